From an optimization exercise on the open Yosys and OpenROAD flow, aimed at small area, a short achievable clock period and few clock cycles per item; shortcuts taken in it are not production practice.
The RTL was checked by simulation tests, not by an equivalence proof against the original design.
Runs are listed by start time; runs that overlapped did not see each other's results, and the first one shown may already differ from the original design.
The series may have gaps, and a smaller design here may also do less where the tests do not look.

==> flow/design.v <==
`timescale 1ns / 1ps
package pidaw_pkg;
  localparam int SAMPLE_WIDTH = 16;
  localparam int FRAC_BITS    = 8;
  localparam int SETPOINT_W   = 16;
  localparam int GAIN_W       = 16;
  localparam int TIME_W       = 32;
  localparam int LIMIT_W      = 47;
  localparam int INTEG_W      = 48;
  localparam int DERIV_W      = 32;
  localparam int DRIVE_W      = 32;
  localparam int CFG_IDX_W  = 3;
  localparam int CFG_DATA_W = LIMIT_W;
  localparam int ERR_W = ((SAMPLE_WIDTH > SETPOINT_W) ? SAMPLE_WIDTH : SETPOINT_W) + 1;
  localparam int MAG_W = ERR_W - 1;
  localparam int PROD_W     = MAG_W + TIME_W;
  localparam int PROD_LIM_W = 48;
  localparam int PCMP_W     = (PROD_W > PROD_LIM_W) ? PROD_W + 1 : PROD_LIM_W + 1;
  localparam int ACC_W      = INTEG_W + 2;
  localparam logic [PCMP_W-1:0] PROD_LIM = PCMP_W'(1) << PROD_LIM_W;
  localparam int DIFF_W = ERR_W + 1;
  localparam int QMAG_W = DIFF_W - 1 + FRAC_BITS;
  localparam int CMP_W  = ((QMAG_W > DERIV_W) ? QMAG_W : DERIV_W) + 1;
  localparam logic [CMP_W-1:0] DERIV_POS     = (CMP_W'(1) << (DERIV_W - 1)) - CMP_W'(1);
  localparam logic [CMP_W-1:0] DERIV_NEG_MAG = CMP_W'(1) << (DERIV_W - 1);
  localparam int PTERM_W = GAIN_W + ERR_W;
  localparam int ITERM_W = GAIN_W + INTEG_W;
  localparam int DTERM_W = GAIN_W + DERIV_W;
  localparam int SUM_W   = ITERM_W + 2;
  localparam logic signed [SUM_W-1:0] DRIVE_HI =
    $signed((SUM_W'(1) << (DRIVE_W - 1)) - SUM_W'(1));
  localparam logic signed [SUM_W-1:0] DRIVE_LO = ~DRIVE_HI;
  localparam int RUN1_STEPS = (QMAG_W > MAG_W) ? QMAG_W : MAG_W;
  localparam int CNT_MAX    = (RUN1_STEPS > GAIN_W) ? RUN1_STEPS : GAIN_W;
  localparam int CNT_W      = $clog2(CNT_MAX + 1);
  typedef enum logic [CFG_IDX_W-1:0] {
    REG_SETPOINT      = 3'd0,
    REG_GAIN_P        = 3'd1,
    REG_GAIN_I        = 3'd2,
    REG_GAIN_D        = 3'd3,
    REG_SAMPLE_PERIOD = 3'd4,
    REG_WINDUP_LIMIT  = 3'd5
  } cfg_reg_t;
endpackage
`timescale 1ns / 1ps
import pidaw_pkg::*;
module pid_controller_anti_windup_core (
  input  logic                                      clk,
  input  logic                                      rst,
  input  logic                                      wr_en,
  input  logic [pidaw_pkg::CFG_IDX_W-1:0]           wr_index,
  input  logic [pidaw_pkg::CFG_DATA_W-1:0]          wr_data,
  input  logic                                      in_valid,
  output logic                                      in_stall,
  input  logic signed [pidaw_pkg::SAMPLE_WIDTH-1:0] feedback,
  input  logic [pidaw_pkg::TIME_W-1:0]              now_ms,
  output logic                                      out_valid,
  input  logic                                      out_stall,
  output logic signed [pidaw_pkg::DRIVE_W-1:0]      drive,
  output logic                                      sampled
);
  typedef enum logic [2:0] {
    ST_IDLE,
    ST_RUN1,
    ST_INTEG,
    ST_RUN2,
    ST_SUM,
    ST_SAT,
    ST_EMIT
  } state_t;
  state_t state;
  logic signed [SETPOINT_W-1:0] setpoint;
  logic signed [GAIN_W-1:0]     gain_p;
  logic signed [GAIN_W-1:0]     gain_i;
  logic signed [GAIN_W-1:0]     gain_d;
  logic [TIME_W-1:0]            sample_period;
  logic [LIMIT_W-1:0]           windup_limit;
  logic [TIME_W-1:0]          prev_time;
  logic signed [ERR_W-1:0]    prev_error;
  logic signed [INTEG_W-1:0]  integral;
  logic signed [DERIV_W-1:0]  derivative;
  logic signed [DRIVE_W-1:0]  held_drive;
  logic signed [ERR_W-1:0] err_r;
  logic                    err_neg_r;
  logic [TIME_W-1:0]       dt_r;
  logic [TIME_W-1:0]       now_r;
  logic                    taken_r;
  logic [CNT_W-1:0]        cnt;
  logic [MAG_W-1:0]  pm_mult;
  logic [PROD_W-1:0] pm_mcand;
  logic [PROD_W-1:0] pm_acc;
  logic [QMAG_W-1:0] div_dvd;
  logic [TIME_W-1:0] div_rem;
  logic              div_neg;
  logic [GAIN_W-1:0]         gp_m, gi_m, gd_m;
  logic signed [PTERM_W-1:0] p_mc, p_acc;
  logic signed [ITERM_W-1:0] i_mc, i_acc;
  logic signed [DTERM_W-1:0] d_mc, d_acc;
  logic signed [SUM_W-1:0]   sum;
  logic                    in_take;
  logic signed [ERR_W-1:0] err_in;
  logic [TIME_W-1:0]       dt_in;
  logic                    gate_in;
  logic signed [DIFF_W-1:0] diff_in;
  logic [DIFF_W-1:0]       diff_mag;
  assign in_stall = (state != ST_IDLE);
  assign in_take  = in_valid && !in_stall;
  assign err_in   = ERR_W'(setpoint) - ERR_W'(feedback);
  assign dt_in    = now_ms - prev_time;
  assign gate_in  = (dt_in >= sample_period);
  assign diff_in  = DIFF_W'(err_in) - DIFF_W'(prev_error);
  assign diff_mag = diff_in[DIFF_W-1] ? DIFF_W'(-diff_in) : DIFF_W'(diff_in);
  logic [TIME_W:0]   rem_sh;
  logic              q_bit;
  logic [TIME_W-1:0] rem_next;
  always_comb begin
    rem_sh = {div_rem, div_dvd[QMAG_W-1]};
    q_bit  = (rem_sh >= {1'b0, dt_r});
    if (q_bit) begin
      rem_next = TIME_W'(rem_sh - {1'b0, dt_r});
    end else begin
      rem_next = TIME_W'(rem_sh);
    end
  end
  logic [PCMP_W-1:0]        prod_wide, prod_sat;
  logic signed [ACC_W-1:0]  prod_pos, prod_signed, acc_sum, lim_pos, lim_neg, acc_clamp;
  logic signed [INTEG_W-1:0] integral_next;
  always_comb begin
    prod_wide   = PCMP_W'(pm_acc);
    prod_sat    = (prod_wide > PROD_LIM) ? PROD_LIM : prod_wide;
    prod_pos    = $signed(ACC_W'(prod_sat));
    prod_signed = err_neg_r ? -prod_pos : prod_pos;
    acc_sum     = ACC_W'(integral) + prod_signed;
    lim_pos     = $signed(ACC_W'(windup_limit));
    lim_neg     = -lim_pos;
    if (acc_sum > lim_pos) begin
      acc_clamp = lim_pos;
    end else if (acc_sum < lim_neg) begin
      acc_clamp = lim_neg;
    end else begin
      acc_clamp = acc_sum;
    end
    integral_next = INTEG_W'(acc_clamp);
  end
  logic [CMP_W-1:0]          q_wide;
  logic signed [DERIV_W-1:0] derivative_next;
  always_comb begin
    q_wide = CMP_W'(div_dvd);
    if (dt_r == '0) begin
      derivative_next = derivative;
    end else if (!div_neg) begin
      derivative_next = (q_wide > DERIV_POS) ? DERIV_W'(DERIV_POS) : DERIV_W'(q_wide);
    end else begin
      derivative_next = (q_wide > DERIV_NEG_MAG) ? DERIV_W'(DERIV_NEG_MAG) : DERIV_W'(-q_wide);
    end
  end
  logic sign_step;
  assign sign_step = (cnt == CNT_W'(GAIN_W - 1));
  logic signed [SUM_W-1:0] sum_sh;
  assign sum_sh = sum >>> FRAC_BITS;
  always_ff @(posedge clk) begin
    if (rst) begin
      setpoint      <= '0;
      gain_p        <= '0;
      gain_i        <= '0;
      gain_d        <= '0;
      sample_period <= '0;
      windup_limit  <= '0;
    end else if (wr_en) begin
      unique case (wr_index)
        REG_SETPOINT:      setpoint      <= wr_data[SETPOINT_W-1:0];
        REG_GAIN_P:        gain_p        <= wr_data[GAIN_W-1:0];
        REG_GAIN_I:        gain_i        <= wr_data[GAIN_W-1:0];
        REG_GAIN_D:        gain_d        <= wr_data[GAIN_W-1:0];
        REG_SAMPLE_PERIOD: sample_period <= wr_data[TIME_W-1:0];
        REG_WINDUP_LIMIT:  windup_limit  <= wr_data[LIMIT_W-1:0];
        default: begin
        end
      endcase
    end
  end
  always_ff @(posedge clk) begin
    if (rst) begin
      prev_time  <= '0;
      prev_error <= '0;
      integral   <= '0;
      derivative <= '0;
      held_drive <= '0;
    end else if (state == ST_INTEG) begin
      prev_time  <= now_r;
      prev_error <= err_r;
      integral   <= integral_next;
      derivative <= derivative_next;
    end else if (state == ST_SAT) begin
      if (sum_sh > DRIVE_HI) begin
        held_drive <= DRIVE_W'(DRIVE_HI);
      end else if (sum_sh < DRIVE_LO) begin
        held_drive <= DRIVE_W'(DRIVE_LO);
      end else begin
        held_drive <= DRIVE_W'(sum_sh);
      end
    end
  end
  always_ff @(posedge clk) begin
    case (state)
      ST_IDLE: begin
        if (in_take) begin
          err_r     <= err_in;
          err_neg_r <= err_in[ERR_W-1];
          dt_r      <= dt_in;
          now_r     <= now_ms;
          taken_r   <= gate_in;
          cnt       <= '0;
          pm_mult   <= err_in[ERR_W-1] ? MAG_W'(-err_in) : MAG_W'(err_in);
          pm_mcand  <= PROD_W'(dt_in);
          pm_acc    <= '0;
          div_dvd   <= QMAG_W'(diff_mag) << FRAC_BITS;
          div_rem   <= '0;
          div_neg   <= diff_in[DIFF_W-1];
        end
      end
      ST_RUN1: begin
        if (cnt < CNT_W'(MAG_W)) begin
          if (pm_mult[0]) begin
            pm_acc <= pm_acc + pm_mcand;
          end
          pm_mcand <= pm_mcand << 1;
          pm_mult  <= pm_mult >> 1;
        end
        if (cnt < CNT_W'(QMAG_W)) begin
          div_rem <= rem_next;
          div_dvd <= {div_dvd[QMAG_W-2:0], q_bit};
        end
        cnt <= cnt + CNT_W'(1);
      end
      ST_INTEG: begin
        cnt   <= '0;
        gp_m  <= gain_p;
        gi_m  <= gain_i;
        gd_m  <= gain_d;
        p_mc  <= PTERM_W'(err_r);
        i_mc  <= ITERM_W'(integral_next);
        d_mc  <= DTERM_W'(derivative_next);
        p_acc <= '0;
        i_acc <= '0;
        d_acc <= '0;
      end
      ST_RUN2: begin
        if (gp_m[0]) begin
          p_acc <= sign_step ? p_acc - p_mc : p_acc + p_mc;
        end
        if (gi_m[0]) begin
          i_acc <= sign_step ? i_acc - i_mc : i_acc + i_mc;
        end
        if (gd_m[0]) begin
          d_acc <= sign_step ? d_acc - d_mc : d_acc + d_mc;
        end
        p_mc <= p_mc << 1;
        i_mc <= i_mc << 1;
        d_mc <= d_mc << 1;
        gp_m <= gp_m >> 1;
        gi_m <= gi_m >> 1;
        gd_m <= gd_m >> 1;
        cnt  <= cnt + CNT_W'(1);
      end
      ST_SUM: begin
        sum <= SUM_W'(p_acc) + SUM_W'(i_acc) + SUM_W'(d_acc >>> FRAC_BITS);
      end
      default: begin
      end
    endcase
  end
  always_ff @(posedge clk) begin
    if (rst) begin
      state     <= ST_IDLE;
      out_valid <= 1'b0;
    end else begin
      if (state == ST_EMIT && (!out_valid || !out_stall)) begin
        out_valid <= 1'b1;
        drive     <= held_drive;
        sampled   <= taken_r;
      end else if (out_valid && !out_stall) begin
        out_valid <= 1'b0;
      end
      unique case (state)
        ST_IDLE: begin
          if (in_take) begin
            state <= gate_in ? ST_RUN1 : ST_EMIT;
          end
        end
        ST_RUN1: begin
          if (cnt == CNT_W'(RUN1_STEPS - 1)) begin
            state <= ST_INTEG;
          end
        end
        ST_INTEG: begin
          state <= ST_RUN2;
        end
        ST_RUN2: begin
          if (sign_step) begin
            state <= ST_SUM;
          end
        end
        ST_SUM: begin
          state <= ST_SAT;
        end
        ST_SAT: begin
          state <= ST_EMIT;
        end
        ST_EMIT: begin
          if (!out_valid || !out_stall) begin
            state <= ST_IDLE;
          end
        end
        default: begin
          state <= ST_IDLE;
        end
      endcase
    end
  end
endmodule
==> flow/run.sh <==
#!/bin/bash
# synth_recipe.tcl (not shown) runs the flow's synth.tcl, then flattens the netlist and writes it again
# the make line also repeats each setting of config.mk as NAME=value (left out here)
make -C /OpenROAD-flow-scripts/flow DESIGN_CONFIG=/design/flow/config.mk WORK_HOME=/design/flow/orfs CLKGATE_MAP_FILE= SYNTH_SCRIPT=/design/flow/synth_recipe.tcl finish
==> flow/config.mk <==
export PLATFORM = sky130hd
export DESIGN_NAME = pid_controller_anti_windup_core
export DESIGN_NICKNAME = pid_controller_anti_windup_core
export VERILOG_FILES = /design/flow/design.v
export SDC_FILE = /design/flow/constraint.sdc
export NUM_CORES = 4
export LEC_CHECK = 0
export CAP_MARGIN = 20
export CORE_MARGIN = 2
export CORE_UTILIZATION = 40
export SLEW_MARGIN = 20
==> flow/constraint.sdc <==
create_clock -name core_clock -period 10.0 [get_ports {clk}]
set_input_delay 2.0000 -clock core_clock [delete_from_list [all_inputs] [get_ports {clk}]]
set_output_delay 2.0000 -clock core_clock [all_outputs]
set_load 0.01 [all_outputs]
==> results of run 1 <==
## worst register-to-register path: cells and delay by family (launching register included)
family                     cells  cell delay (ns)
adders and majority gates      2             0.63
xor gates and xnor gates       2             0.40
buffers and inverters          1             0.24
AOI/OAI and AO/OA             17             3.92
and+or+nand+nor               11             3.16
DFF                            1             0.45
## sequential cells by signal (all words and copies together) (netlist names), 33 cells and up
signal        count
d_acc            48
d_mc             48
i_acc            64
i_mc             64
integral         48
p_acc            33
p_mc             33
pm_acc           48
pm_mcand         48
sum              58
windup_limit     47
## per-stage QoR
step	util (%)	cells
global route	45.0	9688
global placement	42.4	9470
floorplan	-	7377
finish	45.0	9689
detailed placement	42.5	9471
CTS	44.9	9687
## final timing paths
check,startpoint,cells after the start,end,slack (ns)
worst max-delay path,pm_acc[11],33,i_mc[10],0.94
worst max register to register,pm_acc[11],33,i_mc[10],0.94
worst min register to register,held_drive[7],0,drive[7],0.42
worst min-delay path,held_drive[7],0,drive[7],0.42
## per-layer routing
| layer | up-vias | wire length, um |
|---|---|---|
| met5 | - | 0 |
| met4 | 0 | 4070 |
| met3 | 210 | 7970 |
| met2 | 1124 | 79700 |
| met1 | 24911 | 83800 |
| li1 | 26392 | - |
## cells in the mapped netlist (14+ instances only)
cell type	count
nand2_1	1062
a21oi_1	791
edfxtp_1	686
nor2_1	673
ha_1	537
xnor2_1	421
inv_1	359
o21ai_0	342
dfxtp_1	308
a21o_1	274
clkbuf_1	257
xor2_1	172
nor3_1	145
nand3_1	90
nand4_1	79
nand2b_1	74
fa_1	72
nor2b_1	72
o21a_1	68
a31oi_1	65
and2_1	63
a211oi_1	59
nor4_1	59
o21bai_1	52
o31ai_1	50
o21ai_1	46
or3_1	45
o211ai_1	40
and3_1	39
o22ai_1	37
or2_2	21
nor3b_1	20
or4_1	20
buf_1	18
mux2i_1	18
a211o_1	17
o31a_1	16
o41ai_1	14
## final cells by class
type,count,share of cell area [%]
clock inverter,53,0.939
multi-input combinational,5736,50.3
tap,2189,3.70
sequential,994,36.1
timing repair buffer,193,2.52
clock buffer,163,4.59
inverter,360,1.84
antenna,1,0.00338
## logic make-up (layout without fill, tap and decap cells)
| kind of cell | count (synthesis) | in the layout |
|---|---|---|
| simple gates | 2505 | 2505 |
| compound gates | 1997 | 1997 |
| flops | 994 | 994 |
| buf+inv | 647 | 769 |
| fa+ha+maj | 609 | 609 |
| xor+xnor | 594 | 594 |
| mux | 31 | 31 |
| other cells | 0 | 1 |
==> results.yml, run 1 <==
setup_path:
  cpMaxStageDelayCell: "or4_1"
  critical_path.top_delay_family: "compound AO/OA/AOI/OAI gates"
  endpoint_kind_of_the_worst_setup_timing_path: "flip-flop"
  critPathKind: "flip-flop to flip-flop"
  bufs_and_invs_on_worst_path: 1
  cp-start-kind: "flip-flop"
  critPathArrivalTime_ns: 9.54
  max_stage_delay_ns: 0.62
  critPathMaxFanout: 24
  crit_required_ns: 10.49
logic_synthesis:
  synth_adder_area_share_pct: 12.3
  yosys.area.top_type_share_pct: 31.1
  synth_largest_area_cell: "edfxtp_1"
  flops_latches_synth: 994
  mappedNetlistArea_mm2: 0.0663
  synthSimpleGateAreaFrac_pct: 16.9
  postSynthAreaPerCell_um2: 8.99
  synth_flop_cell: "edfxtp_1"
  synthXorXnorAreaFrac_pct: 7.86
  synthTopCellsByArea: "edfxtp_1 (31%), ha_1 (10%), dfxtp_1 (9.3%), nand2_1 (6.0%), a21oi_1 (6.0%)"
  complex_gate_fraction_of_the_synthesized_area_pct: 18.3
  ys.warnings.count: 1
  synth_sequential_area_ratio_pct: 40.4
  synthDistinctLibCells: 88
  mappedNetlistNets: 8089
  synth-edff-count: 686
  synth-async-reset-ratio_pct: 0
  synthMuxAreaShare_pct: 0.492
  largest_family_of_logic_cells_by_synthesized_area: "compound AO/OA/AOI/OAI gates"
  synthesis.instances: 7377
final_layout:
  most_common_cell_after_layout_fill_and_taps_aside: "nand2_1"
  seq_area_mm2: 0.0268
  finish.instance_area_mm2: 0.0741
  nNetsFinal: 8110
  layout-area-overhead-vs-synth_pct: 11.7
  proportion_of_layout_cells_with_a_drive_suffix_above_1_pct: 4.48
  multi_input_comb_area_mm2: 0.0373
  layout.cells.most_common_list: "nand2_1 (1061), a21oi_1 (788), edfxtp_1 (686)"
  fillerInstances: 16048
clock_network:
  postCtsSetupBuffers: 0
  tritoncts: "done"
  holdBufCountCts: 0
  numClockSinks: 994
  cts_repair_resize_count: 0
  clock-root-buffer: "clkbuf_16"
  htree_levels: 3
  cts_inserted_buffers: 113
  cts.path.max_buffers: 3
  clkLatencyLatePin_ns: 0.77
  cts.clk_slew.worst_paths_ns: 0.06
placement:
  detailed_place.area_mm2: 0.0700
  post-place-ws_ns: 0.964
  numPortBuffers: 137
  weighted_congestion_reported_at_the_end_of_routability_driven_placement: 0.929
  detailed_place_hpwl_um: 132000
floorplan:
  die_footprint_mm2: 0.169
  initial_core_util_pct: 40.2
  fp_rows: 149
  die_h_um: 411
  die_width_um: 411
  floorplan_core_area_mm2: 0.165
  design.portCount: 138
timing:
  portion_of_the_clock_cycle_consumed_by_the_worst_path_in_the_final_layout_pct: 90.6
  fmax_ghz: 0.110
  worst-slew-pin-transition_ns: 1.07
  setup_tns_ns: 0
  fin_worst_hold_slack_ns: 0.422
  fin_skew_ns: 0.0855
  final_period_minus_worst_setup_slack_ns: 9.06
  worst_slack_ns: 0.945
  slew-limit-headroom_pct: 28.7
  unrepaired_setup_endpoints_after_global_routing: "false"
  setup-violations-final: 0
  drv_slew: 0
  hold_viol: 0
global_routing:
  groute.usage.overall_pct: 20.4
  grt_pass1_wl_um: 279000
  grt_overflow_total: 0
  grt_use_met3_pct: 1.92
  grt_busiest_layer: "met2"
  met2_usage_pct: 33.4
  global_route.usage.met1_pct: 28.8
  vias_in_the_first_global_route: 50446
  grt_max_degree: 126
  antenna_found_initial: 0
drt:
  vias_per_cell: 5.43
  drt_wl_total_um: 176000
  detail_route.wl_per_cell_um: 18.1
  route.antenna.remaining_nets: 0
  drtPass1Iterations: 6
  first_iter_violations: 3636
  routed-via-count: 52637
  post-route-drc-count: 0
outcome:
  run_status: "finished clean"
flow_run:
  cap_viol_max_count: 0
hold_path:
  hold_crit_class: "flip-flop to flip-flop"
Testbench counts, summed over its fixed seeds: cycles 112,492, items 3,840.
Power of run 1 is not shown: the default activity estimate is doubtful for this run.
## Run 2: large edit since run 1, in outline
flow/design.v: 321 -> 4805 lines; modules unchanged: 0
  pid_controller_anti_windup_core: edited, 275 -> 4787 lines, shown in part
  code outside the modules changed too, not shown
==> module pid_controller_anti_windup_core as of run 2, first 45 of 4787 lines <==
module pid_controller_anti_windup_core (
  input  logic                                      clk,
  input  logic                                      rst,
  input  logic                                      wr_en,
  input  logic [pidaw_pkg::CFG_IDX_W-1:0]           wr_index,
  input  logic [pidaw_pkg::CFG_DATA_W-1:0]          wr_data,
  input  logic                                      in_valid,
  output logic                                      in_stall,
  input  logic signed [pidaw_pkg::SAMPLE_WIDTH-1:0] feedback,
  input  logic [pidaw_pkg::TIME_W-1:0]              now_ms,
  output logic                                      out_valid,
  input  logic                                      out_stall,
  output logic signed [pidaw_pkg::DRIVE_W-1:0]      drive,
  output logic                                      sampled
);
  logic [15:0] setpoint;
  logic [23:0] gain_p, gain_i, gain_d;
  logic [31:0] sample_period;
  logic [46:0] windup_limit;
  logic [23:0] gain_enc;
  always_comb begin
    for (int i = 0; i < 8; i++) begin
      logic y1, y0, ym;
      y1 = wr_data[2*i+1];
      y0 = wr_data[2*i];
      ym = (i == 0) ? 1'b0 : wr_data[2*i-1];
      gain_enc[3*i]   = y0 ^ ym;
      gain_enc[3*i+1] = (y1 & ~y0 & ~ym) | (~y1 & y0 & ym);
      gain_enc[3*i+2] = y1;
    end
  end
  logic [31:0] prev_time;
  logic [16:0] prev_error;
  logic [47:0] integral;
  logic        deriv_neg;      
  logic [24:0] deriv_mag;
  logic        skid_v, skid_v_n, skid_sampled;
  logic [31:0] skid_drive;
  logic        adv, slow_stall;
  logic        v1, v1_n, md1, md1_n, s_done, s_done_n;
  assign slow_stall = v1 & md1 & ~s_done;
  assign adv        = ~skid_v & ~slow_stall;
  always_ff @(posedge clk) begin
    in_stall <= skid_v_n | (v1_n & md1_n & ~s_done_n);
  end
--- a/flow/config.mk
+++ b/flow/config.mk
@@ -5,7 +5,9 @@
 export SDC_FILE = /design/flow/constraint.sdc
 export NUM_CORES = 4
 export LEC_CHECK = 0
+export ABC_AREA = 1
 export CAP_MARGIN = 20
 export CORE_MARGIN = 2
 export CORE_UTILIZATION = 40
+export SETUP_SLACK_MARGIN = 5
 export SLEW_MARGIN = 20
==> results.yml, run 2 <==
setup_path:
  cp-start-kind: "flip-flop"
  crit_required_ns: 10.57
  r2r_end: "mcs[53]"
  r2r_cell_count: 11
  r2r-start: "gain_i[9]"
  endpoint_kind_of_the_worst_setup_timing_path: "flip-flop"
  reg2reg_setup_slack_ns: 5.01
  critPathKind: "flip-flop to flip-flop"
  critPathArrivalTime_ns: 5.56
  critPathMaxFanout: 37
floorplan:
  initial_core_util_pct: 40.3
  floorplan_core_area_mm2: 0.277
  design.portCount: 138
  die_width_um: 532
  fp_rows: 193
  die_h_um: 532
  die_footprint_mm2: 0.283
logic_synthesis:
  synth_sequential_area_ratio_pct: 23.8
  synthTopCellsByArea: "fa_1 (22%), edfxtp_1 (17%), xor2_1 (11%), inv_1 (7.3%), o22ai_1 (6.9%)"
  yosys.area.top_type_share_pct: 22.1
  postSynthAreaPerCell_um2: 8.53
  synth-edff-count: 639
  ys_top_cells_by_count: "inv_1 (2169), nand2_1 (1644), xor2_1 (1416)"
  flops_latches_synth: 1005
  mappedNetlistNets: 14959
  ys.warnings.count: 1
  mappedNetlistArea_mm2: 0.111
  yosysMostFrequentCell: "inv_1"
  synthesis.instances: 13074
  synthDistinctLibCells: 66
  synth_flop_cell: "edfxtp_1"
  synth-async-reset-ratio_pct: 0
  synth_largest_area_cell: "fa_1"
placement:
  weighted_congestion_reported_at_the_end_of_routability_driven_placement: 1.01
  detailed_place.area_mm2: 0.116
  detailed_place_hpwl_um: 291000
  numPortBuffers: 137
global_routing:
  groute.usage.overall_pct: 27.1
  antenna_found_initial: 26
  grt_overflow_total: 0
  grt_pass1_wl_um: 586000
  grt_max_degree: 122
  vias_in_the_first_global_route: 91704
drt:
  route.antenna.remaining_nets: 0
  drt_wl_total_um: 395000
  post-route-drc-count: 0
  first_iter_violations: 10144
  detail_route.wl_per_cell_um: 23.7
  drtPass1Iterations: 6
  routed-via-count: 92937
  vias_per_cell: 5.57
clock_network:
  clkLatencyLatePin_ns: 0.96
  cts.clk_slew.worst_paths_ns: 0.06
  cts.path.max_buffers: 4
  htree_levels: 3
  numClockSinks: 1005
  cts_inserted_buffers: 123
  tritoncts: "done"
  clock-root-buffer: "clkbuf_16"
  holdBufCountCts: 0
timing:
  setup-violations-final: 0
  slew-limit-headroom_pct: 19.5
  portion_of_the_clock_cycle_consumed_by_the_worst_path_in_the_final_layout_pct: 49.9
  fin_worst_hold_slack_ns: 0.420
  drv_slew: 0
  fmax_ghz: 0.200
  worst-slew-pin-transition_ns: 1.21
  final_period_minus_worst_setup_slack_ns: 4.99
  hold_viol: 0
  unrepaired_setup_endpoints_after_global_routing: "true"
  fin_skew_ns: 0.120
  setup_tns_ns: 0
hold_path:
  worst_hold_startpoint: "err2[2]"
  cells_on_worst_hold_path: 0
  hold_crit_class: "flip-flop to flip-flop"
  worstHoldEndpoint: "erri[2]"
final_layout:
  layout-area-overhead-vs-synth_pct: 9.09
  proportion_of_layout_cells_with_a_drive_suffix_above_1_pct: 5.81
  final_standard_cell_utilization_of_the_core_pct: 43.9
  registers.top_by_ff_count: "mcs"
  largest_register_ffs: 204
  layout_top_registers: "mcs (204), pa2 (49)"
  layout.cells.most_common_list: "inv_1 (2131), nand2_1 (1639), xor2_1 (1413)"
  nNetsFinal: 14748
  finish.instance_area_mm2: 0.122
  most_common_cell_after_layout_fill_and_taps_aside: "inv_1"
flow_run:
  cap_viol_max_count: 0
outcome:
  run_status: "finished clean"
## run 2: cell count changes after synthesis, sizes merged, moves of 94 or more
cell | previous run | this run
nand2 | 1063 | 1663
a21o | 274 | 13
clkbuf | 257 | 599
nand3 | 90 | 349
clkinv | 1 | 113
xnor2 | 422 | 76
o21ai | 388 | 635
o22ai | 37 | 1227
buf | 30 | 132
fa | 72 | 1230
a21oi | 792 | 698
xor2 | 172 | 1416
inv | 359 | 2219
## run 2: worst max-delay path by stage
stage                          from  slack [ns]  cells after the start   endpoint
after detailed placement     dm1[1]        4.67                     13    qa2[33]
after floorplan           gain_i[8]        5.16                     13    mcs[74]
after global placement       dm1[1]        4.74                     13    qa2[33]
final                     gain_i[9]        5.01                     11    mcs[53]
after CTS                    dm1[3]        4.96                     12    qa2[33]
after global routing       mcs[143]        4.98                     22  drive[16]
## run 2: critical path: stages (launching register included)
cell	delay, ns
dfxtp_1	0.36
inv_1	0.51
buf_4	0.63
o22ai_1	0.20
xor2_1	0.20
fa_1	0.60
inv_1	0.10
fa_1	0.48
fa_1	0.54
inv_1	0.05
fa_1	0.51
fa_1	0.48
## run 2: routing by layer
layer  share of wire (%)  up-vias  GRT usage (%)
met2                  44     4803           41.4
met4                 5.5        2           12.8
met5               0.019        -          0.202
met1                  41    44702           35.7
li1                    -    42337              -
met3                  10     1093           6.93
## run 2: cell families (layout without fill, tap and decap cells)
kind of cell | count (synthesis) | in the layout | share of synthesized area [%]
mux | 7 | 7 | 0.0685
other cells | 0 | 6 | 0
xor+xnor | 1492 | 1492 | 11.7
compound gates | 2873 | 2878 | 15.0
fa+ha+maj | 1782 | 1782 | 28.3
simple gates | 2852 | 2854 | 10.7
buf+inv | 3063 | 2949 | 10.4
flops | 1005 | 1005 | 23.8
## run 2: metrics by stage
| stage | cells | worst slack (ns) |
|---|---|---|
| global route | 16678 | 4.98 |
| finish | 16678 | 5.01 |
| floorplan | 13074 | 5.16 |
| CTS | 16605 | 4.96 |
| global placement | 16343 | 4.74 |
| detailed placement | 16344 | 4.67 |
## run 2: what timing repair did
action / 4_1_cts / 5_1_grt
setup buffers: 27 / 62
endpoints found under the hold margin: 0 / 0
endpoints found under the setup margin: 192 / 265
cloned: 5 / 4
pin swaps: 4 / 6
resized for setup: 53 / 104
## run 2: cell type report
class,count,area (um2)
Antenna cell,6,15.0
Clock buffer,157,3300
Clock inverter,72,761
Fill cell,27499,155000
Inverter,2332,8920
Multi-Input combinational cell,9013,73800
Sequential cell,1005,26500
Tap cell,3705,4640
Timing Repair Buffer,386,3670
Timing Repair inverter,2,15.0
Testbench counts for the RTL of run 2, summed over its fixed seeds: cycles 4,128, items 3,840.
Power of run 2 is left out: the tool's default activity adds up to more than one toggle a clock period on the data nets, which glitch-free logic cannot reach.
==> run 3, diff against run 2 <==
--- a/flow/design.v
+++ b/flow/design.v
@@ -107,8 +107,10 @@
   assign gate_a = gt_a[33] | (db_a[32] & gt_a[32]);
   assign tk_a   = v0 & gate_a;
   assign md_a   = tk_a & |dt_a[31:6] & ~|dt_a[31:25];
-  assign diff_a = {err_a[16], err_a} - {prev_error[16], prev_error};
-  assign dmag_a = diff_a[17] ? 17'(-diff_a) : diff_a[16:0];
+  logic [17:0] ndiff_a;
+  assign diff_a  = {{2{setpoint[15]}}, setpoint} - {{2{fb0[15]}}, fb0} - {prev_error[16], prev_error};
+  assign ndiff_a = {{2{fb0[15]}}, fb0} + {prev_error[16], prev_error} - {{2{setpoint[15]}}, setpoint};
+  assign dmag_a  = diff_a[17] ? ndiff_a[16:0] : diff_a[16:0];
   always_ff @(posedge clk) begin
     if (rst) begin
       prev_time  <= '0;
@@ -136,6 +138,38 @@
       bg1  <= |dt_a[31:25];
     end
   end
+  logic [26:0] err_enc_a;
+  always_comb begin
+    for (int i = 0; i < 9; i++) begin
+      logic y1, y0, ym;
+      y1 = (2*i+1 < 17) ? err_a[2*i+1] : err_a[16];
+      y0 = err_a[2*i];
+      ym = (i == 0) ? 1'b0 : err_a[2*i-1];
+      err_enc_a[3*i]   = y0 ^ ym;
+      err_enc_a[3*i+1] = (y1 & ~y0 & ~ym) | (~y1 & y0 & ym);
+      err_enc_a[3*i+2] = y1;
+    end
+  end
+  wire [17:0] dm18_a = {1'b0, dmag_a};
+  logic [26:0] dm_enc_a;
+  always_comb begin
+    for (int i = 0; i < 9; i++) begin
+      logic y1, y0, ym;
+      y1 = (2*i+1 < 18) ? dm18_a[2*i+1] : dm18_a[17];
+      y0 = dm18_a[2*i];
+      ym = (i == 0) ? 1'b0 : dm18_a[2*i-1];
+      dm_enc_a[3*i]   = y0 ^ ym;
+      dm_enc_a[3*i+1] = (y1 & ~y0 & ~ym) | (~y1 & y0 & ym);
+      dm_enc_a[3*i+2] = y1;
+    end
+  end
+  logic [26:0] err_enc1, dm_enc1;
+  always_ff @(posedge clk) begin
+    if (adv) begin
+      err_enc1 <= err_enc_a;
+      dm_enc1  <= dm_enc_a;
+    end
+  end
   logic [31:0] recip;
   always_comb begin
     case (dt1[5:0])
@@ -206,9 +240,9 @@
       default: recip = '0;
     endcase
   end
-  wire qmone1 = dm1[0] ^ 1'b0;
-  wire qmtwo2 = (dm1[1] & ~dm1[0] & ~1'b0) | (~dm1[1] & dm1[0] & 1'b0);
-  wire qmneg3 = dm1[1];
+  wire qmone1 = dm_enc1[0];
+  wire qmtwo2 = dm_enc1[1];
+  wire qmneg3 = dm_enc1[2];
   wire qms4 = ((qmone1 & recip[0]) | (qmtwo2 & 1'b0)) ^ qmneg3;
   wire qms5 = ((qmone1 & recip[1]) | (qmtwo2 & recip[0])) ^ qmneg3;
   wire qms6 = ((qmone1 & recip[2]) | (qmtwo2 & recip[1])) ^ qmneg3;
@@ -243,9 +277,9 @@
   wire qms35 = ((qmone1 & recip[31]) | (qmtwo2 & recip[30])) ^ qmneg3;
   wire qms36 = ((qmone1 & 1'b0) | (qmtwo2 & recip[31])) ^ qmneg3;
   wire qms37 = ((qmone1 & 1'b0) | (qmtwo2 & 1'b0)) ^ qmneg3;
-  wire qmone38 = dm1[2] ^ dm1[1];
-  wire qmtwo39 = (dm1[3] & ~dm1[2] & ~dm1[1]) | (~dm1[3] & dm1[2] & dm1[1]);
-  wire qmneg40 = dm1[3];
+  wire qmone38 = dm_enc1[3];
+  wire qmtwo39 = dm_enc1[4];
+  wire qmneg40 = dm_enc1[5];
   wire qms41 = ((qmone38 & recip[0]) | (qmtwo39 & 1'b0)) ^ qmneg40;
   wire qms42 = ((qmone38 & recip[1]) | (qmtwo39 & recip[0])) ^ qmneg40;
   wire qms43 = ((qmone38 & recip[2]) | (qmtwo39 & recip[1])) ^ qmneg40;
@@ -280,9 +314,9 @@
   wire qms72 = ((qmone38 & recip[31]) | (qmtwo39 & recip[30])) ^ qmneg40;
   wire qms73 = ((qmone38 & 1'b0) | (qmtwo39 & recip[31])) ^ qmneg40;
   wire qms74 = ((qmone38 & 1'b0) | (qmtwo39 & 1'b0)) ^ qmneg40;
-  wire qmone75 = dm1[4] ^ dm1[3];
-  wire qmtwo76 = (dm1[5] & ~dm1[4] & ~dm1[3]) | (~dm1[5] & dm1[4] & dm1[3]);
-  wire qmneg77 = dm1[5];
+  wire qmone75 = dm_enc1[6];
+  wire qmtwo76 = dm_enc1[7];
+  wire qmneg77 = dm_enc1[8];
   wire qms78 = ((qmone75 & recip[0]) | (qmtwo76 & 1'b0)) ^ qmneg77;
   wire qms79 = ((qmone75 & recip[1]) | (qmtwo76 & recip[0])) ^ qmneg77;
   wire qms80 = ((qmone75 & recip[2]) | (qmtwo76 & recip[1])) ^ qmneg77;
@@ -317,9 +351,9 @@
   wire qms109 = ((qmone75 & recip[31]) | (qmtwo76 & recip[30])) ^ qmneg77;
   wire qms110 = ((qmone75 & 1'b0) | (qmtwo76 & recip[31])) ^ qmneg77;
   wire qms111 = ((qmone75 & 1'b0) | (qmtwo76 & 1'b0)) ^ qmneg77;
-  wire qmone112 = dm1[6] ^ dm1[5];
-  wire qmtwo113 = (dm1[7] & ~dm1[6] & ~dm1[5]) | (~dm1[7] & dm1[6] & dm1[5]);
-  wire qmneg114 = dm1[7];
+  wire qmone112 = dm_enc1[9];
+  wire qmtwo113 = dm_enc1[10];
+  wire qmneg114 = dm_enc1[11];
   wire qms115 = ((qmone112 & recip[0]) | (qmtwo113 & 1'b0)) ^ qmneg114;
   wire qms116 = ((qmone112 & recip[1]) | (qmtwo113 & recip[0])) ^ qmneg114;
   wire qms117 = ((qmone112 & recip[2]) | (qmtwo113 & recip[1])) ^ qmneg114;
@@ -354,9 +388,9 @@
   wire qms146 = ((qmone112 & recip[31]) | (qmtwo113 & recip[30])) ^ qmneg114;
   wire qms147 = ((qmone112 & 1'b0) | (qmtwo113 & recip[31])) ^ qmneg114;
   wire qms148 = ((qmone112 & 1'b0) | (qmtwo113 & 1'b0)) ^ qmneg114;
-  wire qmone149 = dm1[8] ^ dm1[7];
-  wire qmtwo150 = (dm1[9] & ~dm1[8] & ~dm1[7]) | (~dm1[9] & dm1[8] & dm1[7]);
-  wire qmneg151 = dm1[9];
+  wire qmone149 = dm_enc1[12];
+  wire qmtwo150 = dm_enc1[13];
+  wire qmneg151 = dm_enc1[14];
   wire qms152 = ((qmone149 & recip[0]) | (qmtwo150 & 1'b0)) ^ qmneg151;
   wire qms153 = ((qmone149 & recip[1]) | (qmtwo150 & recip[0])) ^ qmneg151;
   wire qms154 = ((qmone149 & recip[2]) | (qmtwo150 & recip[1])) ^ qmneg151;
@@ -391,9 +425,9 @@
   wire qms183 = ((qmone149 & recip[31]) | (qmtwo150 & recip[30])) ^ qmneg151;
   wire qms184 = ((qmone149 & 1'b0) | (qmtwo150 & recip[31])) ^ qmneg151;
   wire qms185 = ((qmone149 & 1'b0) | (qmtwo150 & 1'b0)) ^ qmneg151;
-  wire qmone186 = dm1[10] ^ dm1[9];
-  wire qmtwo187 = (dm1[11] & ~dm1[10] & ~dm1[9]) | (~dm1[11] & dm1[10] & dm1[9]);
-  wire qmneg188 = dm1[11];
+  wire qmone186 = dm_enc1[15];
+  wire qmtwo187 = dm_enc1[16];
+  wire qmneg188 = dm_enc1[17];
   wire qms189 = ((qmone186 & recip[0]) | (qmtwo187 & 1'b0)) ^ qmneg188;
   wire qms190 = ((qmone186 & recip[1]) | (qmtwo187 & recip[0])) ^ qmneg188;
   wire qms191 = ((qmone186 & recip[2]) | (qmtwo187 & recip[1])) ^ qmneg188;
@@ -428,9 +462,9 @@
   wire qms220 = ((qmone186 & recip[31]) | (qmtwo187 & recip[30])) ^ qmneg188;
   wire qms221 = ((qmone186 & 1'b0) | (qmtwo187 & recip[31])) ^ qmneg188;
   wire qms222 = ((qmone186 & 1'b0) | (qmtwo187 & 1'b0)) ^ qmneg188;
-  wire qmone223 = dm1[12] ^ dm1[11];
-  wire qmtwo224 = (dm1[13] & ~dm1[12] & ~dm1[11]) | (~dm1[13] & dm1[12] & dm1[11]);
-  wire qmneg225 = dm1[13];
+  wire qmone223 = dm_enc1[18];
+  wire qmtwo224 = dm_enc1[19];
+  wire qmneg225 = dm_enc1[20];
   wire qms226 = ((qmone223 & recip[0]) | (qmtwo224 & 1'b0)) ^ qmneg225;
   wire qms227 = ((qmone223 & recip[1]) | (qmtwo224 & recip[0])) ^ qmneg225;
   wire qms228 = ((qmone223 & recip[2]) | (qmtwo224 & recip[1])) ^ qmneg225;
@@ -465,9 +499,9 @@
   wire qms257 = ((qmone223 & recip[31]) | (qmtwo224 & recip[30])) ^ qmneg225;
   wire qms258 = ((qmone223 & 1'b0) | (qmtwo224 & recip[31])) ^ qmneg225;
   wire qms259 = ((qmone223 & 1'b0) | (qmtwo224 & 1'b0)) ^ qmneg225;
-  wire qmone260 = dm1[14] ^ dm1[13];
-  wire qmtwo261 = (dm1[15] & ~dm1[14] & ~dm1[13]) | (~dm1[15] & dm1[14] & dm1[13]);
-  wire qmneg262 = dm1[15];
+  wire qmone260 = dm_enc1[21];
+  wire qmtwo261 = dm_enc1[22];
+  wire qmneg262 = dm_enc1[23];
   wire qms263 = ((qmone260 & recip[0]) | (qmtwo261 & 1'b0)) ^ qmneg262;
   wire qms264 = ((qmone260 & recip[1]) | (qmtwo261 & recip[0])) ^ qmneg262;
   wire qms265 = ((qmone260 & recip[2]) | (qmtwo261 & recip[1])) ^ qmneg262;
@@ -502,9 +536,9 @@
   wire qms294 = ((qmone260 & recip[31]) | (qmtwo261 & recip[30])) ^ qmneg262;
   wire qms295 = ((qmone260 & 1'b0) | (qmtwo261 & recip[31])) ^ qmneg262;
   wire qms296 = ((qmone260 & 1'b0) | (qmtwo261 & 1'b0)) ^ qmneg262;
-  wire qmone297 = dm1[16] ^ dm1[15];
-  wire qmtwo298 = (1'b0 & ~dm1[16] & ~dm1[15]) | (~1'b0 & dm1[16] & dm1[15]);
-  wire qmneg299 = 1'b0;
+  wire qmone297 = dm_enc1[24];
+  wire qmtwo298 = dm_enc1[25];
+  wire qmneg299 = dm_enc1[26];
   wire qms300 = ((qmone297 & recip[0]) | (qmtwo298 & 1'b0)) ^ qmneg299;
   wire qms301 = ((qmone297 & recip[1]) | (qmtwo298 & recip[0])) ^ qmneg299;
   wire qms302 = ((qmone297 & recip[2]) | (qmtwo298 & recip[1])) ^ qmneg299;
@@ -1067,9 +1101,9 @@
   wire fc859 = (~qms296 & qms331) | (hc767 & (~qms296 ^ qms331));
   wire hs860 = qms332 ^ 1'b1;
   wire hc861 = qms332 & 1'b1;
-  wire pmone862 = err1[0] ^ 1'b0;
-  wire pmtwo863 = (err1[1] & ~err1[0] & ~1'b0) | (~err1[1] & err1[0] & 1'b0);
-  wire pmneg864 = err1[1];
+  wire pmone862 = err_enc1[0];
+  wire pmtwo863 = err_enc1[1];
+  wire pmneg864 = err_enc1[2];
   wire pms865 = ((pmone862 & dt1[0]) | (pmtwo863 & 1'b0)) ^ pmneg864;
   wire pms866 = ((pmone862 & dt1[1]) | (pmtwo863 & dt1[0])) ^ pmneg864;
   wire pms867 = ((pmone862 & dt1[2]) | (pmtwo863 & dt1[1])) ^ pmneg864;
@@ -1104,9 +1138,9 @@
   wire pms896 = ((pmone862 & dt1[31]) | (pmtwo863 & dt1[30])) ^ pmneg864;
   wire pms897 = ((pmone862 & 1'b0) | (pmtwo863 & dt1[31])) ^ pmneg864;
   wire pms898 = ((pmone862 & 1'b0) | (pmtwo863 & 1'b0)) ^ pmneg864;
-  wire pmone899 = err1[2] ^ err1[1];
-  wire pmtwo900 = (err1[3] & ~err1[2] & ~err1[1]) | (~err1[3] & err1[2] & err1[1]);
-  wire pmneg901 = err1[3];
+  wire pmone899 = err_enc1[3];
+  wire pmtwo900 = err_enc1[4];
+  wire pmneg901 = err_enc1[5];
   wire pms902 = ((pmone899 & dt1[0]) | (pmtwo900 & 1'b0)) ^ pmneg901;
   wire pms903 = ((pmone899 & dt1[1]) | (pmtwo900 & dt1[0])) ^ pmneg901;
   wire pms904 = ((pmone899 & dt1[2]) | (pmtwo900 & dt1[1])) ^ pmneg901;
@@ -1141,9 +1175,9 @@
   wire pms933 = ((pmone899 & dt1[31]) | (pmtwo900 & dt1[30])) ^ pmneg901;
   wire pms934 = ((pmone899 & 1'b0) | (pmtwo900 & dt1[31])) ^ pmneg901;
   wire pms935 = ((pmone899 & 1'b0) | (pmtwo900 & 1'b0)) ^ pmneg901;
-  wire pmone936 = err1[4] ^ err1[3];
-  wire pmtwo937 = (err1[5] & ~err1[4] & ~err1[3]) | (~err1[5] & err1[4] & err1[3]);
-  wire pmneg938 = err1[5];
+  wire pmone936 = err_enc1[6];
+  wire pmtwo937 = err_enc1[7];
+  wire pmneg938 = err_enc1[8];
   wire pms939 = ((pmone936 & dt1[0]) | (pmtwo937 & 1'b0)) ^ pmneg938;
   wire pms940 = ((pmone936 & dt1[1]) | (pmtwo937 & dt1[0])) ^ pmneg938;
   wire pms941 = ((pmone936 & dt1[2]) | (pmtwo937 & dt1[1])) ^ pmneg938;
@@ -1178,9 +1212,9 @@
   wire pms970 = ((pmone936 & dt1[31]) | (pmtwo937 & dt1[30])) ^ pmneg938;
   wire pms971 = ((pmone936 & 1'b0) | (pmtwo937 & dt1[31])) ^ pmneg938;
   wire pms972 = ((pmone936 & 1'b0) | (pmtwo937 & 1'b0)) ^ pmneg938;
-  wire pmone973 = err1[6] ^ err1[5];
-  wire pmtwo974 = (err1[7] & ~err1[6] & ~err1[5]) | (~err1[7] & err1[6] & err1[5]);
-  wire pmneg975 = err1[7];
+  wire pmone973 = err_enc1[9];
+  wire pmtwo974 = err_enc1[10];
+  wire pmneg975 = err_enc1[11];
   wire pms976 = ((pmone973 & dt1[0]) | (pmtwo974 & 1'b0)) ^ pmneg975;
   wire pms977 = ((pmone973 & dt1[1]) | (pmtwo974 & dt1[0])) ^ pmneg975;
   wire pms978 = ((pmone973 & dt1[2]) | (pmtwo974 & dt1[1])) ^ pmneg975;
@@ -1215,9 +1249,9 @@
   wire pms1007 = ((pmone973 & dt1[31]) | (pmtwo974 & dt1[30])) ^ pmneg975;
   wire pms1008 = ((pmone973 & 1'b0) | (pmtwo974 & dt1[31])) ^ pmneg975;
   wire pms1009 = ((pmone973 & 1'b0) | (pmtwo974 & 1'b0)) ^ pmneg975;
-  wire pmone1010 = err1[8] ^ err1[7];
-  wire pmtwo1011 = (err1[9] & ~err1[8] & ~err1[7]) | (~err1[9] & err1[8] & err1[7]);
-  wire pmneg1012 = err1[9];
+  wire pmone1010 = err_enc1[12];
+  wire pmtwo1011 = err_enc1[13];
+  wire pmneg1012 = err_enc1[14];
   wire pms1013 = ((pmone1010 & dt1[0]) | (pmtwo1011 & 1'b0)) ^ pmneg1012;
   wire pms1014 = ((pmone1010 & dt1[1]) | (pmtwo1011 & dt1[0])) ^ pmneg1012;
   wire pms1015 = ((pmone1010 & dt1[2]) | (pmtwo1011 & dt1[1])) ^ pmneg1012;
@@ -1252,9 +1286,9 @@
   wire pms1044 = ((pmone1010 & dt1[31]) | (pmtwo1011 & dt1[30])) ^ pmneg1012;
   wire pms1045 = ((pmone1010 & 1'b0) | (pmtwo1011 & dt1[31])) ^ pmneg1012;
   wire pms1046 = ((pmone1010 & 1'b0) | (pmtwo1011 & 1'b0)) ^ pmneg1012;
-  wire pmone1047 = err1[10] ^ err1[9];
-  wire pmtwo1048 = (err1[11] & ~err1[10] & ~err1[9]) | (~err1[11] & err1[10] & err1[9]);
-  wire pmneg1049 = err1[11];
+  wire pmone1047 = err_enc1[15];
+  wire pmtwo1048 = err_enc1[16];
+  wire pmneg1049 = err_enc1[17];
   wire pms1050 = ((pmone1047 & dt1[0]) | (pmtwo1048 & 1'b0)) ^ pmneg1049;
   wire pms1051 = ((pmone1047 & dt1[1]) | (pmtwo1048 & dt1[0])) ^ pmneg1049;
   wire pms1052 = ((pmone1047 & dt1[2]) | (pmtwo1048 & dt1[1])) ^ pmneg1049;
@@ -1289,9 +1323,9 @@
   wire pms1081 = ((pmone1047 & dt1[31]) | (pmtwo1048 & dt1[30])) ^ pmneg1049;
   wire pms1082 = ((pmone1047 & 1'b0) | (pmtwo1048 & dt1[31])) ^ pmneg1049;
   wire pms1083 = ((pmone1047 & 1'b0) | (pmtwo1048 & 1'b0)) ^ pmneg1049;
-  wire pmone1084 = err1[12] ^ err1[11];
-  wire pmtwo1085 = (err1[13] & ~err1[12] & ~err1[11]) | (~err1[13] & err1[12] & err1[11]);
-  wire pmneg1086 = err1[13];
+  wire pmone1084 = err_enc1[18];
+  wire pmtwo1085 = err_enc1[19];
+  wire pmneg1086 = err_enc1[20];
   wire pms1087 = ((pmone1084 & dt1[0]) | (pmtwo1085 & 1'b0)) ^ pmneg1086;
   wire pms1088 = ((pmone1084 & dt1[1]) | (pmtwo1085 & dt1[0])) ^ pmneg1086;
   wire pms1089 = ((pmone1084 & dt1[2]) | (pmtwo1085 & dt1[1])) ^ pmneg1086;
@@ -1326,9 +1360,9 @@
   wire pms1118 = ((pmone1084 & dt1[31]) | (pmtwo1085 & dt1[30])) ^ pmneg1086;
   wire pms1119 = ((pmone1084 & 1'b0) | (pmtwo1085 & dt1[31])) ^ pmneg1086;
   wire pms1120 = ((pmone1084 & 1'b0) | (pmtwo1085 & 1'b0)) ^ pmneg1086;
-  wire pmone1121 = err1[14] ^ err1[13];
-  wire pmtwo1122 = (err1[15] & ~err1[14] & ~err1[13]) | (~err1[15] & err1[14] & err1[13]);
-  wire pmneg1123 = err1[15];
+  wire pmone1121 = err_enc1[21];
+  wire pmtwo1122 = err_enc1[22];
+  wire pmneg1123 = err_enc1[23];
   wire pms1124 = ((pmone1121 & dt1[0]) | (pmtwo1122 & 1'b0)) ^ pmneg1123;
   wire pms1125 = ((pmone1121 & dt1[1]) | (pmtwo1122 & dt1[0])) ^ pmneg1123;
   wire pms1126 = ((pmone1121 & dt1[2]) | (pmtwo1122 & dt1[1])) ^ pmneg1123;
@@ -1363,9 +1397,9 @@
   wire pms1155 = ((pmone1121 & dt1[31]) | (pmtwo1122 & dt1[30])) ^ pmneg1123;
   wire pms1156 = ((pmone1121 & 1'b0) | (pmtwo1122 & dt1[31])) ^ pmneg1123;
   wire pms1157 = ((pmone1121 & 1'b0) | (pmtwo1122 & 1'b0)) ^ pmneg1123;
-  wire pmone1158 = err1[16] ^ err1[15];
-  wire pmtwo1159 = (err1[16] & ~err1[16] & ~err1[15]) | (~err1[16] & err1[16] & err1[15]);
-  wire pmneg1160 = err1[16];
+  wire pmone1158 = err_enc1[24];
+  wire pmtwo1159 = err_enc1[25];
+  wire pmneg1160 = err_enc1[26];
   wire pms1161 = ((pmone1158 & dt1[0]) | (pmtwo1159 & 1'b0)) ^ pmneg1160;
   wire pms1162 = ((pmone1158 & dt1[1]) | (pmtwo1159 & dt1[0])) ^ pmneg1160;
   wire pms1163 = ((pmone1158 & dt1[2]) | (pmtwo1159 & dt1[1])) ^ pmneg1160;
@@ -4485,137 +4519,9 @@
   wire fc4188 = (~mis2650 & mis2700) | (mis2750 & (~mis2650 ^ mis2700));
   wire hs4189 = mis2701 ^ mis2751;
   wire hc4190 = mis2701 & mis2751;
-  wire hs4191 = mds2814 ^ mds2842;
-  wire hc4192 = mds2814 & mds2842;
-  wire hs4193 = mds2815 ^ mds2843;
-  wire hc4194 = mds2815 & mds2843;
-  wire fs4195 = hs3959 ^ mds2872 ^ mds2900;
-  wire fc4196 = (hs3959 & mds2872) | (mds2900 & (hs3959 ^ mds2872));
-  wire fs4197 = hs3961 ^ mds2873 ^ mds2901;
-  wire fc4198 = (hs3961 & mds2873) | (mds2901 & (hs3961 ^ mds2873));
-  wire fs4199 = fs3963 ^ hs3965 ^ mdneg2929;
-  wire fc4200 = (fs3963 & hs3965) | (mdneg2929 & (fs3963 ^ hs3965));
-  wire fs4201 = fs3967 ^ fs3969 ^ fc3964;
-  wire fc4202 = (fs3967 & fs3969) | (fc3964 & (fs3967 ^ fs3969));
-  wire fs4203 = fs3971 ^ fs3973 ^ fc3968;
-  wire fc4204 = (fs3971 & fs3973) | (fc3968 & (fs3971 ^ fs3973));
-  wire fs4205 = fs3975 ^ fs3977 ^ fc3972;
-  wire fc4206 = (fs3975 & fs3977) | (fc3972 & (fs3975 ^ fs3977));
-  wire fs4207 = fs3979 ^ fs3981 ^ fc3976;
-  wire fc4208 = (fs3979 & fs3981) | (fc3976 & (fs3979 ^ fs3981));
-  wire fs4209 = fs3983 ^ fs3985 ^ fc3980;
-  wire fc4210 = (fs3983 & fs3985) | (fc3980 & (fs3983 ^ fs3985));
-  wire fs4211 = fs3987 ^ fs3989 ^ fc3984;
-  wire fc4212 = (fs3987 & fs3989) | (fc3984 & (fs3987 ^ fs3989));
-  wire fs4213 = fs3991 ^ fs3993 ^ fc3988;
-  wire fc4214 = (fs3991 & fs3993) | (fc3988 & (fs3991 ^ fs3993));
-  wire fs4215 = fs3995 ^ fs3997 ^ fc3992;
-  wire fc4216 = (fs3995 & fs3997) | (fc3992 & (fs3995 ^ fs3997));
-  wire fs4217 = fs3999 ^ fs4001 ^ fc3996;
-  wire fc4218 = (fs3999 & fs4001) | (fc3996 & (fs3999 ^ fs4001));
-  wire fs4219 = fs4003 ^ fs4005 ^ fc4000;
-  wire fc4220 = (fs4003 & fs4005) | (fc4000 & (fs4003 ^ fs4005));
-  wire fs4221 = fs4007 ^ fs4009 ^ fc4004;
-  wire fc4222 = (fs4007 & fs4009) | (fc4004 & (fs4007 ^ fs4009));
-  wire fs4223 = fs4011 ^ fs4013 ^ fc4008;
-  wire fc4224 = (fs4011 & fs4013) | (fc4008 & (fs4011 ^ fs4013));
-  wire fs4225 = fs4015 ^ fs4017 ^ fc4012;
-  wire fc4226 = (fs4015 & fs4017) | (fc4012 & (fs4015 ^ fs4017));
-  wire fs4227 = fs4019 ^ fs4021 ^ fc4016;
-  wire fc4228 = (fs4019 & fs4021) | (fc4016 & (fs4019 ^ fs4021));
-  wire fs4229 = fs4023 ^ fs4025 ^ fc4020;
-  wire fc4230 = (fs4023 & fs4025) | (fc4020 & (fs4023 ^ fs4025));
-  wire fs4231 = fs4027 ^ fs4029 ^ fc4024;
-  wire fc4232 = (fs4027 & fs4029) | (fc4024 & (fs4027 ^ fs4029));
-  wire fs4233 = fs4031 ^ fs4033 ^ fc4028;
-  wire fc4234 = (fs4031 & fs4033) | (fc4028 & (fs4031 ^ fs4033));
-  wire fs4235 = fs4035 ^ fs4037 ^ fc4032;
-  wire fc4236 = (fs4035 & fs4037) | (fc4032 & (fs4035 ^ fs4037));
-  wire fs4237 = fs4039 ^ fs4041 ^ fc4036;
-  wire fc4238 = (fs4039 & fs4041) | (fc4036 & (fs4039 ^ fs4041));
-  wire fs4239 = fs4043 ^ fs4045 ^ fc4040;
-  wire fc4240 = (fs4043 & fs4045) | (fc4040 & (fs4043 ^ fs4045));
-  wire fs4241 = fs4047 ^ fs4049 ^ fc4044;
-  wire fc4242 = (fs4047 & fs4049) | (fc4044 & (fs4047 ^ fs4049));
-  wire fs4243 = fs4051 ^ fs4053 ^ fc4048;
-  wire fc4244 = (fs4051 & fs4053) | (fc4048 & (fs4051 ^ fs4053));
-  wire fs4245 = fs4055 ^ fs4057 ^ fc4052;
-  wire fc4246 = (fs4055 & fs4057) | (fc4052 & (fs4055 ^ fs4057));
-  wire fs4247 = fs4059 ^ fs4061 ^ fc4056;
-  wire fc4248 = (fs4059 & fs4061) | (fc4056 & (fs4059 ^ fs4061));
-  wire fs4249 = fs4063 ^ fs4065 ^ fc4060;
-  wire fc4250 = (fs4063 & fs4065) | (fc4060 & (fs4063 ^ fs4065));
-  wire fs4251 = fs4067 ^ fs4069 ^ fc4064;
-  wire fc4252 = (fs4067 & fs4069) | (fc4064 & (fs4067 ^ fs4069));
-  wire fs4253 = fs4071 ^ fs4073 ^ fc4068;
-  wire fc4254 = (fs4071 & fs4073) | (fc4068 & (fs4071 ^ fs4073));
-  wire fs4255 = fs4075 ^ fs4077 ^ fc4072;
-  wire fc4256 = (fs4075 & fs4077) | (fc4072 & (fs4075 ^ fs4077));
-  wire fs4257 = fs4079 ^ fs4081 ^ fc4076;
-  wire fc4258 = (fs4079 & fs4081) | (fc4076 & (fs4079 ^ fs4081));
-  wire fs4259 = fs4083 ^ fs4085 ^ fc4080;
-  wire fc4260 = (fs4083 & fs4085) | (fc4080 & (fs4083 ^ fs4085));
-  wire fs4261 = fs4087 ^ fs4089 ^ fc4084;
-  wire fc4262 = (fs4087 & fs4089) | (fc4084 & (fs4087 ^ fs4089));
-  wire fs4263 = fs4091 ^ fs4093 ^ fc4088;
-  wire fc4264 = (fs4091 & fs4093) | (fc4088 & (fs4091 ^ fs4093));
-  wire fs4265 = fs4095 ^ fs4097 ^ fc4092;
-  wire fc4266 = (fs4095 & fs4097) | (fc4092 & (fs4095 ^ fs4097));
-  wire fs4267 = fs4099 ^ fs4101 ^ fc4096;
-  wire fc4268 = (fs4099 & fs4101) | (fc4096 & (fs4099 ^ fs4101));
-  wire fs4269 = fs4103 ^ fs4105 ^ fc4100;
-  wire fc4270 = (fs4103 & fs4105) | (fc4100 & (fs4103 ^ fs4105));
-  wire fs4271 = fs4107 ^ fs4109 ^ fc4104;
-  wire fc4272 = (fs4107 & fs4109) | (fc4104 & (fs4107 ^ fs4109));
-  wire fs4273 = fs4111 ^ fs4113 ^ fc4108;
-  wire fc4274 = (fs4111 & fs4113) | (fc4108 & (fs4111 ^ fs4113));
-  wire fs4275 = fs4115 ^ fs4117 ^ fc4112;
-  wire fc4276 = (fs4115 & fs4117) | (fc4112 & (fs4115 ^ fs4117));
-  wire fs4277 = fs4119 ^ fs4121 ^ fc4116;
-  wire fc4278 = (fs4119 & fs4121) | (fc4116 & (fs4119 ^ fs4121));
-  wire fs4279 = fs4123 ^ fs4125 ^ fc4120;
-  wire fc4280 = (fs4123 & fs4125) | (fc4120 & (fs4123 ^ fs4125));
-  wire fs4281 = fs4127 ^ fs4129 ^ fc4124;
-  wire fc4282 = (fs4127 & fs4129) | (fc4124 & (fs4127 ^ fs4129));
-  wire fs4283 = fs4131 ^ fs4133 ^ fc4128;
-  wire fc4284 = (fs4131 & fs4133) | (fc4128 & (fs4131 ^ fs4133));
-  wire fs4285 = fs4135 ^ fs4137 ^ fc4132;
-  wire fc4286 = (fs4135 & fs4137) | (fc4132 & (fs4135 ^ fs4137));
-  wire fs4287 = fs4139 ^ fs4141 ^ fc4136;
-  wire fc4288 = (fs4139 & fs4141) | (fc4136 & (fs4139 ^ fs4141));
-  wire fs4289 = fs4143 ^ fs4145 ^ fc4140;
-  wire fc4290 = (fs4143 & fs4145) | (fc4140 & (fs4143 ^ fs4145));
-  wire fs4291 = fs4147 ^ fs4149 ^ fc4144;
-  wire fc4292 = (fs4147 & fs4149) | (fc4144 & (fs4147 ^ fs4149));
-  wire fs4293 = fs4151 ^ fs4153 ^ fc4148;
-  wire fc4294 = (fs4151 & fs4153) | (fc4148 & (fs4151 ^ fs4153));
-  wire fs4295 = fs4155 ^ fs4157 ^ fc4152;
-  wire fc4296 = (fs4155 & fs4157) | (fc4152 & (fs4155 ^ fs4157));
-  wire fs4297 = fs4159 ^ fs4161 ^ fc4156;
-  wire fc4298 = (fs4159 & fs4161) | (fc4156 & (fs4159 ^ fs4161));
-  wire fs4299 = fs4163 ^ fs4165 ^ fc4160;
-  wire fc4300 = (fs4163 & fs4165) | (fc4160 & (fs4163 ^ fs4165));
-  wire fs4301 = fs4167 ^ fs4169 ^ fc4164;
-  wire fc4302 = (fs4167 & fs4169) | (fc4164 & (fs4167 ^ fs4169));
-  wire fs4303 = fs4171 ^ fs4173 ^ fc4168;
-  wire fc4304 = (fs4171 & fs4173) | (fc4168 & (fs4171 ^ fs4173));
-  wire fs4305 = fs4175 ^ fs4177 ^ fc4172;
-  wire fc4306 = (fs4175 & fs4177) | (fc4172 & (fs4175 ^ fs4177));
-  wire fs4307 = fs4179 ^ fs4181 ^ fc4176;
-  wire fc4308 = (fs4179 & fs4181) | (fc4176 & (fs4179 ^ fs4181));
-  wire fs4309 = fs4183 ^ hs4185 ^ fc4180;
-  wire fc4310 = (fs4183 & hs4185) | (fc4180 & (fs4183 ^ hs4185));
-  wire fs4311 = fs4187 ^ mis2800 ^ fc4184;
-  wire fc4312 = (fs4187 & mis2800) | (fc4184 & (fs4187 ^ mis2800));
-  wire fs4313 = hs4189 ^ mis2801 ^ 1'b1;
-  wire fc4314 = (hs4189 & mis2801) | (1'b1 & (hs4189 ^ mis2801));
-  wire fs4315 = ~mis2702 ^ mis2752 ^ mis2802;
-  wire fc4316 = (~mis2702 & mis2752) | (mis2802 & (~mis2702 ^ mis2752));
-  wire hs4317 = mis2753 ^ mis2803;
-  wire hc4318 = mis2753 & mis2803;
-  wire [203:0] mcs_w = {~mis2806, mis2805, hc4318, mis2804, ~mis2754, fc4316, hs4317, fc4314, hc4190, fs4315, fc4312, fc4188, fs4313, fc4310, hc4186, fs4311, fc4308, fc4182, fs4309, fc4306, fc4178, fs4307, fc4304, fc4174, fs4305, fc4302, fc4170, fs4303, fc4300, fc4166, fs4301, fc4298, fc4162, fs4299, fc4296, fc4158, fs4297, fc4294, fc4154, fs4295, fc4292, fc4150, fs4293, fc4290, fc4146, fs4291, fc4288, fc4142, fs4289, fc4286, fc4138, fs4287, fc4284, fc4134, fs4285, fc4282, fc4130, fs4283, fc4280, fc4126, fs4281, fc4278, fc4122, fs4279, fc4276, fc4118, fs4277, fc4274, fc4114, fs4275, fc4272, fc4110, fs4273, fc4270, fc4106, fs4271, fc4268, fc4102, fs4269, fc4266, fc4098, fs4267, fc4264, fc4094, fs4265, fc4262, fc4090, fs4263, fc4260, fc4086, fs4261, fc4258, fc4082, fs4259, fc4256, fc4078, fs4257, fc4254, fc4074, fs4255, fc4252, fc4070, fs4253, fc4250, fc4066, fs4251, fc4248, fc4062, fs4249, fc4246, fc4058, fs4247, fc4244, fc4054, fs4245, fc4242, fc4050, fs4243, fc4240, fc4046, fs4241, fc4238, fc4042, fs4239, fc4236, fc4038, fs4237, fc4234, fc4034, fs4235, fc4232, fc4030, fs4233, fc4230, fc4026, fs4231, fc4228, fc4022, fs4229, fc4226, fc4018, fs4227, fc4224, fc4014, fs4225, fc4222, fc4010, fs4223, fc4220, fc4006, fs4221, fc4218, fc4002, fs4219, fc4216, fc3998, fs4217, fc4214, fc3994, fs4215, fc4212, fc3990, fs4213, fc4210, fc3986, fs4211, fc4208, fc3982, fs4209, fc4206, fc3978, fs4207, fc4204, fc3974, fs4205, fc4202, fc3970, fs4203, fc4200, hc3966, fs4201, fc4198, hc3962, fs4199, fc4196, hc3960, fs4197, hc4194, mdneg2899, fs4195, hc4192, mds2871, hs4193, mdneg2869, mds2870, hs4191, mds2841, mds2813, mdneg2839, mds2840, mds2812, mds2811, mdneg2809, mds2810};
+  wire [263:0] mcs_w = {~mis2806, mis2805, mis2804, ~mis2754, mis2803, mis2753, hc4190, mis2802, mis2752, ~mis2702, fc4188, mis2801, hs4189, hc4186, fc4184, mis2800, fs4187, fc4182, fc4180, hs4185, fs4183, fc4178, fc4176, fs4181, fs4179, fc4174, fc4172, fs4177, fs4175, fc4170, fc4168, fs4173, fs4171, fc4166, fc4164, fs4169, fs4167, fc4162, fc4160, fs4165, fs4163, fc4158, fc4156, fs4161, fs4159, fc4154, fc4152, fs4157, fs4155, fc4150, fc4148, fs4153, fs4151, fc4146, fc4144, fs4149, fs4147, fc4142, fc4140, fs4145, fs4143, fc4138, fc4136, fs4141, fs4139, fc4134, fc4132, fs4137, fs4135, fc4130, fc4128, fs4133, fs4131, fc4126, fc4124, fs4129, fs4127, fc4122, fc4120, fs4125, fs4123, fc4118, fc4116, fs4121, fs4119, fc4114, fc4112, fs4117, fs4115, fc4110, fc4108, fs4113, fs4111, fc4106, fc4104, fs4109, fs4107, fc4102, fc4100, fs4105, fs4103, fc4098, fc4096, fs4101, fs4099, fc4094, fc4092, fs4097, fs4095, fc4090, fc4088, fs4093, fs4091, fc4086, fc4084, fs4089, fs4087, fc4082, fc4080, fs4085, fs4083, fc4078, fc4076, fs4081, fs4079, fc4074, fc4072, fs4077, fs4075, fc4070, fc4068, fs4073, fs4071, fc4066, fc4064, fs4069, fs4067, fc4062, fc4060, fs4065, fs4063, fc4058, fc4056, fs4061, fs4059, fc4054, fc4052, fs4057, fs4055, fc4050, fc4048, fs4053, fs4051, fc4046, fc4044, fs4049, fs4047, fc4042, fc4040, fs4045, fs4043, fc4038, fc4036, fs4041, fs4039, fc4034, fc4032, fs4037, fs4035, fc4030, fc4028, fs4033, fs4031, fc4026, fc4024, fs4029, fs4027, fc4022, fc4020, fs4025, fs4023, fc4018, fc4016, fs4021, fs4019, fc4014, fc4012, fs4017, fs4015, fc4010, fc4008, fs4013, fs4011, fc4006, fc4004, fs4009, fs4007, fc4002, fc4000, fs4005, fs4003, fc3998, fc3996, fs4001, fs3999, fc3994, fc3992, fs3997, fs3995, fc3990, fc3988, fs3993, fs3991, fc3986, fc3984, fs3989, fs3987, fc3982, fc3980, fs3985, fs3983, fc3978, fc3976, fs3981, fs3979, fc3974, fc3972, fs3977, fs3975, fc3970, fc3968, fs3973, fs3971, hc3966, fc3964, fs3969, fs3967, hc3962, mdneg2929, hs3965, fs3963, hc3960, mds2901, mds2873, hs3961, mdneg2899, mds2900, mds2872, hs3959, mds2871, mds2843, mds2815, mdneg2869, mds2870, mds2842, mds2814, mds2841, mds2813, mdneg2839, mds2840, mds2812, mds2811, mdneg2809, mds2810};
   logic vm, tkm;
-  logic [203:0] mcs;
+  logic [263:0] mcs;
   always_ff @(posedge clk) begin
     if (rst) vm <= 1'b0;
     else if (adv) vm <= vi;
@@ -4624,143 +4530,271 @@
       mcs <= mcs_w;
     end
   end
+  wire hs4191 = mcs[8] ^ mcs[9];
+  wire hc4192 = mcs[8] & mcs[9];
+  wire hs4193 = mcs[12] ^ mcs[13];
+  wire hc4194 = mcs[12] & mcs[13];
+  wire fs4195 = mcs[15] ^ mcs[16] ^ mcs[17];
+  wire fc4196 = (mcs[15] & mcs[16]) | (mcs[17] & (mcs[15] ^ mcs[16]));
+  wire fs4197 = mcs[19] ^ mcs[20] ^ mcs[21];
+  wire fc4198 = (mcs[19] & mcs[20]) | (mcs[21] & (mcs[19] ^ mcs[20]));
+  wire fs4199 = mcs[23] ^ mcs[24] ^ mcs[25];
+  wire fc4200 = (mcs[23] & mcs[24]) | (mcs[25] & (mcs[23] ^ mcs[24]));
+  wire fs4201 = mcs[27] ^ mcs[28] ^ mcs[29];
+  wire fc4202 = (mcs[27] & mcs[28]) | (mcs[29] & (mcs[27] ^ mcs[28]));
+  wire fs4203 = mcs[31] ^ mcs[32] ^ mcs[33];
+  wire fc4204 = (mcs[31] & mcs[32]) | (mcs[33] & (mcs[31] ^ mcs[32]));
+  wire fs4205 = mcs[35] ^ mcs[36] ^ mcs[37];
+  wire fc4206 = (mcs[35] & mcs[36]) | (mcs[37] & (mcs[35] ^ mcs[36]));
+  wire fs4207 = mcs[39] ^ mcs[40] ^ mcs[41];
+  wire fc4208 = (mcs[39] & mcs[40]) | (mcs[41] & (mcs[39] ^ mcs[40]));
+  wire fs4209 = mcs[43] ^ mcs[44] ^ mcs[45];
+  wire fc4210 = (mcs[43] & mcs[44]) | (mcs[45] & (mcs[43] ^ mcs[44]));
+  wire fs4211 = mcs[47] ^ mcs[48] ^ mcs[49];
+  wire fc4212 = (mcs[47] & mcs[48]) | (mcs[49] & (mcs[47] ^ mcs[48]));
+  wire fs4213 = mcs[51] ^ mcs[52] ^ mcs[53];
+  wire fc4214 = (mcs[51] & mcs[52]) | (mcs[53] & (mcs[51] ^ mcs[52]));
+  wire fs4215 = mcs[55] ^ mcs[56] ^ mcs[57];
+  wire fc4216 = (mcs[55] & mcs[56]) | (mcs[57] & (mcs[55] ^ mcs[56]));
+  wire fs4217 = mcs[59] ^ mcs[60] ^ mcs[61];
+  wire fc4218 = (mcs[59] & mcs[60]) | (mcs[61] & (mcs[59] ^ mcs[60]));
+  wire fs4219 = mcs[63] ^ mcs[64] ^ mcs[65];
+  wire fc4220 = (mcs[63] & mcs[64]) | (mcs[65] & (mcs[63] ^ mcs[64]));
+  wire fs4221 = mcs[67] ^ mcs[68] ^ mcs[69];
+  wire fc4222 = (mcs[67] & mcs[68]) | (mcs[69] & (mcs[67] ^ mcs[68]));
+  wire fs4223 = mcs[71] ^ mcs[72] ^ mcs[73];
+  wire fc4224 = (mcs[71] & mcs[72]) | (mcs[73] & (mcs[71] ^ mcs[72]));
+  wire fs4225 = mcs[75] ^ mcs[76] ^ mcs[77];
+  wire fc4226 = (mcs[75] & mcs[76]) | (mcs[77] & (mcs[75] ^ mcs[76]));
+  wire fs4227 = mcs[79] ^ mcs[80] ^ mcs[81];
+  wire fc4228 = (mcs[79] & mcs[80]) | (mcs[81] & (mcs[79] ^ mcs[80]));
+  wire fs4229 = mcs[83] ^ mcs[84] ^ mcs[85];
+  wire fc4230 = (mcs[83] & mcs[84]) | (mcs[85] & (mcs[83] ^ mcs[84]));
+  wire fs4231 = mcs[87] ^ mcs[88] ^ mcs[89];
+  wire fc4232 = (mcs[87] & mcs[88]) | (mcs[89] & (mcs[87] ^ mcs[88]));
+  wire fs4233 = mcs[91] ^ mcs[92] ^ mcs[93];
+  wire fc4234 = (mcs[91] & mcs[92]) | (mcs[93] & (mcs[91] ^ mcs[92]));
+  wire fs4235 = mcs[95] ^ mcs[96] ^ mcs[97];
+  wire fc4236 = (mcs[95] & mcs[96]) | (mcs[97] & (mcs[95] ^ mcs[96]));
+  wire fs4237 = mcs[99] ^ mcs[100] ^ mcs[101];
+  wire fc4238 = (mcs[99] & mcs[100]) | (mcs[101] & (mcs[99] ^ mcs[100]));
+  wire fs4239 = mcs[103] ^ mcs[104] ^ mcs[105];
+  wire fc4240 = (mcs[103] & mcs[104]) | (mcs[105] & (mcs[103] ^ mcs[104]));
+  wire fs4241 = mcs[107] ^ mcs[108] ^ mcs[109];
+  wire fc4242 = (mcs[107] & mcs[108]) | (mcs[109] & (mcs[107] ^ mcs[108]));
+  wire fs4243 = mcs[111] ^ mcs[112] ^ mcs[113];
+  wire fc4244 = (mcs[111] & mcs[112]) | (mcs[113] & (mcs[111] ^ mcs[112]));
+  wire fs4245 = mcs[115] ^ mcs[116] ^ mcs[117];
+  wire fc4246 = (mcs[115] & mcs[116]) | (mcs[117] & (mcs[115] ^ mcs[116]));
+  wire fs4247 = mcs[119] ^ mcs[120] ^ mcs[121];
+  wire fc4248 = (mcs[119] & mcs[120]) | (mcs[121] & (mcs[119] ^ mcs[120]));
+  wire fs4249 = mcs[123] ^ mcs[124] ^ mcs[125];
+  wire fc4250 = (mcs[123] & mcs[124]) | (mcs[125] & (mcs[123] ^ mcs[124]));
+  wire fs4251 = mcs[127] ^ mcs[128] ^ mcs[129];
+  wire fc4252 = (mcs[127] & mcs[128]) | (mcs[129] & (mcs[127] ^ mcs[128]));
+  wire fs4253 = mcs[131] ^ mcs[132] ^ mcs[133];
+  wire fc4254 = (mcs[131] & mcs[132]) | (mcs[133] & (mcs[131] ^ mcs[132]));
+  wire fs4255 = mcs[135] ^ mcs[136] ^ mcs[137];
+  wire fc4256 = (mcs[135] & mcs[136]) | (mcs[137] & (mcs[135] ^ mcs[136]));
+  wire fs4257 = mcs[139] ^ mcs[140] ^ mcs[141];
+  wire fc4258 = (mcs[139] & mcs[140]) | (mcs[141] & (mcs[139] ^ mcs[140]));
+  wire fs4259 = mcs[143] ^ mcs[144] ^ mcs[145];
+  wire fc4260 = (mcs[143] & mcs[144]) | (mcs[145] & (mcs[143] ^ mcs[144]));
+  wire fs4261 = mcs[147] ^ mcs[148] ^ mcs[149];
+  wire fc4262 = (mcs[147] & mcs[148]) | (mcs[149] & (mcs[147] ^ mcs[148]));
+  wire fs4263 = mcs[151] ^ mcs[152] ^ mcs[153];
+  wire fc4264 = (mcs[151] & mcs[152]) | (mcs[153] & (mcs[151] ^ mcs[152]));
+  wire fs4265 = mcs[155] ^ mcs[156] ^ mcs[157];
+  wire fc4266 = (mcs[155] & mcs[156]) | (mcs[157] & (mcs[155] ^ mcs[156]));
+  wire fs4267 = mcs[159] ^ mcs[160] ^ mcs[161];
+  wire fc4268 = (mcs[159] & mcs[160]) | (mcs[161] & (mcs[159] ^ mcs[160]));
+  wire fs4269 = mcs[163] ^ mcs[164] ^ mcs[165];
+  wire fc4270 = (mcs[163] & mcs[164]) | (mcs[165] & (mcs[163] ^ mcs[164]));
+  wire fs4271 = mcs[167] ^ mcs[168] ^ mcs[169];
+  wire fc4272 = (mcs[167] & mcs[168]) | (mcs[169] & (mcs[167] ^ mcs[168]));
+  wire fs4273 = mcs[171] ^ mcs[172] ^ mcs[173];
+  wire fc4274 = (mcs[171] & mcs[172]) | (mcs[173] & (mcs[171] ^ mcs[172]));
+  wire fs4275 = mcs[175] ^ mcs[176] ^ mcs[177];
+  wire fc4276 = (mcs[175] & mcs[176]) | (mcs[177] & (mcs[175] ^ mcs[176]));
+  wire fs4277 = mcs[179] ^ mcs[180] ^ mcs[181];
+  wire fc4278 = (mcs[179] & mcs[180]) | (mcs[181] & (mcs[179] ^ mcs[180]));
+  wire fs4279 = mcs[183] ^ mcs[184] ^ mcs[185];
+  wire fc4280 = (mcs[183] & mcs[184]) | (mcs[185] & (mcs[183] ^ mcs[184]));
+  wire fs4281 = mcs[187] ^ mcs[188] ^ mcs[189];
+  wire fc4282 = (mcs[187] & mcs[188]) | (mcs[189] & (mcs[187] ^ mcs[188]));
+  wire fs4283 = mcs[191] ^ mcs[192] ^ mcs[193];
+  wire fc4284 = (mcs[191] & mcs[192]) | (mcs[193] & (mcs[191] ^ mcs[192]));
+  wire fs4285 = mcs[195] ^ mcs[196] ^ mcs[197];
+  wire fc4286 = (mcs[195] & mcs[196]) | (mcs[197] & (mcs[195] ^ mcs[196]));
+  wire fs4287 = mcs[199] ^ mcs[200] ^ mcs[201];
+  wire fc4288 = (mcs[199] & mcs[200]) | (mcs[201] & (mcs[199] ^ mcs[200]));
+  wire fs4289 = mcs[203] ^ mcs[204] ^ mcs[205];
+  wire fc4290 = (mcs[203] & mcs[204]) | (mcs[205] & (mcs[203] ^ mcs[204]));
+  wire fs4291 = mcs[207] ^ mcs[208] ^ mcs[209];
+  wire fc4292 = (mcs[207] & mcs[208]) | (mcs[209] & (mcs[207] ^ mcs[208]));
+  wire fs4293 = mcs[211] ^ mcs[212] ^ mcs[213];
+  wire fc4294 = (mcs[211] & mcs[212]) | (mcs[213] & (mcs[211] ^ mcs[212]));
+  wire fs4295 = mcs[215] ^ mcs[216] ^ mcs[217];
+  wire fc4296 = (mcs[215] & mcs[216]) | (mcs[217] & (mcs[215] ^ mcs[216]));
+  wire fs4297 = mcs[219] ^ mcs[220] ^ mcs[221];
+  wire fc4298 = (mcs[219] & mcs[220]) | (mcs[221] & (mcs[219] ^ mcs[220]));
+  wire fs4299 = mcs[223] ^ mcs[224] ^ mcs[225];
+  wire fc4300 = (mcs[223] & mcs[224]) | (mcs[225] & (mcs[223] ^ mcs[224]));
+  wire fs4301 = mcs[227] ^ mcs[228] ^ mcs[229];
+  wire fc4302 = (mcs[227] & mcs[228]) | (mcs[229] & (mcs[227] ^ mcs[228]));
+  wire fs4303 = mcs[231] ^ mcs[232] ^ mcs[233];
+  wire fc4304 = (mcs[231] & mcs[232]) | (mcs[233] & (mcs[231] ^ mcs[232]));
+  wire fs4305 = mcs[235] ^ mcs[236] ^ mcs[237];
+  wire fc4306 = (mcs[235] & mcs[236]) | (mcs[237] & (mcs[235] ^ mcs[236]));
+  wire fs4307 = mcs[239] ^ mcs[240] ^ mcs[241];
+  wire fc4308 = (mcs[239] & mcs[240]) | (mcs[241] & (mcs[239] ^ mcs[240]));
+  wire fs4309 = mcs[243] ^ mcs[244] ^ mcs[245];
+  wire fc4310 = (mcs[243] & mcs[244]) | (mcs[245] & (mcs[243] ^ mcs[244]));
+  wire fs4311 = mcs[247] ^ mcs[248] ^ mcs[249];
+  wire fc4312 = (mcs[247] & mcs[248]) | (mcs[249] & (mcs[247] ^ mcs[248]));
+  wire fs4313 = mcs[251] ^ mcs[252] ^ 1'b1;
+  wire fc4314 = (mcs[251] & mcs[252]) | (1'b1 & (mcs[251] ^ mcs[252]));
+  wire fs4315 = mcs[254] ^ mcs[255] ^ mcs[256];
+  wire fc4316 = (mcs[254] & mcs[255]) | (mcs[256] & (mcs[254] ^ mcs[255]));
+  wire hs4317 = mcs[258] ^ mcs[259];
+  wire hc4318 = mcs[258] & mcs[259];
   wire hs4319 = mcs[3] ^ mcs[4];
   wire hc4320 = mcs[3] & mcs[4];
   wire hs4321 = mcs[6] ^ mcs[7];
   wire hc4322 = mcs[6] & mcs[7];
-  wire fs4323 = mcs[8] ^ mcs[9] ^ mcs[10];
-  wire fc4324 = (mcs[8] & mcs[9]) | (mcs[10] & (mcs[8] ^ mcs[9]));
-  wire fs4325 = mcs[11] ^ mcs[12] ^ mcs[13];
-  wire fc4326 = (mcs[11] & mcs[12]) | (mcs[13] & (mcs[11] ^ mcs[12]));
-  wire fs4327 = mcs[14] ^ mcs[15] ^ mcs[16];
-  wire fc4328 = (mcs[14] & mcs[15]) | (mcs[16] & (mcs[14] ^ mcs[15]));
-  wire fs4329 = mcs[17] ^ mcs[18] ^ mcs[19];
-  wire fc4330 = (mcs[17] & mcs[18]) | (mcs[19] & (mcs[17] ^ mcs[18]));
-  wire fs4331 = mcs[20] ^ mcs[21] ^ mcs[22];
-  wire fc4332 = (mcs[20] & mcs[21]) | (mcs[22] & (mcs[20] ^ mcs[21]));
-  wire fs4333 = mcs[23] ^ mcs[24] ^ mcs[25];
-  wire fc4334 = (mcs[23] & mcs[24]) | (mcs[25] & (mcs[23] ^ mcs[24]));
-  wire fs4335 = mcs[26] ^ mcs[27] ^ mcs[28];
-  wire fc4336 = (mcs[26] & mcs[27]) | (mcs[28] & (mcs[26] ^ mcs[27]));
-  wire fs4337 = mcs[29] ^ mcs[30] ^ mcs[31];
-  wire fc4338 = (mcs[29] & mcs[30]) | (mcs[31] & (mcs[29] ^ mcs[30]));
-  wire fs4339 = mcs[32] ^ mcs[33] ^ mcs[34];
-  wire fc4340 = (mcs[32] & mcs[33]) | (mcs[34] & (mcs[32] ^ mcs[33]));
-  wire fs4341 = mcs[35] ^ mcs[36] ^ mcs[37];
-  wire fc4342 = (mcs[35] & mcs[36]) | (mcs[37] & (mcs[35] ^ mcs[36]));
-  wire fs4343 = mcs[38] ^ mcs[39] ^ mcs[40];
-  wire fc4344 = (mcs[38] & mcs[39]) | (mcs[40] & (mcs[38] ^ mcs[39]));
-  wire fs4345 = mcs[41] ^ mcs[42] ^ mcs[43];
-  wire fc4346 = (mcs[41] & mcs[42]) | (mcs[43] & (mcs[41] ^ mcs[42]));
-  wire fs4347 = mcs[44] ^ mcs[45] ^ mcs[46];
-  wire fc4348 = (mcs[44] & mcs[45]) | (mcs[46] & (mcs[44] ^ mcs[45]));
-  wire fs4349 = mcs[47] ^ mcs[48] ^ mcs[49];
-  wire fc4350 = (mcs[47] & mcs[48]) | (mcs[49] & (mcs[47] ^ mcs[48]));
-  wire fs4351 = mcs[50] ^ mcs[51] ^ mcs[52];
-  wire fc4352 = (mcs[50] & mcs[51]) | (mcs[52] & (mcs[50] ^ mcs[51]));
-  wire fs4353 = mcs[53] ^ mcs[54] ^ mcs[55];
-  wire fc4354 = (mcs[53] & mcs[54]) | (mcs[55] & (mcs[53] ^ mcs[54]));
-  wire fs4355 = mcs[56] ^ mcs[57] ^ mcs[58];
-  wire fc4356 = (mcs[56] & mcs[57]) | (mcs[58] & (mcs[56] ^ mcs[57]));
-  wire fs4357 = mcs[59] ^ mcs[60] ^ mcs[61];
-  wire fc4358 = (mcs[59] & mcs[60]) | (mcs[61] & (mcs[59] ^ mcs[60]));
-  wire fs4359 = mcs[62] ^ mcs[63] ^ mcs[64];
-  wire fc4360 = (mcs[62] & mcs[63]) | (mcs[64] & (mcs[62] ^ mcs[63]));
-  wire fs4361 = mcs[65] ^ mcs[66] ^ mcs[67];
-  wire fc4362 = (mcs[65] & mcs[66]) | (mcs[67] & (mcs[65] ^ mcs[66]));
-  wire fs4363 = mcs[68] ^ mcs[69] ^ mcs[70];
-  wire fc4364 = (mcs[68] & mcs[69]) | (mcs[70] & (mcs[68] ^ mcs[69]));
-  wire fs4365 = mcs[71] ^ mcs[72] ^ mcs[73];
-  wire fc4366 = (mcs[71] & mcs[72]) | (mcs[73] & (mcs[71] ^ mcs[72]));
-  wire fs4367 = mcs[74] ^ mcs[75] ^ mcs[76];
-  wire fc4368 = (mcs[74] & mcs[75]) | (mcs[76] & (mcs[74] ^ mcs[75]));
-  wire fs4369 = mcs[77] ^ mcs[78] ^ mcs[79];
-  wire fc4370 = (mcs[77] & mcs[78]) | (mcs[79] & (mcs[77] ^ mcs[78]));
-  wire fs4371 = mcs[80] ^ mcs[81] ^ mcs[82];
-  wire fc4372 = (mcs[80] & mcs[81]) | (mcs[82] & (mcs[80] ^ mcs[81]));
-  wire fs4373 = mcs[83] ^ mcs[84] ^ mcs[85];
-  wire fc4374 = (mcs[83] & mcs[84]) | (mcs[85] & (mcs[83] ^ mcs[84]));
-  wire fs4375 = mcs[86] ^ mcs[87] ^ mcs[88];
-  wire fc4376 = (mcs[86] & mcs[87]) | (mcs[88] & (mcs[86] ^ mcs[87]));
-  wire fs4377 = mcs[89] ^ mcs[90] ^ mcs[91];
-  wire fc4378 = (mcs[89] & mcs[90]) | (mcs[91] & (mcs[89] ^ mcs[90]));
-  wire fs4379 = mcs[92] ^ mcs[93] ^ mcs[94];
-  wire fc4380 = (mcs[92] & mcs[93]) | (mcs[94] & (mcs[92] ^ mcs[93]));
-  wire fs4381 = mcs[95] ^ mcs[96] ^ mcs[97];
-  wire fc4382 = (mcs[95] & mcs[96]) | (mcs[97] & (mcs[95] ^ mcs[96]));
-  wire fs4383 = mcs[98] ^ mcs[99] ^ mcs[100];
-  wire fc4384 = (mcs[98] & mcs[99]) | (mcs[100] & (mcs[98] ^ mcs[99]));
-  wire fs4385 = mcs[101] ^ mcs[102] ^ mcs[103];
-  wire fc4386 = (mcs[101] & mcs[102]) | (mcs[103] & (mcs[101] ^ mcs[102]));
-  wire fs4387 = mcs[104] ^ mcs[105] ^ mcs[106];
-  wire fc4388 = (mcs[104] & mcs[105]) | (mcs[106] & (mcs[104] ^ mcs[105]));
-  wire fs4389 = mcs[107] ^ mcs[108] ^ mcs[109];
-  wire fc4390 = (mcs[107] & mcs[108]) | (mcs[109] & (mcs[107] ^ mcs[108]));
-  wire fs4391 = mcs[110] ^ mcs[111] ^ mcs[112];
-  wire fc4392 = (mcs[110] & mcs[111]) | (mcs[112] & (mcs[110] ^ mcs[111]));
-  wire fs4393 = mcs[113] ^ mcs[114] ^ mcs[115];
-  wire fc4394 = (mcs[113] & mcs[114]) | (mcs[115] & (mcs[113] ^ mcs[114]));
-  wire fs4395 = mcs[116] ^ mcs[117] ^ mcs[118];
-  wire fc4396 = (mcs[116] & mcs[117]) | (mcs[118] & (mcs[116] ^ mcs[117]));
-  wire fs4397 = mcs[119] ^ mcs[120] ^ mcs[121];
-  wire fc4398 = (mcs[119] & mcs[120]) | (mcs[121] & (mcs[119] ^ mcs[120]));
-  wire fs4399 = mcs[122] ^ mcs[123] ^ mcs[124];
-  wire fc4400 = (mcs[122] & mcs[123]) | (mcs[124] & (mcs[122] ^ mcs[123]));
-  wire fs4401 = mcs[125] ^ mcs[126] ^ mcs[127];
-  wire fc4402 = (mcs[125] & mcs[126]) | (mcs[127] & (mcs[125] ^ mcs[126]));
-  wire fs4403 = mcs[128] ^ mcs[129] ^ mcs[130];
-  wire fc4404 = (mcs[128] & mcs[129]) | (mcs[130] & (mcs[128] ^ mcs[129]));
-  wire fs4405 = mcs[131] ^ mcs[132] ^ mcs[133];
-  wire fc4406 = (mcs[131] & mcs[132]) | (mcs[133] & (mcs[131] ^ mcs[132]));
-  wire fs4407 = mcs[134] ^ mcs[135] ^ mcs[136];
-  wire fc4408 = (mcs[134] & mcs[135]) | (mcs[136] & (mcs[134] ^ mcs[135]));
-  wire fs4409 = mcs[137] ^ mcs[138] ^ mcs[139];
-  wire fc4410 = (mcs[137] & mcs[138]) | (mcs[139] & (mcs[137] ^ mcs[138]));
-  wire fs4411 = mcs[140] ^ mcs[141] ^ mcs[142];
-  wire fc4412 = (mcs[140] & mcs[141]) | (mcs[142] & (mcs[140] ^ mcs[141]));
-  wire fs4413 = mcs[143] ^ mcs[144] ^ mcs[145];
-  wire fc4414 = (mcs[143] & mcs[144]) | (mcs[145] & (mcs[143] ^ mcs[144]));
-  wire fs4415 = mcs[146] ^ mcs[147] ^ mcs[148];
-  wire fc4416 = (mcs[146] & mcs[147]) | (mcs[148] & (mcs[146] ^ mcs[147]));
-  wire fs4417 = mcs[149] ^ mcs[150] ^ mcs[151];
-  wire fc4418 = (mcs[149] & mcs[150]) | (mcs[151] & (mcs[149] ^ mcs[150]));
-  wire fs4419 = mcs[152] ^ mcs[153] ^ mcs[154];
-  wire fc4420 = (mcs[152] & mcs[153]) | (mcs[154] & (mcs[152] ^ mcs[153]));
-  wire fs4421 = mcs[155] ^ mcs[156] ^ mcs[157];
-  wire fc4422 = (mcs[155] & mcs[156]) | (mcs[157] & (mcs[155] ^ mcs[156]));
-  wire fs4423 = mcs[158] ^ mcs[159] ^ mcs[160];
-  wire fc4424 = (mcs[158] & mcs[159]) | (mcs[160] & (mcs[158] ^ mcs[159]));
-  wire fs4425 = mcs[161] ^ mcs[162] ^ mcs[163];
-  wire fc4426 = (mcs[161] & mcs[162]) | (mcs[163] & (mcs[161] ^ mcs[162]));
-  wire fs4427 = mcs[164] ^ mcs[165] ^ mcs[166];
-  wire fc4428 = (mcs[164] & mcs[165]) | (mcs[166] & (mcs[164] ^ mcs[165]));
-  wire fs4429 = mcs[167] ^ mcs[168] ^ mcs[169];
-  wire fc4430 = (mcs[167] & mcs[168]) | (mcs[169] & (mcs[167] ^ mcs[168]));
-  wire fs4431 = mcs[170] ^ mcs[171] ^ mcs[172];
-  wire fc4432 = (mcs[170] & mcs[171]) | (mcs[172] & (mcs[170] ^ mcs[171]));
-  wire fs4433 = mcs[173] ^ mcs[174] ^ mcs[175];
-  wire fc4434 = (mcs[173] & mcs[174]) | (mcs[175] & (mcs[173] ^ mcs[174]));
-  wire fs4435 = mcs[176] ^ mcs[177] ^ mcs[178];
-  wire fc4436 = (mcs[176] & mcs[177]) | (mcs[178] & (mcs[176] ^ mcs[177]));
-  wire fs4437 = mcs[179] ^ mcs[180] ^ mcs[181];
-  wire fc4438 = (mcs[179] & mcs[180]) | (mcs[181] & (mcs[179] ^ mcs[180]));
-  wire fs4439 = mcs[182] ^ mcs[183] ^ mcs[184];
-  wire fc4440 = (mcs[182] & mcs[183]) | (mcs[184] & (mcs[182] ^ mcs[183]));
-  wire fs4441 = mcs[185] ^ mcs[186] ^ mcs[187];
-  wire fc4442 = (mcs[185] & mcs[186]) | (mcs[187] & (mcs[185] ^ mcs[186]));
-  wire fs4443 = mcs[188] ^ mcs[189] ^ mcs[190];
-  wire fc4444 = (mcs[188] & mcs[189]) | (mcs[190] & (mcs[188] ^ mcs[189]));
-  wire fs4445 = mcs[191] ^ mcs[192] ^ mcs[193];
-  wire fc4446 = (mcs[191] & mcs[192]) | (mcs[193] & (mcs[191] ^ mcs[192]));
-  wire fs4447 = mcs[194] ^ mcs[195] ^ mcs[196];
-  wire fc4448 = (mcs[194] & mcs[195]) | (mcs[196] & (mcs[194] ^ mcs[195]));
-  wire fs4449 = mcs[197] ^ 1'b1 ^ mcs[198];
-  wire fc4450 = (mcs[197] & 1'b1) | (mcs[198] & (mcs[197] ^ 1'b1));
-  wire fs4451 = mcs[199] ^ mcs[200] ^ mcs[201];
-  wire fc4452 = (mcs[199] & mcs[200]) | (mcs[201] & (mcs[199] ^ mcs[200]));
-  wire hs4453 = mcs[202] ^ 1'b1;
-  wire hc4454 = mcs[202] & 1'b1;
-  wire [71:0] tsum = {1'b1, mcs[203], hs4453, fs4451, fs4449, fs4447, fs4445, fs4443, fs4441, fs4439, fs4437, fs4435, fs4433, fs4431, fs4429, fs4427, fs4425, fs4423, fs4421, fs4419, fs4417, fs4415, fs4413, fs4411, fs4409, fs4407, fs4405, fs4403, fs4401, fs4399, fs4397, fs4395, fs4393, fs4391, fs4389, fs4387, fs4385, fs4383, fs4381, fs4379, fs4377, fs4375, fs4373, fs4371, fs4369, fs4367, fs4365, fs4363, fs4361, fs4359, fs4357, fs4355, fs4353, fs4351, fs4349, fs4347, fs4345, fs4343, fs4341, fs4339, fs4337, fs4335, fs4333, fs4331, fs4329, fs4327, fs4325, fs4323, hs4321, hs4319, mcs[2], mcs[0]} + {1'b0, hc4454, fc4452, fc4450, fc4448, fc4446, fc4444, fc4442, fc4440, fc4438, fc4436, fc4434, fc4432, fc4430, fc4428, fc4426, fc4424, fc4422, fc4420, fc4418, fc4416, fc4414, fc4412, fc4410, fc4408, fc4406, fc4404, fc4402, fc4400, fc4398, fc4396, fc4394, fc4392, fc4390, fc4388, fc4386, fc4384, fc4382, fc4380, fc4378, fc4376, fc4374, fc4372, fc4370, fc4368, fc4366, fc4364, fc4362, fc4360, fc4358, fc4356, fc4354, fc4352, fc4350, fc4348, fc4346, fc4344, fc4342, fc4340, fc4338, fc4336, fc4334, fc4332, fc4330, fc4328, fc4326, fc4324, hc4322, hc4320, mcs[5], 1'b0, mcs[1]};
+  wire fs4323 = hs4191 ^ mcs[10] ^ mcs[11];
+  wire fc4324 = (hs4191 & mcs[10]) | (mcs[11] & (hs4191 ^ mcs[10]));
+  wire fs4325 = hs4193 ^ mcs[14] ^ hc4192;
+  wire fc4326 = (hs4193 & mcs[14]) | (hc4192 & (hs4193 ^ mcs[14]));
+  wire fs4327 = fs4195 ^ mcs[18] ^ hc4194;
+  wire fc4328 = (fs4195 & mcs[18]) | (hc4194 & (fs4195 ^ mcs[18]));
+  wire fs4329 = fs4197 ^ mcs[22] ^ fc4196;
+  wire fc4330 = (fs4197 & mcs[22]) | (fc4196 & (fs4197 ^ mcs[22]));
+  wire fs4331 = fs4199 ^ mcs[26] ^ fc4198;
+  wire fc4332 = (fs4199 & mcs[26]) | (fc4198 & (fs4199 ^ mcs[26]));
+  wire fs4333 = fs4201 ^ mcs[30] ^ fc4200;
+  wire fc4334 = (fs4201 & mcs[30]) | (fc4200 & (fs4201 ^ mcs[30]));
+  wire fs4335 = fs4203 ^ mcs[34] ^ fc4202;
+  wire fc4336 = (fs4203 & mcs[34]) | (fc4202 & (fs4203 ^ mcs[34]));
+  wire fs4337 = fs4205 ^ mcs[38] ^ fc4204;
+  wire fc4338 = (fs4205 & mcs[38]) | (fc4204 & (fs4205 ^ mcs[38]));
+  wire fs4339 = fs4207 ^ mcs[42] ^ fc4206;
+  wire fc4340 = (fs4207 & mcs[42]) | (fc4206 & (fs4207 ^ mcs[42]));
+  wire fs4341 = fs4209 ^ mcs[46] ^ fc4208;
+  wire fc4342 = (fs4209 & mcs[46]) | (fc4208 & (fs4209 ^ mcs[46]));
+  wire fs4343 = fs4211 ^ mcs[50] ^ fc4210;
+  wire fc4344 = (fs4211 & mcs[50]) | (fc4210 & (fs4211 ^ mcs[50]));
+  wire fs4345 = fs4213 ^ mcs[54] ^ fc4212;
+  wire fc4346 = (fs4213 & mcs[54]) | (fc4212 & (fs4213 ^ mcs[54]));
+  wire fs4347 = fs4215 ^ mcs[58] ^ fc4214;
+  wire fc4348 = (fs4215 & mcs[58]) | (fc4214 & (fs4215 ^ mcs[58]));
+  wire fs4349 = fs4217 ^ mcs[62] ^ fc4216;
+  wire fc4350 = (fs4217 & mcs[62]) | (fc4216 & (fs4217 ^ mcs[62]));
+  wire fs4351 = fs4219 ^ mcs[66] ^ fc4218;
+  wire fc4352 = (fs4219 & mcs[66]) | (fc4218 & (fs4219 ^ mcs[66]));
+  wire fs4353 = fs4221 ^ mcs[70] ^ fc4220;
+  wire fc4354 = (fs4221 & mcs[70]) | (fc4220 & (fs4221 ^ mcs[70]));
+  wire fs4355 = fs4223 ^ mcs[74] ^ fc4222;
+  wire fc4356 = (fs4223 & mcs[74]) | (fc4222 & (fs4223 ^ mcs[74]));
+  wire fs4357 = fs4225 ^ mcs[78] ^ fc4224;
+  wire fc4358 = (fs4225 & mcs[78]) | (fc4224 & (fs4225 ^ mcs[78]));
+  wire fs4359 = fs4227 ^ mcs[82] ^ fc4226;
+  wire fc4360 = (fs4227 & mcs[82]) | (fc4226 & (fs4227 ^ mcs[82]));
+  wire fs4361 = fs4229 ^ mcs[86] ^ fc4228;
+  wire fc4362 = (fs4229 & mcs[86]) | (fc4228 & (fs4229 ^ mcs[86]));
+  wire fs4363 = fs4231 ^ mcs[90] ^ fc4230;
+  wire fc4364 = (fs4231 & mcs[90]) | (fc4230 & (fs4231 ^ mcs[90]));
+  wire fs4365 = fs4233 ^ mcs[94] ^ fc4232;
+  wire fc4366 = (fs4233 & mcs[94]) | (fc4232 & (fs4233 ^ mcs[94]));
+  wire fs4367 = fs4235 ^ mcs[98] ^ fc4234;
+  wire fc4368 = (fs4235 & mcs[98]) | (fc4234 & (fs4235 ^ mcs[98]));
+  wire fs4369 = fs4237 ^ mcs[102] ^ fc4236;
+  wire fc4370 = (fs4237 & mcs[102]) | (fc4236 & (fs4237 ^ mcs[102]));
+  wire fs4371 = fs4239 ^ mcs[106] ^ fc4238;
+  wire fc4372 = (fs4239 & mcs[106]) | (fc4238 & (fs4239 ^ mcs[106]));
+  wire fs4373 = fs4241 ^ mcs[110] ^ fc4240;
+  wire fc4374 = (fs4241 & mcs[110]) | (fc4240 & (fs4241 ^ mcs[110]));
+  wire fs4375 = fs4243 ^ mcs[114] ^ fc4242;
+  wire fc4376 = (fs4243 & mcs[114]) | (fc4242 & (fs4243 ^ mcs[114]));
+  wire fs4377 = fs4245 ^ mcs[118] ^ fc4244;
+  wire fc4378 = (fs4245 & mcs[118]) | (fc4244 & (fs4245 ^ mcs[118]));
+  wire fs4379 = fs4247 ^ mcs[122] ^ fc4246;
+  wire fc4380 = (fs4247 & mcs[122]) | (fc4246 & (fs4247 ^ mcs[122]));
+  wire fs4381 = fs4249 ^ mcs[126] ^ fc4248;
+  wire fc4382 = (fs4249 & mcs[126]) | (fc4248 & (fs4249 ^ mcs[126]));
+  wire fs4383 = fs4251 ^ mcs[130] ^ fc4250;
+  wire fc4384 = (fs4251 & mcs[130]) | (fc4250 & (fs4251 ^ mcs[130]));
+  wire fs4385 = fs4253 ^ mcs[134] ^ fc4252;
+  wire fc4386 = (fs4253 & mcs[134]) | (fc4252 & (fs4253 ^ mcs[134]));
+  wire fs4387 = fs4255 ^ mcs[138] ^ fc4254;
+  wire fc4388 = (fs4255 & mcs[138]) | (fc4254 & (fs4255 ^ mcs[138]));
+  wire fs4389 = fs4257 ^ mcs[142] ^ fc4256;
+  wire fc4390 = (fs4257 & mcs[142]) | (fc4256 & (fs4257 ^ mcs[142]));
+  wire fs4391 = fs4259 ^ mcs[146] ^ fc4258;
+  wire fc4392 = (fs4259 & mcs[146]) | (fc4258 & (fs4259 ^ mcs[146]));
+  wire fs4393 = fs4261 ^ mcs[150] ^ fc4260;
+  wire fc4394 = (fs4261 & mcs[150]) | (fc4260 & (fs4261 ^ mcs[150]));
+  wire fs4395 = fs4263 ^ mcs[154] ^ fc4262;
+  wire fc4396 = (fs4263 & mcs[154]) | (fc4262 & (fs4263 ^ mcs[154]));
+  wire fs4397 = fs4265 ^ mcs[158] ^ fc4264;
+  wire fc4398 = (fs4265 & mcs[158]) | (fc4264 & (fs4265 ^ mcs[158]));
+  wire fs4399 = fs4267 ^ mcs[162] ^ fc4266;
+  wire fc4400 = (fs4267 & mcs[162]) | (fc4266 & (fs4267 ^ mcs[162]));
+  wire fs4401 = fs4269 ^ mcs[166] ^ fc4268;
+  wire fc4402 = (fs4269 & mcs[166]) | (fc4268 & (fs4269 ^ mcs[166]));
+  wire fs4403 = fs4271 ^ mcs[170] ^ fc4270;
+  wire fc4404 = (fs4271 & mcs[170]) | (fc4270 & (fs4271 ^ mcs[170]));
+  wire fs4405 = fs4273 ^ mcs[174] ^ fc4272;
+  wire fc4406 = (fs4273 & mcs[174]) | (fc4272 & (fs4273 ^ mcs[174]));
+  wire fs4407 = fs4275 ^ mcs[178] ^ fc4274;
+  wire fc4408 = (fs4275 & mcs[178]) | (fc4274 & (fs4275 ^ mcs[178]));
+  wire fs4409 = fs4277 ^ mcs[182] ^ fc4276;
+  wire fc4410 = (fs4277 & mcs[182]) | (fc4276 & (fs4277 ^ mcs[182]));
+  wire fs4411 = fs4279 ^ mcs[186] ^ fc4278;
+  wire fc4412 = (fs4279 & mcs[186]) | (fc4278 & (fs4279 ^ mcs[186]));
+  wire fs4413 = fs4281 ^ mcs[190] ^ fc4280;
+  wire fc4414 = (fs4281 & mcs[190]) | (fc4280 & (fs4281 ^ mcs[190]));
+  wire fs4415 = fs4283 ^ mcs[194] ^ fc4282;
+  wire fc4416 = (fs4283 & mcs[194]) | (fc4282 & (fs4283 ^ mcs[194]));
+  wire fs4417 = fs4285 ^ mcs[198] ^ fc4284;
+  wire fc4418 = (fs4285 & mcs[198]) | (fc4284 & (fs4285 ^ mcs[198]));
+  wire fs4419 = fs4287 ^ mcs[202] ^ fc4286;
+  wire fc4420 = (fs4287 & mcs[202]) | (fc4286 & (fs4287 ^ mcs[202]));
+  wire fs4421 = fs4289 ^ mcs[206] ^ fc4288;
+  wire fc4422 = (fs4289 & mcs[206]) | (fc4288 & (fs4289 ^ mcs[206]));
+  wire fs4423 = fs4291 ^ mcs[210] ^ fc4290;
+  wire fc4424 = (fs4291 & mcs[210]) | (fc4290 & (fs4291 ^ mcs[210]));
+  wire fs4425 = fs4293 ^ mcs[214] ^ fc4292;
+  wire fc4426 = (fs4293 & mcs[214]) | (fc4292 & (fs4293 ^ mcs[214]));
+  wire fs4427 = fs4295 ^ mcs[218] ^ fc4294;
+  wire fc4428 = (fs4295 & mcs[218]) | (fc4294 & (fs4295 ^ mcs[218]));
+  wire fs4429 = fs4297 ^ mcs[222] ^ fc4296;
+  wire fc4430 = (fs4297 & mcs[222]) | (fc4296 & (fs4297 ^ mcs[222]));
+  wire fs4431 = fs4299 ^ mcs[226] ^ fc4298;
+  wire fc4432 = (fs4299 & mcs[226]) | (fc4298 & (fs4299 ^ mcs[226]));
+  wire fs4433 = fs4301 ^ mcs[230] ^ fc4300;
+  wire fc4434 = (fs4301 & mcs[230]) | (fc4300 & (fs4301 ^ mcs[230]));
+  wire fs4435 = fs4303 ^ mcs[234] ^ fc4302;
+  wire fc4436 = (fs4303 & mcs[234]) | (fc4302 & (fs4303 ^ mcs[234]));
+  wire fs4437 = fs4305 ^ mcs[238] ^ fc4304;
+  wire fc4438 = (fs4305 & mcs[238]) | (fc4304 & (fs4305 ^ mcs[238]));
+  wire fs4439 = fs4307 ^ mcs[242] ^ fc4306;
+  wire fc4440 = (fs4307 & mcs[242]) | (fc4306 & (fs4307 ^ mcs[242]));
+  wire fs4441 = fs4309 ^ mcs[246] ^ fc4308;
+  wire fc4442 = (fs4309 & mcs[246]) | (fc4308 & (fs4309 ^ mcs[246]));
+  wire fs4443 = fs4311 ^ mcs[250] ^ fc4310;
+  wire fc4444 = (fs4311 & mcs[250]) | (fc4310 & (fs4311 ^ mcs[250]));
+  wire fs4445 = fs4313 ^ mcs[253] ^ fc4312;
+  wire fc4446 = (fs4313 & mcs[253]) | (fc4312 & (fs4313 ^ mcs[253]));
+  wire fs4447 = fs4315 ^ mcs[257] ^ fc4314;
+  wire fc4448 = (fs4315 & mcs[257]) | (fc4314 & (fs4315 ^ mcs[257]));
+  wire fs4449 = hs4317 ^ 1'b1 ^ fc4316;
+  wire fc4450 = (hs4317 & 1'b1) | (fc4316 & (hs4317 ^ 1'b1));
+  wire fs4451 = mcs[260] ^ mcs[261] ^ hc4318;
+  wire fc4452 = (mcs[260] & mcs[261]) | (hc4318 & (mcs[260] ^ mcs[261]));
+  wire hs4453 = mcs[262] ^ 1'b1;
+  wire hc4454 = mcs[262] & 1'b1;
+  wire [71:0] tsum = {1'b1, mcs[263], hs4453, fs4451, fs4449, fs4447, fs4445, fs4443, fs4441, fs4439, fs4437, fs4435, fs4433, fs4431, fs4429, fs4427, fs4425, fs4423, fs4421, fs4419, fs4417, fs4415, fs4413, fs4411, fs4409, fs4407, fs4405, fs4403, fs4401, fs4399, fs4397, fs4395, fs4393, fs4391, fs4389, fs4387, fs4385, fs4383, fs4381, fs4379, fs4377, fs4375, fs4373, fs4371, fs4369, fs4367, fs4365, fs4363, fs4361, fs4359, fs4357, fs4355, fs4353, fs4351, fs4349, fs4347, fs4345, fs4343, fs4341, fs4339, fs4337, fs4335, fs4333, fs4331, fs4329, fs4327, fs4325, fs4323, hs4321, hs4319, mcs[2], mcs[0]} + {1'b0, hc4454, fc4452, fc4450, fc4448, fc4446, fc4444, fc4442, fc4440, fc4438, fc4436, fc4434, fc4432, fc4430, fc4428, fc4426, fc4424, fc4422, fc4420, fc4418, fc4416, fc4414, fc4412, fc4410, fc4408, fc4406, fc4404, fc4402, fc4400, fc4398, fc4396, fc4394, fc4392, fc4390, fc4388, fc4386, fc4384, fc4382, fc4380, fc4378, fc4376, fc4374, fc4372, fc4370, fc4368, fc4366, fc4364, fc4362, fc4360, fc4358, fc4356, fc4354, fc4352, fc4350, fc4348, fc4346, fc4344, fc4342, fc4340, fc4338, fc4336, fc4334, fc4332, fc4330, fc4328, fc4326, fc4324, hc4322, hc4320, mcs[5], 1'b0, mcs[1]};
   wire sat_ok = (tsum[71:47] == {25{tsum[71]}});
   wire [31:0] drive_new = sat_ok ? tsum[47:16] : (tsum[71] ? 32'h80000000 : 32'h7fffffff);
   wire [31:0] held = skid_v ? skid_drive : drive;
==> flow/flow/run.sh (new file) <==
#!/bin/bash
export SETUP_SLACK_MARGIN=5.7
bash standard.sh > standard.log 2>&1
==> flow/standard.sh (new file) <==
#!/bin/bash
# synth_recipe.tcl (not shown) runs the flow's synth.tcl, then flattens the netlist and writes it again
# the make line also repeats each setting of config.mk as NAME=value (left out here)
make -C /OpenROAD-flow-scripts/flow DESIGN_CONFIG=/design/flow/config.mk WORK_HOME=/design/flow/orfs CLKGATE_MAP_FILE= SYNTH_SCRIPT=/design/flow/synth_recipe.tcl "${@:-finish}"
--- a/flow/config.mk
+++ b/flow/config.mk
@@ -9,5 +9,4 @@
 export CAP_MARGIN = 20
 export CORE_MARGIN = 2
 export CORE_UTILIZATION = 40
-export SETUP_SLACK_MARGIN = 5
 export SLEW_MARGIN = 20
removed: flow/run.sh
==> results.yml, run 3 <==
clock_network:
  cts.clk_slew.worst_paths_ns: 0.06
  holdBufCountCts: 0
  cts_inserted_buffers: 148
  tritoncts: "done"
  cts.path.max_buffers: 4
  htree_levels: 4
  numClockSinks: 1098
  clock-root-buffer: "clkbuf_16"
  clkLatencyLatePin_ns: 0.86
timing:
  worst-slew-pin-transition_ns: 1.18
  final_period_minus_worst_setup_slack_ns: 4.58
  setup-violations-final: 0
  slew-limit-headroom_pct: 21.0
  setup_tns_ns: 0
  drv_slew: 0
  portion_of_the_clock_cycle_consumed_by_the_worst_path_in_the_final_layout_pct: 45.8
  fmax_ghz: 0.218
  fin_skew_ns: 0.0789
  fin_worst_hold_slack_ns: 0.400
  hold_viol: 0
  unrepaired_setup_endpoints_after_global_routing: "true"
hold_path:
  worstHoldEndpoint: "err2[10]"
  cells_on_worst_hold_path: 0
  worst_hold_startpoint: "err1[10]"
  hold_crit_class: "flip-flop to flip-flop"
final_layout:
  layout_top_registers: "mcs (264), pa2 (49)"
  layout-area-overhead-vs-synth_pct: 13.5
  most_common_cell_after_layout_fill_and_taps_aside: "inv_1"
  layout.cells.most_common_list: "inv_1 (2475), xor2_1 (1462), nand2_1 (1436)"
  proportion_of_layout_cells_with_a_drive_suffix_above_1_pct: 10.6
  registers.top_by_ff_count: "mcs"
  seq_area_mm2: 0.0293
  largest_register_ffs: 264
  nNetsFinal: 15395
  fillerInstances: 28330
  multi_input_comb_area_mm2: 0.0770
drt:
  route.antenna.remaining_nets: 0
  routed.top_layer: "met5"
  detail_route.wl_per_cell_um: 24.1
  wire_length_on_met2_um: 181000
  first_iter_violations: 10425
  vias_per_cell: 5.57
  routed-via-count: 97506
  drtPass1Iterations: 8
  post-route-drc-count: 0
  wl_met3_um: 43500
  drt_wl_total_um: 422000
  wirelength_met1_um: 170000
setup_path:
  endpoint_kind_of_the_worst_setup_timing_path: "flip-flop"
  critPathArrivalTime_ns: 5.34
  critPathKind: "flip-flop to flip-flop"
  critPathMaxFanout: 4
  r2r_end: "drive[25]"
  r2r-start: "mcs[61]"
  cpMaxStageDelayCell: "xnor2_1"
  critical_path.top_delay_family: "adder cells"
  bufs_and_invs_on_worst_path: 4
  cp-start-kind: "flip-flop"
  max_stage_delay_ns: 0.78
  reg2reg_setup_slack_ns: 5.42
  r2r_cell_count: 20
  crit_required_ns: 10.76
  cp_cell_sequence: "inv_2 > fa_1 > fa_2 > inv_2 > ha_4 > nand2_2 > nor2_2 > inv_1 > nor2_4 > nand3_2 > nand2_2 > buf_4 > a31oi_1 > xnor2_1 > nand3_1 > nand3_4 > nand3_2 > nand2_1 > nand2_1 > a21oi_1"
global_routing:
  grt_overflow_total: 0
  grt_pass1_wl_um: 623000
  antenna_found_initial: 16
  groute.usage.overall_pct: 27.9
  grt_max_degree: 111
  vias_in_the_first_global_route: 97246
logic_synthesis:
  synth-async-reset-ratio_pct: 0
  postSynthAreaPerCell_um2: 8.63
  synthDistinctLibCells: 70
  synth_largest_area_cell: "fa_1"
  mappedNetlistNets: 15413
  synthXorXnorAreaFrac_pct: 11.6
  ys_top_cells_by_count: "inv_1 (2552), nand2_1 (1557), xor2_1 (1465)"
  complex_gate_fraction_of_the_synthesized_area_pct: 14.5
  mappedNetlistArea_mm2: 0.116
  synth_flop_cell: "edfxtp_1"
  synth-edff-count: 732
  yosysMostFrequentCell: "inv_1"
  synthMuxAreaShare_pct: 0.0580
  yosys.area.top_type_share_pct: 21.4
  largest_family_of_logic_cells_by_synthesized_area: "adder cells"
  ys.warnings.count: 1
  synthSimpleGateAreaFrac_pct: 10.0
  synth_sequential_area_ratio_pct: 25.2
  synthTopCellsByArea: "fa_1 (21%), edfxtp_1 (19%), xor2_1 (11%), inv_1 (8.2%), o22ai_1 (6.6%)"
  flops_latches_synth: 1098
  synth_adder_area_share_pct: 27.5
  synthesis.instances: 13495
placement:
  numPortBuffers: 137
  weighted_congestion_reported_at_the_end_of_routability_driven_placement: 1.00
  detailed_place_hpwl_um: 302000
floorplan:
  fp_rows: 198
  initial_core_util_pct: 40.1
  die_width_um: 543
  die_h_um: 543
  die_footprint_mm2: 0.295
  design.portCount: 138
  floorplan_core_area_mm2: 0.290
outcome:
  run_status: "finished clean"
flow_run:
  cap_viol_max_count: 0
==> run 3: changes by cell type after synthesis, sizes merged, moves of 39 or more <==
cell and change:
nand2 -93, nor2 -69, xor2 +49, a21oi +52, edfxtp +93, clkbuf -39
o21ai -42, inv +365
==> run 3: logic make-up (layout without fill, tap and decap cells) <==
logic type,Yosys count,after routing
buffers and inverters,3410,3494
AOI/OAI and AO/OA,2890,2890
and+or+nand+nor,2735,2742
adders and majority gates,1815,1815
xor gates and xnor gates,1541,1541
DFF,1098,1098
muxes,6,6
other,0,7
==> run 3: worst reg2reg max path, delay by kind of cell, from the launching register on <==
family | cells | cell delay, ns
fa+ha+maj | 3 | 1.40
simple gates | 10 | 1.29
xor+xnor | 1 | 0.78
buf+inv | 4 | 0.39
flops | 1 | 0.38
compound gates | 2 | 0.32
==> run 3: timing repair <==
item / in CTS / in global routing
gates cloned: 15 / 13
endpoints found under the setup margin: 257 / 414
pin swaps: 89 / 147
gates resized for setup: 541 / 408
setup buffers: 99 / 97
==> run 3: metrics by stage <==
step / instances / setup WS (ns) / area (um2) / util [%]
after floorplan: 13495 / 5.69 / 116000 / -
after global routing: 17490 / 5.29 / 132000 / 45.5
after detailed placement: 17001 / 4.50 / 121000 / 41.8
final: 17493 / 5.42 / 132000 / 45.5
after CTS: 17374 / 5.51 / 130000 / 44.7
after global placement: 17000 / 4.50 / 121000 / 41.8
==> run 3: how the worst max path moves through the flow <==
stage / to / depth (start not counted) / startpoint
final: drive[25] / 20 / mcs[61]
after global routing: drive[20] / 32 / mcs[35]
after CTS: skid_drive[3] / 25 / mcs[45]
after detailed placement: skid_drive[0] / 25 / mcs[128]
after global placement: drive[0] / 28 / mcs[127]
after floorplan: recip[21] / 13 / v1
==> run 3: cell type report <==
| cell class | instances | share of cell area [%] |
|---|---|---|
| Antenna cell | 7 | 0.0133 |
| Clock buffer | 197 | 3.17 |
| Clock inverter | 62 | 0.531 |
| Inverter | 2693 | 7.93 |
| Multi-Input combinational cell | 8994 | 58.2 |
| Sequential cell | 1098 | 22.2 |
| Tap cell | 3900 | 3.69 |
| Timing Repair Buffer | 542 | 4.22 |
==> run 3: metal layers <==
| layer | vias up | global-route usage, % |
|---|---|---|
| met5 | - | 0 |
| met1 | 46973 | 36.9 |
| met4 | 6 | 14.6 |
| li1 | 43782 | - |
| met3 | 1251 | 6.28 |
| met2 | 5494 | 42.4 |
Testbench counts for the RTL of run 3, summed over its fixed seeds: cycles 4,128, items 3,840.
Power of run 3 is left out for the same reason.
## Run 4: large edit since run 3, in outline
flow/design.v: 4839 -> 4719 lines; modules unchanged: 0
  pid_controller_anti_windup_core: edited, 4821 -> 4701 lines, shown in part
==> module pid_controller_anti_windup_core as of run 4, first 45 of 4701 lines <==
module pid_controller_anti_windup_core (
  input  logic                                      clk,
  input  logic                                      rst,
  input  logic                                      wr_en,
  input  logic [pidaw_pkg::CFG_IDX_W-1:0]           wr_index,
  input  logic [pidaw_pkg::CFG_DATA_W-1:0]          wr_data,
  input  logic                                      in_valid,
  output logic                                      in_stall,
  input  logic signed [pidaw_pkg::SAMPLE_WIDTH-1:0] feedback,
  input  logic [pidaw_pkg::TIME_W-1:0]              now_ms,
  output logic                                      out_valid,
  input  logic                                      out_stall,
  output logic signed [pidaw_pkg::DRIVE_W-1:0]      drive,
  output logic                                      sampled
);
  logic [15:0] setpoint;
  logic [23:0] gain_p, gain_i, gain_d;
  logic [31:0] sample_period;
  logic [46:0] windup_limit;
  logic [23:0] gain_enc;
  always_comb begin
    for (int i = 0; i < 8; i++) begin
      logic y1, y0, ym;
      y1 = wr_data[2*i+1];
      y0 = wr_data[2*i];
      ym = (i == 0) ? 1'b0 : wr_data[2*i-1];
      gain_enc[3*i]   = y0 ^ ym;
      gain_enc[3*i+1] = (y1 & ~y0 & ~ym) | (~y1 & y0 & ym);
      gain_enc[3*i+2] = y1;
    end
  end
  logic [31:0] prev_time;
  logic [16:0] prev_error;
  logic [47:0] integral;
  logic        deriv_neg;      
  logic [24:0] deriv_mag;
  logic        skid_v, skid_v_n, skid_sampled;
  logic [31:0] skid_drive;
  logic        adv, slow_stall;
  logic        v1, v1_n, md1, md1_n, s_done, s_done_n;
  assign slow_stall = v1 & md1 & ~s_done;
  assign adv        = ~skid_v & ~slow_stall;
  always_ff @(posedge clk) begin
    in_stall <= skid_v_n | (v1_n & md1_n & ~s_done_n);
  end
==> flow/flow/run.sh (replaced) <==
#!/bin/bash
set -euo pipefail
sed 's/yosys synth -nofsm -noshare /yosys synth -nofsm -noshare -noabc /' synth_recipe.tcl > synth_noabc.tcl
grep -q -- '-noabc' synth_noabc.tcl
bash standard.sh SYNTH_SCRIPT="$PWD/synth_noabc.tcl" SETUP_SLACK_MARGIN=5.7 finish > standard.log 2>&1
--- a/flow/config.mk
+++ b/flow/config.mk
@@ -8,5 +8,5 @@
 export ABC_AREA = 1
 export CAP_MARGIN = 20
 export CORE_MARGIN = 2
-export CORE_UTILIZATION = 40
+export CORE_UTILIZATION = 60
 export SLEW_MARGIN = 20
==> results.yml, run 4 <==
clock_network:
  tritoncts: "done"
  clkLatencyLatePin_ns: 0.82
  cts_inserted_buffers: 130
  clock-root-buffer: "clkbuf_16"
  numClockSinks: 1075
  cts.path.max_buffers: 3
  cts.clk_slew.worst_paths_ns: 0.06
  htree_levels: 4
logic_synthesis:
  flops_latches_synth: 1075
  ys.warnings.count: 1
  synth_flop_cell: "edfxtp_1"
  synth_largest_area_cell: "fa_1"
  synthTopCellsByArea: "fa_1 (23%), edfxtp_1 (19%), xor2_1 (11%), o22ai_1 (6.7%), dfxtp_1 (6.7%)"
  synthesis.instances: 12009
  mappedNetlistNets: 13965
  yosys.area.top_type_share_pct: 23.5
  synth-edff-count: 707
  ys_top_cells_by_count: "nand2_1 (1521), xor2_1 (1404), inv_1 (1322)"
  synth-async-reset-ratio_pct: 0
  postSynthAreaPerCell_um2: 9.22
  synthDistinctLibCells: 72
  synth_sequential_area_ratio_pct: 25.8
  mappedNetlistArea_mm2: 0.111
  yosysMostFrequentCell: "nand2_1"
setup_path:
  critPathArrivalTime_ns: 5.30
  cp_cell_sequence: "fa_1 > fa_1 > ha_4 > nand2_2 > inv_2 > nand2_2 > nor3_2 > inv_2 > nor2_1 > nand2_1 > nand2_2 > buf_4 > buf_4 > a31oi_1 > xnor2_1 > nand3_4 > nand3_4 > nand3_2 > nand2_1 > nand2_1 > a21oi_2"
  cp-start-kind: "flip-flop"
  critical_path.top_delay_family: "adder cells"
  critPathMaxFanout: 4
  crit_required_ns: 10.72
  reg2reg_setup_slack_ns: 5.43
  max_stage_delay_ns: 0.82
  cpMaxStageDelayCell: "xnor2_1"
  r2r_cell_count: 21
  endpoint_kind_of_the_worst_setup_timing_path: "flip-flop"
  bufs_and_invs_on_worst_path: 4
  r2r-start: "mcs[100]"
  r2r_end: "drive[30]"
  critPathKind: "flip-flop to flip-flop"
placement:
  numPortBuffers: 137
  place.detailed.instances: 14070
  weighted_congestion_reported_at_the_end_of_routability_driven_placement: 1.06
  detailed_place_hpwl_um: 289000
global_routing:
  grt_overflow_total: 0
  antenna_found_initial: 24
  vias_in_the_first_global_route: 96895
  groute.usage.overall_pct: 42.9
  grt_max_degree: 93
  grt_pass1_wl_um: 607000
timing:
  fin_skew_ns: 0.0482
  final_period_minus_worst_setup_slack_ns: 4.57
  slew-limit-headroom_pct: 19.2
  fmax_ghz: 0.219
  worst-slew-pin-transition_ns: 1.21
  portion_of_the_clock_cycle_consumed_by_the_worst_path_in_the_final_layout_pct: 45.7
  drv_slew: 0
  hold_viol: 0
  setup_tns_ns: 0
  setup-violations-final: 0
  unrepaired_setup_endpoints_after_global_routing: "true"
final_layout:
  registers.top_by_ff_count: "mcs"
  most_common_cell_after_layout_fill_and_taps_aside: "xor2_1"
  proportion_of_layout_cells_with_a_drive_suffix_above_1_pct: 13.2
  nNetsFinal: 14001
  finish.cell_count_without_fillers: 14631
  layout-area-overhead-vs-synth_pct: 13.3
  largest_register_ffs: 264
  layout.cells.most_common_list: "xor2_1 (1388), nand2_1 (1371), fa_1 (1254)"
  layout_top_registers: "mcs (264), pa2 (49), integral (48)"
drt:
  routed.top_layer: "met5"
  wire_length_on_met2_um: 180000
  routed-via-count: 96264
  vias_per_cell: 6.58
  drt_wl_total_um: 411000
  wirelength_met1_um: 146000
  wl_met3_um: 54500
  first_iter_violations: 12866
  detail_route.wl_per_cell_um: 28.1
  post-route-drc-count: 0
  route.antenna.remaining_nets: 0
  drtPass1Iterations: 9
floorplan:
  die_width_um: 434
  die_footprint_mm2: 0.188
  fp_rows: 157
  die_h_um: 434
  initial_core_util_pct: 60.4
  design.portCount: 138
  floorplan_core_area_mm2: 0.183
hold_path:
  worstHoldEndpoint: "tk2"
  cells_on_worst_hold_path: 0
  worst_hold_startpoint: "tk1"
  hold_crit_class: "flip-flop to flip-flop"
outcome:
  run_status: "finished clean"
flow_run:
  cap_viol_max_count: 0
## run 4: changes by cell type after synthesis, sizes merged, moves of 19 or more
cell    previous run  this run
a22o               1        23
a31oi             72        38
buf              157       186
clkbuf           560       504
edfxtp           732       707
fa              1247      1300
inv             2584      1370
nand2           1570      1539
nor2             565       497
o21ai            593       548
o22ai           1231      1189
xnor2             76        95
xor2            1465      1404
## run 4: logic make-up (layout without fill, tap and decap cells)
| family | count (synthesis) | in the layout | synth area share (%) |
|---|---|---|---|
| and+or+nand+nor | 2637 | 2643 | 10.4 |
| AOI/OAI and AO/OA | 2770 | 2770 | 14.7 |
| buffers and inverters | 2175 | 2314 | 7.53 |
| adders and majority gates | 1853 | 1853 | 29.7 |
| other | 0 | 13 | 0 |
| DFF | 1075 | 1075 | 25.8 |
| xor gates and xnor gates | 1499 | 1499 | 11.9 |
## run 4: worst max path at each step
stage / startpoint / end / slack, ns / cells past startpoint
floorplan: gain_i[17] / mcs[95] / 5.70 / 11
global placement: mcs[87] / drive[0] / 4.43 / 24
detailed placement: mcs[131] / skid_drive[0] / 4.44 / 21
CTS: mcs[48] / skid_drive[0] / 5.57 / 23
global route: mcs[135] / drive[28] / 5.27 / 25
finish: mcs[100] / drive[30] / 5.43 / 21
## run 4: repair_timing
action	4_1_cts	5_1_grt
setup endpoints to repair	288	261
hold buffers	0	0
setup buffers	132	143
hold endpoints to repair	0	0
gates cloned	20	10
pin swaps	126	221
resized for setup	587	441
## run 4: layout make-up
cell class / instances / area (um2)
multi-input cells: 8765 / 77600
diodes: 13 / 32.5
flip-flops and latches: 1075 / 28700
inverters: 1477 / 5890
repair inverters: 13 / 88.8
fillers: 14293 / 57700
repair buffers: 583 / 5680
clock buffers: 180 / 3710
clock inverters: 61 / 818
well taps: 2464 / 3080
## run 4: metal layers
metal | global-route usage, % | vias up
li1 | - | 40361
met4 | 24.8 | 11
met3 | 13.7 | 2029
met5 | 0.234 | -
met1 | 53.8 | 46421
met2 | 65.5 | 7442
## run 4: metrics by stage
stage	util, %	worst slack, ns	area (um2)	hold slack [ns]
floorplan	-	5.70	111000	0.400
global placement	62.1	4.43	114000	0.402
detailed placement	62.1	4.44	114000	0.405
CTS	66.8	5.57	122000	0.418
global route	68.5	5.27	126000	0.427
finish	68.5	5.43	126000	0.418
## run 4: worst reg2reg max path, stage by stage (launching register included)
cell	delay, ns
edfxtp_1	0.42
fa_1	0.60
fa_1	0.47
ha_4	0.32
nand2_2	0.08
inv_2	0.07
nand2_2	0.10
nor3_2	0.15
inv_2	0.10
nor2_1	0.12
nand2_1	0.09
nand2_2	0.16
buf_4	0.14
buf_4	0.13
a31oi_1	0.10
xnor2_1	0.82
nand3_4	0.16
nand3_4	0.14
nand3_2	0.08
nand2_1	0.08
nand2_1	0.06
a21oi_2	0.11
Testbench counts for the RTL of run 4, summed over its fixed seeds: cycles 4,128, items 3,840.
Power of run 4 is left out for the same reason.
==> run 5, diff against run 4 <==
==> flow/flow/run.sh (replaced) <==
#!/bin/bash
set -euo pipefail
sed 's/yosys synth -nofsm -noshare /yosys synth -nofsm -noshare -noabc /' synth_recipe.tcl > synth_noabc.tcl
grep -q -- '-noabc' synth_noabc.tcl
bash standard.sh SYNTH_SCRIPT="$PWD/synth_noabc.tcl" SETUP_SLACK_MARGIN=6.0 finish > standard.log 2>&1
==> results.yml, run 5 <==
timing:
  setup-violations-final: 0
  fin_skew_ns: 0.0440
  slew-limit-headroom_pct: 10.3
  portion_of_the_clock_cycle_consumed_by_the_worst_path_in_the_final_layout_pct: 46.2
  unrepaired_setup_endpoints_after_global_routing: "true"
  drv_slew: 0
  fmax_ghz: 0.217
  setup_tns_ns: 0
  hold_viol: 0
  worst-slew-pin-transition_ns: 1.34
  final_period_minus_worst_setup_slack_ns: 4.62
global_routing:
  antenna_found_initial: 30
  grt_pass1_wl_um: 622000
  grt_overflow_total: 0
  groute.usage.overall_pct: 44.3
  grt_max_degree: 145
  vias_in_the_first_global_route: 98613
logic_synthesis:
  synthesis.instances: 12009
  synth-async-reset-ratio_pct: 0
  synth-edff-count: 707
  yosysMostFrequentCell: "nand2_1"
  flops_latches_synth: 1075
  synth_sequential_area_ratio_pct: 25.8
  synth_largest_area_cell: "fa_1"
  synth_flop_cell: "edfxtp_1"
  mappedNetlistArea_mm2: 0.111
  postSynthAreaPerCell_um2: 9.22
  ys.warnings.count: 1
  mappedNetlistNets: 13965
  synthTopCellsByArea: "fa_1 (23%), edfxtp_1 (19%), xor2_1 (11%), o22ai_1 (6.7%), dfxtp_1 (6.7%)"
  ys_top_cells_by_count: "nand2_1 (1521), xor2_1 (1404), inv_1 (1322)"
  yosys.area.top_type_share_pct: 23.5
  synthDistinctLibCells: 72
final_layout:
  proportion_of_layout_cells_with_a_drive_suffix_above_1_pct: 18.6
  seq_area_mm2: 0.0287
  nNetsFinal: 14281
  registers.top_by_ff_count: "mcs"
  most_common_cell_after_layout_fill_and_taps_aside: "xor2_1"
  layout.cells.most_common_list: "xor2_1 (1346), nand2_1 (1336), inv_1 (1209)"
  layout-area-overhead-vs-synth_pct: 18.5
  layout_top_registers: "mcs (264), pa2 (49), integral (48)"
  fillerInstances: 13195
  largest_register_ffs: 264
  multi_input_comb_area_mm2: 0.0795
drt:
  post-route-drc-count: 0
  detail_route.wl_per_cell_um: 29.1
  vias_per_cell: 6.66
  first_iter_violations: 14635
  route.antenna.remaining_nets: 0
  routed-via-count: 99400
  drt_wl_total_um: 434000
  drtPass1Iterations: 12
clock_network:
  tritoncts: "done"
  clock-root-buffer: "clkbuf_16"
  numClockSinks: 1075
  clkLatencyLatePin_ns: 0.86
  cts_inserted_buffers: 135
  cts.path.max_buffers: 3
  holdBufCountCts: 0
  htree_levels: 4
  cts.clk_slew.worst_paths_ns: 0.06
floorplan:
  die_footprint_mm2: 0.188
  floorplan_core_area_mm2: 0.183
  die_width_um: 434
  design.portCount: 138
  die_h_um: 434
  initial_core_util_pct: 60.4
  fp_rows: 157
flow_run:
  cap_viol_max_count: 0
setup_path:
  critPathArrivalTime_ns: 5.17
  endpoint_kind_of_the_worst_setup_timing_path: "flip-flop"
  critPathMaxFanout: 3
  cpMaxStageDelayCell: "edfxtp_1"
  crit_top_cell: "buf_6"
  cp-start-kind: "flip-flop"
  critPathKind: "flip-flop to flip-flop"
  max_stage_delay_ns: 0.50
  crit_required_ns: 10.56
placement:
  numPortBuffers: 137
  detailed_place_hpwl_um: 290000
  weighted_congestion_reported_at_the_end_of_routability_driven_placement: 1.04
hold_path:
  hold_crit_class: "flip-flop to flip-flop"
outcome:
  run_status: "finished clean"
run 5: cell types whose count changed in the layout (fill, tap and decap cells not counted), moves of 40 or more:
cell / change
buf_4: +110
clkinvlp_4: +45
fa_1: -58
buf_12: +41
xor2_1: -42
o21ai_0: -40
o22ai_1: -82
buf_6: +81
inv_1: -40
fa_2: +58
o22ai_2: +53
run 5: path summary, 6_finish.rpt:
path	from	endpoint	slack, ns	cells past startpoint
hold reg to reg	err2[15]	erri[15]	0.41	0
setup reg to reg	fb0[0]	dm_enc1[16]	5.38	28
hold / removal	err2[15]	erri[15]	0.41	0
setup / recovery	fb0[0]	dm_enc1[16]	5.38	28
run 5: cell type report:
class	instances	area share, %
multi-input cells	8769	60.6
flip-flops and latches	1075	21.9
repair buffers	847	6.92
inverters	1477	4.62
clock buffers	175	2.84
well taps	2464	2.35
clock inverters	74	0.635
repair inverters	20	0.112
diodes	19	0.0362
run 5: routing by layer:
layer / global-route usage (%) / vias up / share of wire (%)
met4: 26.2 / 26 / 8.3
met3: 15.5 / 2479 / 14
met1: 54.6 / 47750 / 35
met2: 67.1 / 8208 / 43
met5: 0.312 / - / 0.098
li1: - / 40937 / -
run 5: metrics by stage:
stage                     setup slack [ns]  cell area [um2]  instances  util, %  hold WS [ns]
after detailed placement              4.56           114000      14063     62.1         0.405
final                                 5.38           131000      14920     71.6         0.414
after CTS                             5.64           126000      14676     68.8         0.415
after floorplan                       5.88           111000      12009        -         0.400
after global placement                4.55           114000      14061     62.1         0.402
after global routing                  5.29           131000      14906     71.6         0.418
run 5: timing repair:
item | 4_1_cts | 5_1_grt
setup endpoints to repair | 446 | 359
resized for setup | 1050 | 727
setup buffers | 315 | 204
pin swaps | 284 | 393
gates cloned | 49 | 20
run 5: cells by family (layout without fill, tap and decap cells):
group | Yosys count | in the layout | synth area share, %
XOR/XNOR | 1499 | 1499 | 11.9
buffers and inverters | 2175 | 2593 | 7.53
other | 0 | 19 | 0
AO/OA/AOI/OAI | 2770 | 2770 | 14.7
adder cells (fa/ha/maj) | 1853 | 1853 | 29.7
flip-flops | 1075 | 1075 | 25.8
AND/OR/NAND/NOR | 2637 | 2647 | 10.4
run 5: critical path: cells and delay by family, from the launching register on:
kind	cells	cell delay, ns
AOI/OAI and AO/OA	4	0.55
buffers and inverters	13	1.09
adders and majority gates	4	1.33
and+or+nand+nor	6	0.70
xor gates and xnor gates	1	0.17
DFF	1	0.50
Power of run 5 is left out for the same reason.
==> run 6, diff against run 5 <==
==> flow/flow/run.sh (replaced) <==
#!/bin/bash
set -euo pipefail
sed 's/yosys synth -nofsm -noshare /yosys synth -nofsm -noshare -noabc /' synth_recipe.tcl > synth_noabc.tcl
grep -q -- '-noabc' synth_noabc.tcl
bash standard.sh SYNTH_SCRIPT="$PWD/synth_noabc.tcl" SETUP_SLACK_MARGIN=5.3 finish > standard.log 2>&1
==> results.yml, run 6 <==
outcome:
  run_status: "finished clean"
drt:
  routed.top_layer: "met5"
  post-route-drc-count: 0
  vias_per_cell: 6.56
  wl_met3_um: 51900
  route.antenna.remaining_nets: 0
  drt_wl_total_um: 404000
  routed-via-count: 94423
  wirelength_met1_um: 148000
  first_iter_violations: 13175
  drtPass1Iterations: 13
  wire_length_on_met2_um: 175000
  detail_route.wl_per_cell_um: 28.0
final_layout:
  proportion_of_layout_cells_with_a_drive_suffix_above_1_pct: 8.30
  fillerInstances: 14764
  layout-area-overhead-vs-synth_pct: 9.12
  layout.cells.most_common_list: "nand2_1 (1452), xor2_1 (1396), inv_1 (1299)"
  seq_area_mm2: 0.0286
  most_common_cell_after_layout_fill_and_taps_aside: "nand2_1"
  nNetsFinal: 13776
  multi_input_comb_area_mm2: 0.0757
  largest_register_ffs: 264
  layout_top_registers: "mcs (264), pa2 (49), integral (48)"
  registers.top_by_ff_count: "mcs"
floorplan:
  die_width_um: 434
  initial_core_util_pct: 60.4
  die_footprint_mm2: 0.188
  fp_rows: 157
  design.portCount: 138
  die_h_um: 434
  floorplan_core_area_mm2: 0.183
logic_synthesis:
  postSynthAreaPerCell_um2: 9.22
  synth-async-reset-ratio_pct: 0
  mappedNetlistArea_mm2: 0.111
  mappedNetlistNets: 13965
  synthTopCellsByArea: "fa_1 (23%), edfxtp_1 (19%), xor2_1 (11%), o22ai_1 (6.7%), dfxtp_1 (6.7%)"
  synthesis.instances: 12009
  synth_largest_area_cell: "fa_1"
  flops_latches_synth: 1075
  ys.warnings.count: 1
  yosysMostFrequentCell: "nand2_1"
  synth_sequential_area_ratio_pct: 25.8
  synthDistinctLibCells: 72
  synth_flop_cell: "edfxtp_1"
  synth-edff-count: 707
  yosys.area.top_type_share_pct: 23.5
  ys_top_cells_by_count: "nand2_1 (1521), xor2_1 (1404), inv_1 (1322)"
setup_path:
  critPathMaxFanout: 20
  cp-start-kind: "flip-flop"
  critPathLaunch: "gain_i[11]"
  r2r_end: "mcs[47]"
  endpoint_kind_of_the_worst_setup_timing_path: "flip-flop"
  r2r_cell_count: 6
  reg2reg_setup_slack_ns: 5.14
  critPathArrivalTime_ns: 5.41
  crit_required_ns: 10.55
  critPathKind: "flip-flop to flip-flop"
  r2r-start: "gain_i[11]"
  cp-endpoint: "mcs[47]"
timing:
  setup_tns_ns: 0
  fin_skew_ns: 0.0431
  unrepaired_setup_endpoints_after_global_routing: "true"
  drv_slew: 0
  final_period_minus_worst_setup_slack_ns: 4.86
  worst-slew-pin-transition_ns: 1.25
  hold_viol: 0
  setup-violations-final: 0
  slew-limit-headroom_pct: 15.5
  portion_of_the_clock_cycle_consumed_by_the_worst_path_in_the_final_layout_pct: 48.6
  fmax_ghz: 0.206
clock_network:
  clkLatencyLatePin_ns: 0.84
  htree_levels: 4
  cts.clk_slew.worst_paths_ns: 0.06
  cts_inserted_buffers: 132
  clock-root-buffer: "clkbuf_16"
  cts.path.max_buffers: 3
  tritoncts: "done"
  holdBufCountCts: 0
  numClockSinks: 1075
global_routing:
  vias_in_the_first_global_route: 94459
  antenna_found_initial: 22
  grt_pass1_wl_um: 594000
  grt_max_degree: 148
  groute.usage.overall_pct: 42.2
  grt_overflow_total: 0
placement:
  weighted_congestion_reported_at_the_end_of_routability_driven_placement: 1.04
  detailed_place_hpwl_um: 289000
  numPortBuffers: 137
flow_run:
  cap_viol_max_count: 0
hold_path:
  hold_crit_class: "flip-flop to flip-flop"
-- run 6: cell counts after synthesis --
Identical to the previous run, type by type.
-- run 6: worst min-delay path by stage --
stage / to / cells past startpoint / from
2_1_floorplan: dn2 / 0 / dn1
3_3_place_gp: err2[14] / 0 / err1[14]
3_5_place_dp: err2[8] / 0 / err1[8]
4_1_cts: erri[15] / 0 / err2[15]
5_1_grt: erri[15] / 0 / err2[15]
6_report: erri[13] / 0 / err2[13]
-- run 6: logic make-up after synthesis --
kind of cell,Yosys count,synth area share [%]
compound gates,2770,14.7
xor+xnor,1499,11.9
fa+ha+maj,1853,29.7
buf+inv,2175,7.53
flops,1075,25.8
simple gates,2637,10.4
-- run 6: routing by layer --
metal / track usage [%] / vias up
met5: 0.442 / -
met4: 24.1 / 10
met3: 12.6 / 1868
met2: 64.0 / 7031
met1: 53.9 / 45632
li1: - / 39882
-- run 6: worst max-delay path, cell delays in order (launching register included) --
cell and delay (ns):
dfxtp_2 0.89, inv_1 0.46, xor2_1 1.05, fa_1 0.59
fa_1 0.50, fa_1 0.54, fa_1 0.54
-- run 6: repair_timing --
action                     4_1_cts  5_1_grt
pin swaps                       14       75
gates resized for setup         92      324
setup endpoints to repair      246      267
cloned                           8        5
setup buffers                   23       54
-- run 6: layout make-up --
class	count	share of cell area, %
Antenna cell	10	0.0207
Clock buffer	168	3.03
Clock inverter	72	0.642
Inverter	1477	4.64
Multi-Input combinational cell	8764	62.6
Sequential cell	1075	23.7
Tap cell	2464	2.55
Timing Repair Buffer	365	2.77
Timing Repair inverter	5	0.0228
-- run 6: per-stage QoR --
step           cells  setup slack [ns]  hold slack [ns]  area, um2  util (%)
2_1_floorplan  12009              5.51            0.400     111000         -
3_3_place_gp   14058              4.17            0.401     114000      62.1
3_5_place_dp   14060              4.24            0.405     114000      62.1
4_1_cts        14331              5.28            0.418     119000      64.8
5_1_grt        14396              5.18            0.418     121000      65.9
6_report       14400              5.14            0.420     121000      65.9
Power of run 6 is left out for the same reason.
==> run 7, diff against run 6 <==
==> flow/flow/run.sh (replaced) <==
#!/bin/bash
set -euo pipefail
sed 's/yosys synth -nofsm -noshare /yosys synth -nofsm -noshare -noabc /' synth_recipe.tcl > synth_noabc.tcl
grep -q -- '-noabc' synth_noabc.tcl
bash standard.sh SYNTH_SCRIPT="$PWD/synth_noabc.tcl" SETUP_SLACK_MARGIN=6.0 finish > standard.log 2>&1
--- a/flow/config.mk
+++ b/flow/config.mk
@@ -9,4 +9,5 @@
 export CAP_MARGIN = 20
 export CORE_MARGIN = 2
 export CORE_UTILIZATION = 60
+export CTS_BUF_LIST = sky130_fd_sc_hd__clkbuf_8 sky130_fd_sc_hd__clkbuf_4
 export SLEW_MARGIN = 20
==> results.yml, run 7 <==
final_layout:
  nNetsFinal: 14287
  largest_register_ffs: 264
  layout_top_registers: "mcs (264), pa2 (49), integral (48)"
  layout.cells.most_common_list: "xor2_1 (1358), nand2_1 (1326), inv_1 (1210)"
  layout-area-overhead-vs-synth_pct: 17.2
  seq_area_mm2: 0.0288
  proportion_of_layout_cells_with_a_drive_suffix_above_1_pct: 18.4
  registers.top_by_ff_count: "mcs"
  fillerInstances: 13465
  multi_input_comb_area_mm2: 0.0788
  most_common_cell_after_layout_fill_and_taps_aside: "xor2_1"
logic_synthesis:
  mappedNetlistNets: 13965
  synth_largest_area_cell: "fa_1"
  mappedNetlistArea_mm2: 0.111
  yosysMostFrequentCell: "nand2_1"
  synth-edff-count: 707
  postSynthAreaPerCell_um2: 9.22
  synth_sequential_area_ratio_pct: 25.8
  ys_top_cells_by_count: "nand2_1 (1521), xor2_1 (1404), inv_1 (1322)"
  flops_latches_synth: 1075
  ys.warnings.count: 1
  synthDistinctLibCells: 72
  synth_flop_cell: "edfxtp_1"
  synthesis.instances: 12009
  synth-async-reset-ratio_pct: 0
  synthTopCellsByArea: "fa_1 (23%), edfxtp_1 (19%), xor2_1 (11%), o22ai_1 (6.7%), dfxtp_1 (6.7%)"
  yosys.area.top_type_share_pct: 23.5
setup_path:
  critPathMaxFanout: 4
  endpoint_kind_of_the_worst_setup_timing_path: "flip-flop"
  critPathArrivalTime_ns: 5.45
  crit_required_ns: 10.82
  critPathKind: "flip-flop to flip-flop"
  cp-start-kind: "flip-flop"
clock_network:
  cts_inserted_buffers: 192
  holdBufCountCts: 0
  cts.clk_slew.worst_paths_ns: 0.06
  tritoncts: "done"
  clock-root-buffer: "clkbuf_8"
  numClockSinks: 1075
  cts.path.max_buffers: 3
  htree_levels: 4
  clkLatencyLatePin_ns: 1.05
placement:
  weighted_congestion_reported_at_the_end_of_routability_driven_placement: 1.04
  detailed_place_hpwl_um: 290000
  numPortBuffers: 137
timing:
  portion_of_the_clock_cycle_consumed_by_the_worst_path_in_the_final_layout_pct: 46.3
  fin_worst_hold_slack_ns: 0.398
  setup_tns_ns: 0
  slew-limit-headroom_pct: 15.6
  unrepaired_setup_endpoints_after_global_routing: "true"
  fmax_ghz: 0.216
  final_period_minus_worst_setup_slack_ns: 4.63
  hold_viol: 0
  worst-slew-pin-transition_ns: 1.27
  fin_skew_ns: 0.0774
  setup-violations-final: 0
  drv_slew: 0
floorplan:
  die_h_um: 434
  initial_core_util_pct: 60.4
  floorplan_core_area_mm2: 0.183
  die_width_um: 434
  design.portCount: 138
  die_footprint_mm2: 0.188
  fp_rows: 157
global_routing:
  grt_pass1_wl_um: 624000
  groute.usage.overall_pct: 44.4
  vias_in_the_first_global_route: 98933
  antenna_found_initial: 21
  met2_usage_pct: 66.7
  grt_busiest_layer: "met2"
  global_route.usage.met1_pct: 55.0
  grt_use_met3_pct: 15.2
  grt_overflow_total: 0
  grt_max_degree: 145
drt:
  drt_wl_total_um: 432000
  route.antenna.remaining_nets: 0
  first_iter_violations: 14289
  drtPass1Iterations: 12
  routed-via-count: 99016
  post-route-drc-count: 0
  vias_per_cell: 6.61
  detail_route.wl_per_cell_um: 28.8
hold_path:
  hold_crit_class: "flip-flop to flip-flop"
flow_run:
  cap_viol_max_count: 0
outcome:
  run_status: "finished clean"
[run 7: cell count changes in the layout (fill, tap and decap cells not counted), moves of 61 or more]
cell / change
o21ai_0: -61
o22ai_1: -72
buf_6: +86
clkbuf_8: +202
clkinvlp_4: +87
fa_1: -88
fa_2: +88
clkbuf_16: -127
nand2_1: -126
inv_1: -89
buf_12: +75
nand2_2: +91
buf_4: +216
[run 7: repair_timing]
item                       4_1_cts  5_1_grt
pin swaps                      323      359
gates resized for setup       1088      587
setup buffers                  334      131
gates cloned                    48       24
setup endpoints to repair      475      376
[run 7: final timing paths]
kind / start / end / slack, ns / cells after the start
worst max register to register: fb0[0] / dm_enc1[16] / 5.37 / 27
worst min-delay path: err1[6] / err2[6] / 0.40 / 0
worst max-delay path: fb0[0] / dm_enc1[16] / 5.37 / 27
worst min register to register: err1[6] / err2[6] / 0.40 / 0
[run 7: per-stage QoR]
stage / util (%) / worst slack (ns) / std cells / area (um2)
6_report: 70.8 / 5.37 / 14975 / 130000
5_1_grt: 70.8 / 5.25 / 14968 / 130000
2_1_floorplan: - / 5.88 / 12009 / 111000
4_1_cts: 68.8 / 5.62 / 14805 / 126000
3_3_place_gp: 62.1 / 4.55 / 14061 / 114000
3_5_place_dp: 62.1 / 4.56 / 14063 / 114000
[run 7: cells by family (layout without fill, tap and decap cells)]
| group | count (synthesis) | count (layout) | synth area share (%) |
|---|---|---|---|
| fa+ha+maj | 1853 | 1853 | 29.7 |
| buf+inv | 2175 | 2654 | 7.53 |
| other cells | 0 | 14 | 0 |
| flops | 1075 | 1075 | 25.8 |
| xor+xnor | 1499 | 1499 | 11.9 |
| simple gates | 2637 | 2646 | 10.4 |
| compound gates | 2770 | 2770 | 14.7 |
[run 7: final cells by class]
type / instances / share of cell area (%)
Clock inverter: 90 / 0.668
Inverter: 1477 / 4.65
Tap cell: 2464 / 2.38
Multi-Input combinational cell: 8768 / 60.7
Timing Repair Buffer: 793 / 6.64
Timing Repair inverter: 24 / 0.161
Antenna cell: 14 / 0.0270
Clock buffer: 270 / 2.61
Sequential cell: 1075 / 22.2
[run 7: routing by layer]
metal  vias up  wire length (um)
met4         8             36500
met1     47621            151000
met3      2402             59700
met5         -                62
met2      8020            185000
li1      40965                 -
[run 7: critical path, cell delays in order (launching register included)]
cell and delay [ns]:
edfxtp_1 0.50, fa_1 0.55, ha_1 0.30, inv_1 0.04, ha_2 0.17, or2_4 0.24, fa_2 0.37, nand2_2 0.07
inv_2 0.04, o21ai_2 0.12, nand2_2 0.08, nand2_1 0.07, o211ai_1 0.14, a31oi_2 0.27, buf_4 0.15, buf_6 0.08
buf_6 0.08, buf_6 0.09, buf_6 0.08, buf_6 0.08, buf_6 0.08, buf_6 0.08, buf_6 0.08, xor2_1 0.15
nand2_1 0.11, nand2_4 0.14, nor2_4 0.04, a211oi_2 0.25
Power of run 7 is left out for the same reason.
==> run 8, diff against run 7 <==
--- a/flow/design.v
+++ b/flow/design.v
@@ -150,19 +150,33 @@
       err_enc_a[3*i+2] = y1;
     end
   end
-  wire [17:0] dm18_a = {1'b0, dmag_a};
-  logic [26:0] dm_enc_a;
+  wire [17:0] dmp18_a = {1'b0, diff_a[16:0]};
+  wire [17:0] dmn18_a = {1'b0, ndiff_a[16:0]};
+  logic [26:0] dmp_enc_a;
   always_comb begin
     for (int i = 0; i < 9; i++) begin
       logic y1, y0, ym;
-      y1 = (2*i+1 < 18) ? dm18_a[2*i+1] : dm18_a[17];
-      y0 = dm18_a[2*i];
-      ym = (i == 0) ? 1'b0 : dm18_a[2*i-1];
-      dm_enc_a[3*i]   = y0 ^ ym;
-      dm_enc_a[3*i+1] = (y1 & ~y0 & ~ym) | (~y1 & y0 & ym);
-      dm_enc_a[3*i+2] = y1;
+      y1 = (2*i+1 < 18) ? dmp18_a[2*i+1] : dmp18_a[17];
+      y0 = dmp18_a[2*i];
+      ym = (i == 0) ? 1'b0 : dmp18_a[2*i-1];
+      dmp_enc_a[3*i]   = y0 ^ ym;
+      dmp_enc_a[3*i+1] = (y1 & ~y0 & ~ym) | (~y1 & y0 & ym);
+      dmp_enc_a[3*i+2] = y1;
     end
   end
+  logic [26:0] dmn_enc_a;
+  always_comb begin
+    for (int i = 0; i < 9; i++) begin
+      logic y1, y0, ym;
+      y1 = (2*i+1 < 18) ? dmn18_a[2*i+1] : dmn18_a[17];
+      y0 = dmn18_a[2*i];
+      ym = (i == 0) ? 1'b0 : dmn18_a[2*i-1];
+      dmn_enc_a[3*i]   = y0 ^ ym;
+      dmn_enc_a[3*i+1] = (y1 & ~y0 & ~ym) | (~y1 & y0 & ym);
+      dmn_enc_a[3*i+2] = y1;
+    end
+  end
+  wire [26:0] dm_enc_a = diff_a[17] ? dmn_enc_a : dmp_enc_a;
   logic [26:0] err_enc1, dm_enc1;
   always_ff @(posedge clk) begin
     if (adv) begin
@@ -4674,9 +4688,19 @@
   wire fc4332 = (mcs[260] & mcs[261]) | (hc4198 & (mcs[260] ^ mcs[261]));
   wire hs4333 = mcs[262] ^ 1'b1;
   wire hc4334 = mcs[262] & 1'b1;
-  wire [71:0] tsum = {1'b1, mcs[263], hs4333, fs4331, fs4329, fs4327, fs4325, fs4323, fs4321, fs4319, fs4317, fs4315, fs4313, fs4311, fs4309, fs4307, fs4305, fs4303, fs4301, fs4299, fs4297, fs4295, fs4293, fs4291, fs4289, fs4287, fs4285, fs4283, fs4281, fs4279, fs4277, fs4275, fs4273, fs4271, fs4269, fs4267, fs4265, fs4263, fs4261, fs4259, fs4257, fs4255, fs4253, fs4251, fs4249, fs4247, fs4245, fs4243, fs4241, fs4239, fs4237, fs4235, fs4233, fs4231, fs4229, fs4227, fs4225, fs4223, fs4221, fs4219, fs4217, fs4215, fs4213, fs4211, fs4209, fs4207, fs4205, fs4203, hs4201, hs4199, mcs[2], mcs[0]} + {1'b0, hc4334, fc4332, fc4330, fc4328, fc4326, fc4324, fc4322, fc4320, fc4318, fc4316, fc4314, fc4312, fc4310, fc4308, fc4306, fc4304, fc4302, fc4300, fc4298, fc4296, fc4294, fc4292, fc4290, fc4288, fc4286, fc4284, fc4282, fc4280, fc4278, fc4276, fc4274, fc4272, fc4270, fc4268, fc4266, fc4264, fc4262, fc4260, fc4258, fc4256, fc4254, fc4252, fc4250, fc4248, fc4246, fc4244, fc4242, fc4240, fc4238, fc4236, fc4234, fc4232, fc4230, fc4228, fc4226, fc4224, fc4222, fc4220, fc4218, fc4216, fc4214, fc4212, fc4210, fc4208, fc4206, fc4204, hc4202, hc4200, mcs[5], 1'b0, mcs[1]};
-  wire sat_ok = (tsum[71:47] == {25{tsum[71]}});
-  wire [31:0] drive_new = sat_ok ? tsum[47:16] : (tsum[71] ? 32'h80000000 : 32'h7fffffff);
+  wire [71:0] ra = {1'b1, mcs[263], hs4333, fs4331, fs4329, fs4327, fs4325, fs4323, fs4321, fs4319, fs4317, fs4315, fs4313, fs4311, fs4309, fs4307, fs4305, fs4303, fs4301, fs4299, fs4297, fs4295, fs4293, fs4291, fs4289, fs4287, fs4285, fs4283, fs4281, fs4279, fs4277, fs4275, fs4273, fs4271, fs4269, fs4267, fs4265, fs4263, fs4261, fs4259, fs4257, fs4255, fs4253, fs4251, fs4249, fs4247, fs4245, fs4243, fs4241, fs4239, fs4237, fs4235, fs4233, fs4231, fs4229, fs4227, fs4225, fs4223, fs4221, fs4219, fs4217, fs4215, fs4213, fs4211, fs4209, fs4207, fs4205, fs4203, hs4201, hs4199, mcs[2], mcs[0]};
+  wire [71:0] rb = {1'b0, hc4334, fc4332, fc4330, fc4328, fc4326, fc4324, fc4322, fc4320, fc4318, fc4316, fc4314, fc4312, fc4310, fc4308, fc4306, fc4304, fc4302, fc4300, fc4298, fc4296, fc4294, fc4292, fc4290, fc4288, fc4286, fc4284, fc4282, fc4280, fc4278, fc4276, fc4274, fc4272, fc4270, fc4268, fc4266, fc4264, fc4262, fc4260, fc4258, fc4256, fc4254, fc4252, fc4250, fc4248, fc4246, fc4244, fc4242, fc4240, fc4238, fc4236, fc4234, fc4232, fc4230, fc4228, fc4226, fc4224, fc4222, fc4220, fc4218, fc4216, fc4214, fc4212, fc4210, fc4208, fc4206, fc4204, hc4202, hc4200, mcs[5], 1'b0, mcs[1]};
+  wire [47:0] t_lo = {1'b0, ra[46:0]} + {1'b0, rb[46:0]};
+  wire [24:0] t_hi0 = ra[71:47] + rb[71:47];
+  wire [25:0] t_hi1x = {ra[71:47], 1'b1} + {rb[71:47], 1'b1};    
+  wire [24:0] t_hi1 = t_hi1x[25:1];
+  wire ok0 = (t_hi0 == 25'd0) | (t_hi0 == {25{1'b1}});
+  wire ok1 = (t_hi1 == 25'd0) | (t_hi1 == {25{1'b1}});
+  wire c47 = t_lo[47];
+  wire sat_ok = c47 ? ok1 : ok0;
+  wire t_sign = c47 ? t_hi1[24] : t_hi0[24];
+  wire t_b47 = c47 ? t_hi1[0] : t_hi0[0];
+  wire [31:0] drive_new = sat_ok ? {t_b47, t_lo[46:16]} : (t_sign ? 32'h80000000 : 32'h7fffffff);
   wire [31:0] held = skid_v ? skid_drive : drive;
   wire [31:0] res_drive = tkm ? drive_new : held;
   wire        res_in = vm & adv;
==> flow/flow/run.sh (replaced) <==
#!/bin/bash
set -euo pipefail
sed 's/yosys synth -nofsm -noshare /yosys synth -nofsm -noshare -noabc /' synth_recipe.tcl > synth_noabc.tcl
grep -q -- '-noabc' synth_noabc.tcl
bash standard.sh SYNTH_SCRIPT="$PWD/synth_noabc.tcl" SETUP_SLACK_MARGIN=5.7 finish > standard.log 2>&1
--- a/flow/config.mk
+++ b/flow/config.mk
@@ -9,5 +9,4 @@
 export CAP_MARGIN = 20
 export CORE_MARGIN = 2
 export CORE_UTILIZATION = 60
-export CTS_BUF_LIST = sky130_fd_sc_hd__clkbuf_8 sky130_fd_sc_hd__clkbuf_4
 export SLEW_MARGIN = 20
==> results.yml, run 8 <==
logic_synthesis:
  mappedNetlistNets: 13869
  synth-async-reset-ratio_pct: 0
  synthTopCellsByArea: "fa_1 (24%), edfxtp_1 (19%), xor2_1 (11%), o22ai_1 (6.8%), dfxtp_1 (6.7%)"
  synth_sequential_area_ratio_pct: 26.0
  synthesis.instances: 11911
  ys_top_cells_by_count: "xor2_1 (1410), nand2_1 (1382), fa_1 (1302)"
  yosysMostFrequentCell: "xor2_1"
  synthDistinctLibCells: 66
  flops_latches_synth: 1075
  synth_largest_area_cell: "fa_1"
  mappedNetlistArea_mm2: 0.110
  ys.warnings.count: 1
  yosys.area.top_type_share_pct: 23.7
  postSynthAreaPerCell_um2: 9.24
  synth-edff-count: 707
  synth_flop_cell: "edfxtp_1"
global_routing:
  groute.usage.overall_pct: 40.7
  antenna_found_initial: 22
  grt_pass1_wl_um: 576000
  vias_in_the_first_global_route: 94149
  grt_overflow_total: 0
  grt_max_degree: 172
final_layout:
  nNetsFinal: 13732
  layout_top_registers: "mcs (264), pa2 (49), integral (48)"
  most_common_cell_after_layout_fill_and_taps_aside: "xor2_1"
  registers.top_by_ff_count: "mcs"
  largest_register_ffs: 264
  layout.cells.most_common_list: "xor2_1 (1396), nand2_1 (1366), fa_1 (1271)"
  proportion_of_layout_cells_with_a_drive_suffix_above_1_pct: 7.47
  layout-area-overhead-vs-synth_pct: 9.27
timing:
  unrepaired_setup_endpoints_after_global_routing: "true"
  final_period_minus_worst_setup_slack_ns: 4.45
  drv_slew: 0
  setup_tns_ns: 0
  slew-limit-headroom_pct: 26.4
  hold_viol: 0
  setup-violations-final: 0
  worst-slew-pin-transition_ns: 1.10
  fmax_ghz: 0.225
  fin_skew_ns: 0.0434
  portion_of_the_clock_cycle_consumed_by_the_worst_path_in_the_final_layout_pct: 44.5
drt:
  drt_wl_total_um: 386000
  routed-via-count: 93496
  route.antenna.remaining_nets: 0
  first_iter_violations: 11829
  post-route-drc-count: 0
  detail_route.wl_per_cell_um: 27.1
  vias_per_cell: 6.55
  drtPass1Iterations: 17
placement:
  detailed_place_hpwl_um: 274000
  weighted_congestion_reported_at_the_end_of_routability_driven_placement: 1.04
  numPortBuffers: 137
setup_path:
  critPathMaxFanout: 8
  r2r_cell_count: 24
  r2r-start: "mcs[181]"
  cp-start-kind: "flip-flop"
  crit_required_ns: 10.59
  endpoint_kind_of_the_worst_setup_timing_path: "flip-flop"
  critPathArrivalTime_ns: 5.04
  reg2reg_setup_slack_ns: 5.55
  critPathKind: "flip-flop to flip-flop"
  r2r_end: "skid_drive[18]"
floorplan:
  die_footprint_mm2: 0.187
  die_width_um: 432
  fp_rows: 157
  die_h_um: 432
  design.portCount: 138
  initial_core_util_pct: 60.2
  floorplan_core_area_mm2: 0.183
clock_network:
  cts.path.max_buffers: 3
  htree_levels: 3
  cts.clk_slew.worst_paths_ns: 0.06
  holdBufCountCts: 0
  tritoncts: "done"
  clock-root-buffer: "clkbuf_16"
  cts_inserted_buffers: 120
  clkLatencyLatePin_ns: 0.85
  numClockSinks: 1075
hold_path:
  hold_crit_class: "flip-flop to flip-flop"
  cells_on_worst_hold_path: 0
  worst_hold_startpoint: "err2[7]"
  worstHoldEndpoint: "erri[7]"
flow_run:
  cap_viol_max_count: 0
outcome:
  run_status: "finished clean"
==> run 8: cell types whose count changed after synthesis, moves of 28 or more <==
cell	before	now
inv_2	47	15
nand3_2	67	6
nand2_1	1521	1382
o21ai_0	528	578
nand3_1	304	335
a31oi_1	38	71
o21a_1	55	27
nor2_1	466	529
==> run 8: worst max-delay path by stage <==
stage | from | end | cells after the start
floorplan | gain_i[17] | mcs[95] | 11
global placement | pa2[30] | integral[27] | 18
detailed placement | pa2[30] | integral[27] | 18
CTS | integral[19] | integral[47] | 17
global route | mcs[181] | drive[24] | 26
finish | mcs[181] | skid_drive[18] | 24
==> run 8: routing by layer <==
metal | global-route usage [%] | wire, um
met5 | 0 | 50
met2 | 62.5 | 169000
met4 | 24.1 | 28300
met3 | 11.7 | 47500
met1 | 51.2 | 141000
==> run 8: cell families after synthesis <==
group | count (synthesis) | synth area share (%)
xor+xnor | 1502 | 12.0
buf+inv | 2107 | 7.34
compound gates | 2842 | 15.1
fa+ha+maj | 1855 | 30.0
flops | 1075 | 26.0
simple gates | 2530 | 9.68
==> run 8: final cells by class <==
cell class	instances	area (um2)
Multi-Input combinational cell	8735	74600
Fill cell	14791	62400
Sequential cell	1075	28600
Inverter	1403	5500
Timing Repair Buffer	432	4210
Clock buffer	160	3400
Tap cell	2385	2980
Clock inverter	70	832
Antenna cell	17	42.5
Timing Repair inverter	7	40.0
==> run 8: metrics by stage <==
stage | area, um2 | hold WS, ns | utilization (%) | setup WS [ns] | std cells
after floorplan | 110000 | 0.400 | - | 5.70 | 11911
after global placement | 113000 | 0.401 | 61.9 | 4.77 | 13896
after detailed placement | 113000 | 0.405 | 61.9 | 4.68 | 13897
after CTS | 119000 | 0.413 | 65.1 | 5.64 | 14197
after global routing | 120000 | 0.423 | 65.8 | 5.38 | 14273
final | 120000 | 0.412 | 65.8 | 5.55 | 14284
==> run 8: worst max-delay path, cell delays in order (launching register included) <==
cell	delay, ns
edfxtp_1	0.40
fa_1	0.58
fa_1	0.44
inv_1	0.08
ha_2	0.18
inv_4	0.05
fa_2	0.41
nand3_4	0.10
nand2_4	0.08
nand2_2	0.08
nand2_2	0.06
inv_2	0.04
nand3b_1	0.09
nor2_1	0.12
nand3_1	0.07
nor2_1	0.14
nand2_1	0.11
nor2_4	0.14
nand3_4	0.10
nand3_4	0.22
nand2_8	0.16
nand2_8	0.15
nand3_2	0.09
buf_4	0.16
and2_1	0.13
==> run 8: what timing repair did <==
| item | CTS | global route |
|---|---|---|
| resized for setup | 225 | 168 |
| setup buffers | 63 | 58 |
| cloned | 7 | 8 |
| setup endpoints to repair | 368 | 348 |
| pin swaps | 30 | 62 |
Testbench counts for the RTL of run 8, summed over its fixed seeds: cycles 4,128, items 3,840.
Power of run 8 is not shown: the default activity estimate is doubtful for this run.

==> separate check: timing with driven ports <==
The flow's constraints put no driver on any port. The routed layouts listed below were extracted and timed again, unchanged, in two steps. Step 1: set_driving_cell puts a clkbuf_16 on clk and a buf_2 on each other input, an assumption about the parent block. Step 2, shift: input delay + t, output delay - t, t = (earliest + latest rising clock arrival at the registers) / 2. This alone moves slack from input paths to output paths. Three values: no drivers, after step 1, after step 2; two values: the first two.
run | t (ns) | setup slack, ns | worst data-port slew with drivers (ns)
run 1 | 0.810 | 0.945 / 0.945 / 0.945 | 0.13
run 2 | 0.978 | 5.007 / 5.007 / 5.007 | 0.20
run 3 | 0.917 | 5.422 / 5.422 / 4.842 | 0.16
run 4 | 0.886 | 5.429 / 5.429 / 4.900 | 0.14
run 5 | 0.916 | 5.382 / 5.382 / 5.235 | 0.17
run 6 | 0.903 | 5.145 / 5.145 / 5.145 | 0.14
run 7 | 1.093 | 5.375 / 5.375 / 4.948 | 0.15
run 8 | 0.916 | 5.553 / 5.553 / 5.270 | 0.25
After both steps every run listed still meets setup and hold. The setup slack of run 3, which loses most, moves by 0.000 ns with the drivers and by -0.580 ns with both steps.
